What follows belongs to an exercise in optimizing a design on an open flow for small area; a production flow would make more cautious choices. At most, simulation tests tie the RTL to the original design; equivalence was not proved. The runs stand in the order in which they began. Some may have run side by side, so a run need not build on the results above it, and the first need not be the original design. Some runs may be left out. An edit can pass the tests and still lose a function that they never use. Function not checked in runs 3, 4 and 13 to 17: the RTL went through the layout flow alone.

$ cat flow/config.mk
export PLATFORM = sky130hd
export DESIGN_NAME = data_mem_responder
export DESIGN_NICKNAME = data_mem_responder
export VERILOG_FILES = /design/flow/design.v
export SDC_FILE = /design/flow/constraint.sdc
export NUM_CORES = 4
export LEC_CHECK = 0
export CAP_MARGIN = 20
export CORE_MARGIN = 2
export CORE_UTILIZATION = 40
export SLEW_MARGIN = 20
$ cat flow/constraint.sdc
create_clock -name core_clock -period 4.0 [get_ports {clk}]
set_input_delay 0.8000 -clock core_clock [delete_from_list [all_inputs] [get_ports {clk}]]
set_output_delay 0.8000 -clock core_clock [all_outputs]
set_load 0.01 [all_outputs]
$ cat flow/design.v
package mem_bus_pkg;
    typedef enum logic [1:0] {
        ST_IDLE = 2'd0,
        ST_WAIT = 2'd1,
        ST_RESP = 2'd2
    } state_e;
    localparam int WORD_BYTES = 2;
    localparam int WAIT_CNT_W = 4;
endpackage
module data_mem_responder #(
    parameter int ADDR_W      = 8,
    parameter int DATA_W      = 16,
    parameter int WAIT_STATES = 1
) (
    input  logic              clk,
    input  logic              rst_n,
    input  logic              mem_req,
    input  logic              mem_we,
    input  logic [ADDR_W-1:0] mem_addr,
    input  logic [DATA_W-1:0] mem_in,
    output logic [DATA_W-1:0] mem_out,
    output logic              mem_ready,
    input  logic              ld_clear,
    input  logic              ld_valid,
    input  logic [7:0]        ld_byte,
    output logic              ld_ready
);
    localparam int WADDR_W = ADDR_W - 1;
    mem_bus_pkg::state_e                  state_q, state_d;
    logic [mem_bus_pkg::WAIT_CNT_W-1:0]   cnt_q, cnt_d;
    logic                    req_we_q, req_we_d;
    logic [WADDR_W-1:0]      req_addr_q, req_addr_d;
    logic [DATA_W-1:0]       req_data_q, req_data_d;
    logic [ADDR_W-1:0]       ld_ptr_q, ld_ptr_d;
    logic                    acc_go;
    logic                    acc_we;
    logic [WADDR_W-1:0]      acc_addr;
    logic [DATA_W-1:0]       acc_data;
    logic [mem_bus_pkg::WORD_BYTES-1:0]   ram_be;
    logic [WADDR_W-1:0]      ram_waddr;
    logic [DATA_W-1:0]       ram_wdata;
    logic                    ram_rd_en;
    logic                    ld_ready_c;
    always_comb begin
        state_d    = state_q;
        cnt_d      = cnt_q;
        req_we_d   = req_we_q;
        req_addr_d = req_addr_q;
        req_data_d = req_data_q;
        acc_go     = 1'b0;
        acc_we     = req_we_q;
        acc_addr   = req_addr_q;
        acc_data   = req_data_q;
        case (state_q)
            mem_bus_pkg::ST_IDLE: begin
                if (mem_req) begin
                    req_we_d   = mem_we;
                    req_addr_d = mem_addr[ADDR_W-1:1];
                    req_data_d = mem_in;
                    if (WAIT_STATES > 0) begin
                        state_d = mem_bus_pkg::ST_WAIT;
                        cnt_d   = mem_bus_pkg::WAIT_CNT_W'(WAIT_STATES - 1);
                    end else begin
                        state_d  = mem_bus_pkg::ST_RESP;
                        acc_go   = 1'b1;
                        acc_we   = mem_we;
                        acc_addr = mem_addr[ADDR_W-1:1];
                        acc_data = mem_in;
                    end
                end
            end
            mem_bus_pkg::ST_WAIT: begin
                if (cnt_q == '0) begin
                    state_d = mem_bus_pkg::ST_RESP;
                    acc_go  = 1'b1;
                end else begin
                    cnt_d = cnt_q - 1'b1;
                end
            end
            mem_bus_pkg::ST_RESP: begin
                state_d = mem_bus_pkg::ST_IDLE;
            end
            default: begin
                state_d = mem_bus_pkg::ST_IDLE;
            end
        endcase
    end
    assign ld_ready_c = (state_q == mem_bus_pkg::ST_IDLE) & ~mem_req & ~ld_clear;
    always_comb begin
        ld_ptr_d  = ld_ptr_q;
        ram_be    = '0;
        ram_waddr = acc_addr;
        ram_wdata = acc_data;
        ram_rd_en = 1'b0;
        if (ld_clear) begin
            ld_ptr_d = '0;
        end else if (ld_valid && ld_ready_c) begin
            ld_ptr_d  = ld_ptr_q + 1'b1;
            ram_be    = ld_ptr_q[0] ? 2'b10 : 2'b01;
            ram_waddr = ld_ptr_q[ADDR_W-1:1];
            ram_wdata = {mem_bus_pkg::WORD_BYTES{ld_byte}};
        end
        if (acc_go) begin
            if (acc_we) begin
                ram_be = '1;
            end else begin
                ram_rd_en = 1'b1;
            end
        end
    end
    always_ff @(posedge clk or negedge rst_n) begin
        if (!rst_n) begin
            state_q    <= mem_bus_pkg::ST_IDLE;
            cnt_q      <= '0;
            req_we_q   <= 1'b0;
            req_addr_q <= '0;
            req_data_q <= '0;
            ld_ptr_q   <= '0;
        end else begin
            state_q    <= state_d;
            cnt_q      <= cnt_d;
            req_we_q   <= req_we_d;
            req_addr_q <= req_addr_d;
            req_data_q <= req_data_d;
            ld_ptr_q   <= ld_ptr_d;
        end
    end
    mem_word_ram #(
        .AW    (WADDR_W),
        .DW    (DATA_W),
        .LANES (mem_bus_pkg::WORD_BYTES)
    ) u_ram (
        .clk     (clk),
        .rst_n   (rst_n),
        .wr_be   (ram_be),
        .wr_addr (ram_waddr),
        .wr_data (ram_wdata),
        .rd_en   (ram_rd_en),
        .rd_addr (acc_addr),
        .rd_data (mem_out)
    );
    assign mem_ready = (state_q == mem_bus_pkg::ST_RESP);
    assign ld_ready  = ld_ready_c;
endmodule
module mem_word_ram #(
    parameter int AW    = 7,
    parameter int DW    = 16,
    parameter int LANES = 2
) (
    input  logic             clk,
    input  logic             rst_n,
    input  logic [LANES-1:0] wr_be,
    input  logic [AW-1:0]    wr_addr,
    input  logic [DW-1:0]    wr_data,
    input  logic             rd_en,
    input  logic [AW-1:0]    rd_addr,
    output logic [DW-1:0]    rd_data
);
    logic [DW-1:0] mem_q [2**AW];
    logic [DW-1:0] rd_data_q;
    always_ff @(posedge clk) begin
        for (int i = 0; i < LANES; i++) begin
            if (wr_be[i]) begin
                mem_q[wr_addr][i*8 +: 8] <= wr_data[i*8 +: 8];
            end
        end
    end
    always_ff @(posedge clk or negedge rst_n) begin
        if (!rst_n) begin
            rd_data_q <= '0;
        end else if (rd_en) begin
            rd_data_q <= mem_q[rd_addr];
        end
    end
    assign rd_data = rd_data_q;
endmodule
$ cat flow/run.sh
#!/bin/bash
# synth_recipe.tcl (not shown) runs the flow's synth.tcl, then flattens the netlist and writes it again
# the make line also repeats each setting of config.mk as NAME=value (left out here)
make -C /OpenROAD-flow-scripts/flow DESIGN_CONFIG=/design/flow/config.mk WORK_HOME=/design/flow/orfs CLKGATE_MAP_FILE= SYNTH_SCRIPT=/design/flow/synth_recipe.tcl finish
==> out/qor.tcl, run 1 <==
set qor(die-area_um2) 211000
set qor(antenna_found_initial) 7
set qor(die_height_um) 459
set qor(ioPinCount) 56
set qor(critical_path_cell_count) 10
set qor(timing.final.crit_period_ns) 3.59
set qor(worstHoldStart) {req_data_q[1]$_DFFE_PN0P_}
set qor(path_class) {register to register}
set qor(clockRootBuffer) {clkbuf_16}
set qor(hold-path-endpoint) {req_data_q[1]$_DFFE_PN0P_}
set qor(drt-total-wl_mm) 230
set qor(max_slew_margin_pct) 28.8
set qor(holdPathStages) 1
set qor(synth_xor_area_share_pct) 0.0845
set qor(chipWidth_um) 459
set qor(drive_gt1_share_pct) 28.0
set qor(syn2layout_area_growth_pct) 17.8
set qor(critPathMaxStageDelay_ns) 0.78
set qor(critical_path.slowest_cell) {dfrtp_4}
set qor(reg2reg_setup_slack_ns) 0.41
set qor(crit_reg_reg_endpoint) {u_ram.rd_data_q[14]$_DFFE_PN0P_}
set qor(dr_drc_count) 0
set qor(num_vias) 44521
set qor(first_global_vias) 43870
set qor(status) {timing/DRC/antenna clean}
set qor(start_util_pct) 40.1
set qor(clock_tree.htree_level_count) 4
set qor(timing.critical_path.cells) {buf_12, buf_12, buf_4, mux2_2, a221oi_1, a221oi_1, nor3_1, buf_4, o31a_1, o21ai_1}
set qor(num_clock_sinks) 2102
set qor(totalNegativeSetupSlack_ns) 0
set qor(synth-warning-count) 2
set qor(synth.ff_latch_count) 2102
set qor(r2r_start) {req_addr_q[0]$_DFFE_PN0P_}
set qor(grt_start_max_net_pins) 83
set qor(vias_per_cell) 5.77
set qor(setup_viol) 0
set qor(synth_comb_area_leader) {multiplexers}
set qor(maxClockFrequency_ghz) 0.279
set qor(synth-edff-count) 2048
set qor(synthesis.area_per_instance_um2) 19.6
set qor(ys_seq_area_share_pct) 75.8
set qor(final.period_utilization_pct) 89.7
set qor(grt-ovfl-total) 0
set qor(timing.critical_path.fanout_max) 20
set qor(top_cells_by_area_synth) {edfxtp_1 74%, mux4_2 10%, mux2i_1 3.8%}
set qor(avgRoutedWirePerCell_um) 29.8
set qor(postSynthNetCount) 4274
set qor(grt_first_pass_wirelength_mm) 325
set qor(prevailing_post_synth_register_cell) {edfxtp_1}
set qor(net_count_final) 4880
set qor(initialDrtViolationCount) 5523
set qor(hold_path.class) {register to register}
set qor(detailed_place_hpwl_mm) 148
set qor(postCtsSetupBuffers) 0
set qor(cts_inserted_buffers) 209
set qor(post_synth_mux_area_share_pct) 14.5
set qor(startpoint_class) {register}
set qor(crit_required_ns) 4.71
set qor(cts-resized-gates) 0
set qor(worst_slew_pin_slew_ns) 1.07
set qor(final_common_cell) {edfxtp_1}
set qor(synthDistinctLibCells) 81
set qor(gpl.final_weighted_congestion) 0.862
set qor(fraction_of_the_mapped_netlist_area_in_adder_cells_pct) 0.0453
set qor(worst_path_buffer_plus_inverter_count) 4
set qor(fin_worst_skew_ns) 0.0346
set qor(worst_setup_path_end_kind) {register}
set qor(synthCells) 4233
set qor(slew_viol_final) 0
set qor(rsz_0062_raised_after_global_routing) {no}
set qor(clock_path_buffers) 3
set qor(ys_async_sr_fraction_pct) 2.57
set qor(core_area_um2) 207000
set qor(grt_use_total_pct) 21.5
set qor(timing.critical_path.max_delay_family) {compound AO/OA/AOI/OAI gates}
set qor(synth.largest_area_cell) {edfxtp_1}
set qor(syn_area_um2) 82900
set qor(post_synthesis_compound_gate_area_fraction_pct) 3.77
set qor(post_synth_and_or_nand_nor_area_fraction_pct) 3.66
set qor(finalHoldViolCount) 0
set qor(io_buffer_count) 54
set qor(drt_first_pass_iters) 6
set qor(r2r.worst_path.cells) 10
set qor(cp.arrival_ns) 4.30
set qor(cts_tree) {done}
set qor(placement_rows) 167
set qor(final_cell_mix) {2,048 x edfxtp_1, 515 x buf_4, 370 x mux4_2, 312 x mux2i_1, 301 x nor2_1}
set qor(clk_pin_slew_worst_paths_ns) 0.06
set qor(clk-insertion-delay-late_ns) 0.86
set qor(drt.antenna.violating_nets) 0
set qor(synth_top_area_share_pct) 74.2
set qor(drv.max_cap_violation_count) 0
[per-stage QoR]
stage / area, um2 / setup WS, ns / instances / hold slack (ns) / utilization, %
floorplan: 82900 / 0.0623 / 4233 / 0.481 / -
global route: 97700 / 0.344 / 7716 / 0.525 / 47.3
detailed placement: 90700 / 0.101 / 7331 / 0.496 / 43.9
global placement: 90700 / 0.128 / 7331 / 0.491 / 43.9
CTS: 97700 / 0.466 / 7714 / 0.151 / 47.3
finish: 97700 / 0.410 / 7718 / 0.509 / 47.3
[sequential cells by signal (all words and copies together) (netlist names)]
name	cells
u_ram.rd_data_q	16
req_addr_q	7
u_ram.mem_q	2048
cnt_q	4
ld_ptr_q	8
req_we_q	1
state_q	2
req_data_q	16
[cell families (layout without fill, tap and decap cells)]
group                      Yosys count  after routing
DFF                               2102           2102
and+or+nand+nor                    677            677
adders and majority gates            3              3
muxes                              734            734
other                                0              3
buffers and inverters              259           1037
AOI/OAI and AO/OA                  450            450
xor gates and xnor gates             8              8
[routing by layer]
layer,vias up,wire (um),global-route usage [%]
li1,18550,-,-
met1,23548,92500,29.7
met2,2078,111000,34.9
met3,343,18600,3.71
met4,2,7630,7.04
met5,-,13,0
[synth_stat cells (20+ instances only)]
| library cell | n |
|---|---|
| a21oi_1 | 61 |
| a22oi_1 | 68 |
| buf_2 | 70 |
| buf_4 | 23 |
| buf_6 | 42 |
| buf_8 | 20 |
| clkbuf_1 | 75 |
| dfrtp_1 | 54 |
| edfxtp_1 | 2048 |
| mux2_2 | 51 |
| mux2i_1 | 312 |
| mux4_2 | 370 |
| nand2_1 | 177 |
| nand3_1 | 41 |
| nand4_1 | 21 |
| nor2_1 | 303 |
| nor3_1 | 30 |
| o21ai_0 | 68 |
| o221ai_1 | 44 |
| o22ai_1 | 82 |
[area by class of cell]
class	count	area, um2
clock buffers	256	5490
inverters	8	32.5
flip-flops and latches	2102	62900
clock inverters	127	1470
fillers	16962	109000
repair buffers	646	5950
well taps	2704	3380
multi-input cells	1872	18500
diodes	3	7.51
[worst max path at each step]
| stage | from | to | slack, ns |
|---|---|---|---|
| 2_1_floorplan | ld_clear | u_ram.mem_q[0][10]$_DFFE_PP_ | 0.06 |
| 3_3_place_gp | mem_req | u_ram.mem_q[55][1]$_DFFE_PP_ | 0.13 |
| 3_5_place_dp | mem_req | u_ram.mem_q[55][1]$_DFFE_PP_ | 0.10 |
| 4_1_cts | req_addr_q[0]$_DFFE_PN0P_ | u_ram.rd_data_q[14]$_DFFE_PN0P_ | 0.47 |
| 5_1_grt | req_addr_q[0]$_DFFE_PN0P_ | u_ram.rd_data_q[14]$_DFFE_PN0P_ | 0.34 |
| 6_report | req_addr_q[0]$_DFFE_PN0P_ | u_ram.rd_data_q[14]$_DFFE_PN0P_ | 0.41 |
[repair_timing]
item,4_1_cts,5_1_grt
hold buffers,0,1
hold endpoints to repair,0,32
setup endpoints to repair,0,0
Power of run 1 is not shown: the default activity estimate is doubtful for this run.
==> inputs of run 2 (changes only) <==
==> flow/design.v (replaced) <==
package mem_bus_pkg;
    localparam int WORD_BYTES = 2;
    localparam int WORDS      = 128;
endpackage
module data_mem_responder #(
    parameter int ADDR_W      = 8,
    parameter int DATA_W      = 16,
    parameter int WAIT_STATES = 1
) (
    input  logic              clk,
    input  logic              rst_n,
    input  logic              mem_req,
    input  logic              mem_we,
    input  logic [ADDR_W-1:0] mem_addr,
    input  logic [DATA_W-1:0] mem_in,
    output logic [DATA_W-1:0] mem_out,
    output logic              mem_ready,
    input  logic              ld_clear,
    input  logic              ld_valid,
    input  logic [7:0]        ld_byte,
    output logic              ld_ready
);
    localparam int WADDR_W = ADDR_W - 1;
    localparam int WORDS   = 2**WADDR_W;
    localparam int HW      = DATA_W / 2;
    logic                rdw_q, wrw_q, rsp_q;
    logic                idle;
    logic [WADDR_W-1:0]  addr_q;
    logic [ADDR_W-1:0]   ld_ptr_q;
    logic [DATA_W-1:0]   mem_out_q;
    logic                bus_wr, ld_wr;
    logic [1:0]          wr_be;
    logic [WADDR_W-1:0]  wr_addr;
    logic [DATA_W-1:0]   wr_data;
    logic [WORDS-1:0][DATA_W-1:0] mem_q;
    logic [7:0]                   wr_lo_n;
    logic [1:0][15:0]             wr_hi_n;
    logic [WORDS-1:0][1:0]        wr_en;
    logic [WORDS-1:0]             rd_sel_n;
    logic [DATA_W-1:0][WORDS-1:0] rd_bits;
    logic [DATA_W-1:0]            rd_word_n;
    assign idle     = ~(rdw_q | wrw_q | rsp_q);
    assign ld_ready = idle & ~mem_req & ~ld_clear;
    assign bus_wr  = idle & mem_req & mem_we;
    assign ld_wr   = ld_ready & ld_valid;
    assign wr_be   = {bus_wr | (ld_wr & ld_ptr_q[0]), bus_wr | (ld_wr & ~ld_ptr_q[0])};
    assign wr_addr = mem_req ? mem_addr[ADDR_W-1:1] : ld_ptr_q[ADDR_W-1:1];
    assign wr_data = mem_req ? mem_in : {2{ld_byte}};
    always_ff @(posedge clk or negedge rst_n) begin
        if (!rst_n) begin
            rdw_q <= 1'b0;
            wrw_q <= 1'b0;
            rsp_q <= 1'b0;
        end else begin
            rdw_q <= idle & mem_req & ~mem_we;
            wrw_q <= bus_wr;
            rsp_q <= rdw_q | wrw_q;
        end
    end
    always_ff @(posedge clk or negedge rst_n) begin
        if (!rst_n) begin
            ld_ptr_q <= '0;
        end else if (ld_clear) begin
            ld_ptr_q <= '0;
        end else if (ld_wr) begin
            ld_ptr_q <= ld_ptr_q + 1'b1;
        end
    end
    always_ff @(posedge clk) begin
        if (idle) addr_q <= mem_addr[ADDR_W-1:1];
    end
    dmr_dec3n    u_wlo  (.a(wr_addr[2:0]), .y_n(wr_lo_n));
    dmr_dec4en_n u_whi0 (.a(wr_addr[6:3]), .en(wr_be[0]), .y_n(wr_hi_n[0]));
    dmr_dec4en_n u_whi1 (.a(wr_addr[6:3]), .en(wr_be[1]), .y_n(wr_hi_n[1]));
    for (genvar w = 0; w < WORDS; w++) begin : g_word
        for (genvar l = 0; l < 2; l++) begin : g_lane
            dmr_nor2 u_we (.a(wr_lo_n[w % 8]), .b(wr_hi_n[l][w / 8]), .y(wr_en[w][l]));
        end
    end
    for (genvar w = 0; w < WORDS; w++) begin : g_mem
        always_ff @(posedge clk) begin
            if (wr_en[w][0]) mem_q[w][HW-1:0]      <= wr_data[HW-1:0];
            if (wr_en[w][1]) mem_q[w][DATA_W-1:HW] <= wr_data[DATA_W-1:HW];
        end
    end
    mem_word_ram #(.AW(WADDR_W)) u_rdec (.rd_addr(addr_q), .rd_sel_n(rd_sel_n));
    for (genvar b = 0; b < DATA_W; b++) begin : g_rbit
        for (genvar w = 0; w < WORDS; w++) begin : g_w
            assign rd_bits[b][w] = mem_q[w][b];
        end
        dmr_rd_bit u_rd (.d(rd_bits[b]), .sel_n(rd_sel_n), .y_n(rd_word_n[b]));
    end
    always_ff @(posedge clk or negedge rst_n) begin
        if (!rst_n) begin
            mem_out_q <= '0;
        end else if (rdw_q) begin
            mem_out_q <= ~rd_word_n;
        end
    end
    assign mem_out   = mem_out_q;
    assign mem_ready = rsp_q;
endmodule
module mem_word_ram #(
    parameter int AW = 7
) (
    input  logic [AW-1:0]    rd_addr,
    output logic [2**AW-1:0] rd_sel_n
);
    logic [7:0]  lo;
    logic [15:0] hi;
    dmr_dec3 u_lo (.a(rd_addr[2:0]), .y(lo));
    dmr_dec4 u_hi (.a(rd_addr[6:3]), .y(hi));
    for (genvar w = 0; w < 2**AW; w++) begin : g_sel
        dmr_nand2 u_s (.a(lo[w % 8]), .b(hi[w / 8]), .y(rd_sel_n[w]));
    end
endmodule
module dmr_dec3 (
    input  logic [2:0] a,
    output logic [7:0] y
);
    always_comb for (int i = 0; i < 8; i++) y[i] = (a == 3'(i));
endmodule
module dmr_dec4 (
    input  logic [3:0]  a,
    output logic [15:0] y
);
    always_comb for (int i = 0; i < 16; i++) y[i] = (a == 4'(i));
endmodule
module dmr_dec3n (
    input  logic [2:0] a,
    output logic [7:0] y_n
);
    always_comb for (int i = 0; i < 8; i++) y_n[i] = ~(a == 3'(i));
endmodule
module dmr_dec4en_n (
    input  logic [3:0]  a,
    input  logic        en,
    output logic [15:0] y_n
);
    always_comb for (int i = 0; i < 16; i++) y_n[i] = ~(en & (a == 4'(i)));
endmodule
module dmr_rd_bit (
    input  logic [127:0] d,
    input  logic [127:0] sel_n,
    output logic         y_n
);
    logic [63:0] l1;
    logic [15:0] l2;
    logic [3:0]  l3;
    for (genvar i = 0; i < 64; i++) begin : g_l1
        dmr_o22ai u (.a1(d[2*i]), .a2(sel_n[2*i]), .b1(d[2*i+1]), .b2(sel_n[2*i+1]), .y(l1[i]));
    end
    for (genvar i = 0; i < 16; i++) begin : g_l2
        dmr_or4 u (.a(l1[4*i +: 4]), .y(l2[i]));
    end
    for (genvar i = 0; i < 4; i++) begin : g_l3
        dmr_or4 u (.a(l2[4*i +: 4]), .y(l3[i]));
    end
    dmr_or4 u_l4 (.a(l3), .y(y_n));
endmodule
module dmr_o22ai (
    input  logic a1, a2, b1, b2,
    output logic y
);
    assign y = ~((a1 | a2) & (b1 | b2));
endmodule
module dmr_or4 (
    input  logic [3:0] a,
    output logic       y
);
    assign y = |a;
endmodule
module dmr_nand2 (
    input  logic a, b,
    output logic y
);
    assign y = ~(a & b);
endmodule
module dmr_nor2 (
    input  logic a, b,
    output logic y
);
    assign y = ~(a | b);
endmodule
--- a/flow/config.mk
+++ b/flow/config.mk
@@ -5,7 +5,9 @@
 export SDC_FILE = /design/flow/constraint.sdc
 export NUM_CORES = 4
 export LEC_CHECK = 0
+export ABC_CLOCK_PERIOD_IN_PS = 100000
 export CAP_MARGIN = 20
 export CORE_MARGIN = 2
 export CORE_UTILIZATION = 40
 export SLEW_MARGIN = 20
+export SYNTH_HIERARCHICAL = 1
==> run 2 against run 1 <==
Still clean. Global-route usage decreased by 0.066 points. Setup slack got worse by 0.34 ns. First-iteration DRC count fell by 1.6%. Die area shrank 10%. Sequential cell count down 20. Design area is 9.8% lower. Clock skew rose by 0.012 ns. Utilization up 0.41 points. Synthesized cell count down 4.7%. Critical path depth decreased by 1.
==> out/qor.tcl, run 2 <==
set qor(cts_tree) {done}
set qor(crit_reg_reg_endpoint) {mem_out_q[12]$_DFFE_PN0P_}
set qor(drt.antenna.violating_nets) 0 ;# unchanged
set qor(path_class) {register to register}
set qor(num_vias) 42979 ;# -3.5%
set qor(critPathMaxStageDelay_ns) 0.75 ;# -0.03 ns
set qor(prevailing_post_synth_register_cell) {edfxtp_1}
set qor(post-route-util_pct) 47.7 ;# +0.41 points
set qor(synth-warning-count) 11 ;# +9
set qor(num_clock_sinks) 2082 ;# -0.95%
set qor(synthDistinctLibCells) 41 ;# -49%
set qor(clk_pin_slew_worst_paths_ns) 0.06 ;# about the same
set qor(drv.max_cap_violation_count) 0 ;# unchanged
set qor(synth.ff_latch_count) 2082 ;# -0.95%
set qor(final.period_utilization_pct) 98.1 ;# +8.4 points
set qor(netlist_top_cells_count) {2,055 x edfxtp_1, 1,024 x o22ai_1, 336 x or4_1}
set qor(worst_setup_path_end_kind) {register}
set qor(top_cells_by_area_synth) {edfxtp_1 83%, o22ai_1 8.6%, or4_1 3.4%}
set qor(hold_path.class) {input port to async pin}
set qor(timing.final.crit_period_ns) 3.92 ;# +0.335 ns
set qor(first_global_vias) 41179 ;# -6.1%
set qor(detailed_place_hpwl_mm) 132 ;# -11%
set qor(net_count_final) 4787 ;# -1.9%
set qor(avgRoutedWirePerCell_um) 27.6 ;# -7.4%
set qor(initialDrtViolationCount) 5434 ;# -1.6%
set qor(ff_latch_area_um2) 62400 ;# -0.77%
set qor(die_height_um) 435 ;# -5.4%
set qor(dr_drc_count) 0 ;# unchanged
set qor(top_register) {mem_q}
set qor(crit_required_ns) 4.74 ;# +0.03 ns
set qor(post-synth-top-count-cell) {edfxtp_1}
set qor(ys_async_sr_fraction_pct) 1.30 ;# -1.3 points
set qor(cts_inserted_buffers) 199 ;# -4.8%
set qor(maxClockFrequency_ghz) 0.255 ;# -8.5%
set qor(critical_path.slowest_cell) {or4_1}
set qor(synthCells) 4035 ;# -4.7%
set qor(chipWidth_um) 435 ;# -5.4%
set qor(max_slew_margin_pct) 27.4 ;# -1.3 points
set qor(worst_slew_pin_slew_ns) 1.09 ;# +0.0197 ns
set qor(ioPinCount) 56 ;# unchanged
set qor(clockRootBuffer) {clkbuf_16}
set qor(startpoint_class) {register}
set qor(clk-insertion-delay-late_ns) 0.82 ;# -0.04 ns
set qor(r2r_start) {addr_q[2]$_DFFE_PN_}
set qor(final.fill_count) 15343 ;# -9.5%
set qor(postCtsHoldBufs) 0 ;# unchanged
set qor(grt_use_total_pct) 21.5 ;# -0.066 points
set qor(r2r.worst_path.cells) 9 ;# -1
set qor(synth-edff-count) 2055 ;# +0.34%
set qor(largestRegisters) {mem_q: 2048 flops, mem_out_q: 16 flops, ld_ptr_q: 8 flops}
set qor(vias_per_cell) 5.81 ;# +0.70%
set qor(slew_viol_final) 0 ;# unchanged
set qor(cts-resized-gates) 0 ;# unchanged
set qor(cp.arrival_ns) 4.66 ;# +0.36 ns
set qor(drt-total-wl_mm) 204 ;# -11%
set qor(clock_tree.htree_level_count) 4 ;# unchanged
set qor(synth_top_area_share_pct) 83.2 ;# +9.0 points
set qor(ys_seq_area_share_pct) 84.1 ;# +8.3 points
set qor(grt-ovfl-total) 0 ;# unchanged
set qor(syn_area_um2) 74200 ;# -11%
set qor(drive_gt1_share_pct) 15.9 ;# -12 points
set qor(start_util_pct) 40.1 ;# about the same
set qor(rsz_0062_raised_after_global_routing) {no}
set qor(grt_first_pass_wirelength_mm) 291 ;# -10%
set qor(gpl.final_weighted_congestion) 0.888 ;# +3.1%
set qor(postCtsSetupBuffers) 0 ;# unchanged
set qor(clock_path_buffers) 3 ;# unchanged
set qor(fin_worst_skew_ns) 0.0471 ;# +0.0124 ns
set qor(final_cell_mix) {2,055 x edfxtp_1, 1,024 x o22ai_1, 435 x buf_4, 336 x or4_1, 261 x nor2_1}
set qor(largest_register_ffs) 2048 ;# unchanged
set qor(io_buffer_count) 54 ;# unchanged
set qor(setup_viol) 0 ;# unchanged
set qor(core_area_um2) 185000 ;# -11%
set qor(placement_rows) 158 ;# -5.4%
set qor(grt_start_max_net_pins) 129 ;# +55%
set qor(status) {timing/DRC/antenna clean}
set qor(totalNegativeSetupSlack_ns) 0 ;# unchanged
set qor(postSynthNetCount) 4074 ;# -4.7%
set qor(reg2reg_setup_slack_ns) 0.08 ;# -0.34 ns
set qor(timing.critical_path.fanout_max) 16 ;# -20%
set qor(antenna_found_initial) 16 ;# +9
set qor(final_common_cell) {edfxtp_1}
set qor(synth.largest_area_cell) {edfxtp_1}
set qor(cp-endpoint) {mem_out_q[12]$_DFFE_PN0P_}
set qor(syn2layout_area_growth_pct) 18.8
set qor(die-area_um2) 189000 ;# -10%
set qor(multiInputGateArea_um2) 11800 ;# -36%
set qor(critPathLaunch) {addr_q[2]$_DFFE_PN_}
set qor(synthesis.area_per_instance_um2) 18.4 ;# -6.2%
set qor(timing.critical_path.cells) {and3b_2, buf_4, nand2_1, buf_4, o22ai_1, or4_1, or4_1, or4_1, mux2i_1}
set qor(finalHoldViolCount) 0 ;# unchanged
set qor(drt_first_pass_iters) 6 ;# unchanged
set qor(cp_common_cell) {or4_1}
[run 2: modules after synthesis, one instance, submodules excluded, excerpt]
| module | flops+latches | cells inside | cell area, um2 | copies in the design |
|---|---|---|---|---|
| dmr_dec3n | 0 | 8 | 60.1 | 1 |
| dmr_dec4en_n | 0 | 23 | 123 | 2 |
| dmr_dec4 | 0 | 20 | 277 | 1 |
| dmr_o22ai | 0 | 1 | 6.26 | 1024 |
| dmr_dec3 | 0 | 8 | 65.1 | 1 |
| dmr_nand2 | 0 | 1 | 3.75 | 128 |
| dmr_or4 | 0 | 1 | 7.51 | 336 |
| dmr_nor2 | 0 | 1 | 3.75 | 256 |
[run 2: final cells by class]
class,instances,area share (%)
inverters,17,0.0724
clock inverters,101,1.03
clock buffers,263,6.06
repair buffers,523,5.08
flip-flops and latches,2082,70.8
diodes,8,0.0227
multi-input cells,1925,13.4
well taps,2480,3.52
[run 2: worst max-delay path, delay by kind of cell (launching register included)]
family	cells	cell delay [ns]
AO/OA/AOI/OAI	1	0.15
buffers and inverters	2	0.53
flip-flops	1	0.56
multiplexers	1	0.18
AND/OR/NAND/NOR	5	2.40
[run 2: worst min-delay path by stage]
stage                          from                       to  slack (ns)
floorplan                     rst_n  ld_ptr_q[0]$_DFFE_PN0P_        0.50
global placement    wrw_q$_DFF_PN0_          rsp_q$_DFF_PN0_        0.54
detailed placement  wrw_q$_DFF_PN0_          rsp_q$_DFF_PN0_        0.56
CTS                           rst_n          rsp_q$_DFF_PN0_        0.05
global route                  rst_n          rsp_q$_DFF_PN0_        0.09
finish                        rst_n          rsp_q$_DFF_PN0_        0.08
[run 2: cells by family after synthesis]
logic type	Yosys count	synth area share, %
AOI/OAI and AO/OA	1031	8.68
xor gates and xnor gates	5	0.0590
adders and majority gates	1	0.0169
buffers and inverters	28	0.197
DFF	2082	84.1
muxes	23	0.322
and+or+nand+nor	865	6.63
[run 2: metrics by stage]
step / area (um2) / cells / setup WS [ns] / hold slack, ns
floorplan: 74200 / 4035 / 0.391 / 0.504
global placement: 81800 / 7026 / 0.198 / 0.537
detailed placement: 81900 / 7027 / 0.166 / 0.555
CTS: 88100 / 7391 / 0.125 / 0.0462
global route: 88100 / 7391 / 0.0422 / 0.0866
finish: 88100 / 7399 / 0.0750 / 0.0775
[run 2: routing by layer]
layer  vias to the layer above  wire [um]  GRT usage (%)
li1                      18766          -              -
met1                     21955      81800           29.4
met2                      1908      96500           33.9
met3                       346      17000           3.96
met4                         4       8640           8.83
met5                         -         25              0
Power of run 2 is not shown: the default activity estimate is doubtful for this run.
==> inputs of run 3 (changes only) <==
--- a/flow/design.v
+++ b/flow/design.v
@@ -38,7 +38,7 @@
     logic [WORDS-1:0][1:0]        wr_en;
     logic [WORDS-1:0]             rd_sel_n;
     logic [DATA_W-1:0][WORDS-1:0] rd_bits;
-    logic [DATA_W-1:0]            rd_word_n;
+    logic [DATA_W-1:0]            rd_word;
     assign idle     = ~(rdw_q | wrw_q | rsp_q);
     assign ld_ready = idle & ~mem_req & ~ld_clear;
     assign bus_wr  = idle & mem_req & mem_we;
@@ -88,13 +88,13 @@
         for (genvar w = 0; w < WORDS; w++) begin : g_w
             assign rd_bits[b][w] = mem_q[w][b];
         end
-        dmr_rd_bit u_rd (.d(rd_bits[b]), .sel_n(rd_sel_n), .y_n(rd_word_n[b]));
+        dmr_rd_bit u_rd (.d(rd_bits[b]), .sel_n(rd_sel_n), .y(rd_word[b]));
     end
     always_ff @(posedge clk or negedge rst_n) begin
         if (!rst_n) begin
             mem_out_q <= '0;
         end else if (rdw_q) begin
-            mem_out_q <= ~rd_word_n;
+            mem_out_q <= rd_word;
         end
     end
     assign mem_out   = mem_out_q;
@@ -142,21 +142,25 @@
 module dmr_rd_bit (
     input  logic [127:0] d,
     input  logic [127:0] sel_n,
-    output logic         y_n
+    output logic         y
 );
     logic [63:0] l1;
     logic [15:0] l2;
-    logic [3:0]  l3;
+    logic [7:0]  l3;
+    logic [1:0]  l4;
     for (genvar i = 0; i < 64; i++) begin : g_l1
         dmr_o22ai u (.a1(d[2*i]), .a2(sel_n[2*i]), .b1(d[2*i+1]), .b2(sel_n[2*i+1]), .y(l1[i]));
     end
     for (genvar i = 0; i < 16; i++) begin : g_l2
         dmr_or4 u (.a(l1[4*i +: 4]), .y(l2[i]));
     end
-    for (genvar i = 0; i < 4; i++) begin : g_l3
-        dmr_or4 u (.a(l2[4*i +: 4]), .y(l3[i]));
+    for (genvar i = 0; i < 8; i++) begin : g_l3
+        dmr_nor2 u (.a(l2[2*i]), .b(l2[2*i+1]), .y(l3[i]));
     end
-    dmr_or4 u_l4 (.a(l3), .y(y_n));
+    for (genvar i = 0; i < 2; i++) begin : g_l4
+        dmr_nand4 u (.a(l3[4*i +: 4]), .y(l4[i]));
+    end
+    dmr_nor2 u_l5 (.a(l4[0]), .b(l4[1]), .y(y));
 endmodule
 module dmr_o22ai (
     input  logic a1, a2, b1, b2,
@@ -170,6 +174,12 @@
 );
     assign y = |a;
 endmodule
+module dmr_nand4 (
+    input  logic [3:0] a,
+    output logic       y
+);
+    assign y = ~&a;
+endmodule
 module dmr_nand2 (
     input  logic a, b,
     output logic y
--- a/flow/config.mk
+++ b/flow/config.mk
@@ -8,6 +8,10 @@
 export ABC_CLOCK_PERIOD_IN_PS = 100000
 export CAP_MARGIN = 20
 export CORE_MARGIN = 2
-export CORE_UTILIZATION = 40
+export CORE_UTILIZATION = 60
+export CTS_BUF_LIST = sky130_fd_sc_hd__clkbuf_8
+export CTS_CLUSTER_DIAMETER = 60
+export CTS_CLUSTER_SIZE = 20
+export GPL_TIMING_DRIVEN = 0
 export SLEW_MARGIN = 20
 export SYNTH_HIERARCHICAL = 1
==> run 3 against run 2 <==
The layout now fails its checks (setup timing). Critical path depth fell by 1. Critical path type is now input port to register. Utilization grew 19 points. Final cell count decreased by 17%. Clock skew fell by 0.018 ns. Highest routed layer unchanged. Hold slack gained 0.21 ns. Sequential share of layout area increased by 5.4 points. Maximum frequency down 5.1%. First-iteration DRC count increased by 8.8%. Count of clock-buffer cells in the layout fell by 110.
==> out/qor.tcl, run 3 <==
set qor(status) {complete, but fails checks}
set qor(failed_layout_checks) {setup timing}
set qor(clk_pin_slew_worst_paths_ns) 0.11 ;# +0.05 ns
set qor(top_register) {mem_q}
set qor(stdcell_count) 6143 ;# -17%
set qor(final.period_utilization_pct) 103 ;# +5.3 points
set qor(detailed_place_hpwl_mm) 134 ;# +1.8%
set qor(setup_ws_ns) -0.136 ;# -0.211 ns
set qor(syn2layout_area_growth_pct) 10.3
set qor(num_clock_sinks) 2082 ;# unchanged
set qor(synthDistinctLibCells) 42 ;# +2.4%
set qor(numPlacedInstances) 5883 ;# -16%
set qor(startpoint_class) {input port}
set qor(num_vias) 42354 ;# -1.5%
set qor(post-route-util_pct) 66.4 ;# +19 points
set qor(grt-ovfl-total) 0 ;# unchanged
set qor(postSynthNetCount) 4162 ;# +2.2%
set qor(cp.arrival_ns) 4.69 ;# +0.03 ns
set qor(syn_area_um2) 74300 ;# +0.16%
set qor(ys_async_sr_fraction_pct) 1.30 ;# unchanged
set qor(vias_per_cell) 6.89 ;# +19%
set qor(drive_gt1_share_pct) 11.5 ;# -4.5 points
set qor(worst_slew_pin_slew_ns) 1.18 ;# +0.0935 ns
set qor(antenna_found_initial) 6 ;# -10
set qor(hold_path.class) {input port to async pin}
set qor(clock_tree.htree_level_count) 4 ;# unchanged
set qor(preCtsSetupSlack_ns) -1.50 ;# -1.66 ns
set qor(synthesis.area_per_instance_um2) 18.0 ;# -2.0%
set qor(synthCells) 4123 ;# +2.2%
set qor(synth-edff-count) 2055 ;# unchanged
set qor(rsz_0062_raised_after_global_routing) {yes}
set qor(path_class) {input port to register}
set qor(placement_rows) 129 ;# -18%
set qor(r2r.worst_path.cells) 8 ;# -1
set qor(synth.largest_area_cell) {edfxtp_1}
set qor(drt-total-wl_mm) 205 ;# +0.65%
set qor(post-synth-top-count-cell) {edfxtp_1}
set qor(synth_top_area_share_pct) 83.1 ;# -0.13 points
set qor(slew_viol_final) 0 ;# unchanged
set qor(netlist_top_cells_count) {2,055 x edfxtp_1, 1,024 x o22ai_1, 404 x nor2_1}
set qor(grt_use_total_pct) 32.4 ;# +11 points
set qor(synth-warning-count) 11 ;# unchanged
set qor(grt_start_max_net_pins) 63 ;# -51%
set qor(initialDrtViolationCount) 5910 ;# +8.8%
set qor(final.hold.worst_slack_ns) 0.288 ;# +0.211 ns
set qor(worst_setup_path_end_kind) {register}
set qor(final_common_cell) {edfxtp_1}
set qor(setup_viol) 93 ;# +93
set qor(max_slew_margin_pct) 21.2 ;# -6.2 points
set qor(first_global_vias) 40192 ;# -2.4%
set qor(cts_inserted_buffers) 141 ;# -29%
set qor(final_cell_mix) {2,055 x edfxtp_1, 1,024 x o22ai_1, 305 x nor2_1, 258 x or4_1, 153 x clkbuf_8}
set qor(clockRootBuffer) {clkbuf_8}
set qor(drt.antenna.violating_nets) 0 ;# unchanged
set qor(top_cells_by_area_synth) {edfxtp_1 83%, o22ai_1 8.6%, or4_1 2.6%}
set qor(start_util_pct) 60.3 ;# +20 points
set qor(dr_drc_count) 0 ;# unchanged
set qor(fin_worst_skew_ns) 0.0286 ;# -0.0185 ns
set qor(gpl.final_weighted_congestion) 0.854 ;# -3.9%
set qor(die_height_um) 356 ;# -18%
set qor(die-area_um2) 127000 ;# -33%
set qor(ys_seq_area_share_pct) 84.0 ;# -0.13 points
set qor(chipWidth_um) 356 ;# -18%
set qor(drv.max_cap_violation_count) 0 ;# unchanged
set qor(largestRegisters) {mem_q: 2048 flops, mem_out_q: 16 flops, ld_ptr_q: 8 flops}
set qor(maxClockFrequency_ghz) 0.242 ;# -5.1%
set qor(timing.final.crit_period_ns) 4.14 ;# +0.211 ns
set qor(crit_reg_reg_endpoint) {mem_out_q[8]$_DFFE_PN0P_}
set qor(core_area_um2) 123000 ;# -33%
set qor(timing.critical_path.fanout_max) 10 ;# -6
set qor(clk-insertion-delay-late_ns) 0.92 ;# +0.10 ns
set qor(reg2reg_setup_slack_ns) -0.05 ;# -0.13 ns
set qor(net_count_final) 4436 ;# -7.3%
set qor(finalHoldViolCount) 0 ;# unchanged
set qor(avgRoutedWirePerCell_um) 33.4 ;# +21%
set qor(clock_path_buffers) 3 ;# unchanged
set qor(largest_register_ffs) 2048 ;# unchanged
set qor(synth.ff_latch_count) 2082 ;# unchanged
set qor(prevailing_post_synth_register_cell) {edfxtp_1}
set qor(cts_tree) {done}
set qor(io_buffer_count) 54 ;# unchanged
set qor(r2r_start) {addr_q[0]$_DFFE_PN_}
set qor(drt_first_pass_iters) 6 ;# unchanged
set qor(ioPinCount) 56 ;# unchanged
set qor(crit_required_ns) 4.55 ;# -0.19 ns
set qor(grt_first_pass_wirelength_mm) 287 ;# -1.3%
[run 3: how the worst max path moves through the flow]
stage                        startpoint                       end  slack (ns)  depth (start not counted)
floorplan                       mem_req     mem_q[1001]$_DFFE_PP_        0.54                          4
global placement    addr_q[1]$_DFFE_PN_  mem_out_q[2]$_DFFE_PN0P_       -5.03                          8
detailed placement              mem_req     mem_q[1058]$_DFFE_PP_       -1.50                          7
CTS                             mem_req     mem_q[1597]$_DFFE_PP_       -0.07                          8
global route                    mem_req     mem_q[2012]$_DFFE_PP_       -0.21                          8
finish                          mem_req     mem_q[2012]$_DFFE_PP_       -0.14                          8
[run 3: kinds of logic (layout without fill, tap and decap cells)]
group / count (synthesis) / after routing / synth area share (%)
AOI/OAI and AO/OA: 1038 / 1038 / 8.72
adders and majority gates: 1 / 1 / 0.0168
buffers and inverters: 16 / 395 / 0.131
DFF: 2082 / 2082 / 84.0
muxes: 24 / 24 / 0.360
other: 0 / 4 / 0
and+or+nand+nor: 962 / 962 / 6.80
[run 3: cell type report]
type	count	area (um2)
sequential	2082	62400
fill	8495	41400
multi-input combinational	2025	12400
clock buffer	153	2110
tap	1637	2050
timing repair buffer	131	1850
clock inverter	95	996
buffer	13	86.3
inverter	3	11.3
antenna	4	10.0
[run 3: what timing repair did]
item / CTS / global route
pin swaps: 1 / 3
gates resized for setup: 42 / 121
setup endpoints to repair: 548 / 986
hold endpoints to repair: 27 / 0
setup buffers: 0 / 7
hold buffers: 1 / 0
[run 3: critical path: stages]
cell and delay, ns:
clkdlybuf4s50_1 0.52, clkbuf_1 0.43, clkbuf_1 0.52, nand2_1 0.09, o21ai_1 0.37, and3_1 0.65, nand3_1 0.50, nor2_1 0.79
[run 3: stage by stage]
step,area [um2],setup TNS [ns]
after floorplan,74300,0
after global placement,76900,-
after detailed placement,78300,-1794.86
after CTS,81500,-1.46
after global routing,81900,-22.52
final,81900,-4.12
[run 3: Yosys stat by module (local to each module, per instance), a selection]
module	flops+latches	times used	cell area [um2]	cells inside
dmr_o22ai	0	1024	6.26	1
dmr_dec4	0	1	277	20
dmr_nand2	0	128	3.75	1
dmr_dec3n	0	1	60.1	8
dmr_dec4en_n	0	2	123	23
dmr_nor2	0	400	3.75	1
data_mem_responder	2082	1	63100	2201
dmr_dec3	0	1	65.1	8
dmr_or4	0	256	7.51	1
dmr_nand4	0	32	6.26	1
[run 3: per-layer routing]
| metal | global-route usage [%] | vias to the layer above | share of wire (%) |
|---|---|---|---|
| li1 | - | 17967 | - |
| met5 | 0 | - | 0.0063 |
| met3 | 5.30 | 350 | 9.8 |
| met1 | 47.3 | 21776 | 39 |
| met4 | 12.8 | 2 | 4.3 |
| met2 | 49.7 | 2259 | 46 |
Power of run 3 is not shown: the default activity estimate is doubtful for this run.
==> inputs of run 4 (changes only) <==
--- a/flow/config.mk
+++ b/flow/config.mk
@@ -12,6 +12,6 @@
 export CTS_BUF_LIST = sky130_fd_sc_hd__clkbuf_8
 export CTS_CLUSTER_DIAMETER = 60
 export CTS_CLUSTER_SIZE = 20
-export GPL_TIMING_DRIVEN = 0
+export GPL_TIMING_DRIVEN = 1
 export SLEW_MARGIN = 20
 export SYNTH_HIERARCHICAL = 1
==> run 4 against run 3 <==
Sequential share of layout area is 1.9 points lower. Global-route usage is 0.78 points lower. Now clean on timing, DRC and antenna. First-iteration DRC count is 1.7% lower. Synthesized cell count stayed put.
==> out/qor.tcl, run 4 <==
set qor(first_global_vias) 41307 ;# +2.8%
set qor(prevailing_post_synth_register_cell) {edfxtp_1}
set qor(drive_gt1_share_pct) 15.9 ;# +4.4 points
set qor(finalHoldViolCount) 0 ;# unchanged
set qor(clock_tree.htree_level_count) 4 ;# unchanged
set qor(vias_per_cell) 6.56 ;# -4.9%
set qor(drt-total-wl_mm) 200 ;# -2.5%
set qor(ys_async_sr_fraction_pct) 1.30 ;# unchanged
set qor(worst_slew_pin_slew_ns) 1.04 ;# -0.143 ns
set qor(post-synth-top-count-cell) {edfxtp_1}
set qor(antenna_found_initial) 9 ;# +3
set qor(die_height_um) 356 ;# unchanged
set qor(largest_register_ffs) 2048 ;# unchanged
set qor(top_register) {mem_q}
set qor(timing.critical_path.fanout_max) 19 ;# +9
set qor(die-area_um2) 127000 ;# unchanged
set qor(worst_setup_path_end_kind) {primary output}
set qor(syn2layout_area_growth_pct) 13.0
set qor(rsz_0062_raised_after_global_routing) {no}
set qor(setup_viol) 0 ;# -100%
set qor(syn_area_um2) 74300 ;# unchanged
set qor(ioPinCount) 56 ;# unchanged
set qor(clock_path_buffers) 3 ;# unchanged
set qor(gpl.final_weighted_congestion) 0.939 ;# +10%
set qor(synth_top_area_share_pct) 83.1 ;# unchanged
set qor(synthesis.area_per_instance_um2) 18.0 ;# unchanged
set qor(num_vias) 42939 ;# +1.4%
set qor(stdcell_count) 6549 ;# +6.6%
set qor(slew_viol_final) 0 ;# unchanged
set qor(dr_drc_count) 0 ;# unchanged
set qor(chipWidth_um) 356 ;# unchanged
set qor(io_buffer_count) 54 ;# unchanged
set qor(grt_first_pass_wirelength_mm) 283 ;# -1.6%
set qor(placedInstanceArea_um2) 81000 ;# +3.4%
set qor(final_common_cell) {edfxtp_1}
set qor(cts_tree) {done}
set qor(final_cell_mix) {2,055 x edfxtp_1, 1,024 x o22ai_1, 459 x buf_4, 404 x nor2_1, 258 x or4_1}
set qor(timing.final.crit_period_ns) 3.77 ;# -0.364 ns
set qor(maxClockFrequency_ghz) 0.265 ;# +9.7%
set qor(grt_start_max_net_pins) 129 ;# +100%
set qor(synth.ff_latch_count) 2082 ;# unchanged
set qor(core_area_um2) 123000 ;# unchanged
set qor(net_count_final) 4838 ;# +9.1%
set qor(status) {timing/DRC/antenna clean}
set qor(drt_first_pass_iters) 6 ;# unchanged
set qor(start_util_pct) 60.3 ;# unchanged
set qor(clk-insertion-delay-late_ns) 0.89 ;# -0.03 ns
set qor(fin_worst_skew_ns) 0.0372 ;# +0.00857 ns
set qor(initialDrtViolationCount) 5807 ;# -1.7%
set qor(crit_required_ns) 3.20 ;# -1.35 ns
set qor(final.hold.worst_slack_ns) 0.290 ;# +0.00196 ns
set qor(post-route-cell-area_um2) 84000 ;# +2.5%
set qor(drv.max_cap_violation_count) 0 ;# unchanged
set qor(num_clock_sinks) 2082 ;# unchanged
set qor(synth.largest_area_cell) {edfxtp_1}
set qor(r2r.worst_path.cells) 8 ;# unchanged
set qor(numPlacedInstances) 6289 ;# +6.9%
set qor(cts_inserted_buffers) 145 ;# +2.8%
set qor(avgRoutedWirePerCell_um) 30.6 ;# -8.5%
set qor(synth-edff-count) 2055 ;# unchanged
set qor(ys_seq_area_share_pct) 84.0 ;# unchanged
set qor(synthCells) 4123 ;# unchanged
set qor(detailed_place_hpwl_mm) 130 ;# -3.2%
set qor(postSynthNetCount) 4162 ;# unchanged
set qor(cp.arrival_ns) 2.97 ;# -1.72 ns
set qor(grt_use_total_pct) 31.6 ;# -0.78 points
set qor(synthDistinctLibCells) 42 ;# unchanged
set qor(startpoint_class) {register}
set qor(grt-ovfl-total) 0 ;# unchanged
set qor(path_class) {register to primary output}
set qor(drt.antenna.violating_nets) 0 ;# unchanged
set qor(synth-warning-count) 11 ;# unchanged
set qor(largestRegisters) {mem_q: 2048 flops, mem_out_q: 16 flops, ld_ptr_q: 8 flops}
set qor(reg2reg_setup_slack_ns) 0.27 ;# +0.32 ns
set qor(totalNegativeSetupSlack_ns) 0 ;# +4.12 ns
set qor(clockRootBuffer) {clkbuf_8}
set qor(postCtsSetupBuffers) 0 ;# unchanged
set qor(hold_path.class) {input port to async pin}
set qor(final.fill_count) 8325 ;# -2.0%
set qor(final.period_utilization_pct) 94.3 ;# -9.1 points
set qor(top_cells_by_area_synth) {edfxtp_1 83%, o22ai_1 8.6%, or4_1 2.6%}
set qor(netlist_top_cells_count) {2,055 x edfxtp_1, 1,024 x o22ai_1, 404 x nor2_1}
set qor(placement_rows) 129 ;# unchanged
set qor(clk_pin_slew_worst_paths_ns) 0.11 ;# about the same
set qor(max_slew_margin_pct) 30.7 ;# +9.5 points
run 4: per-stage QoR:
stage / util [%] / setup slack [ns]
floorplan: - / 0.541
global placement: 65.7 / 0.0592
detailed placement: 65.7 / 0.0405
CTS: 68.1 / 0.135
global route: 68.1 / 0.101
finish: 68.1 / 0.228
run 4: cell type report:
cell class                 instances  area [um2]  share of cell area (%)
multi-input combinational       2025       12000                    14.3
clock inverter                   101         801                   0.954
inverter                           3        11.3                  0.0134
sequential                      2082       62400                    74.3
clock buffer                     157        2160                    2.57
antenna                            2        5.00                 0.00596
tap                             1637        2050                    2.44
timing repair buffer             542        4570                    5.44
run 4: cell families after synthesis:
kind of cell    synth area share (%)
buf+inv                        0.131
fa+ha+maj                     0.0168
flops                           84.0
mux                            0.360
compound gates                  8.72
simple gates                    6.80
run 4: layer usage:
layer | track usage, % | vias up | wire length [um]
met5 | 0 | - | 61
met4 | 10.9 | 10 | 7020
met3 | 6.11 | 312 | 19100
met2 | 50.3 | 2044 | 95700
met1 | 44.4 | 21802 | 78300
li1 | - | 18771 | -
run 4: modules after synthesis (local to each module, per instance), excerpt:
module | area [um2] | flops+latches | copies in the design
data_mem_responder | 63100 | 2082 | 1
dmr_dec4 | 277 | 0 | 1
dmr_dec4en_n | 123 | 0 | 2
dmr_dec3 | 65.1 | 0 | 1
dmr_dec3n | 60.1 | 0 | 1
dmr_or4 | 7.51 | 0 | 256
dmr_nand4 | 6.26 | 0 | 32
dmr_o22ai | 6.26 | 0 | 1024
dmr_nand2 | 3.75 | 0 | 128
dmr_nor2 | 3.75 | 0 | 400
run 4: what timing repair did:
action,in CTS,in global routing
hold buffers,0,0
gates resized for setup,1,0
endpoints found under the setup margin,1,0
run 4: final timing paths:
path | start | endpoint
setup / recovery | rdw_q$_DFF_PN0_ | ld_ready
hold / removal | rst_n | mem_out_q[8]$_DFFE_PN0P_
setup reg to reg | addr_q[0]$_DFFE_PN_ | mem_out_q[12]$_DFFE_PN0P_
hold reg to reg | ld_ptr_q[7]$_DFFE_PN0P_ | ld_ptr_q[7]$_DFFE_PN0P_
max in group asynchronous | rst_n | rsp_q$_DFF_PN0_
min in group core_clock | ld_ptr_q[7]$_DFFE_PN0P_ | ld_ptr_q[7]$_DFFE_PN0P_
run 4: critical path: stages, from the launching register on:
cell and delay (ns):
dfrtp_1 0.36, buf_4 0.21, or3_1 0.58, nor3_2 0.31
clkdlybuf4s50_1 0.65
Power of run 4 is not shown: the default activity estimate is doubtful for this run.
==> inputs of run 5 (changes only) <==
--- a/flow/design.v
+++ b/flow/design.v
@@ -25,22 +25,24 @@
     localparam int HW      = DATA_W / 2;
     logic                rdw_q, wrw_q, rsp_q;
     logic                idle;
-    logic [WADDR_W-1:0]  addr_q;
     logic [ADDR_W-1:0]   ld_ptr_q;
     logic [DATA_W-1:0]   mem_out_q;
-    logic                bus_wr, ld_wr;
+    logic [7:0]          rd_lo_q, rd_lo_d;
+    logic [15:0]         rd_hi_q, rd_hi_d;
+    logic                bus_rd, bus_wr, ld_wr;
     logic [1:0]          wr_be;
     logic [WADDR_W-1:0]  wr_addr;
     logic [DATA_W-1:0]   wr_data;
     logic [WORDS-1:0][DATA_W-1:0] mem_q;
-    logic [7:0]                   wr_lo_n;
-    logic [1:0][15:0]             wr_hi_n;
+    logic [1:0][7:0]              wr_lo_n;
+    logic [15:0]                  wr_hi_n;
     logic [WORDS-1:0][1:0]        wr_en;
     logic [WORDS-1:0]             rd_sel_n;
     logic [DATA_W-1:0][WORDS-1:0] rd_bits;
     logic [DATA_W-1:0]            rd_word;
     assign idle     = ~(rdw_q | wrw_q | rsp_q);
     assign ld_ready = idle & ~mem_req & ~ld_clear;
+    assign bus_rd  = idle & mem_req & ~mem_we;
     assign bus_wr  = idle & mem_req & mem_we;
     assign ld_wr   = ld_ready & ld_valid;
     assign wr_be   = {bus_wr | (ld_wr & ld_ptr_q[0]), bus_wr | (ld_wr & ~ld_ptr_q[0])};
@@ -52,7 +54,7 @@
             wrw_q <= 1'b0;
             rsp_q <= 1'b0;
         end else begin
-            rdw_q <= idle & mem_req & ~mem_we;
+            rdw_q <= bus_rd;
             wrw_q <= bus_wr;
             rsp_q <= rdw_q | wrw_q;
         end
@@ -66,15 +68,18 @@
             ld_ptr_q <= ld_ptr_q + 1'b1;
         end
     end
+    dmr_dec3en u_rlo (.a(mem_addr[3:1]), .en(bus_rd), .y(rd_lo_d));
+    dmr_dec4en u_rhi (.a(mem_addr[7:4]), .en(bus_rd), .y(rd_hi_d));
     always_ff @(posedge clk) begin
-        if (idle) addr_q <= mem_addr[ADDR_W-1:1];
+        rd_lo_q <= rd_lo_d;
+        rd_hi_q <= rd_hi_d;
     end
-    dmr_dec3n    u_wlo  (.a(wr_addr[2:0]), .y_n(wr_lo_n));
-    dmr_dec4en_n u_whi0 (.a(wr_addr[6:3]), .en(wr_be[0]), .y_n(wr_hi_n[0]));
-    dmr_dec4en_n u_whi1 (.a(wr_addr[6:3]), .en(wr_be[1]), .y_n(wr_hi_n[1]));
+    dmr_dec3en_n u_wlo0 (.a(wr_addr[2:0]), .en(wr_be[0]), .y_n(wr_lo_n[0]));
+    dmr_dec3en_n u_wlo1 (.a(wr_addr[2:0]), .en(wr_be[1]), .y_n(wr_lo_n[1]));
+    dmr_dec4n    u_whi  (.a(wr_addr[6:3]), .y_n(wr_hi_n));
     for (genvar w = 0; w < WORDS; w++) begin : g_word
         for (genvar l = 0; l < 2; l++) begin : g_lane
-            dmr_nor2 u_we (.a(wr_lo_n[w % 8]), .b(wr_hi_n[l][w / 8]), .y(wr_en[w][l]));
+            dmr_nor2 u_we (.a(wr_lo_n[l][w % 8]), .b(wr_hi_n[w / 8]), .y(wr_en[w][l]));
         end
     end
     for (genvar w = 0; w < WORDS; w++) begin : g_mem
@@ -83,7 +88,7 @@
             if (wr_en[w][1]) mem_q[w][DATA_W-1:HW] <= wr_data[DATA_W-1:HW];
         end
     end
-    mem_word_ram #(.AW(WADDR_W)) u_rdec (.rd_addr(addr_q), .rd_sel_n(rd_sel_n));
+    mem_word_ram #(.AW(WADDR_W)) u_rsel (.lo(rd_lo_q), .hi(rd_hi_q), .sel_n(rd_sel_n));
     for (genvar b = 0; b < DATA_W; b++) begin : g_rbit
         for (genvar w = 0; w < WORDS; w++) begin : g_w
             assign rd_bits[b][w] = mem_q[w][b];
@@ -103,41 +108,40 @@
 module mem_word_ram #(
     parameter int AW = 7
 ) (
-    input  logic [AW-1:0]    rd_addr,
-    output logic [2**AW-1:0] rd_sel_n
+    input  logic [7:0]       lo,
+    input  logic [15:0]      hi,
+    output logic [2**AW-1:0] sel_n
 );
-    logic [7:0]  lo;
-    logic [15:0] hi;
-    dmr_dec3 u_lo (.a(rd_addr[2:0]), .y(lo));
-    dmr_dec4 u_hi (.a(rd_addr[6:3]), .y(hi));
     for (genvar w = 0; w < 2**AW; w++) begin : g_sel
-        dmr_nand2 u_s (.a(lo[w % 8]), .b(hi[w / 8]), .y(rd_sel_n[w]));
+        dmr_nand2 u_s (.a(lo[w % 8]), .b(hi[w / 8]), .y(sel_n[w]));
     end
 endmodule
-module dmr_dec3 (
+module dmr_dec3en (
     input  logic [2:0] a,
+    input  logic       en,
     output logic [7:0] y
 );
-    always_comb for (int i = 0; i < 8; i++) y[i] = (a == 3'(i));
+    always_comb for (int i = 0; i < 8; i++) y[i] = en & (a == 3'(i));
 endmodule
-module dmr_dec4 (
+module dmr_dec4en (
     input  logic [3:0]  a,
+    input  logic        en,
     output logic [15:0] y
 );
-    always_comb for (int i = 0; i < 16; i++) y[i] = (a == 4'(i));
+    always_comb for (int i = 0; i < 16; i++) y[i] = en & (a == 4'(i));
 endmodule
-module dmr_dec3n (
+module dmr_dec3en_n (
     input  logic [2:0] a,
+    input  logic       en,
     output logic [7:0] y_n
 );
-    always_comb for (int i = 0; i < 8; i++) y_n[i] = ~(a == 3'(i));
+    always_comb for (int i = 0; i < 8; i++) y_n[i] = ~(en & (a == 3'(i)));
 endmodule
-module dmr_dec4en_n (
+module dmr_dec4n (
     input  logic [3:0]  a,
-    input  logic        en,
     output logic [15:0] y_n
 );
-    always_comb for (int i = 0; i < 16; i++) y_n[i] = ~(en & (a == 4'(i)));
+    always_comb for (int i = 0; i < 16; i++) y_n[i] = ~(a == 4'(i));
 endmodule
 module dmr_rd_bit (
     input  logic [127:0] d,
--- a/flow/config.mk
+++ b/flow/config.mk
@@ -12,6 +12,6 @@
 export CTS_BUF_LIST = sky130_fd_sc_hd__clkbuf_8
 export CTS_CLUSTER_DIAMETER = 60
 export CTS_CLUSTER_SIZE = 20
-export GPL_TIMING_DRIVEN = 1
+export GPL_TIMING_DRIVEN = 0
 export SLEW_MARGIN = 20
 export SYNTH_HIERARCHICAL = 1
==> run 5 against run 4 <==
The layout now fails its checks (setup timing). Count of clock-buffer cells in the layout is 5 lower. Sequential share of layout area is 2.1 points higher. Die area is 0.19% higher. Maximum frequency is 9.8% lower. Final cell count is 6.3% lower. Global-route usage is 1.4 points higher. Hold slack worse by 0.12 ns. Critical path type is now input port to register. Via count is 2.0% lower. Synthesized cell count is 0.17% lower.
==> out/qor.tcl, run 5 <==
set qor(status) {complete, but fails checks}
set qor(failed_layout_checks) {setup timing}
set qor(synth.ff_latch_count) 2099 ;# +0.82%
set qor(detailed_place_hpwl_mm) 137 ;# +5.9%
set qor(first_global_vias) 40235 ;# -2.6%
set qor(drv.max_cap_violation_count) 0 ;# unchanged
set qor(dr_drc_count) 0 ;# unchanged
set qor(clock_tree.htree_level_count) 4 ;# unchanged
set qor(maxClockFrequency_ghz) 0.239 ;# -9.8%
set qor(largest_register_ffs) 2048 ;# unchanged
set qor(worst_path_buffer_plus_inverter_count) 3 ;# +1
set qor(drt-total-wl_mm) 210 ;# +4.7%
set qor(synthCells) 4116 ;# -0.17%
set qor(drt.antenna.violating_nets) 0 ;# unchanged
set qor(cts_inserted_buffers) 141 ;# -2.8%
set qor(avgRoutedWirePerCell_um) 34.1 ;# +12%
set qor(slew_viol_final) 0 ;# unchanged
set qor(top_cells_by_area_synth) {edfxtp_1 83%, o22ai_1 8.6%, or4_1 2.6%}
set qor(synthesis.area_per_instance_um2) 18.1 ;# +0.36%
set qor(cts_tree) {done}
set qor(clockRootBuffer) {clkbuf_8}
set qor(synth-warning-count) 11 ;# unchanged
set qor(start_util_pct) 60.3 ;# about the same
set qor(num_clock_sinks) 2099 ;# +0.82%
set qor(critPathMaxStageDelay_ns) 1.03 ;# +0.38 ns
set qor(post-synth-top-count-cell) {edfxtp_1}
set qor(drt_first_pass_iters) 5 ;# -1
set qor(max_slew_margin_pct) 19.2 ;# -12 points
set qor(die_height_um) 356 ;# about the same
set qor(final_common_cell) {edfxtp_1}
set qor(grt-ovfl-total) 0 ;# unchanged
set qor(finalHoldViolCount) 0 ;# unchanged
set qor(top_layer_used) {met5}
set qor(grt_use_total_pct) 33.0 ;# +1.4 points
set qor(grt_first_pass_wirelength_mm) 289 ;# +2.1%
set qor(syn2layout_area_growth_pct) 10.2
set qor(prevailing_post_synth_register_cell) {edfxtp_1}
set qor(net_count_final) 4438 ;# -8.3%
set qor(chipWidth_um) 356 ;# about the same
set qor(netlist_top_cells_count) {2,048 x edfxtp_1, 1,024 x o22ai_1, 415 x nor2_1}
set qor(final_cell_mix) {2,048 x edfxtp_1, 1,024 x o22ai_1, 400 x nor2_1, 256 x or4_1, 152 x clkbuf_8}
set qor(worst_slew_pin_slew_ns) 1.21 ;# +0.166 ns
set qor(clk-insertion-delay-late_ns) 0.92 ;# +0.03 ns
set qor(synth.largest_area_cell) {edfxtp_1}
set qor(cp.arrival_ns) 4.73 ;# +1.76 ns
set qor(vias_per_cell) 6.86 ;# +4.6%
set qor(path_class) {input port to register}
set qor(final.hold.worst_slack_ns) 0.173 ;# -0.117 ns
set qor(initialDrtViolationCount) 5403 ;# -7.0%
set qor(placement_rows) 129 ;# unchanged
set qor(worst_setup_path_end_kind) {register}
set qor(wirelength_met1_mm) 76.9 ;# -1.8%
set qor(drive_gt1_share_pct) 8.92 ;# -7.0 points
set qor(syn_area_um2) 74400 ;# +0.19%
set qor(timing.critical_path.cells) {buf_2, buf_1, mux2_2, clkbuf_1, nand4bb_1, nor2_1}
set qor(met2_length_mm) 103 ;# +7.7%
set qor(synth-edff-count) 2048 ;# -0.34%
set qor(timing.final.crit_period_ns) 4.18 ;# +0.410 ns
set qor(preCtsSetupSlack_ns) -1.13 ;# -1.17 ns
set qor(met3_length_mm) 20.5 ;# +7.7%
set qor(synthDistinctLibCells) 42 ;# unchanged
set qor(fin_worst_skew_ns) 0.0331 ;# -0.00411 ns
set qor(setup_ws_ns) -0.182 ;# -0.410 ns
set qor(core_area_um2) 123000 ;# +0.13%
set qor(ioPinCount) 56 ;# unchanged
set qor(ys_async_sr_fraction_pct) 1.29 ;# -0.011 points
set qor(gpl.final_weighted_congestion) 0.888 ;# -5.5%
set qor(antenna_found_initial) 10 ;# +1
set qor(largestRegisters) {mem_q: 2048 flops, mem_out_q: 16 flops, rd_hi_q: 16 flops}
set qor(final.fill_count) 8426 ;# +1.2%
set qor(startpoint_class) {input port}
set qor(timing.critical_path.fanout_max) 16 ;# -3
set qor(clock_path_buffers) 3 ;# unchanged
set qor(final.period_utilization_pct) 105 ;# +10 points
set qor(ys_seq_area_share_pct) 84.2 ;# +0.20 points
set qor(postSynthNetCount) 4155 ;# -0.17%
set qor(top_register) {mem_q}
set qor(crit_required_ns) 4.55 ;# +1.35 ns
set qor(critical_path.slowest_cell) {nor2_1}
set qor(rsz_0062_raised_after_global_routing) {yes}
set qor(synth_top_area_share_pct) 82.6 ;# -0.44 points
set qor(num_vias) 42101 ;# -2.0%
set qor(io_buffer_count) 52 ;# -3.7%
set qor(hold_path.class) {input port to register}
set qor(setup_viol) 421 ;# +421
set qor(die-area_um2) 127000 ;# +0.19%
set qor(timing.critical_path.max_delay_family) {simple AND/OR/NAND/NOR gates}
set qor(clk_pin_slew_worst_paths_ns) 0.12 ;# about the same
set qor(grt_start_max_net_pins) 65 ;# -50%
-- run 5: worst reg2reg max path: cells and delay by family (launching register included) --
kind | cells | cell delay [ns]
buffers and inverters | 4 | 0.91
DFF | 1 | 0.37
AOI/OAI and AO/OA | 1 | 0.53
and+or+nand+nor | 4 | 1.76
-- run 5: worst paths after layout --
kind                                    startpoint                        to  cells past startpoint  slack [ns]
setup / recovery                           mem_req      mem_q[788]$_DFFE_PP_                      6       -0.18
hold / removal                            ld_clear   ld_ptr_q[5]$_DFFE_PN0P_                      2        0.17
setup reg to reg                   rdw_q$_DFF_PN0_     mem_q[1254]$_DFFE_PP_                      9        0.07
hold reg to reg            ld_ptr_q[7]$_DFFE_PN0P_   ld_ptr_q[7]$_DFFE_PN0P_                      1        0.52
max in group asynchronous                    rst_n   ld_ptr_q[4]$_DFFE_PN0P_                      3        3.43
min in group asynchronous                    rst_n  mem_out_q[7]$_DFFE_PN0P_                      3        0.35
-- run 5: metrics by stage --
stage                     instances  setup TNS [ns]  instance area, um2  utilization (%)
after global routing           6137          -43.02               82000             66.4
final                          6139          -34.51               82000             66.4
after CTS                      6133               0               81900             66.4
after detailed placement       5884        -1610.76               78800             63.8
after global placement         5805               -               77000             62.4
after floorplan                4116               0               74400                -
-- run 5: logic make-up after synthesis --
group / count (synthesis) / share of synthesized area [%]
compound gates: 1033 / 8.67
xor+xnor: 1 / 0.0118
fa+ha+maj: 1 / 0.0168
buf+inv: 13 / 0.0891
flops: 2099 / 84.2
mux: 26 / 0.388
simple gates: 943 / 6.66
-- run 5: timing repair --
action / 4_1_cts / 5_1_grt
resized for setup: 2 / 17
endpoints found under the hold margin: 27 / 0
hold buffers: 1 / 0
endpoints found under the setup margin: 227 / 535
pin swaps: 2 / 0
cloned: 0 / 0
setup buffers: 6 / 1
-- run 5: per-module statistics from Yosys (local to each module, per instance), a selection --
module / flip-flops and latches / cells
data_mem_responder: 2099 / 2209
dmr_dec4n: 0 / 20
dmr_dec4en: 0 / 23
dmr_dec3en: 0 / 8
dmr_dec3en_n: 0 / 8
dmr_or4: 0 / 1
dmr_nand4: 0 / 1
dmr_o22ai: 0 / 1
dmr_nand2: 0 / 1
dmr_nor2: 0 / 1
-- run 5: final cells by class --
type                    instances  area, um2  area share [%]
plain buffers                  11       58.8          0.0717
well taps                    1637       2050            2.50
inverters                       2       7.51         0.00915
repair buffers                140       2190            2.67
flip-flops and latches       2099      62700            76.4
clock buffers                 152       2090            2.55
clock inverters                90        935            1.14
diodes                          4       10.0          0.0122
multi-input cells            2004      12000            14.6
-- run 5: layer usage --
layer,GRT usage [%],vias up
li1,-,18002
met1,43.6,21685
met2,53.8,2039
met3,7.41,369
met4,13.2,6
met5,0,-
Power of run 5 is not shown: the default activity estimate is doubtful for this run.
==> inputs of run 6 (changes only) <==
--- a/flow/config.mk
+++ b/flow/config.mk
@@ -6,12 +6,12 @@
 export NUM_CORES = 4
 export LEC_CHECK = 0
 export ABC_CLOCK_PERIOD_IN_PS = 100000
-export CAP_MARGIN = 20
+export CAP_MARGIN = 5
 export CORE_MARGIN = 2
 export CORE_UTILIZATION = 60
 export CTS_BUF_LIST = sky130_fd_sc_hd__clkbuf_8
 export CTS_CLUSTER_DIAMETER = 60
 export CTS_CLUSTER_SIZE = 20
 export GPL_TIMING_DRIVEN = 0
-export SLEW_MARGIN = 20
+export SLEW_MARGIN = 5
 export SYNTH_HIERARCHICAL = 1
==> run 6 against run 5 <==
Global-route usage rose by 0.13 points. Still fails the layout checks on setup timing. Die area did not move. Synthesized cell count did not move. Design area fell by 0.19%. Routed wire length rose by 0.26%. Clock skew rose by 0.0021 ns. Sequential cell count did not move. Maximum frequency fell by 0.80%. Critical endpoint is now mem_q[822]$_DFFE_PP_. Synthesized area did not move. Register-to-register slack got worse by 0.03 ns. Sequential share of layout area rose by 0.15 points.
==> out/qor.tcl, run 6 <==
set qor(status) {complete, but fails checks}
set qor(failed_layout_checks) {setup timing}
set qor(post_synthesis_compound_gate_area_fraction_pct) 8.67 ;# unchanged
set qor(worst_setup_path_end_kind) {register}
set qor(post_synth_mux_area_share_pct) 0.388 ;# unchanged
set qor(first_global_vias) 40408 ;# +0.43%
set qor(io_buffer_count) 52 ;# unchanged
set qor(top_cells_by_area_synth) {edfxtp_1 83%, o22ai_1 8.6%, or4_1 2.6%}
set qor(timing.final.crit_period_ns) 4.22 ;# +0.0335 ns
set qor(timing.critical_path.fanout_max) 16 ;# unchanged
set qor(ys_async_sr_fraction_pct) 1.29 ;# unchanged
set qor(synthCells) 4116 ;# unchanged
set qor(synth.largest_area_cell) {edfxtp_1}
set qor(drv.max_cap_violation_count) 0 ;# unchanged
set qor(postSynthNetCount) 4155 ;# unchanged
set qor(clockRootBuffer) {clkbuf_8}
set qor(placement_rows) 129 ;# unchanged
set qor(initialDrtViolationCount) 5655 ;# +4.7%
set qor(synth_top_area_share_pct) 82.6 ;# unchanged
set qor(num_vias) 42072 ;# -0.069%
set qor(most_used_routing_layer_in_global_routing) {met2}
set qor(start_util_pct) 60.3 ;# unchanged
set qor(num_clock_sinks) 2099 ;# unchanged
set qor(synthesis.area_per_instance_um2) 18.1 ;# unchanged
set qor(final.period_utilization_pct) 105 ;# +0.84 points
set qor(post-synth-top-count-cell) {edfxtp_1}
set qor(ioPinCount) 56 ;# unchanged
set qor(drt.antenna.violating_nets) 0 ;# unchanged
set qor(clock_tree.htree_level_count) 4 ;# unchanged
set qor(maxClockFrequency_ghz) 0.237 ;# -0.80%
set qor(core_area_um2) 123000 ;# unchanged
set qor(clk_pin_slew_worst_paths_ns) 0.12 ;# about the same
set qor(synthDistinctLibCells) 42 ;# unchanged
set qor(drive_gt1_share_pct) 9.18 ;# +0.27 points
set qor(detailed_place_hpwl_mm) 135 ;# -2.0%
set qor(finalHoldViolCount) 0 ;# unchanged
set qor(post-route-cell-area_um2) 81800 ;# -0.19%
set qor(path_class) {input port to register}
set qor(rsz_0062_raised_after_global_routing) {yes}
set qor(drt-total-wl_mm) 210 ;# +0.26%
set qor(synth_comb_area_leader) {compound AO/OA/AOI/OAI gates}
set qor(synth.ff_latch_count) 2099 ;# unchanged
set qor(vias_per_cell) 6.87 ;# +0.13%
set qor(reg2reg_setup_slack_ns) 0.04 ;# -0.03 ns
set qor(setup_viol) 443 ;# +5.2%
set qor(top_register) {mem_q}
set qor(die-area_um2) 127000 ;# unchanged
set qor(max_slew_margin_pct) 21.8 ;# +2.6 points
set qor(fraction_of_the_mapped_netlist_area_in_adder_cells_pct) 0.0168 ;# unchanged
set qor(hold_path.class) {input port to register}
set qor(crit_reg_reg_endpoint) {mem_q[655]$_DFFE_PP_}
set qor(worst_slew_pin_slew_ns) 1.17 ;# -0.0389 ns
set qor(clock_path_buffers) 3 ;# unchanged
set qor(syn2layout_area_growth_pct) 9.94
set qor(post_synth_and_or_nand_nor_area_fraction_pct) 6.66 ;# unchanged
set qor(largestRegisters) {mem_q: 2048 flops, mem_out_q: 16 flops, rd_hi_q: 16 flops}
set qor(syn_area_um2) 74400 ;# unchanged
set qor(prevailing_post_synth_register_cell) {edfxtp_1}
set qor(drt_first_pass_iters) 5 ;# unchanged
set qor(fin_worst_skew_ns) 0.0352 ;# +0.00212 ns
set qor(netlist_top_cells_count) {2,048 x edfxtp_1, 1,024 x o22ai_1, 415 x nor2_1}
set qor(grt_first_pass_wirelength_mm) 290 ;# +0.56%
set qor(final.hold.worst_slack_ns) 0.179 ;# +0.00547 ns
set qor(largest_register_ffs) 2048 ;# unchanged
set qor(holdPathStages) 2 ;# unchanged
set qor(worstHoldStart) {ld_clear}
set qor(hold-path-endpoint) {ld_ptr_q[1]$_DFFE_PN0P_}
set qor(net_count_final) 4428 ;# -0.23%
set qor(post-route-util_pct) 66.3 ;# -0.13 points
set qor(r2r.worst_path.cells) 7 ;# -2
set qor(grt-ovfl-total) 0 ;# unchanged
set qor(ys_seq_area_share_pct) 84.2 ;# unchanged
set qor(grt_start_max_net_pins) 73 ;# +12%
set qor(synth-edff-count) 2048 ;# unchanged
set qor(grt_use_total_pct) 33.1 ;# +0.13 points
set qor(chipWidth_um) 356 ;# unchanged
set qor(die_height_um) 356 ;# unchanged
set qor(ff_latch_area_um2) 62700 ;# unchanged
set qor(startpoint_class) {input port}
set qor(preCtsSetupSlack_ns) -1.70 ;# -0.574 ns
set qor(grt_util_met2_pct) 53.7 ;# -0.058 points
set qor(crit_required_ns) 4.54 ;# about the same
set qor(r2r_start) {rdw_q$_DFF_PN0_}
set qor(slew_viol_final) 0 ;# unchanged
set qor(antenna_found_initial) 14 ;# +4
set qor(avgRoutedWirePerCell_um) 34.3 ;# +0.45%
set qor(setup_ws_ns) -0.216 ;# -0.0335 ns
set qor(cp.arrival_ns) 4.76 ;# +0.03 ns
set qor(synth_xor_area_share_pct) 0.0118 ;# unchanged
set qor(multiInputGateArea_um2) 12100 ;# +0.54%
set qor(final_cell_mix) {2,048 x edfxtp_1, 1,024 x o22ai_1, 377 x nor2_1, 256 x or4_1, 150 x clkbuf_8}
set qor(dr_drc_count) 0 ;# unchanged
set qor(gpl.final_weighted_congestion) 0.888 ;# unchanged
set qor(cts_inserted_buffers) 143 ;# +1.4%
set qor(final_common_cell) {edfxtp_1}
set qor(placedInstanceArea_um2) 78600 ;# -0.26%
set qor(synth-warning-count) 11 ;# unchanged
set qor(clk-insertion-delay-late_ns) 0.93 ;# about the same
set qor(cts_tree) {done}
set qor(groute.layer.met3.usage_pct) 6.74 ;# -0.68 points
set qor(grt.met1_usage_pct) 44.1 ;# +0.47 points
set qor(final.fill_count) 8458 ;# +0.38%
## run 6: cell counts after synthesis
Identical to the previous run, type by type.
## run 6: cell type report
type                       instances  area share (%)
sequential                      2099            76.6
tap                             1637            2.50
antenna                            4          0.0122
timing repair buffer             128            2.43
inverter                           2         0.00917
clock inverter                    92            1.15
multi-input combinational       2004            14.7
clock buffer                     150            2.52
buffer                            11          0.0718
## run 6: logic make-up (layout without fill, tap and decap cells)
| group | after synthesis | count (layout) |
|---|---|---|
| xor+xnor | 1 | 1 |
| other cells | 0 | 4 |
| buf+inv | 13 | 383 |
| flops | 2099 | 2099 |
| simple gates | 943 | 943 |
| mux | 26 | 26 |
| fa+ha+maj | 1 | 1 |
| compound gates | 1033 | 1033 |
## run 6: repair_timing
item / CTS / global route
setup buffers: 6 / 3
resized for setup: 6 / 40
pin swaps: 3 / 3
hold buffers: 1 / 0
setup endpoints to repair: 1561 / 1259
hold endpoints to repair: 27 / 0
## run 6: worst max-delay path by stage
stage | startpoint | end | slack, ns | cells after the start
2_1_floorplan | mem_req | mem_q[1000]$_DFFE_PP_ | 0.41 | 5
3_3_place_gp | mem_req | mem_q[650]$_DFFE_PP_ | -3.73 | 5
3_5_place_dp | ld_valid | mem_q[1140]$_DFFE_PP_ | -1.70 | 8
4_1_cts | rdw_q$_DFF_PN0_ | mem_q[1925]$_DFFE_PP_ | -0.16 | 7
5_1_grt | mem_req | mem_q[1510]$_DFFE_PP_ | -0.23 | 6
6_report | mem_req | mem_q[822]$_DFFE_PP_ | -0.22 | 6
## run 6: critical path: stages
cell and delay (ns):
buf_2 0.29, clkbuf_1 0.86, mux2_2 0.41, clkbuf_1 0.35, nand4bb_1 0.97, nor2_1 1.05
## run 6: Yosys stat by module, one instance, submodules excluded, a selection
| module | cell area, um2 | copies in the design | cells inside | flops+latches |
|---|---|---|---|---|
| dmr_nor2 | 3.75 | 400 | 1 | 0 |
| dmr_o22ai | 6.26 | 1024 | 1 | 0 |
| dmr_dec3en_n | 76.3 | 2 | 8 | 0 |
| dmr_dec4n | 186 | 1 | 20 | 0 |
| dmr_or4 | 7.51 | 256 | 1 | 0 |
| dmr_nand4 | 6.26 | 32 | 1 | 0 |
| dmr_dec4en | 118 | 1 | 23 | 0 |
| data_mem_responder | 63400 | 1 | 2209 | 2099 |
| dmr_nand2 | 3.75 | 128 | 1 | 0 |
| dmr_dec3en | 96.3 | 1 | 8 | 0 |
## run 6: metal layers
layer	vias up	wire length (um)
met3	412	20300
met4	10	10200
met2	1992	102000
met1	21673	77200
li1	17985	-
met5	-	77
## run 6: through the flow
| step | setup TNS (ns) | cells |
|---|---|---|
| after floorplan | 0 | 4116 |
| after global placement | - | 5805 |
| after detailed placement | -2462.05 | 5871 |
| after CTS | -24.97 | 6120 |
| after global routing | -50.51 | 6124 |
| final | -47.96 | 6127 |
Power of run 6 is not shown: the default activity estimate is doubtful for this run.
==> inputs of run 7 (changes only) <==
--- a/flow/config.mk
+++ b/flow/config.mk
@@ -6,12 +6,13 @@
 export NUM_CORES = 4
 export LEC_CHECK = 0
 export ABC_CLOCK_PERIOD_IN_PS = 100000
-export CAP_MARGIN = 5
+export CAP_MARGIN = 20
 export CORE_MARGIN = 2
 export CORE_UTILIZATION = 60
 export CTS_BUF_LIST = sky130_fd_sc_hd__clkbuf_8
 export CTS_CLUSTER_DIAMETER = 60
 export CTS_CLUSTER_SIZE = 20
 export GPL_TIMING_DRIVEN = 0
-export SLEW_MARGIN = 5
+export SETUP_SLACK_MARGIN = 0.3
+export SLEW_MARGIN = 20
 export SYNTH_HIERARCHICAL = 1
==> run 7 against run 6 <==
Now clean on timing, DRC and antenna. Synthesized area stayed put. Non-clock buffer count is 24 higher. Synthesized cell count stayed put. Highest routed layer unchanged.
==> out/qor.tcl, run 7 <==
set qor(setup_viol) 0 ;# -100%
set qor(drv.max_cap_violation_count) 0 ;# unchanged
set qor(worst_slew_pin_slew_ns) 1.24 ;# +0.0745 ns
set qor(timing.critical_path.fanout_max) 16 ;# unchanged
set qor(drt.antenna.violating_nets) 0 ;# unchanged
set qor(cp_common_cell) {nor2_1}
set qor(postSynthNetCount) 4155 ;# unchanged
set qor(max_slew_margin_pct) 16.8 ;# -5.0 points
set qor(clk-insertion-delay-late_ns) 0.92 ;# about the same
set qor(finalHoldViolCount) 0 ;# unchanged
set qor(drt_first_pass_iters) 6 ;# +1
set qor(grt_use_total_pct) 33.0 ;# -0.12 points
set qor(r2r.worst_path.cells) 8 ;# +1
set qor(worst_path_buffer_plus_inverter_count) 1 ;# -2
set qor(detailed_place_hpwl_mm) 137 ;# +2.0%
set qor(clk_pin_slew_worst_paths_ns) 0.12 ;# about the same
set qor(antenna_found_initial) 11 ;# -3
set qor(ys_seq_area_share_pct) 84.2 ;# unchanged
set qor(cts_tree) {done}
set qor(synth.largest_area_cell) {edfxtp_1}
set qor(grt_first_pass_wirelength_mm) 289 ;# -0.46%
set qor(preCtsSetupSlack_ns) -1.13 ;# +0.574 ns
set qor(avgRoutedWirePerCell_um) 34.1 ;# -0.55%
set qor(die-area_um2) 127000 ;# unchanged
set qor(netlist_top_cells_count) {2,048 x edfxtp_1, 1,024 x o22ai_1, 415 x nor2_1}
set qor(cp.arrival_ns) 4.69 ;# -0.07 ns
set qor(final_common_cell) {edfxtp_1}
set qor(placement_rows) 129 ;# unchanged
set qor(prevailing_post_synth_register_cell) {edfxtp_1}
set qor(num_clock_sinks) 2099 ;# unchanged
set qor(final.fill_count) 8388 ;# -0.83%
set qor(crit_reg_reg_endpoint) {mem_out_q[8]$_DFFE_PN0P_}
set qor(fin_worst_skew_ns) 0.0288 ;# -0.00635 ns
set qor(post-synth-top-count-cell) {edfxtp_1}
set qor(ys_async_sr_fraction_pct) 1.29 ;# unchanged
set qor(synthCells) 4116 ;# unchanged
set qor(synth.ff_latch_count) 2099 ;# unchanged
set qor(rsz_0062_raised_after_global_routing) {yes}
set qor(top_register) {mem_q}
set qor(setup_ws_ns) 0.170 ;# +0.386 ns
set qor(syn2layout_area_growth_pct) 10.4
set qor(syn_area_um2) 74400 ;# unchanged
set qor(final_cell_mix) {2,048 x edfxtp_1, 1,024 x o22ai_1, 361 x nor2_1, 256 x or4_1, 152 x clkbuf_8}
set qor(ioPinCount) 56 ;# unchanged
set qor(core_area_um2) 123000 ;# unchanged
set qor(cts_inserted_buffers) 141 ;# -1.4%
set qor(critical_path.slowest_cell) {or4_1}
set qor(worst_setup_path_end_kind) {register}
set qor(net_count_final) 4450 ;# +0.50%
set qor(synth-warning-count) 11 ;# unchanged
set qor(hold-path-endpoint) {ld_ptr_q[5]$_DFFE_PN0P_}
set qor(grt_start_max_net_pins) 65 ;# -11%
set qor(synthDistinctLibCells) 42 ;# unchanged
set qor(final.period_utilization_pct) 95.8 ;# -9.6 points
set qor(top_cells_by_area_synth) {edfxtp_1 83%, o22ai_1 8.6%, or4_1 2.6%}
set qor(gpl.final_weighted_congestion) 0.888 ;# unchanged
set qor(status) {timing/DRC/antenna clean}
set qor(initialDrtViolationCount) 5589 ;# -1.2%
set qor(synth_top_area_share_pct) 82.6 ;# unchanged
set qor(path_class) {register to register}
set qor(timing.critical_path.cells) {buf_12, nand2_1, o22ai_1, or4_1, nor2_1, nand4_1, nor2_1, mux2_2}
set qor(grt-ovfl-total) 0 ;# unchanged
set qor(holdPathStages) 2 ;# unchanged
set qor(num_vias) 42092 ;# +0.048%
set qor(clockRootBuffer) {clkbuf_8}
set qor(reg2reg_setup_slack_ns) 0.17 ;# +0.13 ns
set qor(largest_register_ffs) 2048 ;# unchanged
set qor(drt-total-wl_mm) 210 ;# -0.16%
set qor(timing.critical_path.max_delay_family) {simple AND/OR/NAND/NOR gates}
set qor(hold_path.class) {input port to register}
set qor(crit_required_ns) 4.86 ;# +0.32 ns
set qor(vias_per_cell) 6.84 ;# -0.34%
set qor(r2r_start) {rd_lo_q[3]$_DFF_P_}
set qor(synthesis.area_per_instance_um2) 18.1 ;# unchanged
set qor(synth-edff-count) 2048 ;# unchanged
set qor(die_height_um) 356 ;# unchanged
set qor(io_buffer_count) 52 ;# unchanged
set qor(maxClockFrequency_ghz) 0.261 ;# +10%
set qor(start_util_pct) 60.3 ;# unchanged
set qor(largestRegisters) {mem_q: 2048 flops, mem_out_q: 16 flops, rd_hi_q: 16 flops}
set qor(clock_path_buffers) 3 ;# unchanged
set qor(clock_tree.htree_level_count) 4 ;# unchanged
set qor(timing.final.crit_period_ns) 3.83 ;# -0.386 ns
set qor(drive_gt1_share_pct) 10.1 ;# +0.93 points
set qor(chipWidth_um) 356 ;# unchanged
set qor(slew_viol_final) 0 ;# unchanged
set qor(worstHoldStart) {ld_clear}
set qor(dr_drc_count) 0 ;# unchanged
set qor(critPathMaxStageDelay_ns) 0.63 ;# -0.42 ns
set qor(first_global_vias) 40296 ;# -0.28%
set qor(startpoint_class) {register}
run 7: changes by cell type in the layout (fill, tap and decap cells not counted), sizes merged:
cell / previous run / this run
bufinv: 15 / 16
inv: 32 / 28
clkinv: 35 / 33
buf: 81 / 105
clkinvlp: 12 / 15
clkbuf: 156 / 158
run 7: metrics by stage:
step           util [%]  TNS [ns]  instances  area (um2)  hold slack [ns]
2_1_floorplan         -         0       4116       74400            0.446
3_3_place_gp       62.4         -       5805       77000            0.473
3_5_place_dp       63.8  -1610.76       5884       78800            0.483
4_1_cts            66.4         0       6139       82000            0.106
5_1_grt            66.6         0       6149       82200            0.141
6_report           66.6         0       6151       82200            0.184
run 7: Yosys stat by module (local to each module, per instance), excerpt:
| module | copies in the design | cell area (um2) | flip-flops and latches | cells inside |
|---|---|---|---|---|
| dmr_dec4n | 1 | 186 | 0 | 20 |
| dmr_dec3en | 1 | 96.3 | 0 | 8 |
| dmr_nand2 | 128 | 3.75 | 0 | 1 |
| dmr_nor2 | 400 | 3.75 | 0 | 1 |
| dmr_dec3en_n | 2 | 76.3 | 0 | 8 |
| dmr_dec4en | 1 | 118 | 0 | 23 |
| dmr_o22ai | 1024 | 6.26 | 0 | 1 |
| data_mem_responder | 1 | 63400 | 2099 | 2209 |
| dmr_nand4 | 32 | 6.26 | 0 | 1 |
| dmr_or4 | 256 | 7.51 | 0 | 1 |
run 7: worst register-to-register path, delay by kind of cell, from the launching register on:
kind                   cells  cell delay [ns]
muxes                      1             0.21
buffers and inverters      1             0.26
DFF                        1             0.51
AOI/OAI and AO/OA          1             0.17
and+or+nand+nor            5             2.63
run 7: area by class of cell:
type / instances / area [um2] / share of cell area, %
Antenna cell: 4 / 10.0 / 0.0122
Tap cell: 1637 / 2050 / 2.49
Multi-Input combinational cell: 2004 / 12100 / 14.7
Timing Repair Buffer: 152 / 2280 / 2.77
Clock inverter: 90 / 935 / 1.14
Clock buffer: 152 / 2090 / 2.54
Buffer: 11 / 61.3 / 0.0746
Inverter: 2 / 7.51 / 0.00913
Sequential cell: 2099 / 62700 / 76.2
run 7: what timing repair did:
action / CTS / global route
gates resized for setup: 7 / 56
pin swaps: 5 / 2
setup endpoints to repair: 1589 / 735
setup buffers: 12 / 7
endpoints found under the hold margin: 27 / 0
hold buffers: 1 / 0
run 7: how the worst max path moves through the flow:
stage	start	to	slack, ns	cells past startpoint
finish	rd_lo_q[3]$_DFF_P_	mem_out_q[8]$_DFFE_PN0P_	0.17	8
detailed placement	mem_req	mem_q[1386]$_DFFE_PP_	-1.13	8
CTS	rdw_q$_DFF_PN0_	mem_q[381]$_DFFE_PP_	0.30	8
global route	mem_req	mem_q[819]$_DFFE_PP_	0.19	6
global placement	mem_req	mem_q[650]$_DFFE_PP_	-3.73	5
floorplan	mem_req	mem_q[1000]$_DFFE_PP_	0.41	5
run 7: logic make-up after synthesis:
kind of cell	after synthesis	share of synthesized area, %
flip-flops	2099	84.2
AO/OA/AOI/OAI	1033	8.67
AND/OR/NAND/NOR	943	6.66
multiplexers	26	0.388
buffers and inverters	13	0.0891
XOR/XNOR	1	0.0118
adder cells (fa/ha/maj)	1	0.0168
run 7: layer usage:
| layer | global-route usage (%) | routed length, um |
|---|---|---|
| met5 | 0 | 71 |
| met4 | 13.3 | 9440 |
| met3 | 7.33 | 19800 |
| met2 | 53.9 | 103000 |
| met1 | 43.7 | 77800 |
Power of run 7 is not shown: the default activity estimate is doubtful for this run.
==> inputs of run 8 (changes only) <==
--- a/flow/design.v
+++ b/flow/design.v
@@ -36,7 +36,8 @@
     logic [WORDS-1:0][DATA_W-1:0] mem_q;
     logic [1:0][7:0]              wr_lo_n;
     logic [15:0]                  wr_hi_n;
-    logic [WORDS-1:0][1:0]        wr_en;
+    logic [WORDS-1:0][1:0]        wr_en, wr_en_n;
+    logic [WORDS-1:0][DATA_W-1:0] mem_d;
     logic [WORDS-1:0]             rd_sel_n;
     logic [DATA_W-1:0][WORDS-1:0] rd_bits;
     logic [DATA_W-1:0]            rd_word;
@@ -79,15 +80,17 @@
     dmr_dec4n    u_whi  (.a(wr_addr[6:3]), .y_n(wr_hi_n));
     for (genvar w = 0; w < WORDS; w++) begin : g_word
         for (genvar l = 0; l < 2; l++) begin : g_lane
-            dmr_nor2 u_we (.a(wr_lo_n[l][w % 8]), .b(wr_hi_n[w / 8]), .y(wr_en[w][l]));
+            dmr_nor2 u_we  (.a(wr_lo_n[l][w % 8]), .b(wr_hi_n[w / 8]), .y(wr_en[w][l]));
+            dmr_inv  u_wen (.a(wr_en[w][l]), .y(wr_en_n[w][l]));
         end
     end
     for (genvar w = 0; w < WORDS; w++) begin : g_mem
-        always_ff @(posedge clk) begin
-            if (wr_en[w][0]) mem_q[w][HW-1:0]      <= wr_data[HW-1:0];
-            if (wr_en[w][1]) mem_q[w][DATA_W-1:HW] <= wr_data[DATA_W-1:HW];
-        end
-    end
+        for (genvar b = 0; b < DATA_W; b++) begin : g_bit
+            dmr_hold u_h (.we(wr_en[w][b / HW]), .we_n(wr_en_n[w][b / HW]), .wd(wr_data[b]),
+                          .q(mem_q[w][b]), .d(mem_d[w][b]));
+        end
+    end
+    always_ff @(posedge clk) mem_q <= mem_d;
     mem_word_ram #(.AW(WADDR_W)) u_rsel (.lo(rd_lo_q), .hi(rd_hi_q), .sel_n(rd_sel_n));
     for (genvar b = 0; b < DATA_W; b++) begin : g_rbit
         for (genvar w = 0; w < WORDS; w++) begin : g_w
@@ -166,6 +169,18 @@
     end
     dmr_nor2 u_l5 (.a(l4[0]), .b(l4[1]), .y(y));
 endmodule
+module dmr_hold (
+    input  logic we, we_n, wd, q,
+    output logic d
+);
+    assign d = (we & wd) | (we_n & q);
+endmodule
+module dmr_inv (
+    input  logic a,
+    output logic y
+);
+    assign y = ~a;
+endmodule
 module dmr_o22ai (
     input  logic a1, a2, b1, b2,
     output logic y
--- a/flow/config.mk
+++ b/flow/config.mk
@@ -10,9 +10,9 @@
 export CORE_MARGIN = 2
 export CORE_UTILIZATION = 60
 export CTS_BUF_LIST = sky130_fd_sc_hd__clkbuf_8
-export CTS_CLUSTER_DIAMETER = 60
-export CTS_CLUSTER_SIZE = 20
+export CTS_CLUSTER_DIAMETER = 50
+export CTS_CLUSTER_SIZE = 16
 export GPL_TIMING_DRIVEN = 0
-export SETUP_SLACK_MARGIN = 0.3
+export SETUP_SLACK_MARGIN = 0.5
 export SLEW_MARGIN = 20
 export SYNTH_HIERARCHICAL = 1
==> run 8 against run 7 <==
Synthesized cell count rose by 56%. Register-to-register slack improved by 0.24 ns. Maximum frequency rose by 4.0%. Critical path type is now input port to register. Final cell count rose by 38%. Utilization rose by 1.2 points. Still clean. Critical endpoint is now mem_q[695]$_DFF_P_. Hold slack improved by 0.018 ns.
==> out/qor.tcl, run 8 <==
set qor(ys_async_sr_fraction_pct) 1.29 ;# unchanged
set qor(num_vias) 61367 ;# +46%
set qor(maxClockFrequency_ghz) 0.271 ;# +4.0%
set qor(vias_per_cell) 7.23 ;# +5.7%
set qor(synthCells) 6430 ;# +56%
set qor(worst_setup_path_end_kind) {register}
set qor(setup_viol) 0 ;# unchanged
set qor(r2r.worst_path.cells) 8 ;# unchanged
set qor(hold_path.class) {input port to async pin}
set qor(syn2layout_area_growth_pct) 11.8
set qor(met3_length_mm) 28.6 ;# +45%
set qor(net_count_final) 6795 ;# +53%
set qor(synth-edff-count) 0 ;# -100%
set qor(cts_inserted_buffers) 173 ;# +23%
set qor(cts_tree) {done}
set qor(drt-total-wl_mm) 248 ;# +18%
set qor(grt_use_total_pct) 38.0 ;# +5.1 points
set qor(top_register) {mem_q}
set qor(synth.largest_area_cell) {dfxtp_1}
set qor(synth_top_area_share_pct) 56.9 ;# -26 points
set qor(ioPinCount) 56 ;# unchanged
set qor(start_util_pct) 60.6 ;# +0.31 points
set qor(finalHoldViolCount) 0 ;# unchanged
set qor(clk_pin_slew_worst_paths_ns) 0.10 ;# -0.02 ns
set qor(cp.arrival_ns) 4.50 ;# -0.19 ns
set qor(wirelength_met1_mm) 103 ;# +33%
set qor(syn_area_um2) 72900 ;# -2.1%
set qor(clock_tree.htree_level_count) 4 ;# unchanged
set qor(die_height_um) 353 ;# -1.0%
set qor(avgRoutedWirePerCell_um) 29.2 ;# -14%
set qor(postSynthNetCount) 6469 ;# +56%
set qor(largestRegisters) {mem_q: 2048 flops, mem_out_q: 16 flops, rd_hi_q: 16 flops}
set qor(synthesis.area_per_instance_um2) 11.3 ;# -37%
set qor(startpoint_class) {input port}
set qor(top_layer_used) {met5}
set qor(post-synth-top-count-cell) {dfxtp_1}
set qor(status) {timing/DRC/antenna clean}
set qor(drv.max_cap_violation_count) 0 ;# unchanged
set qor(gpl.final_weighted_congestion) 0.929 ;# +4.7%
set qor(grt_start_max_net_pins) 86 ;# +32%
set qor(timing.critical_path.fanout_max) 16 ;# unchanged
set qor(prevailing_post_synth_register_cell) {dfxtp_1}
set qor(die-area_um2) 124000 ;# -2.1%
set qor(detailed_place_hpwl_mm) 162 ;# +18%
set qor(synthDistinctLibCells) 39 ;# -7.1%
set qor(clk-insertion-delay-late_ns) 0.96 ;# +0.04 ns
set qor(drt_first_pass_iters) 8 ;# +2
set qor(top_cells_by_area_synth) {dfxtp_1 57%, a22o_1 25%, o22ai_1 8.8%}
set qor(core_area_um2) 120000 ;# -2.6%
set qor(largest_register_ffs) 2048 ;# unchanged
set qor(placedInstanceArea_um2) 77000 ;# -2.3%
set qor(first_global_vias) 57185 ;# +42%
set qor(num_clock_sinks) 2099 ;# unchanged
set qor(final_common_cell) {dfxtp_1}
set qor(final.fill_count) 9277 ;# +11%
set qor(placement_rows) 127 ;# -1.6%
set qor(ys_seq_area_share_pct) 57.8 ;# -26 points
set qor(io_buffer_count) 54 ;# +3.8%
set qor(setup_ws_ns) 0.316 ;# +0.146 ns
set qor(timing.final.crit_period_ns) 3.68 ;# -0.146 ns
set qor(antenna_found_initial) 9 ;# -2
set qor(grt_first_pass_wirelength_mm) 365 ;# +26%
set qor(grt-ovfl-total) 0 ;# unchanged
set qor(post-route-cell-area_um2) 81500 ;# -0.83%
set qor(synth.ff_latch_count) 2099 ;# unchanged
set qor(clock_path_buffers) 3 ;# unchanged
set qor(rsz_0062_raised_after_global_routing) {yes}
set qor(dr_drc_count) 0 ;# unchanged
set qor(chipWidth_um) 353 ;# -1.0%
set qor(path_class) {input port to register}
set qor(preCtsSetupSlack_ns) -1.81 ;# -0.684 ns
set qor(totalNegativeSetupSlack_ns) 0 ;# unchanged
set qor(final.period_utilization_pct) 92.1 ;# -3.7 points
set qor(drive_gt1_share_pct) 8.69 ;# -1.4 points
set qor(worst_slew_pin_slew_ns) 1.02 ;# -0.217 ns
set qor(netlist_top_cells_count) {2,072 x dfxtp_1, 2,048 x a22o_1, 1,024 x o22ai_1}
set qor(fin_worst_skew_ns) 0.0442 ;# +0.0153 ns
set qor(final_cell_mix) {2,064 x dfxtp_1, 2,048 x a22o_1, 1,024 x o22ai_1, 296 x nor2_1, 271 x inv_1}
set qor(max_slew_margin_pct) 31.7 ;# +15 points
set qor(synth-warning-count) 11 ;# unchanged
set qor(drt.antenna.violating_nets) 0 ;# unchanged
set qor(met2_length_mm) 103 ;# +0.21%
set qor(post-route-util_pct) 67.8 ;# +1.2 points
set qor(slew_viol_final) 0 ;# unchanged
set qor(clockRootBuffer) {clkbuf_8}
set qor(initialDrtViolationCount) 7727 ;# +38%
set qor(crit_required_ns) 4.82 ;# -0.04 ns
run 8: layout make-up:
cell class / instances / area [um2] / share of cell area (%)
clock buffers: 195 / 2680 / 3.29
plain buffers: 12 / 72.6 / 0.0890
inverters: 258 / 968 / 1.19
repair buffers: 151 / 2040 / 2.50
clock inverters: 92 / 1040 / 1.28
flip-flops and latches: 2099 / 42200 / 51.7
well taps: 1612 / 2020 / 2.47
diodes: 4 / 10.0 / 0.0123
multi-input cells: 4061 / 30500 / 37.4
run 8: per-module statistics from Yosys (local to each module, per instance), excerpt:
module	copies in the design	cells	area, um2
dmr_o22ai	1024	1	6.26
dmr_nand4	32	1	6.26
dmr_inv	256	1	3.75
dmr_dec4en	1	23	118
dmr_dec3en	1	8	96.3
dmr_dec3en_n	2	8	76.3
data_mem_responder	1	2219	42900
dmr_nand2	128	1	3.75
dmr_nor2	400	1	3.75
dmr_dec4n	1	20	186
dmr_or4	256	1	7.51
run 8: worst max-delay path, cell delays in order:
cell	delay, ns
clkdlybuf4s50_1	0.58
buf_2	0.34
mux2_2	0.47
clkbuf_1	0.32
nand4bb_4	0.65
nor2_1	0.72
inv_1	0.31
a22o_1	0.28
run 8: final timing paths:
check / from / endpoint / slack (ns)
max in group asynchronous: rst_n / ld_ptr_q[0]$_DFFE_PN0P_ / 3.32
min in group core_clock: mem_q[1000]$_DFF_P_ / mem_q[1000]$_DFF_P_ / 0.48
hold / removal: rst_n / mem_out_q[12]$_DFFE_PN0P_ / 0.20
setup / recovery: mem_req / mem_q[695]$_DFF_P_ / 0.32
setup reg to reg: rd_lo_q[0]$_DFF_P_ / mem_out_q[15]$_DFFE_PN0P_ / 0.41
hold reg to reg: mem_q[1000]$_DFF_P_ / mem_q[1000]$_DFF_P_ / 0.48
run 8: kinds of logic (layout without fill, tap and decap cells):
group           after synthesis  after routing  synth area share, %
mux                          26             26                0.402
buf+inv                     270            708                 1.42
other cells                   0              4                    0
flops                      2099           2099                 57.8
simple gates                952            952                 6.85
compound gates             3082           3082                 33.5
fa+ha+maj                     1              1               0.0172
run 8: metal layers:
layer,GRT usage [%],vias up
li1,-,26972
met1,53.9,30217
met2,54.2,3558
met3,9.37,608
met4,18.5,12
met5,0,-
run 8: timing repair:
item	in CTS	in global routing
endpoints found under the setup margin	2051	1739
endpoints found under the hold margin	27	0
gates resized for setup	57	100
setup buffers	23	7
pin swaps	8	7
hold buffers	1	0
run 8: metrics by stage:
| step | std cells | hold WS [ns] |
|---|---|---|
| finish | 8484 | 0.202 |
| global route | 8482 | 0.172 |
| CTS | 8473 | 0.130 |
| detailed placement | 8162 | 0.454 |
| global placement | 8096 | 0.452 |
| floorplan | 6430 | 0.440 |
Power of run 8 is not shown: the default activity estimate is doubtful for this run.
==> inputs of run 9 (changes only) <==
--- a/flow/config.mk
+++ b/flow/config.mk
@@ -8,11 +8,12 @@
 export ABC_CLOCK_PERIOD_IN_PS = 100000
 export CAP_MARGIN = 20
 export CORE_MARGIN = 2
-export CORE_UTILIZATION = 60
+export CORE_UTILIZATION = 70
 export CTS_BUF_LIST = sky130_fd_sc_hd__clkbuf_8
 export CTS_CLUSTER_DIAMETER = 50
 export CTS_CLUSTER_SIZE = 16
 export GPL_TIMING_DRIVEN = 0
-export SETUP_SLACK_MARGIN = 0.5
+export PLACE_DENSITY = 0.8
+export SETUP_SLACK_MARGIN = 0.4
 export SLEW_MARGIN = 20
 export SYNTH_HIERARCHICAL = 1
==> run 9 against run 8 <==
Die area is 14% lower. Maximum frequency is 3.8% lower. Count of clock-buffer cells in the layout is 16 lower. Register-to-register slack worse by 0.22 ns. Critical path depth is 1 higher. Routed wire length is 2.5% lower. Via count is 1.4% higher. Clock skew is 0.0099 ns lower. First-iteration DRC count is 7.5% higher. Design area is 1.7% lower. Hold slack better by 0.089 ns. Global-route usage is 5.4 points higher.
==> out/qor.tcl, run 9 <==
set qor(synth-edff-count) 0 ;# unchanged
set qor(net_count_final) 6762 ;# -0.49%
set qor(synth_xor_area_share_pct) 0 ;# unchanged
set qor(grt_use_total_pct) 43.5 ;# +5.4 points
set qor(largest_register_ffs) 2048 ;# unchanged
set qor(final.period_utilization_pct) 95.8 ;# +3.7 points
set qor(cts_inserted_buffers) 162 ;# -6.4%
set qor(chipWidth_um) 327 ;# -7.3%
set qor(drt-total-wl_mm) 241 ;# -2.5%
set qor(setup_ws_ns) 0.169 ;# -0.147 ns
set qor(top_register) {mem_q}
set qor(netlist_top_cells_count) {2,072 x dfxtp_1, 2,048 x a22o_1, 1,024 x o22ai_1}
set qor(dr_drc_count) 0 ;# unchanged
set qor(final_cell_mix) {2,064 x dfxtp_1, 2,048 x a22o_1, 1,024 x o22ai_1, 332 x nor2_1, 281 x inv_1}
set qor(detailed_place_hpwl_mm) 156 ;# -3.7%
set qor(gpl.final_weighted_congestion) 0.943 ;# +1.5%
set qor(initialDrtViolationCount) 8307 ;# +7.5%
set qor(synthesis.area_per_instance_um2) 11.3 ;# unchanged
set qor(largestRegisters) {mem_q: 2048 flops, mem_out_q: 16 flops, rd_hi_q: 16 flops}
set qor(clock_tree.htree_level_count) 4 ;# unchanged
set qor(hold_path.class) {input port to async pin}
set qor(r2r_start) {rd_lo_q[0]$_DFF_P_}
set qor(num_vias) 62224 ;# +1.4%
set qor(preCtsSetupSlack_ns) -1.80 ;# +0.0115 ns
set qor(vias_per_cell) 7.60 ;# +5.1%
set qor(numPlacedInstances) 7923 ;# -2.9%
set qor(grt_util_met2_pct) 63.6 ;# +9.4 points
set qor(grt_start_max_net_pins) 91 ;# +5.8%
set qor(syn_area_um2) 72900 ;# unchanged
set qor(io_buffer_count) 54 ;# unchanged
set qor(synth.ff_latch_count) 2099 ;# unchanged
set qor(worst_setup_path_end_kind) {register}
set qor(post-synth-top-count-cell) {dfxtp_1}
set qor(ioPinCount) 56 ;# unchanged
set qor(drv.max_cap_violation_count) 0 ;# unchanged
set qor(most_used_routing_layer_in_global_routing) {met2}
set qor(groute.layer.met3.usage_pct) 11.1 ;# +1.7 points
set qor(final_common_cell) {dfxtp_1}
set qor(die-area_um2) 107000 ;# -14%
set qor(ys_seq_area_share_pct) 57.8 ;# unchanged
set qor(cp.arrival_ns) 4.62 ;# +0.12 ns
set qor(synth_comb_area_leader) {compound AO/OA/AOI/OAI gates}
set qor(setup_viol) 0 ;# unchanged
set qor(slew_viol_final) 0 ;# unchanged
set qor(top_cells_by_area_synth) {dfxtp_1 57%, a22o_1 25%, o22ai_1 8.8%}
set qor(synth.largest_area_cell) {dfxtp_1}
set qor(avgRoutedWirePerCell_um) 29.5 ;# +0.98%
set qor(rsz_0062_raised_after_global_routing) {yes}
set qor(cts_tree) {done}
set qor(clk_pin_slew_worst_paths_ns) 0.11 ;# about the same
set qor(crit_required_ns) 4.79 ;# -0.03 ns
set qor(synthCells) 6430 ;# unchanged
set qor(timing.critical_path.fanout_max) 13 ;# -3
set qor(stdcell_count) 8188 ;# -3.5%
set qor(start_util_pct) 70.5 ;# +9.9 points
set qor(critPathLaunch) {mem_req}
set qor(post_synthesis_compound_gate_area_fraction_pct) 33.5 ;# unchanged
set qor(maxClockFrequency_ghz) 0.261 ;# -3.8%
set qor(antenna_found_initial) 5 ;# -4
set qor(synthDistinctLibCells) 39 ;# unchanged
set qor(core_area_um2) 103000 ;# -14%
set qor(post_synth_mux_area_share_pct) 0.402 ;# unchanged
set qor(synth_top_area_share_pct) 56.9 ;# unchanged
set qor(fraction_of_the_mapped_netlist_area_in_adder_cells_pct) 0.0172 ;# unchanged
set qor(placement_rows) 118 ;# -7.1%
set qor(finalHoldViolCount) 0 ;# unchanged
set qor(grt.met1_usage_pct) 57.3 ;# +3.4 points
set qor(path_class) {input port to register}
set qor(clock_path_buffers) 3 ;# unchanged
set qor(grt-ovfl-total) 0 ;# unchanged
set qor(drive_gt1_share_pct) 6.84 ;# -1.9 points
set qor(syn2layout_area_growth_pct) 9.98
set qor(clk-insertion-delay-late_ns) 0.91 ;# -0.05 ns
set qor(r2r.worst_path.cells) 8 ;# unchanged
set qor(fin_worst_skew_ns) 0.0343 ;# -0.00986 ns
set qor(grt_first_pass_wirelength_mm) 360 ;# -1.4%
set qor(post_synth_and_or_nand_nor_area_fraction_pct) 6.85 ;# unchanged
set qor(die_height_um) 327 ;# -7.3%
set qor(ys_async_sr_fraction_pct) 1.29 ;# unchanged
set qor(prevailing_post_synth_register_cell) {dfxtp_1}
set qor(synth-warning-count) 11 ;# unchanged
set qor(max_slew_margin_pct) 23.2 ;# -8.6 points
set qor(worst_slew_pin_slew_ns) 1.15 ;# +0.128 ns
set qor(num_clock_sinks) 2099 ;# unchanged
set qor(postSynthNetCount) 6469 ;# unchanged
set qor(timing.final.crit_period_ns) 3.83 ;# +0.147 ns
set qor(startpoint_class) {input port}
set qor(drt_first_pass_iters) 7 ;# -1
set qor(first_global_vias) 58821 ;# +2.9%
set qor(clockRootBuffer) {clkbuf_8}
set qor(drt.antenna.violating_nets) 0 ;# unchanged
set qor(status) {timing/DRC/antenna clean}
run 9: cell counts after synthesis:
No cell type changed its count.
run 9: path summary, 6_finish.rpt:
path	slack, ns	end
setup / recovery	0.17	mem_q[1486]$_DFF_P_
hold / removal	0.29	mem_out_q[4]$_DFFE_PN0P_
setup reg to reg	0.19	mem_out_q[6]$_DFFE_PN0P_
hold reg to reg	0.48	mem_q[1188]$_DFF_P_
max in group asynchronous	3.24	ld_ptr_q[6]$_DFFE_PN0P_
min in group core_clock	0.48	mem_q[1188]$_DFF_P_
run 9: critical path, cell delays in order:
cell and delay, ns:
clkdlybuf4s50_1 0.57, buf_2 0.36, mux2_2 0.31, clkbuf_1 0.50, nand4b_1 0.57, buf_6 0.36
nor2_1 0.52, inv_1 0.32, a22o_1 0.28
run 9: layer usage:
layer	share of wire [%]	wire, um	up-vias
met5	0	0	-
met4	7.3	17700	0
met3	12	30000	910
met2	42	102000	4179
met1	38	91400	30255
li1	-	-	26880
run 9: layout make-up:
class / instances / area [um2]
fillers: 6909 / 23200
clock inverters: 63 / 572
clock buffers: 179 / 2460
repair buffers: 129 / 1800
inverters: 258 / 968
diodes: 7 / 17.5
plain buffers: 12 / 71.3
well taps: 1380 / 1730
flip-flops and latches: 2099 / 42200
multi-input cells: 4061 / 30400
run 9: cells by family (layout without fill, tap and decap cells):
group / after synthesis / after routing
and+or+nand+nor: 952 / 952
buffers and inverters: 270 / 641
AOI/OAI and AO/OA: 3082 / 3082
DFF: 2099 / 2099
muxes: 26 / 26
other: 0 / 7
adders and majority gates: 1 / 1
run 9: repair_timing:
action / CTS / global route
hold buffers: 1 / 0
gates resized for setup: 31 / 72
setup buffers: 15 / 0
cloned: 0 / 0
hold endpoints to repair: 9 / 0
pin swaps: 8 / 0
endpoints found under the setup margin: 2049 / 1735
run 9: stage by stage:
stage | utilization, % | hold WS, ns | TNS [ns] | instance area (um2)
after floorplan | - | 0.440 | 0 | 72900
after global placement | 72.8 | 0.452 | -6257.65 | 75200
after detailed placement | 74.2 | 0.454 | -2754.85 | 76600
after CTS | 77.3 | 0.259 | 0 | 79900
after global routing | 77.6 | 0.299 | 0 | 80200
final | 77.6 | 0.292 | 0 | 80200
run 9: per-module statistics from Yosys (local to each module, per instance), a selection:
module,flops+latches,times used
dmr_nor2,0,400
dmr_o22ai,0,1024
dmr_dec3en_n,0,2
dmr_dec4en,0,1
dmr_inv,0,256
dmr_dec4n,0,1
dmr_dec3en,0,1
data_mem_responder,2099,1
dmr_nand2,0,128
dmr_or4,0,256
dmr_nand4,0,32
dmr_hold,0,2048
Power of run 9 is not shown: the default activity estimate is doubtful for this run.
==> inputs of run 10 (changes only) <==
==> flow/flow/run.sh (new file) <==
#!/bin/bash
# Layout flow: the standard ORFS flow (standard.sh, its synthesis unchanged),
# with two changes:
#  - clock tree synthesis without dummy loads (clkbuf_8 leaves, clusters of
#    at most 20 sinks within 60 um);
#  - port buffers use the smallest buffer, buf_1.
# All of make's output goes to flow_make.log in this folder; ORFS writes each
# step's log under orfs/logs/.
set -euo pipefail
bash standard.sh \
  "CTS_ARGS=-sink_clustering_enable -repair_clock_nets -dont_use_dummy_load -buf_list sky130_fd_sc_hd__clkbuf_8 -sink_clustering_size 20 -sink_clustering_max_diameter 60" \
  "BUFFER_PORTS_ARGS=-buffer_cell sky130_fd_sc_hd__buf_1" \
  finish > flow_make.log 2>&1
==> flow/standard.sh (new file) <==
#!/bin/bash
# synth_recipe.tcl (not shown) runs the flow's synth.tcl, then flattens the netlist and writes it again
# the make line also repeats each setting of config.mk as NAME=value (left out here)
make -C /OpenROAD-flow-scripts/flow DESIGN_CONFIG=/design/flow/config.mk WORK_HOME=/design/flow/orfs CLKGATE_MAP_FILE= SYNTH_SCRIPT=/design/flow/synth_recipe.tcl "${@:-finish}"
--- a/flow/config.mk
+++ b/flow/config.mk
@@ -14,6 +14,6 @@
 export CTS_CLUSTER_SIZE = 16
 export GPL_TIMING_DRIVEN = 0
 export PLACE_DENSITY = 0.8
-export SETUP_SLACK_MARGIN = 0.4
+export SETUP_SLACK_MARGIN = 0.3
 export SLEW_MARGIN = 20
 export SYNTH_HIERARCHICAL = 1
removed: flow/run.sh
==> run 10 against run 9 <==
Hold slack worse by 0.066 ns. Global-route usage fell by 0.43 points. Count of clock-buffer cells in the layout fell by 43. First-iteration DRC count rose by 2.2%. Via count decreased by 0.50%. Design area fell by 2.0%. Utilization decreased by 1.5 points.
==> out/qor.tcl, run 10 <==
set qor(status) {timing/DRC/antenna clean}
set qor(vias_per_cell) 7.65 ;# +0.64%
set qor(final.fill_count) 7052 ;# +2.1%
set qor(grt_use_total_pct) 43.1 ;# -0.43 points
set qor(clk_pin_slew_worst_paths_ns) 0.12 ;# about the same
set qor(final_common_cell) {dfxtp_1}
set qor(final_cell_mix) {2,064 x dfxtp_1, 2,048 x a22o_1, 1,024 x o22ai_1, 376 x nor2_1}
set qor(start_util_pct) 70.5 ;# unchanged
set qor(critical_path_cell_count) 8 ;# -1
set qor(post-synth-top-count-cell) {dfxtp_1}
set qor(rsz_0062_raised_after_global_routing) {no}
set qor(grt_first_pass_wirelength_mm) 356 ;# -1.2%
set qor(worst_setup_path_end_kind) {register}
set qor(synth-edff-count) 0 ;# unchanged
set qor(cp_common_cell) {nor2_1}
set qor(io_buffer_count) 54 ;# unchanged
set qor(worst_slew_pin_slew_ns) 1.08 ;# -0.0776 ns
set qor(dr_drc_count) 0 ;# unchanged
set qor(synth-warning-count) 11 ;# unchanged
set qor(netlist_top_cells_count) {2,072 x dfxtp_1, 2,048 x a22o_1, 1,024 x o22ai_1}
set qor(postSynthNetCount) 6469 ;# unchanged
set qor(path_class) {register to register}
set qor(setup_ws_ns) 0.285 ;# +0.116 ns
set qor(first_global_vias) 58269 ;# -0.94%
set qor(clk-insertion-delay-late_ns) 0.90 ;# about the same
set qor(drt.antenna.violating_nets) 0 ;# unchanged
set qor(ys_async_sr_fraction_pct) 1.29 ;# unchanged
set qor(largest_register_ffs) 2048 ;# unchanged
set qor(initialDrtViolationCount) 8488 ;# +2.2%
set qor(clockRootBuffer) {clkbuf_8}
set qor(drv.max_cap_violation_count) 0 ;# unchanged
set qor(num_clock_sinks) 2099 ;# unchanged
set qor(die_height_um) 327 ;# unchanged
set qor(timing.critical_path.fanout_max) 16 ;# +3
set qor(startpoint_class) {register}
set qor(avgRoutedWirePerCell_um) 29.6 ;# +0.37%
set qor(crit_required_ns) 4.83 ;# +0.04 ns
set qor(timing.final.crit_period_ns) 3.72 ;# -0.116 ns
set qor(drive_gt1_share_pct) 5.10 ;# -1.7 points
set qor(preCtsSetupSlack_ns) -1.55 ;# +0.256 ns
set qor(reg2reg_setup_slack_ns) 0.28 ;# +0.09 ns
set qor(drt_first_pass_iters) 6 ;# -1
set qor(synth.largest_area_cell) {dfxtp_1}
set qor(num_vias) 61912 ;# -0.50%
set qor(drt-total-wl_mm) 239 ;# -0.77%
set qor(critical_path.slowest_cell) {or4_1}
set qor(hold_path.class) {input port to register}
set qor(synthDistinctLibCells) 39 ;# unchanged
set qor(synthCells) 6430 ;# unchanged
set qor(ioPinCount) 56 ;# unchanged
set qor(maxClockFrequency_ghz) 0.269 ;# +3.1%
set qor(slew_viol_final) 0 ;# unchanged
set qor(worst_path_buffer_plus_inverter_count) 1 ;# -4
set qor(gpl.final_weighted_congestion) 0.957 ;# +1.4%
set qor(synth.ff_latch_count) 2099 ;# unchanged
set qor(cp-endpoint) {mem_out_q[8]$_DFFE_PN0P_}
set qor(setup_viol) 0 ;# unchanged
set qor(largestRegisters) {mem_q: 2048 flops, mem_out_q: 16 flops, rd_hi_q: 16 flops}
set qor(crit_reg_reg_endpoint) {mem_out_q[8]$_DFFE_PN0P_}
set qor(ys_seq_area_share_pct) 57.8 ;# unchanged
set qor(critPathMaxStageDelay_ns) 0.59 ;# +0.02 ns
set qor(synth_top_area_share_pct) 56.9 ;# unchanged
set qor(prevailing_post_synth_register_cell) {dfxtp_1}
set qor(finalHoldViolCount) 0 ;# unchanged
set qor(top_cells_by_area_synth) {dfxtp_1 57%, a22o_1 25%, o22ai_1 8.8%}
set qor(placement_rows) 118 ;# unchanged
set qor(critPathLaunch) {rd_lo_q[7]$_DFF_P_}
set qor(r2r_start) {rd_lo_q[7]$_DFF_P_}
set qor(die-area_um2) 107000 ;# unchanged
set qor(net_count_final) 6742 ;# -0.30%
set qor(cp.arrival_ns) 4.55 ;# -0.07 ns
set qor(clock_path_buffers) 3 ;# unchanged
set qor(max_slew_margin_pct) 28.3 ;# +5.2 points
set qor(r2r.worst_path.cells) 8 ;# unchanged
set qor(cts_inserted_buffers) 136 ;# -16%
set qor(grt-ovfl-total) 0 ;# unchanged
set qor(detailed_place_hpwl_mm) 156 ;# +0.22%
set qor(syn2layout_area_growth_pct) 7.83
set qor(top_register) {mem_q}
set qor(clock_tree.htree_level_count) 4 ;# unchanged
set qor(chipWidth_um) 327 ;# unchanged
set qor(fin_worst_skew_ns) 0.0583 ;# +0.0240 ns
set qor(timing.critical_path.cells) {buf_16, nand2_1, o22ai_1, or4_1, nor2_1, nand4_1, nor2_1, mux2_2}
set qor(grt_start_max_net_pins) 89 ;# -2.2%
set qor(timing.critical_path.max_delay_family) {simple AND/OR/NAND/NOR gates}
set qor(synthesis.area_per_instance_um2) 11.3 ;# unchanged
set qor(cts_tree) {done}
set qor(final.period_utilization_pct) 92.9 ;# -2.9 points
set qor(syn_area_um2) 72900 ;# unchanged
set qor(core_area_um2) 103000 ;# unchanged
set qor(antenna_found_initial) 18 ;# +13
[run 10: how the worst min path moves through the flow]
stage / end / slack (ns) / depth (start not counted) / start
2_1_floorplan: mem_q[1008]$_DFF_P_ / 0.44 / 1 / mem_q[1008]$_DFF_P_
3_3_place_gp: mem_q[664]$_DFF_P_ / 0.45 / 1 / mem_q[664]$_DFF_P_
3_5_place_dp: mem_q[1494]$_DFF_P_ / 0.45 / 1 / mem_q[1494]$_DFF_P_
4_1_cts: rdw_q$_DFF_PN0_ / 0.15 / 2 / mem_we
5_1_grt: rdw_q$_DFF_PN0_ / 0.22 / 2 / mem_we
6_report: rdw_q$_DFF_PN0_ / 0.23 / 2 / mem_we
[run 10: modules after synthesis (local to each module, per instance), a selection]
| module | area, um2 | cells inside |
|---|---|---|
| dmr_o22ai | 6.26 | 1 |
| dmr_nand2 | 3.75 | 1 |
| dmr_dec3en_n | 76.3 | 8 |
| dmr_hold | 8.76 | 1 |
| dmr_dec3en | 96.3 | 8 |
| dmr_or4 | 7.51 | 1 |
| dmr_nor2 | 3.75 | 1 |
| dmr_inv | 3.75 | 1 |
[run 10: cell families after synthesis]
family / count (synthesis) / share of synthesized area (%)
AND/OR/NAND/NOR: 952 / 6.85
flip-flops: 2099 / 57.8
AO/OA/AOI/OAI: 3082 / 33.5
multiplexers: 26 / 0.402
adder cells (fa/ha/maj): 1 / 0.0172
buffers and inverters: 270 / 1.42
[run 10: metal layers]
layer / share of wire [%] / GRT usage (%) / vias up
li1: - / - / 26743
met1: 38 / 56.6 / 30062
met2: 42 / 63.3 / 4149
met3: 12 / 11.2 / 946
met4: 7.1 / 27.5 / 12
met5: 0.031 / 0 / -
[run 10: cell type report]
class / instances / area, um2 / area share, %
Antenna cell: 14 / 35.0 / 0.0446
Buffer: 12 / 70.1 / 0.0891
Clock buffer: 136 / 1870 / 2.38
Inverter: 258 / 968 / 1.23
Multi-Input combinational cell: 4061 / 30200 / 38.4
Sequential cell: 2099 / 42200 / 53.6
Tap cell: 1380 / 1730 / 2.20
Timing Repair Buffer: 135 / 1540 / 1.96
[run 10: per-stage QoR]
step	cell area, um2	setup TNS [ns]	instances	util (%)	hold WS [ns]
after floorplan	72900	0	6430	-	0.440
after global placement	74900	-5395.95	7864	72.4	0.452
after detailed placement	76400	-2046.22	7927	73.9	0.454
after CTS	78400	0	8077	75.9	0.154
after global routing	78600	0	8084	76.0	0.224
final	78600	0	8095	76.1	0.226
[run 10: repair_timing]
item | 4_1_cts | 5_1_grt
resized for setup | 17 | 35
setup buffers | 13 | 4
setup endpoints to repair | 1825 | 1040
pin swaps | 7 | 1
hold endpoints to repair | 27 | 0
gates cloned | 0 | 0
hold buffers | 1 | 0
Power of run 10 is not shown: the default activity estimate is doubtful for this run.
==> inputs of run 11 (changes only) <==
==> flow/flow/run.sh (replaced) <==
#!/bin/bash
# Layout flow: the standard ORFS flow (standard.sh, its synthesis unchanged),
# with two changes:
#  - clock tree synthesis without dummy loads (clkbuf_8 leaves, clusters of
#    at most 16 sinks within 50 um);
#  - port buffers use the smallest buffer, buf_1.
# All of make's output goes to flow_make.log in this folder; ORFS writes each
# step's log under orfs/logs/.
set -euo pipefail
bash standard.sh \
  "CTS_ARGS=-sink_clustering_enable -repair_clock_nets -dont_use_dummy_load -buf_list sky130_fd_sc_hd__clkbuf_8 -sink_clustering_size 16 -sink_clustering_max_diameter 50" \
  "BUFFER_PORTS_ARGS=-buffer_cell sky130_fd_sc_hd__buf_1" \
  finish > flow_make.log 2>&1
--- a/flow/config.mk
+++ b/flow/config.mk
@@ -14,6 +14,6 @@
 export CTS_CLUSTER_SIZE = 16
 export GPL_TIMING_DRIVEN = 0
 export PLACE_DENSITY = 0.8
-export SETUP_SLACK_MARGIN = 0.3
+export SETUP_SLACK_MARGIN = 0.4
 export SLEW_MARGIN = 20
 export SYNTH_HIERARCHICAL = 1
==> run 11 against run 10 <==
Still clean. Maximum frequency is 0.14% higher. Die area did not move. Design area grew 0.64%.
==> out/qor.tcl, run 11 <==
set qor(synthesis.area_per_instance_um2) 11.3 ;# unchanged
set qor(setup_viol) 0 ;# unchanged
set qor(detailed_place_hpwl_mm) 156 ;# unchanged
set qor(syn_area_um2) 72900 ;# unchanged
set qor(timing.critical_path.max_delay_family) {simple AND/OR/NAND/NOR gates}
set qor(net_count_final) 6772 ;# +0.44%
set qor(worst_path_buffer_plus_inverter_count) 1 ;# unchanged
set qor(timing.final.crit_period_ns) 3.71 ;# -0.00528 ns
set qor(largestRegisters) {mem_q: 2048 flops, mem_out_q: 16 flops, rd_hi_q: 16 flops}
set qor(clk_pin_slew_worst_paths_ns) 0.10 ;# -0.02 ns
set qor(critPathMaxStageDelay_ns) 0.66 ;# +0.07 ns
set qor(clock_tree.htree_level_count) 4 ;# unchanged
set qor(fraction_of_the_mapped_netlist_area_in_adder_cells_pct) 0.0172 ;# unchanged
set qor(drt.antenna.violating_nets) 0 ;# unchanged
set qor(synth.ff_latch_count) 2099 ;# unchanged
set qor(synth_comb_area_leader) {compound AO/OA/AOI/OAI gates}
set qor(maxClockFrequency_ghz) 0.270 ;# +0.14%
set qor(cts_inserted_buffers) 163 ;# +20%
set qor(num_vias) 62115 ;# +0.33%
set qor(cp_common_cell) {nor2_1}
set qor(final.period_utilization_pct) 92.8 ;# -0.13 points
set qor(final.fill_count) 6998 ;# -0.77%
set qor(final_cell_mix) {2,064 x dfxtp_1, 2,048 x a22o_1, 1,024 x o22ai_1, 357 x nor2_1}
set qor(clockRootBuffer) {clkbuf_8}
set qor(start_util_pct) 70.5 ;# unchanged
set qor(placement_rows) 118 ;# unchanged
set qor(synth_xor_area_share_pct) 0 ;# unchanged
set qor(post_synth_and_or_nand_nor_area_fraction_pct) 6.85 ;# unchanged
set qor(die-area_um2) 107000 ;# unchanged
set qor(die_height_um) 327 ;# unchanged
set qor(synth-edff-count) 0 ;# unchanged
set qor(ioPinCount) 56 ;# unchanged
set qor(path_class) {register to register}
set qor(postSynthNetCount) 6469 ;# unchanged
set qor(worstHoldStart) {mem_we}
set qor(placedInstanceArea_um2) 76400 ;# unchanged
set qor(chipWidth_um) 327 ;# unchanged
set qor(post_synthesis_compound_gate_area_fraction_pct) 33.5 ;# unchanged
set qor(slew_viol_final) 0 ;# unchanged
set qor(status) {timing/DRC/antenna clean}
set qor(finalHoldViolCount) 0 ;# unchanged
set qor(clock_path_buffers) 3 ;# unchanged
set qor(timing.critical_path.fanout_max) 16 ;# unchanged
set qor(prevailing_post_synth_register_cell) {dfxtp_1}
set qor(num_clock_sinks) 2099 ;# unchanged
set qor(cts_tree) {done}
set qor(synth.largest_area_cell) {dfxtp_1}
set qor(avgRoutedWirePerCell_um) 29.6 ;# +0.27%
set qor(r2r_start) {rd_lo_q[1]$_DFF_P_}
set qor(top_register) {mem_q}
set qor(clk-insertion-delay-late_ns) 0.91 ;# about the same
set qor(synth_top_area_share_pct) 56.9 ;# unchanged
set qor(syn2layout_area_growth_pct) 8.52
set qor(crit_required_ns) 4.85 ;# +0.02 ns
set qor(grt_start_max_net_pins) 89 ;# unchanged
set qor(numPlacedInstances) 7927 ;# unchanged
set qor(vias_per_cell) 7.65 ;# about the same
set qor(startpoint_class) {register}
set qor(hold_path.class) {input port to register}
set qor(top_cells_by_area_synth) {dfxtp_1 57%, a22o_1 25%, o22ai_1 8.8%}
set qor(stdcell_count) 8122 ;# +0.33%
set qor(dr_drc_count) 0 ;# unchanged
set qor(synth-warning-count) 11 ;# unchanged
set qor(io_buffer_count) 54 ;# unchanged
set qor(core_area_um2) 103000 ;# unchanged
set qor(rsz_0062_raised_after_global_routing) {yes}
set qor(post-route-cell-area_um2) 79100 ;# +0.64%
set qor(first_global_vias) 58524 ;# +0.44%
set qor(drv.max_cap_violation_count) 0 ;# unchanged
set qor(grt_first_pass_wirelength_mm) 358 ;# +0.43%
set qor(max_slew_margin_pct) 29.2 ;# +0.87 points
set qor(ys_async_sr_fraction_pct) 1.29 ;# unchanged
set qor(largest_register_ffs) 2048 ;# unchanged
set qor(post_synth_mux_area_share_pct) 0.402 ;# unchanged
set qor(fin_worst_skew_ns) 0.0520 ;# -0.00632 ns
set qor(critPathLaunch) {rd_lo_q[1]$_DFF_P_}
set qor(worst_slew_pin_slew_ns) 1.06 ;# -0.0131 ns
set qor(ys_seq_area_share_pct) 57.8 ;# unchanged
set qor(grt_use_total_pct) 43.3 ;# +0.21 points
set qor(drive_gt1_share_pct) 5.85 ;# +0.75 points
set qor(netlist_top_cells_count) {2,072 x dfxtp_1, 2,048 x a22o_1, 1,024 x o22ai_1}
set qor(worst_setup_path_end_kind) {register}
set qor(cp.arrival_ns) 4.56 ;# about the same
set qor(synthCells) 6430 ;# unchanged
set qor(gpl.final_weighted_congestion) 0.957 ;# unchanged
set qor(synthDistinctLibCells) 39 ;# unchanged
set qor(post-synth-top-count-cell) {dfxtp_1}
set qor(initialDrtViolationCount) 8647 ;# +1.9%
set qor(antenna_found_initial) 19 ;# +1
set qor(timing.critical_path.cells) {buf_16, nand2_1, o22ai_1, or4_1, nor2_1, nand4_1, nor2_1, mux2_2}
set qor(final_common_cell) {dfxtp_1}
set qor(drt-total-wl_mm) 241 ;# +0.61%
set qor(critical_path.slowest_cell) {or4_1}
set qor(grt-ovfl-total) 0 ;# unchanged
set qor(drt_first_pass_iters) 7 ;# +1
run 11: final cells by class:
cell class                      instances  area (um2)  share of cell area [%]
Timing Repair Buffer                  138        1620                    2.04
Antenna cell                           11        27.5                  0.0348
Tap cell                             1380        1730                    2.18
Sequential cell                      2099       42200                    53.3
Inverter                              258         968                    1.22
Clock buffer                          163        2240                    2.84
Multi-Input combinational cell       4061       30300                    38.3
Buffer                                 12        70.1                  0.0886
run 11: per-layer routing:
| layer | GRT usage [%] | wire length, um |
|---|---|---|
| met4 | 27.6 | 17600 |
| met3 | 12.3 | 30200 |
| met1 | 56.2 | 91000 |
| met2 | 63.6 | 102000 |
| met5 | 0 | 102 |
run 11: per-module statistics from Yosys, one instance, submodules excluded, excerpt:
module | cells | flops+latches
dmr_hold | 1 | 0
dmr_nand2 | 1 | 0
data_mem_responder | 2219 | 2099
dmr_dec4en | 23 | 0
dmr_inv | 1 | 0
dmr_dec3en | 8 | 0
dmr_nor2 | 1 | 0
dmr_or4 | 1 | 0
dmr_dec4n | 20 | 0
dmr_o22ai | 1 | 0
dmr_nand4 | 1 | 0
dmr_dec3en_n | 8 | 0
run 11: cell families after synthesis:
| group | after synthesis |
|---|---|
| buffers and inverters | 270 |
| AO/OA/AOI/OAI | 3082 |
| flip-flops | 2099 |
| multiplexers | 26 |
| adder cells (fa/ha/maj) | 1 |
| AND/OR/NAND/NOR | 952 |
run 11: metrics by stage:
step / TNS (ns) / hold slack (ns) / worst slack (ns) / util (%)
floorplan: 0 / 0.440 / 0.411 / -
global placement: -5395.95 / 0.452 / -3.36 / 72.4
detailed placement: -2046.22 / 0.454 / -1.55 / 73.9
CTS: 0 / 0.175 / 0.222 / 76.3
global route: 0 / 0.204 / 0.368 / 76.5
finish: 0 / 0.237 / 0.290 / 76.5
run 11: path summary, 6_finish.rpt:
check | to | depth (start not counted) | slack [ns]
setup / recovery | mem_out_q[4]$_DFFE_PN0P_ | 8 | 0.29
hold / removal | rdw_q$_DFF_PN0_ | 2 | 0.24
setup reg to reg | mem_out_q[4]$_DFFE_PN0P_ | 8 | 0.29
hold reg to reg | mem_q[1342]$_DFF_P_ | 1 | 0.47
max in group asynchronous | mem_out_q[14]$_DFFE_PN0P_ | 3 | 3.28
min in group asynchronous | mem_out_q[3]$_DFFE_PN0P_ | 2 | 0.26
run 11: what timing repair did:
| item | 4_1_cts | 5_1_grt |
|---|---|---|
| pin swaps | 7 | 3 |
| endpoints found under the hold margin | 27 | 0 |
| setup endpoints to repair | 1884 | 1616 |
| hold buffers | 1 | 0 |
| cloned | 0 | 0 |
| setup buffers | 15 | 5 |
| gates resized for setup | 24 | 51 |
Power of run 11 is not shown: the default activity estimate is doubtful for this run.
==> inputs of run 12 (changes only) <==
==> flow/flow/run.sh (replaced) <==
#!/bin/bash
# Layout flow: the standard ORFS flow (standard.sh, its synthesis unchanged),
# with two changes:
#  - clock tree synthesis without dummy loads (clkbuf_8 leaves, clusters of
#    at most 18 sinks within 55 um);
#  - port buffers use the smallest buffer, buf_1.
# All of make's output goes to flow_make.log in this folder; ORFS writes each
# step's log under orfs/logs/.
set -euo pipefail
bash standard.sh \
  "CTS_ARGS=-sink_clustering_enable -repair_clock_nets -dont_use_dummy_load -buf_list sky130_fd_sc_hd__clkbuf_8 -sink_clustering_size 18 -sink_clustering_max_diameter 55" \
  "BUFFER_PORTS_ARGS=-buffer_cell sky130_fd_sc_hd__buf_1" \
  finish > flow_make.log 2>&1
--- a/flow/config.mk
+++ b/flow/config.mk
@@ -14,6 +14,6 @@
 export CTS_CLUSTER_SIZE = 16
 export GPL_TIMING_DRIVEN = 0
 export PLACE_DENSITY = 0.8
-export SETUP_SLACK_MARGIN = 0.4
+export SETUP_SLACK_MARGIN = 0.3
 export SLEW_MARGIN = 20
 export SYNTH_HIERARCHICAL = 1
==> run 12 against run 11 <==
Synthesized cell count is the same. Count of clock-buffer cells in the layout shrank 17. Via count shrank 0.45%. Critical endpoint is now mem_out_q[10]$_DFFE_PN0P_. Largest cell class unchanged. Design area shrank 0.56%. Routed wire length shrank 0.47%. Critical path type unchanged. Sequential cell count is the same. Setup slack lost 0.039 ns. Utilization shrank 0.43 points. Critical path depth is the same.
==> out/qor.tcl, run 12 <==
set qor(synth.largest_area_cell) {dfxtp_1}
set qor(placement_rows) 118 ;# unchanged
set qor(post-route-cell-area_um2) 78700 ;# -0.56%
set qor(prevailing_post_synth_register_cell) {dfxtp_1}
set qor(grt-ovfl-total) 0 ;# unchanged
set qor(startpoint_class) {register}
set qor(syn_area_um2) 72900 ;# unchanged
set qor(initialDrtViolationCount) 8566 ;# -0.94%
set qor(synthesis.area_per_instance_um2) 11.3 ;# unchanged
set qor(syn2layout_area_growth_pct) 7.91
set qor(timing.critical_path.fanout_max) 16 ;# unchanged
set qor(postSynthNetCount) 6469 ;# unchanged
set qor(finalHoldViolCount) 0 ;# unchanged
set qor(largestRegisters) {mem_q: 2048 flops, mem_out_q: 16 flops, rd_hi_q: 16 flops}
set qor(clk_pin_slew_worst_paths_ns) 0.11 ;# about the same
set qor(synthDistinctLibCells) 39 ;# unchanged
set qor(clock_tree.htree_level_count) 4 ;# unchanged
set qor(largest_register_ffs) 2048 ;# unchanged
set qor(ys_async_sr_fraction_pct) 1.29 ;# unchanged
set qor(grt_first_pass_wirelength_mm) 357 ;# -0.28%
set qor(final_cell_mix) {2,064 x dfxtp_1, 2,048 x a22o_1, 1,024 x o22ai_1, 389 x nor2_1}
set qor(max_slew_margin_pct) 26.2 ;# -3.0 points
set qor(grt_start_max_net_pins) 89 ;# unchanged
set qor(worst_slew_pin_slew_ns) 1.10 ;# +0.0385 ns
set qor(cp.arrival_ns) 4.58 ;# +0.02 ns
set qor(final.fill_count) 7075 ;# +1.1%
set qor(multiInputGateArea_um2) 30200 ;# -0.35%
set qor(net_count_final) 6751 ;# -0.31%
set qor(num_vias) 61833 ;# -0.45%
set qor(crit_required_ns) 4.83 ;# -0.02 ns
set qor(vias_per_cell) 7.64 ;# -0.13%
set qor(drt-total-wl_mm) 240 ;# -0.47%
set qor(setup_ws_ns) 0.251 ;# -0.0390 ns
set qor(drive_gt1_share_pct) 5.04 ;# -0.82 points
set qor(first_global_vias) 58512 ;# -0.021%
set qor(final_common_cell) {dfxtp_1}
set qor(maxClockFrequency_ghz) 0.267 ;# -1.0%
set qor(synth.ff_latch_count) 2099 ;# unchanged
set qor(path_class) {register to register}
set qor(preCtsSetupSlack_ns) -1.55 ;# unchanged
set qor(synth_top_area_share_pct) 56.9 ;# unchanged
set qor(drv.max_cap_violation_count) 0 ;# unchanged
set qor(ff_latch_area_um2) 42200 ;# unchanged
set qor(start_util_pct) 70.5 ;# unchanged
set qor(rsz_0062_raised_after_global_routing) {no}
set qor(gpl.final_weighted_congestion) 0.957 ;# unchanged
set qor(slew_viol_final) 0 ;# unchanged
set qor(worst_setup_path_end_kind) {register}
set qor(core_area_um2) 103000 ;# unchanged
set qor(detailed_place_hpwl_mm) 156 ;# unchanged
set qor(die_height_um) 327 ;# unchanged
set qor(top_register) {mem_q}
set qor(fin_worst_skew_ns) 0.0611 ;# +0.00919 ns
set qor(top_cells_by_area_synth) {dfxtp_1 57%, a22o_1 25%, o22ai_1 8.8%}
set qor(antenna_found_initial) 17 ;# -2
set qor(synth-warning-count) 11 ;# unchanged
set qor(num_clock_sinks) 2099 ;# unchanged
set qor(io_buffer_count) 54 ;# unchanged
set qor(hold_path.class) {input port to register}
set qor(dr_drc_count) 0 ;# unchanged
set qor(status) {timing/DRC/antenna clean}
set qor(final.period_utilization_pct) 93.7 ;# +0.98 points
set qor(drt.antenna.violating_nets) 0 ;# unchanged
set qor(clock_path_buffers) 3 ;# unchanged
set qor(numPlacedInstances) 7927 ;# unchanged
set qor(setup_viol) 0 ;# unchanged
set qor(ioPinCount) 56 ;# unchanged
set qor(grt_use_total_pct) 43.2 ;# -0.059 points
set qor(synthCells) 6430 ;# unchanged
set qor(stdcell_count) 8096 ;# -0.32%
set qor(synth-edff-count) 0 ;# unchanged
set qor(chipWidth_um) 327 ;# unchanged
set qor(cts_tree) {done}
set qor(ys_seq_area_share_pct) 57.8 ;# unchanged
set qor(netlist_top_cells_count) {2,072 x dfxtp_1, 2,048 x a22o_1, 1,024 x o22ai_1}
set qor(cts_inserted_buffers) 146 ;# -10%
set qor(drt_first_pass_iters) 9 ;# +2
set qor(clk-insertion-delay-late_ns) 0.92 ;# about the same
set qor(post-synth-top-count-cell) {dfxtp_1}
set qor(avgRoutedWirePerCell_um) 29.6 ;# -0.15%
set qor(clockRootBuffer) {clkbuf_8}
set qor(timing.final.crit_period_ns) 3.75 ;# +0.0390 ns
set qor(placedInstanceArea_um2) 76400 ;# unchanged
set qor(die-area_um2) 107000 ;# unchanged
run 12: cell count changes in the layout (fill, tap and decap cells not counted), sizes merged:
cell    delta
buf        -4
clkbuf    -17
diode      -5
run 12: cell families (layout without fill, tap and decap cells):
logic type	after synthesis	after routing	share of synthesized area, %
AND/OR/NAND/NOR	952	952	6.85
other	0	6	0
buffers and inverters	270	550	1.42
multiplexers	26	26	0.402
adder cells (fa/ha/maj)	1	1	0.0172
flip-flops	2099	2099	57.8
AO/OA/AOI/OAI	3082	3082	33.5
run 12: Yosys stat by module, one instance, submodules excluded, a selection:
module | times used | flops+latches | area, um2 | cells
data_mem_responder | 1 | 2099 | 42900 | 2219
dmr_dec3en | 1 | 0 | 96.3 | 8
dmr_dec3en_n | 2 | 0 | 76.3 | 8
dmr_dec4en | 1 | 0 | 118 | 23
dmr_dec4n | 1 | 0 | 186 | 20
dmr_hold | 2048 | 0 | 8.76 | 1
dmr_inv | 256 | 0 | 3.75 | 1
dmr_nand2 | 128 | 0 | 3.75 | 1
dmr_nand4 | 32 | 0 | 6.26 | 1
dmr_nor2 | 400 | 0 | 3.75 | 1
dmr_o22ai | 1024 | 0 | 6.26 | 1
dmr_or4 | 256 | 0 | 7.51 | 1
run 12: path summary, 6_finish.rpt:
check | from | to | slack (ns) | cells after the start
max | rd_lo_q[7]$_DFF_P_ | mem_out_q[10]$_DFFE_PN0P_ | 0.25 | 8
min reg2reg | mem_q[884]$_DFF_P_ | mem_q[884]$_DFF_P_ | 0.48 | 1
max reg2reg | rd_lo_q[7]$_DFF_P_ | mem_out_q[10]$_DFFE_PN0P_ | 0.25 | 8
max in group asynchronous | rst_n | ld_ptr_q[4]$_DFFE_PN0P_ | 3.29 | 3
min | mem_we | rdw_q$_DFF_PN0_ | 0.25 | 2
min in group asynchronous | rst_n | mem_out_q[3]$_DFFE_PN0P_ | 0.26 | 2
run 12: layout make-up:
type / count / area share [%]
flip-flops and latches: 2099 / 53.6
well taps: 1380 / 2.20
plain buffers: 12 / 0.0891
clock buffers: 146 / 2.55
multi-input cells: 4061 / 38.4
diodes: 6 / 0.0191
repair buffers: 134 / 1.94
inverters: 258 / 1.23
run 12: metal layers:
metal  share of wire, %  vias to the layer above  track usage [%]
li1                   -                    26758                -
met1                 38                    29937             56.0
met2                 42                     4110             62.4
met3                 13                     1016             12.4
met4                7.9                       12             30.1
met5              0.033                        -                0
run 12: worst max-delay path: stages (launching register included):
cell and delay (ns):
dfxtp_2 0.50, buf_16 0.25, nand2_1 0.48, o22ai_1 0.27, or4_1 0.58, nor2_1 0.45
nand4_1 0.57, nor2_1 0.35, mux2_2 0.19
run 12: timing repair:
| item | 4_1_cts | 5_1_grt |
|---|---|---|
| resized for setup | 16 | 22 |
| setup buffers | 15 | 1 |
| hold buffers | 1 | 0 |
| pin swaps | 7 | 2 |
| hold endpoints to repair | 27 | 0 |
| setup endpoints to repair | 1836 | 1041 |
run 12: through the flow:
step                setup TNS, ns  hold slack, ns  utilization, %
floorplan                       0           0.440               -
global placement         -5395.95           0.452            72.4
detailed placement       -2046.22           0.454            73.9
CTS                             0           0.187            76.0
global route                    0           0.216            76.1
finish                          0           0.251            76.1
Power of run 12 is not shown: the default activity estimate is doubtful for this run.
==> inputs of run 13 (changes only) <==
--- a/flow/design.v
+++ b/flow/design.v
@@ -34,8 +34,8 @@
     logic [WADDR_W-1:0]  wr_addr;
     logic [DATA_W-1:0]   wr_data;
     logic [WORDS-1:0][DATA_W-1:0] mem_q;
-    logic [1:0][7:0]              wr_lo_n;
-    logic [15:0]                  wr_hi_n;
+    logic [7:0]                   wr_lo_n;
+    logic [1:0][15:0]             wr_hi_n;
     logic [WORDS-1:0][1:0]        wr_en, wr_en_n;
     logic [WORDS-1:0][DATA_W-1:0] mem_d;
     logic [WORDS-1:0]             rd_sel_n;
@@ -75,12 +75,12 @@
         rd_lo_q <= rd_lo_d;
         rd_hi_q <= rd_hi_d;
     end
-    dmr_dec3en_n u_wlo0 (.a(wr_addr[2:0]), .en(wr_be[0]), .y_n(wr_lo_n[0]));
-    dmr_dec3en_n u_wlo1 (.a(wr_addr[2:0]), .en(wr_be[1]), .y_n(wr_lo_n[1]));
-    dmr_dec4n    u_whi  (.a(wr_addr[6:3]), .y_n(wr_hi_n));
+    dmr_dec3n    u_wlo  (.a(wr_addr[2:0]), .y_n(wr_lo_n));
+    dmr_dec4en_n u_whi0 (.a(wr_addr[6:3]), .en(wr_be[0]), .y_n(wr_hi_n[0]));
+    dmr_dec4en_n u_whi1 (.a(wr_addr[6:3]), .en(wr_be[1]), .y_n(wr_hi_n[1]));
     for (genvar w = 0; w < WORDS; w++) begin : g_word
         for (genvar l = 0; l < 2; l++) begin : g_lane
-            dmr_nor2 u_we  (.a(wr_lo_n[l][w % 8]), .b(wr_hi_n[w / 8]), .y(wr_en[w][l]));
+            dmr_nor2 u_we  (.a(wr_lo_n[w % 8]), .b(wr_hi_n[l][w / 8]), .y(wr_en[w][l]));
             dmr_inv  u_wen (.a(wr_en[w][l]), .y(wr_en_n[w][l]));
         end
     end
@@ -133,18 +133,18 @@
 );
     always_comb for (int i = 0; i < 16; i++) y[i] = en & (a == 4'(i));
 endmodule
-module dmr_dec3en_n (
+module dmr_dec3n (
     input  logic [2:0] a,
-    input  logic       en,
     output logic [7:0] y_n
 );
-    always_comb for (int i = 0; i < 8; i++) y_n[i] = ~(en & (a == 3'(i)));
-endmodule
-module dmr_dec4n (
+    always_comb for (int i = 0; i < 8; i++) y_n[i] = ~(a == 3'(i));
+endmodule
+module dmr_dec4en_n (
     input  logic [3:0]  a,
+    input  logic        en,
     output logic [15:0] y_n
 );
-    always_comb for (int i = 0; i < 16; i++) y_n[i] = ~(a == 4'(i));
+    always_comb for (int i = 0; i < 16; i++) y_n[i] = ~(en & (a == 4'(i)));
 endmodule
 module dmr_rd_bit (
     input  logic [127:0] d,
==> run 13 against run 12 <==
Count of clock-buffer cells in the layout fell by 1. Synthesized cell count rose by 0.28%. Sequential cell count did not move. Utilization barely moved. Clock skew fell by 0.014 ns. Global-route usage rose by 0.23 points. Final cell count fell by 0.11%. Setup slack got worse by 0.099 ns. Die area barely moved. Via count rose by 0.89%. Maximum frequency fell by 2.6%. Register-to-register slack got worse by 0.099 ns. Critical path type unchanged. Critical endpoint is now mem_q[1242]$_DFF_P_.
==> out/qor.tcl, run 13 <==
set qor(status) {timing/DRC/antenna clean}
set qor(multiInputGateArea_um2) 30500 ;# +0.93%
set qor(ff_latch_area_um2) 42200 ;# unchanged
set qor(rsz_0062_raised_after_global_routing) {yes}
set qor(cp_common_cell) {nand2_1}
set qor(grt-ovfl-total) 0 ;# unchanged
set qor(prevailing_post_synth_register_cell) {dfxtp_1}
set qor(stdcell_count) 8087 ;# -0.11%
set qor(chipWidth_um) 327 ;# about the same
set qor(die-area_um2) 107000 ;# about the same
set qor(cts_tree) {done}
set qor(start_util_pct) 70.5 ;# about the same
set qor(syn_area_um2) 72900 ;# about the same
set qor(timing.critical_path.fanout_max) 10 ;# -6
set qor(critPathLaunch) {rdw_q$_DFF_PN0_}
set qor(synth-edff-count) 0 ;# unchanged
set qor(path_class) {register to register}
set qor(startpoint_class) {register}
set qor(io_buffer_count) 54 ;# unchanged
set qor(final.period_utilization_pct) 96.2 ;# +2.5 points
set qor(initialDrtViolationCount) 8645 ;# +0.92%
set qor(drv.max_cap_violation_count) 0 ;# unchanged
set qor(post-route-cell-area_um2) 78700 ;# about the same
set qor(grt_start_max_net_pins) 82 ;# -7.9%
set qor(synthDistinctLibCells) 40 ;# +2.6%
set qor(timing.critical_path.cells) {buf_6, nor3_1, nand3_1, nand2_1, and3b_1, nand2_1, nor2_1, inv_1, a22o_1}
set qor(final_common_cell) {dfxtp_1}
set qor(fin_worst_skew_ns) 0.0474 ;# -0.0137 ns
set qor(grt_first_pass_wirelength_mm) 359 ;# +0.72%
set qor(ioPinCount) 56 ;# unchanged
set qor(ys_seq_area_share_pct) 57.9 ;# about the same
set qor(num_vias) 62386 ;# +0.89%
set qor(top_cells_by_area_synth) {dfxtp_1 57%, a22o_1 25%, o22ai_1 8.8%}
set qor(placement_rows) 118 ;# unchanged
set qor(synth.ff_latch_count) 2099 ;# unchanged
set qor(drive_gt1_share_pct) 6.54 ;# +1.5 points
set qor(dr_drc_count) 0 ;# unchanged
set qor(top_register) {mem_q}
set qor(syn2layout_area_growth_pct) 8.00 ;# about the same
set qor(placedInstanceArea_um2) 76100 ;# -0.41%
set qor(worst_setup_path_end_kind) {register}
set qor(die_height_um) 327 ;# about the same
set qor(drt_first_pass_iters) 6 ;# -3
set qor(clk-insertion-delay-late_ns) 0.89 ;# -0.03 ns
set qor(netlist_top_cells_count) {2,072 x dfxtp_1, 2,048 x a22o_1, 1,024 x o22ai_1}
set qor(gpl.final_weighted_congestion) 0.963 ;# +0.66%
set qor(clock_tree.htree_level_count) 4 ;# unchanged
set qor(antenna_found_initial) 6 ;# -11
set qor(vias_per_cell) 7.71 ;# +1.0%
set qor(post-synth-top-count-cell) {dfxtp_1}
set qor(final.hold.worst_slack_ns) 0.311 ;# +0.0603 ns
set qor(timing.critical_path.max_delay_family) {simple AND/OR/NAND/NOR gates}
set qor(critPathMaxStageDelay_ns) 0.63 ;# +0.05 ns
set qor(crit_reg_reg_endpoint) {mem_q[1242]$_DFF_P_}
set qor(synth_top_area_share_pct) 56.9 ;# about the same
set qor(synth.largest_area_cell) {dfxtp_1}
set qor(clockRootBuffer) {clkbuf_8}
set qor(grt_use_total_pct) 43.4 ;# +0.23 points
set qor(post-route-util_pct) 76.1 ;# about the same
set qor(synthCells) 6448 ;# +0.28%
set qor(cp.arrival_ns) 4.61 ;# +0.03 ns
set qor(r2r.worst_path.cells) 9 ;# +1
set qor(core_area_um2) 103000 ;# unchanged
set qor(num_clock_sinks) 2099 ;# unchanged
set qor(maxClockFrequency_ghz) 0.260 ;# -2.6%
set qor(synth-warning-count) 11 ;# unchanged
set qor(crit_required_ns) 4.76 ;# -0.07 ns
set qor(critical_path.slowest_cell) {nor2_1}
set qor(first_global_vias) 57912 ;# -1.0%
set qor(r2r_start) {rdw_q$_DFF_PN0_}
set qor(numPlacedInstances) 7927 ;# unchanged
set qor(worst_path_buffer_plus_inverter_count) 2 ;# +1
set qor(worst_slew_pin_slew_ns) 1.12 ;# +0.0216 ns
set qor(hold_path.class) {input port to register}
set qor(final.fill_count) 7068 ;# -0.099%
set qor(slew_viol_final) 0 ;# unchanged
set qor(net_count_final) 6743 ;# -0.12%
set qor(drt-total-wl_mm) 243 ;# +1.3%
set qor(timing.final.crit_period_ns) 3.85 ;# +0.0988 ns
set qor(clk_pin_slew_worst_paths_ns) 0.09 ;# -0.02 ns
set qor(reg2reg_setup_slack_ns) 0.15 ;# -0.10 ns
set qor(clock_path_buffers) 3 ;# unchanged
set qor(final_cell_mix) {2,064 x dfxtp_1, 2,048 x a22o_1, 1,024 x o22ai_1, 269 x nor2_1}
set qor(largest_register_ffs) 2048 ;# unchanged
set qor(ys_async_sr_fraction_pct) 1.29 ;# unchanged
set qor(max_slew_margin_pct) 24.5 ;# -1.7 points
set qor(largestRegisters) {mem_q: 2048 flops, mem_out_q: 16 flops, rd_hi_q: 16 flops}
set qor(cts_inserted_buffers) 145 ;# -0.68%
set qor(cp-endpoint) {mem_q[1242]$_DFF_P_}
set qor(synthesis.area_per_instance_um2) 11.3 ;# -0.33%
set qor(holdPathStages) 3 ;# +1
set qor(drt.antenna.violating_nets) 0 ;# unchanged
set qor(critical_path_cell_count) 9 ;# +1
set qor(detailed_place_hpwl_mm) 156 ;# -0.21%
set qor(setup_viol) 0 ;# unchanged
set qor(avgRoutedWirePerCell_um) 30.0 ;# +1.4%
set qor(finalHoldViolCount) 0 ;# unchanged
set qor(postSynthNetCount) 6487 ;# +0.28%
-- run 13: tightest hold or removal path: stages --
cell,delay [ns]
buf_1,0.13
nand3_1,0.17
inv_1,0.05
-- run 13: layout make-up --
cell class	count	share of cell area, %
antenna	5	0.0159
buffer	8	0.0588
clock buffer	145	2.54
inverter	258	1.23
multi-input combinational	4083	38.7
sequential	2099	53.6
tap	1380	2.19
timing repair buffer	109	1.66
-- run 13: routing by layer --
layer | up-vias | GRT usage, % | wire (um)
met2 | 4425 | 59.9 | 98900
met4 | 4 | 27.1 | 16500
li1 | 26728 | - | -
met3 | 896 | 11.9 | 32800
met5 | - | 0.311 | 72
met1 | 30333 | 60.3 | 94400
-- run 13: how the worst min path moves through the flow --
stage / startpoint / end
floorplan: mem_q[1008]$_DFF_P_ / mem_q[1008]$_DFF_P_
global placement: mem_q[1978]$_DFF_P_ / mem_q[1978]$_DFF_P_
detailed placement: mem_q[506]$_DFF_P_ / mem_q[506]$_DFF_P_
CTS: mem_we / wrw_q$_DFF_PN0_
global route: mem_we / wrw_q$_DFF_PN0_
finish: mem_we / wrw_q$_DFF_PN0_
-- run 13: timing repair --
item,4_1_cts,5_1_grt
pin swaps,2,1
resized for setup,48,130
hold buffers,1,0
hold endpoints to repair,27,0
setup buffers,7,2
setup endpoints to repair,1577,1951
-- run 13: kinds of logic (layout without fill, tap and decap cells) --
logic type | after synthesis | count (layout) | share of synthesized area [%]
other | 0 | 5 | 0
muxes | 26 | 26 | 0.402
and+or+nand+nor | 974 | 974 | 6.84
adders and majority gates | 1 | 1 | 0.0172
AOI/OAI and AO/OA | 3082 | 3082 | 33.5
buffers and inverters | 266 | 520 | 1.39
DFF | 2099 | 2099 | 57.9
-- run 13: per-module statistics from Yosys (local to each module, per instance), excerpt --
module	flops+latches	cells inside	area, um2	times used
dmr_dec3en	0	8	96.3	1
dmr_inv	0	1	3.75	256
data_mem_responder	2099	2219	42900	1
dmr_nand2	0	1	3.75	128
dmr_or4	0	1	7.51	256
dmr_dec3n	0	8	60.1	1
dmr_nand4	0	1	6.26	32
dmr_dec4en	0	23	118	1
dmr_o22ai	0	1	6.26	1024
dmr_nor2	0	1	3.75	400
dmr_dec4en_n	0	23	123	2
dmr_hold	0	1	8.76	2048
-- run 13: stage by stage --
step	worst slack [ns]	TNS (ns)
final	0.152	0
after global routing	0.0769	0
after CTS	0.132	0
after detailed placement	-1.32	-1093.01
after global placement	-3.40	-5012.00
after floorplan	0.585	0
Power of run 13 is not shown: the default activity estimate is doubtful for this run.
==> inputs of run 14 (changes only) <==
--- a/flow/design.v
+++ b/flow/design.v
@@ -27,15 +27,19 @@
     logic                idle;
     logic [ADDR_W-1:0]   ld_ptr_q;
     logic [DATA_W-1:0]   mem_out_q;
-    logic [7:0]          rd_lo_q, rd_lo_d;
-    logic [15:0]         rd_hi_q, rd_hi_d;
-    logic                bus_rd, bus_wr, ld_wr;
-    logic [1:0]          wr_be;
-    logic [WADDR_W-1:0]  wr_addr;
+    logic [7:0]          acc_lo_q, acc_lo_d;
+    logic [15:0]         acc_hi_q, acc_hi_d;
+    logic [DATA_W-1:0]   bus_data_q;
+    logic [7:0]          ld_byte_q;
+    logic [ADDR_W-1:0]   ld_addr_q;
+    logic                ld_pend_q;
+    logic                bus_acc, ld_wr;
     logic [DATA_W-1:0]   wr_data;
+    logic [7:0]          ld_lo;
+    logic [15:0]         ld_hi;
     logic [WORDS-1:0][DATA_W-1:0] mem_q;
-    logic [7:0]                   wr_lo_n;
-    logic [1:0][15:0]             wr_hi_n;
+    logic [1:0][7:0]              wr_lo_n;
+    logic [15:0]                  wr_hi_n;
     logic [WORDS-1:0][1:0]        wr_en, wr_en_n;
     logic [WORDS-1:0][DATA_W-1:0] mem_d;
     logic [WORDS-1:0]             rd_sel_n;
@@ -43,20 +47,16 @@
     logic [DATA_W-1:0]            rd_word;
     assign idle     = ~(rdw_q | wrw_q | rsp_q);
     assign ld_ready = idle & ~mem_req & ~ld_clear;
-    assign bus_rd  = idle & mem_req & ~mem_we;
-    assign bus_wr  = idle & mem_req & mem_we;
+    assign bus_acc = idle & mem_req;
     assign ld_wr   = ld_ready & ld_valid;
-    assign wr_be   = {bus_wr | (ld_wr & ld_ptr_q[0]), bus_wr | (ld_wr & ~ld_ptr_q[0])};
-    assign wr_addr = mem_req ? mem_addr[ADDR_W-1:1] : ld_ptr_q[ADDR_W-1:1];
-    assign wr_data = mem_req ? mem_in : {2{ld_byte}};
     always_ff @(posedge clk or negedge rst_n) begin
         if (!rst_n) begin
             rdw_q <= 1'b0;
             wrw_q <= 1'b0;
             rsp_q <= 1'b0;
         end else begin
-            rdw_q <= bus_rd;
-            wrw_q <= bus_wr;
+            rdw_q <= bus_acc & ~mem_we;
+            wrw_q <= bus_acc & mem_we;
             rsp_q <= rdw_q | wrw_q;
         end
     end
@@ -69,18 +69,31 @@
             ld_ptr_q <= ld_ptr_q + 1'b1;
         end
     end
-    dmr_dec3en u_rlo (.a(mem_addr[3:1]), .en(bus_rd), .y(rd_lo_d));
-    dmr_dec4en u_rhi (.a(mem_addr[7:4]), .en(bus_rd), .y(rd_hi_d));
+    dmr_dec3en u_alo (.a(mem_addr[3:1]), .en(bus_acc), .y(acc_lo_d));
+    dmr_dec4en u_ahi (.a(mem_addr[7:4]), .en(bus_acc), .y(acc_hi_d));
     always_ff @(posedge clk) begin
-        rd_lo_q <= rd_lo_d;
-        rd_hi_q <= rd_hi_d;
-    end
-    dmr_dec3n    u_wlo  (.a(wr_addr[2:0]), .y_n(wr_lo_n));
-    dmr_dec4en_n u_whi0 (.a(wr_addr[6:3]), .en(wr_be[0]), .y_n(wr_hi_n[0]));
-    dmr_dec4en_n u_whi1 (.a(wr_addr[6:3]), .en(wr_be[1]), .y_n(wr_hi_n[1]));
+        acc_lo_q   <= acc_lo_d;
+        acc_hi_q   <= acc_hi_d;
+        bus_data_q <= mem_in;
+        ld_byte_q  <= ld_byte;
+        ld_addr_q  <= ld_ptr_q;
+        ld_pend_q  <= ld_wr;
+    end
+    dmr_dec3 u_llo (.a(ld_addr_q[3:1]), .y(ld_lo));
+    dmr_dec4 u_lhi (.a(ld_addr_q[7:4]), .y(ld_hi));
+    always_comb begin
+        for (int k = 0; k < 8; k++) begin
+            wr_lo_n[0][k] = ~((wrw_q & acc_lo_q[k]) | (ld_pend_q & ~ld_addr_q[0] & ld_lo[k]));
+            wr_lo_n[1][k] = ~((wrw_q & acc_lo_q[k]) | (ld_pend_q &  ld_addr_q[0] & ld_lo[k]));
+        end
+        for (int j = 0; j < 16; j++) begin
+            wr_hi_n[j] = ~(acc_hi_q[j] | (ld_pend_q & ld_hi[j]));
+        end
+    end
+    assign wr_data = wrw_q ? bus_data_q : {2{ld_byte_q}};
     for (genvar w = 0; w < WORDS; w++) begin : g_word
         for (genvar l = 0; l < 2; l++) begin : g_lane
-            dmr_nor2 u_we  (.a(wr_lo_n[w % 8]), .b(wr_hi_n[l][w / 8]), .y(wr_en[w][l]));
+            dmr_nor2 u_we  (.a(wr_lo_n[l][w % 8]), .b(wr_hi_n[w / 8]), .y(wr_en[w][l]));
             dmr_inv  u_wen (.a(wr_en[w][l]), .y(wr_en_n[w][l]));
         end
     end
@@ -91,7 +104,7 @@
         end
     end
     always_ff @(posedge clk) mem_q <= mem_d;
-    mem_word_ram #(.AW(WADDR_W)) u_rsel (.lo(rd_lo_q), .hi(rd_hi_q), .sel_n(rd_sel_n));
+    mem_word_ram #(.AW(WADDR_W)) u_rsel (.lo(acc_lo_q), .hi(acc_hi_q), .sel_n(rd_sel_n));
     for (genvar b = 0; b < DATA_W; b++) begin : g_rbit
         for (genvar w = 0; w < WORDS; w++) begin : g_w
             assign rd_bits[b][w] = mem_q[w][b];
@@ -133,18 +146,30 @@
 );
     always_comb for (int i = 0; i < 16; i++) y[i] = en & (a == 4'(i));
 endmodule
-module dmr_dec3n (
+module dmr_dec3 (
     input  logic [2:0] a,
+    output logic [7:0] y
+);
+    always_comb for (int i = 0; i < 8; i++) y[i] = (a == 3'(i));
+endmodule
+module dmr_dec4 (
+    input  logic [3:0]  a,
+    output logic [15:0] y
+);
+    always_comb for (int i = 0; i < 16; i++) y[i] = (a == 4'(i));
+endmodule
+module dmr_dec3en_n (
+    input  logic [2:0] a,
+    input  logic       en,
     output logic [7:0] y_n
 );
-    always_comb for (int i = 0; i < 8; i++) y_n[i] = ~(a == 3'(i));
-endmodule
-module dmr_dec4en_n (
+    always_comb for (int i = 0; i < 8; i++) y_n[i] = ~(en & (a == 3'(i)));
+endmodule
+module dmr_dec4n (
     input  logic [3:0]  a,
-    input  logic        en,
     output logic [15:0] y_n
 );
-    always_comb for (int i = 0; i < 16; i++) y_n[i] = ~(en & (a == 4'(i)));
+    always_comb for (int i = 0; i < 16; i++) y_n[i] = ~(a == 4'(i));
 endmodule
 module dmr_rd_bit (
     input  logic [127:0] d,
--- a/flow/config.mk
+++ b/flow/config.mk
@@ -14,6 +14,6 @@
 export CTS_CLUSTER_SIZE = 16
 export GPL_TIMING_DRIVEN = 0
 export PLACE_DENSITY = 0.8
-export SETUP_SLACK_MARGIN = 0.3
+export SETUP_SLACK_MARGIN = 0.15
 export SLEW_MARGIN = 20
 export SYNTH_HIERARCHICAL = 1
==> run 14 against run 13 <==
Still clean. Design area is 1.6% higher. First-iteration DRC count is 5.2% lower. Register-to-register slack worse by 0.11 ns. Via count is 0.32% higher. Utilization is 0.81 points higher. Sequential cell count is 33 higher.
==> out/qor.tcl, run 14 <==
set qor(initialDrtViolationCount) 8196 ;# -5.2%
set qor(cts_tree) {done}
set qor(post_synthesis_compound_gate_area_fraction_pct) 33.4 ;# -0.062 points
set qor(grt_start_max_net_pins) 57 ;# -30%
set qor(crit_required_ns) 4.80 ;# +0.04 ns
set qor(post_synth_mux_area_share_pct) 0.260 ;# -0.14 points
set qor(clock_tree.htree_level_count) 4 ;# unchanged
set qor(num_vias) 62588 ;# +0.32%
set qor(die-area_um2) 108000 ;# +1.1%
set qor(clk_pin_slew_worst_paths_ns) 0.12 ;# +0.03 ns
set qor(die_height_um) 328 ;# +0.54%
set qor(worst_setup_path_end_kind) {register}
set qor(final.fill_count) 7003 ;# -0.92%
set qor(stdcell_count) 8197 ;# +1.4%
set qor(gpl.final_weighted_congestion) 0.935 ;# -2.9%
set qor(drt.antenna.violating_nets) 0 ;# unchanged
set qor(worst_slew_pin_slew_ns) 1.15 ;# +0.0255 ns
set qor(net_count_final) 6848 ;# +1.6%
set qor(drive_gt1_share_pct) 5.16 ;# -1.4 points
set qor(status) {timing/DRC/antenna clean}
set qor(clockRootBuffer) {clkbuf_8}
set qor(drt_first_pass_iters) 8 ;# +2
set qor(top_register) {mem_q}
set qor(postSynthNetCount) 6520 ;# +0.51%
set qor(path_class) {register to register}
set qor(setup_viol) 0 ;# unchanged
set qor(timing.final.crit_period_ns) 3.96 ;# +0.108 ns
set qor(vias_per_cell) 7.64 ;# -1.0%
set qor(finalHoldViolCount) 0 ;# unchanged
set qor(cts_inserted_buffers) 143 ;# -1.4%
set qor(io_buffer_count) 54 ;# unchanged
set qor(detailed_place_hpwl_mm) 164 ;# +5.0%
set qor(synth_comb_area_leader) {compound AO/OA/AOI/OAI gates}
set qor(ioPinCount) 56 ;# unchanged
set qor(timing.critical_path.fanout_max) 16 ;# +6
set qor(post-route-util_pct) 76.9 ;# +0.81 points
set qor(synthDistinctLibCells) 43 ;# +7.5%
set qor(timing.critical_path.cells) {buf_16, nand2_1, o22ai_1, or4_1, nor2_1, nand4_1, nor2_1, mux2_2}
set qor(r2r.worst_path.cells) 8 ;# -1
set qor(synthesis.area_per_instance_um2) 11.4 ;# +0.59%
set qor(final_common_cell) {dfxtp_1}
set qor(grt_first_pass_wirelength_mm) 358 ;# -0.36%
set qor(holdPathStages) 2 ;# -1
set qor(startpoint_class) {register}
set qor(final.period_utilization_pct) 98.9 ;# +2.7 points
set qor(prevailing_post_synth_register_cell) {dfxtp_1}
set qor(netlist_top_cells_count) {2,105 x dfxtp_1, 2,048 x a22o_1, 1,024 x o22ai_1}
set qor(critical_path.slowest_cell) {nand4_1}
set qor(grt_use_total_pct) 42.9 ;# -0.54 points
set qor(numPlacedInstances) 8019 ;# +1.2%
set qor(largest_register_ffs) 2048 ;# unchanged
set qor(ys_async_sr_fraction_pct) 1.27 ;# -0.020 points
set qor(placement_rows) 118 ;# unchanged
set qor(post_synth_and_or_nand_nor_area_fraction_pct) 6.71 ;# -0.13 points
set qor(cp.arrival_ns) 4.76 ;# +0.15 ns
set qor(synth-warning-count) 11 ;# unchanged
set qor(worstHoldStart) {mem_we}
set qor(antenna_found_initial) 14 ;# +8
set qor(clk-insertion-delay-late_ns) 0.90 ;# about the same
set qor(avgRoutedWirePerCell_um) 29.3 ;# -2.3%
set qor(r2r_start) {acc_lo_q[7]$_DFF_P_}
set qor(drv.max_cap_violation_count) 0 ;# unchanged
set qor(synth-edff-count) 0 ;# unchanged
set qor(synth.largest_area_cell) {dfxtp_1}
set qor(synth.ff_latch_count) 2132 ;# +1.6%
set qor(drt-total-wl_mm) 240 ;# -0.93%
set qor(num_clock_sinks) 2132 ;# +1.6%
set qor(critPathMaxStageDelay_ns) 0.66 ;# +0.03 ns
set qor(cp_common_cell) {nor2_1}
set qor(core_area_um2) 104000 ;# +0.57%
set qor(final_cell_mix) {2,097 x dfxtp_1, 2,048 x a22o_1, 1,024 x o22ai_1, 414 x nor2_1, 261 x or4_1}
set qor(slew_viol_final) 0 ;# unchanged
set qor(synth_xor_area_share_pct) 0 ;# unchanged
set qor(dr_drc_count) 0 ;# unchanged
set qor(fin_worst_skew_ns) 0.0496 ;# +0.00217 ns
set qor(max_slew_margin_pct) 23.5 ;# -1.0 points
set qor(critPathLaunch) {acc_lo_q[7]$_DFF_P_}
set qor(fraction_of_the_mapped_netlist_area_in_adder_cells_pct) 0.0170 ;# -0.00019 points
set qor(syn2layout_area_growth_pct) 8.57
set qor(grt-ovfl-total) 0 ;# unchanged
set qor(first_global_vias) 59084 ;# +2.0%
set qor(chipWidth_um) 328 ;# +0.54%
set qor(ys_seq_area_share_pct) 58.1 ;# +0.27 points
set qor(hold_path.class) {input port to register}
set qor(maxClockFrequency_ghz) 0.253 ;# -2.7%
set qor(clock_path_buffers) 3 ;# unchanged
set qor(rsz_0062_raised_after_global_routing) {no}
set qor(syn_area_um2) 73700 ;# +1.1%
set qor(post-synth-top-count-cell) {dfxtp_1}
set qor(synth_top_area_share_pct) 57.2 ;# +0.28 points
set qor(start_util_pct) 70.9 ;# +0.37 points
set qor(synthCells) 6481 ;# +0.51%
set qor(top_cells_by_area_synth) {dfxtp_1 57%, a22o_1 24%, o22ai_1 8.7%}
==> run 14: worst max-delay path: cells and delay by family, from the launching register on <==
family,cells,cell delay [ns]
muxes,1,0.19
DFF,1,0.52
AOI/OAI and AO/OA,1,0.23
buffers and inverters,1,0.26
and+or+nand+nor,5,2.65
==> run 14: cell families (layout without fill, tap and decap cells) <==
| group | count (synthesis) | after routing |
|---|---|---|
| compound gates | 3118 | 3118 |
| flops | 2132 | 2132 |
| simple gates | 938 | 938 |
| buf+inv | 275 | 601 |
| mux | 17 | 17 |
| fa+ha+maj | 1 | 1 |
| other cells | 0 | 10 |
==> run 14: final timing paths <==
kind | endpoint | slack, ns
worst min-delay path | rdw_q$_DFF_PN0_ | 0.13
worst min register to register | ld_addr_q[7]$_DFF_P_ | 0.39
worst max register to register | mem_out_q[14]$_DFFE_PN0P_ | 0.04
min in group asynchronous | mem_out_q[7]$_DFFE_PN0P_ | 0.28
max in group asynchronous | ld_ptr_q[7]$_DFFE_PN0P_ | 3.28
worst max-delay path | mem_out_q[14]$_DFFE_PN0P_ | 0.04
==> run 14: metal layers <==
layer  GRT usage, %  vias to the layer above  wire, um
met4           30.0                       12     19700
met5              0                        -        76
li1               -                    27048         -
met3           10.1                     1000     28900
met2           62.4                     4084    100000
met1           56.6                    30444     91200
==> run 14: Yosys stat by module, one instance, submodules excluded, excerpt <==
module	cells	flip-flops and latches	cell area [um2]
dmr_nor2	1	0	3.75
dmr_dec4en	23	0	118
dmr_dec3en	8	0	96.3
dmr_dec3	8	0	65.1
dmr_or4	1	0	7.51
dmr_nand4	1	0	6.26
==> run 14: area by class of cell <==
type                       instances  area [um2]  share of cell area (%)
clock buffer                     143        1970                    2.46
tap                             1380        1730                    2.16
antenna                           10        25.0                  0.0313
buffer                            18         109                   0.136
sequential                      2132       42800                    53.6
timing repair buffer             183        2300                    2.88
inverter                         257         965                    1.21
multi-input combinational       4074       30100                    37.6
==> run 14: through the flow <==
step,setup WS [ns],hold slack [ns],cell area [um2],setup TNS [ns]
final,0.0440,0.135,80000,0
after global routing,0.157,0.127,80000,0
after CTS,0.427,0.0835,79900,0
after detailed placement,0.429,0.376,77700,0
after global placement,-2.38,0.377,75600,-4346.53
after floorplan,0.803,0.360,73700,0
==> run 14: timing repair <==
item                       in CTS  in global routing
setup buffers                   0                  0
resized for setup               0                  0
setup endpoints to repair       0                  0
hold buffers                   25                  0
hold endpoints to repair       51                  0
Power of run 14 is not shown: the default activity estimate is doubtful for this run.
==> inputs of run 15 (changes only) <==
--- a/flow/config.mk
+++ b/flow/config.mk
@@ -14,6 +14,6 @@
 export CTS_CLUSTER_SIZE = 16
 export GPL_TIMING_DRIVEN = 0
 export PLACE_DENSITY = 0.8
-export SETUP_SLACK_MARGIN = 0.15
+export SETUP_SLACK_MARGIN = 0.3
 export SLEW_MARGIN = 20
 export SYNTH_HIERARCHICAL = 1
==> run 15 against run 14 <==
Still clean. Design area about the same. Clock skew rose by 0.0026 ns. Register-to-register slack improved by 0.04 ns. Critical path depth unchanged. Maximum frequency increased by 1.0%. Sequential cell count unchanged. Non-clock buffer count unchanged. Count of clock-buffer cells in the layout unchanged. Setup slack better by 0.040 ns.
==> out/qor.tcl, run 15 <==
set qor(detailed_place_hpwl_mm) 164 ;# unchanged
set qor(top_register) {mem_q}
set qor(rsz_0062_raised_after_global_routing) {no}
set qor(avgRoutedWirePerCell_um) 29.3 ;# about the same
set qor(start_util_pct) 70.9 ;# unchanged
set qor(die_height_um) 328 ;# unchanged
set qor(drt-total-wl_mm) 240 ;# about the same
set qor(synth.ff_latch_count) 2132 ;# unchanged
set qor(post-route-util_pct) 76.9 ;# about the same
set qor(netlist_top_cells_count) {2,105 x dfxtp_1, 2,048 x a22o_1, 1,024 x o22ai_1}
set qor(synthDistinctLibCells) 43 ;# unchanged
set qor(crit_reg_reg_endpoint) {mem_out_q[5]$_DFFE_PN0P_}
set qor(ioPinCount) 56 ;# unchanged
set qor(clk_pin_slew_worst_paths_ns) 0.12 ;# about the same
set qor(num_vias) 62673 ;# +0.14%
set qor(cts_tree) {done}
set qor(vias_per_cell) 7.65 ;# +0.15%
set qor(prevailing_post_synth_register_cell) {dfxtp_1}
set qor(initialDrtViolationCount) 8389 ;# +2.4%
set qor(holdPathStages) 2 ;# unchanged
set qor(gpl.final_weighted_congestion) 0.935 ;# unchanged
set qor(io_buffer_count) 54 ;# unchanged
set qor(startpoint_class) {register}
set qor(grt-ovfl-total) 0 ;# unchanged
set qor(worst_slew_pin_slew_ns) 1.02 ;# -0.126 ns
set qor(syn2layout_area_growth_pct) 8.58 ;# about the same
set qor(status) {timing/DRC/antenna clean}
set qor(final_common_cell) {dfxtp_1}
set qor(fin_worst_skew_ns) 0.0522 ;# +0.00263 ns
set qor(r2r_start) {acc_lo_q[6]$_DFF_P_}
set qor(cts_inserted_buffers) 143 ;# unchanged
set qor(drv.max_cap_violation_count) 0 ;# unchanged
set qor(path_class) {register to register}
set qor(net_count_final) 6848 ;# unchanged
set qor(synthesis.area_per_instance_um2) 11.4 ;# unchanged
set qor(worst_setup_path_end_kind) {register}
set qor(core_area_um2) 104000 ;# unchanged
set qor(hold-path-endpoint) {rdw_q$_DFF_PN0_}
set qor(cp_common_cell) {nor2_1}
set qor(finalHoldViolCount) 0 ;# unchanged
set qor(ys_seq_area_share_pct) 58.1 ;# unchanged
set qor(final.period_utilization_pct) 97.9 ;# -1.0 points
set qor(clock_tree.htree_level_count) 4 ;# unchanged
set qor(timing.critical_path.max_delay_family) {simple AND/OR/NAND/NOR gates}
set qor(ys_async_sr_fraction_pct) 1.27 ;# unchanged
set qor(first_global_vias) 59084 ;# unchanged
set qor(r2r.worst_path.cells) 8 ;# unchanged
set qor(worstHoldStart) {mem_we}
set qor(critPathMaxStageDelay_ns) 0.64 ;# -0.02 ns
set qor(clk-insertion-delay-late_ns) 0.90 ;# about the same
set qor(final_cell_mix) {2,097 x dfxtp_1, 2,048 x a22o_1, 1,024 x o22ai_1, 412 x nor2_1, 261 x or4_1}
set qor(antenna_found_initial) 14 ;# unchanged
set qor(timing.final.crit_period_ns) 3.92 ;# -0.0404 ns
set qor(num_clock_sinks) 2132 ;# unchanged
set qor(syn_area_um2) 73700 ;# unchanged
set qor(hold_path.class) {input port to register}
set qor(worst_path_buffer_plus_inverter_count) 1 ;# unchanged
set qor(slew_viol_final) 0 ;# unchanged
set qor(maxClockFrequency_ghz) 0.255 ;# +1.0%
set qor(chipWidth_um) 328 ;# unchanged
set qor(synth_top_area_share_pct) 57.2 ;# unchanged
set qor(totalNegativeSetupSlack_ns) 0 ;# unchanged
set qor(die-area_um2) 108000 ;# unchanged
set qor(largest_register_ffs) 2048 ;# unchanged
set qor(drive_gt1_share_pct) 5.23 ;# +0.073 points
set qor(top_cells_by_area_synth) {dfxtp_1 57%, a22o_1 24%, o22ai_1 8.7%}
set qor(grt_use_total_pct) 42.9 ;# unchanged
set qor(timing.critical_path.cells) {buf_16, nand2_1, o22ai_1, or4_1, nor2_1, nand4_1, nor2_1, mux2_2}
set qor(synth-edff-count) 0 ;# unchanged
set qor(clockRootBuffer) {clkbuf_8}
set qor(timing.critical_path.fanout_max) 16 ;# unchanged
set qor(dr_drc_count) 0 ;# unchanged
set qor(clock_path_buffers) 3 ;# unchanged
set qor(max_slew_margin_pct) 31.9 ;# +8.4 points
set qor(placement_rows) 118 ;# unchanged
set qor(grt_start_max_net_pins) 57 ;# unchanged
set qor(post-synth-top-count-cell) {dfxtp_1}
set qor(setup_viol) 0 ;# unchanged
set qor(critical_path.slowest_cell) {or4_1}
set qor(drt_first_pass_iters) 8 ;# unchanged
set qor(drt.antenna.violating_nets) 0 ;# unchanged
set qor(reg2reg_setup_slack_ns) 0.08 ;# +0.04 ns
set qor(synthCells) 6481 ;# unchanged
set qor(synth-warning-count) 11 ;# unchanged
set qor(synth.largest_area_cell) {dfxtp_1}
set qor(crit_required_ns) 4.82 ;# +0.02 ns
set qor(postSynthNetCount) 6520 ;# unchanged
set qor(grt_first_pass_wirelength_mm) 358 ;# unchanged
set qor(cp.arrival_ns) 4.74 ;# -0.02 ns
-- run 15: worst max path at each step --
| stage | startpoint | endpoint | depth (start not counted) |
|---|---|---|---|
| after floorplan | wrw_q$_DFF_PN0_ | mem_q[0]$_DFF_P_ | 5 |
| after global placement | acc_lo_q[0]$_DFF_P_ | mem_q[263]$_DFF_P_ | 4 |
| after detailed placement | ld_pend_q$_DFF_P_ | mem_q[1000]$_DFF_P_ | 7 |
| after CTS | rdw_q$_DFF_PN0_ | ld_ready | 6 |
| after global routing | acc_lo_q[6]$_DFF_P_ | mem_out_q[5]$_DFFE_PN0P_ | 8 |
| final | acc_lo_q[6]$_DFF_P_ | mem_out_q[5]$_DFFE_PN0P_ | 8 |
-- run 15: repair_timing --
item	in CTS	in global routing
endpoints found under the setup margin	0	44
hold buffers	25	0
gates resized for setup	0	7
setup buffers	0	0
hold endpoints to repair	51	0
-- run 15: cells by family after synthesis --
group / after synthesis / share of synthesized area (%)
AO/OA/AOI/OAI: 3118 / 33.4
adder cells (fa/ha/maj): 1 / 0.0170
buffers and inverters: 275 / 1.46
flip-flops: 2132 / 58.1
multiplexers: 17 / 0.260
AND/OR/NAND/NOR: 938 / 6.71
-- run 15: worst register-to-register path, stage by stage, from the launching register on --
cell and delay [ns]:
dfxtp_2 0.52, buf_16 0.28, nand2_1 0.44, o22ai_1 0.19, or4_1 0.64, nor2_1 0.47
nand4_1 0.55, nor2_1 0.53, mux2_2 0.24
-- run 15: area by class of cell --
cell class              instances  area, um2
diodes                          9       22.5
inverters                     257        965
plain buffers                  18        110
flip-flops and latches       2132      42800
fillers                      7004      24000
clock buffers                 143       1970
multi-input cells            4074      30100
repair buffers                183       2300
well taps                    1380       1730
-- run 15: stage by stage --
stage	cell area (um2)	hold WS, ns	cells	setup slack [ns]
final	80000	0.132	8196	0.0844
after floorplan	73700	0.360	6481	0.803
after global placement	75600	0.377	7915	-2.38
after detailed placement	77700	0.376	8019	0.429
after global routing	80000	0.127	8193	0.306
after CTS	79900	0.0835	8187	0.427
-- run 15: per-module statistics from Yosys, one instance, submodules excluded, a selection --
module              flip-flops and latches  cells inside
data_mem_responder                    2132          2278
dmr_dec4                                 0            20
dmr_dec3en                               0             8
dmr_dec3                                 0             8
dmr_or4                                  0             1
dmr_o22ai                                0             1
dmr_nand4                                0             1
dmr_nand2                                0             1
dmr_inv                                  0             1
-- run 15: routing by layer --
layer / part of all wire, % / track usage (%) / up-vias
met4: 8.1 / 30.0 / 12
met1: 38 / 56.6 / 30453
met5: 0.032 / 0 / -
met2: 42 / 62.4 / 4194
li1: - / - / 27045
met3: 12 / 10.1 / 969
Power of run 15 is not shown: the default activity estimate is doubtful for this run.
==> inputs of run 16 (changes only) <==
==> flow/design.v (replaced) <==
package mem_bus_pkg;
    localparam int WORD_BYTES = 2;
    localparam int WORDS      = 128;
endpackage
module data_mem_responder #(
    parameter int ADDR_W      = 8,
    parameter int DATA_W      = 16,
    parameter int WAIT_STATES = 1
) (
    input  logic              clk,
    input  logic              rst_n,
    input  logic              mem_req,
    input  logic              mem_we,
    input  logic [ADDR_W-1:0] mem_addr,
    input  logic [DATA_W-1:0] mem_in,
    output logic [DATA_W-1:0] mem_out,
    output logic              mem_ready,
    input  logic              ld_clear,
    input  logic              ld_valid,
    input  logic [7:0]        ld_byte,
    output logic              ld_ready
);
    localparam int WADDR_W = ADDR_W - 1;
    localparam int WORDS   = 2**WADDR_W;
    localparam int HW      = DATA_W / 2;
    logic                rdw_q, wrw_q, rsp_q;
    logic                idle;
    logic [ADDR_W-1:0]   ld_ptr_q;
    logic [DATA_W-1:0]   mem_out_q;
    logic [7:0]          rd_lo_n_q, rd_lo_d;
    logic [15:0]         rd_hi_n_q, rd_hi_d;
    logic                bus_rd, bus_wr, ld_wr;
    logic [1:0]          wr_be;
    logic [WADDR_W-1:0]  wr_addr;
    logic [DATA_W-1:0]   wr_data;
    logic [WORDS-1:0][DATA_W-1:0] mem_q;
    logic [1:0][7:0]              wr_lo_n;
    logic [15:0]                  wr_hi_n;
    logic [WORDS-1:0][1:0]        wr_en, wr_en_n;
    logic [WORDS-1:0][DATA_W-1:0] mem_d;
    logic [WORDS-1:0]             rd_sel;
    logic [DATA_W-1:0][WORDS-1:0] rd_bits;
    logic [DATA_W-1:0]            rd_word;
    assign idle     = ~(rdw_q | wrw_q | rsp_q);
    assign ld_ready = idle & ~mem_req & ~ld_clear;
    assign bus_rd  = idle & mem_req & ~mem_we;
    assign bus_wr  = idle & mem_req & mem_we;
    assign ld_wr   = ld_ready & ld_valid;
    assign wr_be   = {bus_wr | (ld_wr & ld_ptr_q[0]), bus_wr | (ld_wr & ~ld_ptr_q[0])};
    assign wr_addr = mem_req ? mem_addr[ADDR_W-1:1] : ld_ptr_q[ADDR_W-1:1];
    assign wr_data = mem_req ? mem_in : {2{ld_byte}};
    always_ff @(posedge clk or negedge rst_n) begin
        if (!rst_n) begin
            rdw_q <= 1'b0;
            wrw_q <= 1'b0;
            rsp_q <= 1'b0;
        end else begin
            rdw_q <= bus_rd;
            wrw_q <= bus_wr;
            rsp_q <= rdw_q | wrw_q;
        end
    end
    always_ff @(posedge clk or negedge rst_n) begin
        if (!rst_n) begin
            ld_ptr_q <= '0;
        end else if (ld_clear) begin
            ld_ptr_q <= '0;
        end else if (ld_wr) begin
            ld_ptr_q <= ld_ptr_q + 1'b1;
        end
    end
    dmr_dec3en u_rlo (.a(mem_addr[3:1]), .en(bus_rd), .y(rd_lo_d));
    dmr_dec4en u_rhi (.a(mem_addr[7:4]), .en(bus_rd), .y(rd_hi_d));
    always_ff @(posedge clk) begin
        rd_lo_n_q <= ~rd_lo_d;
        rd_hi_n_q <= ~rd_hi_d;
    end
    dmr_dec3en_n u_wlo0 (.a(wr_addr[2:0]), .en(wr_be[0]), .y_n(wr_lo_n[0]));
    dmr_dec3en_n u_wlo1 (.a(wr_addr[2:0]), .en(wr_be[1]), .y_n(wr_lo_n[1]));
    dmr_dec4n    u_whi  (.a(wr_addr[6:3]), .y_n(wr_hi_n));
    for (genvar w = 0; w < WORDS; w++) begin : g_word
        for (genvar l = 0; l < 2; l++) begin : g_lane
            dmr_nor2 u_we  (.a(wr_lo_n[l][w % 8]), .b(wr_hi_n[w / 8]), .y(wr_en[w][l]));
            dmr_inv  u_wen (.a(wr_en[w][l]), .y(wr_en_n[w][l]));
        end
    end
    for (genvar w = 0; w < WORDS; w++) begin : g_mem
        for (genvar b = 0; b < DATA_W; b++) begin : g_bit
            dmr_hold u_h (.we(wr_en[w][b / HW]), .we_n(wr_en_n[w][b / HW]), .wd(wr_data[b]),
                          .q(mem_q[w][b]), .d(mem_d[w][b]));
        end
    end
    always_ff @(posedge clk) mem_q <= mem_d;
    mem_word_ram #(.AW(WADDR_W)) u_rsel (.lo_n(rd_lo_n_q), .hi_n(rd_hi_n_q), .sel(rd_sel));
    for (genvar b = 0; b < DATA_W; b++) begin : g_rbit
        for (genvar w = 0; w < WORDS; w++) begin : g_w
            assign rd_bits[b][w] = mem_q[w][b];
        end
        dmr_rd_bit u_rd (.d(rd_bits[b]), .sel(rd_sel), .y(rd_word[b]));
    end
    always_ff @(posedge clk or negedge rst_n) begin
        if (!rst_n) begin
            mem_out_q <= '0;
        end else if (rdw_q) begin
            mem_out_q <= rd_word;
        end
    end
    assign mem_out   = mem_out_q;
    assign mem_ready = rsp_q;
endmodule
module mem_word_ram #(
    parameter int AW = 7
) (
    input  logic [7:0]       lo_n,
    input  logic [15:0]      hi_n,
    output logic [2**AW-1:0] sel
);
    for (genvar w = 0; w < 2**AW; w++) begin : g_sel
        dmr_nor2 u_s (.a(lo_n[w % 8]), .b(hi_n[w / 8]), .y(sel[w]));
    end
endmodule
module dmr_dec3en (
    input  logic [2:0] a,
    input  logic       en,
    output logic [7:0] y
);
    always_comb for (int i = 0; i < 8; i++) y[i] = en & (a == 3'(i));
endmodule
module dmr_dec4en (
    input  logic [3:0]  a,
    input  logic        en,
    output logic [15:0] y
);
    always_comb for (int i = 0; i < 16; i++) y[i] = en & (a == 4'(i));
endmodule
module dmr_dec3en_n (
    input  logic [2:0] a,
    input  logic       en,
    output logic [7:0] y_n
);
    always_comb for (int i = 0; i < 8; i++) y_n[i] = ~(en & (a == 3'(i)));
endmodule
module dmr_dec4n (
    input  logic [3:0]  a,
    output logic [15:0] y_n
);
    always_comb for (int i = 0; i < 16; i++) y_n[i] = ~(a == 4'(i));
endmodule
module dmr_rd_bit (
    input  logic [127:0] d,
    input  logic [127:0] sel,
    output logic         y
);
    logic [42:0] l1;
    logic [10:0] l2;
    logic [2:0]  l3;
    for (genvar i = 0; i < 42; i++) begin : g_l1
        dmr_a222oi u (.a1(d[3*i]), .a2(sel[3*i]), .b1(d[3*i+1]), .b2(sel[3*i+1]),
                      .c1(d[3*i+2]), .c2(sel[3*i+2]), .y(l1[i]));
    end
    dmr_a22oi u_l1x (.a1(d[126]), .a2(sel[126]), .b1(d[127]), .b2(sel[127]), .y(l1[42]));
    for (genvar i = 0; i < 10; i++) begin : g_l2
        dmr_nand4 u (.a(l1[4*i +: 4]), .y(l2[i]));
    end
    dmr_nand3 u_l2x (.a(l1[42:40]), .y(l2[10]));
    dmr_or4 u_l3a (.a(l2[3:0]), .y(l3[0]));
    dmr_or4 u_l3b (.a(l2[7:4]), .y(l3[1]));
    dmr_or3 u_l3c (.a(l2[10:8]), .y(l3[2]));
    dmr_or3 u_l4  (.a(l3), .y(y));
endmodule
module dmr_a222oi (
    input  logic a1, a2, b1, b2, c1, c2,
    output logic y
);
    assign y = ~((a1 & a2) | (b1 & b2) | (c1 & c2));
endmodule
module dmr_a22oi (
    input  logic a1, a2, b1, b2,
    output logic y
);
    assign y = ~((a1 & a2) | (b1 & b2));
endmodule
module dmr_nand3 (
    input  logic [2:0] a,
    output logic       y
);
    assign y = ~&a;
endmodule
module dmr_or3 (
    input  logic [2:0] a,
    output logic       y
);
    assign y = |a;
endmodule
module dmr_hold (
    input  logic we, we_n, wd, q,
    output logic d
);
    assign d = (we & wd) | (we_n & q);
endmodule
module dmr_inv (
    input  logic a,
    output logic y
);
    assign y = ~a;
endmodule
module dmr_o22ai (
    input  logic a1, a2, b1, b2,
    output logic y
);
    assign y = ~((a1 | a2) & (b1 | b2));
endmodule
module dmr_or4 (
    input  logic [3:0] a,
    output logic       y
);
    assign y = |a;
endmodule
module dmr_nand4 (
    input  logic [3:0] a,
    output logic       y
);
    assign y = ~&a;
endmodule
module dmr_nand2 (
    input  logic a, b,
    output logic y
);
    assign y = ~(a & b);
endmodule
module dmr_nor2 (
    input  logic a, b,
    output logic y
);
    assign y = ~(a | b);
endmodule
==> run 16 against run 15 <==
Still clean. First-iteration DRC count rose by 36%. Register-to-register slack better by 0.07 ns. Critical path depth fell by 1. Die area is 1.8% lower. Count of clock-buffer cells in the layout grew 3. Global-route usage fell by 0.68 points. Largest cell class unchanged.
==> out/qor.tcl, run 16 <==
set qor(status) {timing/DRC/antenna clean}
set qor(syn_area_um2) 72400 ;# -1.8%
set qor(postSynthNetCount) 5961 ;# -8.6%
set qor(synth.largest_area_cell) {dfxtp_1}
set qor(largestRegisters) {mem_q: 2048 flops, mem_out_q: 16 flops, rd_hi_n_q: 16 flops}
set qor(final_cell_mix) {2,063 x dfxtp_1, 2,048 x a22o_1, 672 x a222oi_1, 282 x inv_1, 264 x nor2_1}
set qor(drt-total-wl_mm) 234 ;# -2.5%
set qor(prevailing_post_synth_register_cell) {dfxtp_1}
set qor(synthesis.area_per_instance_um2) 12.2 ;# +7.5%
set qor(drv.max_cap_violation_count) 0 ;# unchanged
set qor(synth-edff-count) 0 ;# unchanged
set qor(core_area_um2) 102000 ;# -1.7%
set qor(ys_async_sr_fraction_pct) 1.29 ;# +0.020 points
set qor(vias_per_cell) 7.85 ;# +2.7%
set qor(maxClockFrequency_ghz) 0.260 ;# +1.9%
set qor(synth-warning-count) 11 ;# unchanged
set qor(grt_use_total_pct) 42.2 ;# -0.68 points
set qor(clk-insertion-delay-late_ns) 0.90 ;# about the same
set qor(io_buffer_count) 53 ;# -1.9%
set qor(die_height_um) 325 ;# -0.88%
set qor(finalHoldViolCount) 0 ;# unchanged
set qor(grt_first_pass_wirelength_mm) 347 ;# -2.9%
set qor(gpl.final_weighted_congestion) 0.951 ;# +1.7%
set qor(cp.arrival_ns) 4.61 ;# -0.13 ns
set qor(ys_seq_area_share_pct) 58.3 ;# +0.14 points
set qor(drt_first_pass_iters) 15 ;# +7
set qor(crit_required_ns) 4.77 ;# -0.05 ns
set qor(placedInstanceArea_um2) 76000 ;# -2.2%
set qor(numPlacedInstances) 7416 ;# -7.5%
set qor(timing.critical_path.fanout_max) 16 ;# unchanged
set qor(ioPinCount) 56 ;# unchanged
set qor(path_class) {register to register}
set qor(antenna_found_initial) 20 ;# +6
set qor(synthCells) 5922 ;# -8.6%
set qor(synthDistinctLibCells) 44 ;# +2.3%
set qor(slew_viol_final) 0 ;# unchanged
set qor(dr_drc_count) 0 ;# unchanged
set qor(final_common_cell) {dfxtp_1}
set qor(startpoint_class) {register}
set qor(rsz_0062_raised_after_global_routing) {yes}
set qor(preCtsSetupSlack_ns) -0.865 ;# -1.29 ns
set qor(start_util_pct) 70.8 ;# about the same
set qor(hold_path.class) {input port to register}
set qor(cts_inserted_buffers) 146 ;# +2.1%
set qor(clockRootBuffer) {clkbuf_8}
set qor(multiInputGateArea_um2) 29800 ;# -0.92%
set qor(setup_viol) 0 ;# unchanged
set qor(grt-ovfl-total) 0 ;# unchanged
set qor(clock_path_buffers) 3 ;# unchanged
set qor(drt.antenna.violating_nets) 0 ;# unchanged
set qor(worst_setup_path_end_kind) {register}
set qor(drive_gt1_share_pct) 7.72 ;# +2.5 points
set qor(clock_tree.htree_level_count) 4 ;# unchanged
set qor(fin_worst_skew_ns) 0.0649 ;# +0.0127 ns
set qor(num_clock_sinks) 2099 ;# -1.5%
set qor(timing.final.crit_period_ns) 3.84 ;# -0.0737 ns
set qor(synth.ff_latch_count) 2099 ;# -1.5%
set qor(largest_register_ffs) 2048 ;# unchanged
set qor(setup_ws_ns) 0.158 ;# +0.0737 ns
set qor(final.period_utilization_pct) 96.0 ;# -1.8 points
set qor(avgRoutedWirePerCell_um) 30.9 ;# +5.2%
set qor(initialDrtViolationCount) 11442 ;# +36%
set qor(placement_rows) 117 ;# -0.85%
set qor(chipWidth_um) 325 ;# -0.88%
set qor(syn2layout_area_growth_pct) 8.71
set qor(first_global_vias) 54052 ;# -8.5%
set qor(post-route-cell-area_um2) 78700 ;# -1.7%
set qor(clk_pin_slew_worst_paths_ns) 0.11 ;# about the same
set qor(max_slew_margin_pct) 16.6 ;# -15 points
set qor(synth_top_area_share_pct) 57.3 ;# +0.12 points
set qor(top_register) {mem_q}
set qor(post-route-util_pct) 77.0 ;# about the same
set qor(detailed_place_hpwl_mm) 157 ;# -3.8%
set qor(net_count_final) 6261 ;# -8.6%
set qor(stdcell_count) 7597 ;# -7.3%
set qor(top_cells_by_area_synth) {dfxtp_1 57%, a22o_1 25%, a222oi_1 9.3%}
set qor(cts_tree) {done}
set qor(grt_start_max_net_pins) 92 ;# +61%
set qor(final.fill_count) 6794 ;# -3.0%
set qor(num_vias) 59661 ;# -4.8%
set qor(worst_slew_pin_slew_ns) 1.25 ;# +0.225 ns
set qor(post-synth-top-count-cell) {dfxtp_1}
set qor(ff_latch_area_um2) 42200 ;# -1.5%
set qor(die-area_um2) 106000 ;# -1.8%
set qor(netlist_top_cells_count) {2,072 x dfxtp_1, 2,048 x a22o_1, 672 x a222oi_1}
==> run 16: cell types whose count changed after synthesis, sizes merged, moves of 19 or more <==
cell    delta
nand4    +131
o22ai   -1024
or3       +32
inv       +25
a21oi     -19
nand2    -130
or4      -227
a222oi   +672
dfxtp     -33
==> run 16: per-layer routing <==
layer  global-route usage (%)  vias to the layer above  part of all wire [%]  wire [um]
li1                         -                    25724                     -          -
met2                     59.9                     4292                    41      96200
met5                        0                        -                 0.084        197
met3                     12.6                      721                    15      34300
met4                     19.3                       24                   5.2      12200
met1                     59.3                    28900                    39      91500
==> run 16: stage by stage <==
| stage | setup TNS [ns] | hold WS (ns) |
|---|---|---|
| after floorplan | 0 | 0.439 |
| after global routing | 0 | 0.289 |
| after global placement | -4847.44 | 0.451 |
| final | 0 | 0.275 |
| after detailed placement | -804.86 | 0.452 |
| after CTS | 0 | 0.248 |
==> run 16: final timing paths <==
path | endpoint | cells past startpoint | start | slack (ns)
worst min-delay path | wrw_q$_DFF_PN0_ | 3 | mem_we | 0.28
max in group asynchronous | ld_ptr_q[7]$_DFFE_PN0P_ | 2 | rst_n | 2.93
worst max register to register | mem_out_q[13]$_DFFE_PN0P_ | 7 | rd_lo_n_q[2]$_DFF_P_ | 0.16
worst max-delay path | mem_out_q[13]$_DFFE_PN0P_ | 7 | rd_lo_n_q[2]$_DFF_P_ | 0.16
worst min register to register | mem_q[1442]$_DFF_P_ | 1 | mem_q[1442]$_DFF_P_ | 0.47
min in group asynchronous | mem_out_q[10]$_DFFE_PN0P_ | 2 | rst_n | 0.53
==> run 16: repair_timing <==
action | in CTS | in global routing
endpoints found under the hold margin | 27 | 0
setup endpoints to repair | 1137 | 766
pin swaps | 15 | 6
setup buffers | 10 | 7
resized for setup | 13 | 84
hold buffers | 1 | 0
==> run 16: layout make-up <==
type | instances | share of cell area, %
Timing Repair Buffer | 152 | 2.32
Buffer | 12 | 0.0875
Inverter | 282 | 1.35
Clock buffer | 146 | 2.55
Sequential cell | 2099 | 53.6
Multi-Input combinational cell | 3529 | 37.9
Tap cell | 1368 | 2.18
Antenna cell | 9 | 0.0286
==> run 16: critical path, stage by stage (launching register included) <==
cell and delay, ns:
dfxtp_2 0.65, buf_16 0.25, nor2_2 0.18, a222oi_1 0.65, nand4_1 0.61, or4_4 0.68, or3_1 0.41, mux2_2 0.28
==> run 16: per-module statistics from Yosys, one instance, submodules excluded, a selection <==
module	cells	flip-flops and latches
data_mem_responder	2239	2099
dmr_a222oi	1	0
dmr_dec4en	23	0
dmr_nor2	1	0
dmr_or3	1	0
dmr_nand3	1	0
dmr_or4	1	0
dmr_dec4n	20	0
dmr_hold	1	0
dmr_inv	1	0
dmr_a22oi	1	0
dmr_nand4	1	0
dmr_dec3en	8	0
dmr_dec3en_n	8	0
==> run 16: kinds of logic after synthesis <==
family	count (synthesis)	synth area share (%)
simple gates	756	5.32
mux	27	0.415
buf+inv	294	1.55
fa+ha+maj	1	0.0173
compound gates	2745	34.4
flops	2099	58.3
Power of run 16 is not shown: the default activity estimate is doubtful for this run.
==> inputs of run 17 (changes only) <==
--- a/flow/config.mk
+++ b/flow/config.mk
@@ -14,6 +14,6 @@
 export CTS_CLUSTER_SIZE = 16
 export GPL_TIMING_DRIVEN = 0
 export PLACE_DENSITY = 0.8
-export SETUP_SLACK_MARGIN = 0.3
+export SETUP_SLACK_MARGIN = 0.45
 export SLEW_MARGIN = 20
 export SYNTH_HIERARCHICAL = 1
==> run 17 against run 16 <==
Register-to-register slack improved by 0.099 ns. First-iteration DRC count decreased by 5.5%. Die area unchanged. Routed wire length decreased by 1.9%. Critical path depth increased by 2. The layout now fails its checks (antenna rules). Maximum frequency increased by 2.6%. Non-clock buffer count decreased by 5. Count of clock-buffer cells in the layout decreased by 2. Design area decreased by 0.18%. Largest cell class unchanged.
==> out/qor.tcl, run 17 <==
set qor(status) {complete, but fails checks}
set qor(failed_layout_checks) {antenna rules}
set qor(worst_slew_pin_slew_ns) 1.21 ;# -0.0318 ns
set qor(grt_use_total_pct) 41.4 ;# -0.83 points
set qor(clockRootBuffer) {clkbuf_8}
set qor(post-synth-top-count-cell) {dfxtp_1}
set qor(first_global_vias) 53513 ;# -1.0%
set qor(timing.critical_path.cells) {clkbuf_1, or3_1, o31ai_4, buf_4, nand4bb_4, buf_16, nor2_1, inv_1, a22o_1}
set qor(io_buffer_count) 53 ;# unchanged
set qor(grt-ovfl-total) 0 ;# unchanged
set qor(num_vias) 59570 ;# -0.15%
set qor(synth-edff-count) 0 ;# unchanged
set qor(clk-insertion-delay-late_ns) 0.90 ;# about the same
set qor(grt_first_pass_wirelength_mm) 342 ;# -1.5%
set qor(drt_first_pass_iters) 17 ;# +2
set qor(post-route-cell-area_um2) 78500 ;# -0.18%
set qor(num_clock_sinks) 2099 ;# unchanged
set qor(ioPinCount) 56 ;# unchanged
set qor(drt-total-wl_mm) 230 ;# -1.9%
set qor(drive_gt1_share_pct) 7.48 ;# -0.23 points
set qor(net_count_final) 6254 ;# -0.11%
set qor(initialDrtViolationCount) 10812 ;# -5.5%
set qor(worst_setup_path_end_kind) {register}
set qor(finalHoldViolCount) 0 ;# unchanged
set qor(startpoint_class) {register}
set qor(die-area_um2) 106000 ;# unchanged
set qor(synth.ff_latch_count) 2099 ;# unchanged
set qor(path_class) {register to register}
set qor(clk_pin_slew_worst_paths_ns) 0.11 ;# about the same
set qor(gpl.final_weighted_congestion) 0.945 ;# -0.56%
set qor(fin_worst_skew_ns) 0.0667 ;# +0.00174 ns
set qor(setup_viol) 0 ;# unchanged
set qor(r2r_start) {rdw_q$_DFF_PN0_}
set qor(timing.critical_path.fanout_max) 10 ;# -6
set qor(syn2layout_area_growth_pct) 8.52
set qor(prevailing_post_synth_register_cell) {dfxtp_1}
set qor(post-route-util_pct) 76.8 ;# -0.14 points
set qor(grt_start_max_net_pins) 90 ;# -2.2%
set qor(dr_drc_count) 0 ;# unchanged
set qor(rsz_0062_raised_after_global_routing) {yes}
set qor(syn_area_um2) 72400 ;# unchanged
set qor(stdcell_count) 7596 ;# -0.013%
set qor(cts_inserted_buffers) 144 ;# -1.4%
set qor(max_slew_margin_pct) 18.8 ;# +2.1 points
set qor(synthDistinctLibCells) 44 ;# unchanged
set qor(placedInstanceArea_um2) 75800 ;# -0.36%
set qor(die_height_um) 325 ;# unchanged
set qor(synth.largest_area_cell) {dfxtp_1}
set qor(ys_async_sr_fraction_pct) 1.29 ;# unchanged
set qor(largest_register_ffs) 2048 ;# unchanged
set qor(netlist_top_cells_count) {2,072 x dfxtp_1, 2,048 x a22o_1, 672 x a222oi_1}
set qor(placement_rows) 117 ;# unchanged
set qor(synthesis.area_per_instance_um2) 12.2 ;# unchanged
set qor(critPathLaunch) {rdw_q$_DFF_PN0_}
set qor(top_cells_by_area_synth) {dfxtp_1 57%, a22o_1 25%, a222oi_1 9.3%}
set qor(start_util_pct) 70.8 ;# unchanged
set qor(chipWidth_um) 325 ;# unchanged
set qor(largestRegisters) {mem_q: 2048 flops, mem_out_q: 16 flops, rd_hi_n_q: 16 flops}
set qor(r2r.worst_path.cells) 9 ;# +2
set qor(avgRoutedWirePerCell_um) 30.3 ;# -1.9%
set qor(hold_path.class) {input port to register}
set qor(critPathMaxStageDelay_ns) 0.49 ;# -0.19 ns
set qor(ys_seq_area_share_pct) 58.3 ;# unchanged
set qor(slew_viol_final) 0 ;# unchanged
set qor(core_area_um2) 102000 ;# unchanged
set qor(detailed_place_hpwl_mm) 153 ;# -2.6%
set qor(cp-endpoint) {mem_q[1187]$_DFF_P_}
set qor(crit_required_ns) 4.73 ;# -0.04 ns
set qor(totalNegativeSetupSlack_ns) 0 ;# unchanged
set qor(timing.final.crit_period_ns) 3.74 ;# -0.0986 ns
set qor(final_cell_mix) {2,062 x dfxtp_1, 2,048 x a22o_1, 672 x a222oi_1, 282 x inv_1, 278 x nor2_1}
set qor(drt.antenna.violating_nets) 1 ;# +1
set qor(final_common_cell) {dfxtp_1}
set qor(crit_reg_reg_endpoint) {mem_q[1187]$_DFF_P_}
set qor(antenna_found_initial) 28 ;# +40%
set qor(clock_path_buffers) 3 ;# unchanged
set qor(top_register) {mem_q}
set qor(critical_path.slowest_cell) {or3_1}
set qor(synth-warning-count) 11 ;# unchanged
set qor(synth_top_area_share_pct) 57.3 ;# unchanged
set qor(postSynthNetCount) 5961 ;# unchanged
set qor(numPlacedInstances) 7399 ;# -0.23%
set qor(vias_per_cell) 7.84 ;# -0.14%
set qor(reg2reg_setup_slack_ns) 0.26 ;# +0.10 ns
set qor(maxClockFrequency_ghz) 0.267 ;# +2.6%
set qor(drv.max_cap_violation_count) 0 ;# unchanged
set qor(synthCells) 5922 ;# unchanged
set qor(final.period_utilization_pct) 93.6 ;# -2.5 points
set qor(clock_tree.htree_level_count) 4 ;# unchanged
set qor(cts_tree) {done}
set qor(cp.arrival_ns) 4.47 ;# -0.14 ns
-- run 17: cell type report --
cell class              instances  area (um2)
plain buffers                  12        63.8
well taps                    1368        1710
inverters                     282        1060
clock buffers                 144        1980
repair buffers                147        1630
multi-input cells            3529       29900
diodes                         15        37.5
flip-flops and latches       2099       42200
fillers                      6808       23700
-- run 17: timing repair --
action                                  CTS  global route
setup buffers                            24             8
setup endpoints to repair              1872          1206
resized for setup                        25            83
pin swaps                                 8            11
endpoints found under the hold margin    27             0
hold buffers                              1             0
cloned                                    0             0
-- run 17: metrics by stage --
stage / setup WS [ns] / hold slack [ns]
floorplan: 0.613 / 0.439
global placement: -2.59 / 0.452
detailed placement: -1.16 / 0.452
CTS: 0.239 / 0.126
global route: 0.252 / 0.190
finish: 0.257 / 0.188
-- run 17: kinds of logic (layout without fill, tap and decap cells) --
kind of cell,count (synthesis),in the layout,share of synthesized area [%]
AO/OA/AOI/OAI,2745,2745,34.4
flip-flops,2099,2099,58.3
AND/OR/NAND/NOR,756,756,5.32
buffers and inverters,294,585,1.55
multiplexers,27,27,0.415
adder cells (fa/ha/maj),1,1,0.0173
other,0,15,0
-- run 17: worst min-delay path by stage --
stage,startpoint,cells past startpoint,to
floorplan,mem_q[0]$_DFF_P_,1,mem_q[0]$_DFF_P_
global placement,mem_q[1930]$_DFF_P_,1,mem_q[1930]$_DFF_P_
detailed placement,mem_q[1783]$_DFF_P_,1,mem_q[1783]$_DFF_P_
CTS,mem_we,2,rdw_q$_DFF_PN0_
global route,mem_we,2,rdw_q$_DFF_PN0_
finish,mem_we,2,rdw_q$_DFF_PN0_
-- run 17: worst max-delay path: cells and delay by family (launching register included) --
family,cells,cell delay (ns)
AND/OR/NAND/NOR,3,1.38
buffers and inverters,4,1.17
AO/OA/AOI/OAI,2,0.60
flip-flops,1,0.41
-- run 17: routing by layer --
layer / routed length (um) / share of wire, % / vias to the layer above / GRT usage (%)
li1: - / - / 25684 / -
met1: 92500 / 40 / 29087 / 59.3
met2: 93100 / 40 / 4169 / 57.2
met3: 32400 / 14 / 620 / 12.2
met4: 12100 / 5.2 / 10 / 19.5
met5: 65 / 0.028 / - / 0
-- run 17: modules after synthesis, one instance, submodules excluded, excerpt --
module	cells	cell area, um2
dmr_or4	1	7.51
dmr_dec3en	8	96.3
dmr_dec3en_n	8	76.3
dmr_dec4n	20	186
dmr_a22oi	1	12.5
dmr_inv	1	3.75
dmr_a222oi	1	10.0
dmr_dec4en	23	118
data_mem_responder	2239	43000
dmr_hold	1	8.76
dmr_nor2	1	3.75
dmr_nand4	1	6.26
dmr_nand3	1	5.00
Power of run 17 is not shown: the default activity estimate is doubtful for this run.

separate check: timing with driven ports:
In the flow no input, the clock included, has a driving cell. The finished layouts below were timed again as built, in two steps. Step 1 sets driving cells, clkbuf_16 on the clock port and buf_2 on the other inputs (assumed; they add their load-dependent delay and slew). Step 2, shift: input delay + t, output delay - t, t = (earliest + latest rising clock arrival at the registers) / 2. This alone moves slack from input paths to output paths. a / b / c = ideal ports / drivers / drivers and shift; a / b = the first two.
run	t (ns)	setup slack, ns	hold slack, ns	worst slew at a driven data input, ns
run 1	0.929	0.410 / 0.410 / 0.110	0.509 / 0.447 / 0.509	0.04
run 2	0.885	0.075 / 0.075 / 0.075	0.078 / 0.015 / 0.552	0.06
run 3	0.990	-0.136 / -0.105 / -1.095	0.288 / 0.237 / 0.497	0.21
run 4	0.947	0.228 / 0.151 / -0.045	0.290 / 0.237 / 0.500	0.22
run 5	0.980	-0.182 / -0.128 / -1.109	0.173 / 0.127 / 0.517	0.15
run 6	0.983	-0.216 / -0.177 / -1.160	0.179 / 0.134 / 0.515	0.14
run 7	0.976	0.170 / 0.170 / -0.736	0.184 / 0.138 / 0.515	0.14
run 8	1.010	0.316 / 0.329 / -0.681	0.202 / 0.147 / 0.477	0.18
run 9	0.966	0.169 / 0.065 / -0.883	0.292 / 0.238 / 0.478	0.16
run 10	0.947	0.285 / 0.285 / -0.571	0.226 / 0.231 / 0.475	0.18
run 11	0.959	0.290 / 0.290 / -0.658	0.237 / 0.209 / 0.474	0.18
run 12	0.969	0.251 / 0.246 / -0.723	0.251 / 0.206 / 0.477	0.18
run 13	0.940	0.152 / 0.152 / -0.560	0.311 / 0.264 / 0.477	0.07
run 14	0.953	0.044 / 0.044 / 0.044	0.135 / 0.188 / 0.392	0.17
run 15	0.949	0.084 / 0.084 / 0.084	0.132 / 0.185 / 0.395	0.18
run 16	0.944	0.158 / 0.087 / -0.857	0.275 / 0.311 / 0.473	0.20
run 17	0.944	0.257 / 0.257 / -0.682	0.188 / 0.239 / 0.477	0.21
The setup slack of run 9, which loses most, moves by -0.104 ns with the drivers and by -1.052 ns with both steps.
